From an optimization exercise on the open Yosys and OpenROAD flow, aimed at small area; shortcuts taken in it are not production practice. Where RTL was checked, it was by simulation tests only, not by an equivalence proof against the original. Order is by start time. A run may have started before the one above it ended, and the first run may already hold edits. The series may have gaps, and a smaller design here may also do less where the tests do not look. The RTL of runs 3, 6 and 15 to 18 was laid out without a check of its function. The clock port is modelled as an ideal driver; clocking choices that lean on that would not hold on a real chip.

===== design.v =====
package ws2812_fade_source_pkg;
  typedef enum logic [1:0] {
    ST_GAP    = 2'd0,
    ST_SEND   = 2'd1,
    ST_TAIL   = 2'd2,
    ST_UPDATE = 2'd3
  } state_t;
  localparam int CH_G       = 0;
  localparam int CH_R       = 1;
  localparam int CH_B       = 2;
  localparam int CH_PER_LED = 3;
endpackage
module fade_step (
  input  logic [7:0] cur,
  input  logic [7:0] tgt,
  input  logic [7:0] random,
  output logic [7:0] cur_next,
  output logic [7:0] tgt_next,
  output logic       load
);
  always_comb begin
    cur_next = cur;
    tgt_next = tgt;
    load     = 1'b0;
    if (cur < tgt) begin
      cur_next = cur + 8'd1;
    end else if (cur > tgt) begin
      cur_next = cur - 8'd1;
    end else begin
      tgt_next = random;
      load     = 1'b1;
    end
  end
endmodule
module ws2812_fade_source #(
  parameter int LED_COUNT  = 16,
  parameter int FADE_DIV   = 4,
  parameter int GAP_CYCLES = 1000
) (
  input  logic       CLK,
  input  logic       RST,
  input  logic [7:0] random,
  input  logic       data_request,
  output logic       trigger,
  output logic [7:0] data,
  output logic       more_data
);
  localparam int NBYTES = ws2812_fade_source_pkg::CH_PER_LED * LED_COUNT;
  localparam int IDX_W  = (NBYTES > 1) ? $clog2(NBYTES) : 1;
  localparam int GAP_W  = (GAP_CYCLES > 1) ? $clog2(GAP_CYCLES + 1) : 1;
  localparam logic [IDX_W-1:0] IDX_LAST  = IDX_W'(NBYTES - 1);
  localparam logic [GAP_W-1:0] GAP_LAST  = GAP_W'(GAP_CYCLES - 1);
  localparam logic [7:0]       FDIV_LAST = 8'(FADE_DIV - 1);
  ws2812_fade_source_pkg::state_t           state, state_next;
  logic [IDX_W-1:0] idx, idx_next;
  logic [7:0]       fdiv, fdiv_next;
  logic [GAP_W-1:0] gap_cnt, gap_cnt_next;
  logic [7:0] cur [NBYTES];
  logic [7:0] tgt [NBYTES];
  logic [7:0] upd_cur;
  logic [7:0] upd_tgt;
  logic       upd_load;
  logic       upd_en;
  fade_step u_fade_step (
    .cur      (cur[idx]),
    .tgt      (tgt[idx]),
    .random   (random),
    .cur_next (upd_cur),
    .tgt_next (upd_tgt),
    .load     (upd_load)
  );
  always_comb begin
    state_next   = state;
    idx_next     = idx;
    fdiv_next    = fdiv;
    gap_cnt_next = gap_cnt;
    upd_en       = 1'b0;
    case (state)
      ws2812_fade_source_pkg::ST_GAP: begin
        if (gap_cnt == GAP_LAST) begin
          state_next   = ws2812_fade_source_pkg::ST_SEND;
          idx_next     = '0;
          gap_cnt_next = '0;
        end else begin
          gap_cnt_next = gap_cnt + GAP_W'(1);
        end
      end
      ws2812_fade_source_pkg::ST_SEND: begin
        if (data_request) begin
          if (idx == IDX_LAST) begin
            state_next = ws2812_fade_source_pkg::ST_TAIL;
          end else begin
            idx_next = idx + IDX_W'(1);
          end
        end
      end
      ws2812_fade_source_pkg::ST_TAIL: begin
        if (data_request) begin
          if (fdiv == FDIV_LAST) begin
            fdiv_next  = '0;
            idx_next   = '0;
            state_next = ws2812_fade_source_pkg::ST_UPDATE;
          end else begin
            fdiv_next  = fdiv + 8'd1;
            state_next = ws2812_fade_source_pkg::ST_GAP;
          end
        end
      end
      ws2812_fade_source_pkg::ST_UPDATE: begin
        upd_en = 1'b1;
        if (idx == IDX_LAST) begin
          state_next = ws2812_fade_source_pkg::ST_GAP;
        end else begin
          idx_next = idx + IDX_W'(1);
        end
      end
      default: state_next = ws2812_fade_source_pkg::ST_GAP;
    endcase
  end
  always_ff @(posedge CLK or posedge RST) begin
    if (RST) begin
      state     <= ws2812_fade_source_pkg::ST_GAP;
      idx       <= '0;
      fdiv      <= '0;
      gap_cnt   <= '0;
      trigger   <= 1'b0;
      more_data <= 1'b0;
      data      <= 8'h00;
    end else begin
      state     <= state_next;
      idx       <= idx_next;
      fdiv      <= fdiv_next;
      gap_cnt   <= gap_cnt_next;
      trigger   <= (state_next == ws2812_fade_source_pkg::ST_SEND);
      more_data <= (state_next == ws2812_fade_source_pkg::ST_SEND);
      data      <= (state_next == ws2812_fade_source_pkg::ST_SEND) ? cur[idx_next] : 8'h00;
    end
  end
  always_ff @(posedge CLK or posedge RST) begin
    if (RST) begin
      for (int i = 0; i < NBYTES; i++) begin
        cur[i] <= 8'h00;
        tgt[i] <= 8'h00;
      end
    end else if (upd_en) begin
      cur[idx] <= upd_cur;
      if (upd_load) begin
        tgt[idx] <= upd_tgt;
      end
    end
  end
endmodule

===== run.sh =====
#!/bin/bash
# synth_recipe.tcl (not shown) runs the flow's synth.tcl, then flattens the netlist and writes it again
# the make line also repeats each setting of config.mk as NAME=value (left out here)
make -C /OpenROAD-flow-scripts/flow DESIGN_CONFIG=/design/flow/config.mk WORK_HOME=/design/flow/orfs CLKGATE_MAP_FILE= SYNTH_SCRIPT=/design/flow/synth_recipe.tcl finish

===== config.mk =====
export PLATFORM = sky130hd
export DESIGN_NAME = ws2812_fade_source
export DESIGN_NICKNAME = ws2812_fade_source
export VERILOG_FILES = /design/flow/design.v
export SDC_FILE = /design/flow/constraint.sdc
export NUM_CORES = 4
export LEC_CHECK = 0
export CAP_MARGIN = 20
export CORE_MARGIN = 2
export CORE_UTILIZATION = 30
export GPL_ROUTABILITY_DRIVEN = 1
export PLACE_DENSITY = 0.4
export SLEW_MARGIN = 20

===== constraint.sdc =====
create_clock -name core_clock -period 10.0 [get_ports {CLK}]
set_input_delay 2.0000 -clock core_clock [delete_from_list [all_inputs] [get_ports {CLK}]]
set_output_delay 2.0000 -clock core_clock [all_outputs]
set_load 0.01 [all_outputs]

==> metrics list, run 1 <==
* Final count of hold timing violations: 0
- DRC violations left: 0
* Type of origin of the critical path: register
- Count of clock tree sinks: 803
- The number of setup buffers added after CTS is 0.
- In the synthesized netlist, the number of instances is 3656.
- The floorplan step set the die height to 366 microns.
- Dividing the detail-routed wire length by the instance count gives around 40 microns.
* Outcome: timing/DRC/antenna clean
- Root Buffer: sky130_fd_sc_hd__clkbuf_16
- Crit Path Category: register to register
- The number of antenna violations at the first check in global routing was 12.
* Maximum level of the CTS H-tree: 3
- Proportion of synthesized chip area in sequential cells: 0.511
* CTS tree: done
- Counting along the longest clock path gives a buffer depth of 3.
- Full die area: 0.134 sq mm
- Total vias in the final route: 33600
* Overall global routing resource usage: 0.328
- STA classifies the critical path endpoint as a register.
- In this run the remaining antenna-violating nets after routing total 0.
- In the finished design, the share of the clock period the worst path needs comes to 0.784.
- Synth cell types: 102
- The initial utilization of the core area, before any placement, comes to 0.303.
* Max-cap viol count: 0
- Aggregate global routing overflow: 0
* Final critical-path required period: 7840 ps
* DRT Pass-1 Iters: 8
- At the worst endpoint, the arrival time is 8460 ps.
- The first routing iteration left 4145 violations.
* Final setup vio count: 0
- Top flip-flop cell by instance count after synthesis: sky130_fd_sc_hd__dfrtp_1
- Wire length of the first global-routing pass: 301 mm
* Layout area overhead: 14.8%
- Maximum number of pins on one net before global-route repair: 166
- The number of gates resized after CTS was 0.
- Hold bufs inserted after CTS: 0
- Number of buffers added on ports: 20
* Required time at the worst-slack endpoint: 10620 ps
- In this run the worst path has a maximum fanout of 23.
- Row count: 132
* DPL Wire Length: 156 mm
* Final standard cell utilization of the core: 0.348
- The min-delay analysis places its worst path in the category register to register.
* Slew of the pin with the lowest slew margin: 1300 ps
* Worst clock skew: around 72 ps
- Die boundary width: 366 microns
* Asr flop ratio synth: 1.00
- 21 I/O pins were placed.
* Register bit count reported by yosys: 803
* Final cell count without fillers: approximately 5500
- Number of nets in the layout: between 3000 and 4000
- Yosys mapped a number of flops with a built-in enable equal to 0.
* Number of warning messages in the yosys log: 6
- Headroom to the max-slew limit: 0.130
- Summing every instance area after synthesis gives 0.0393 sq mm.
- The number of nets in the synthesized netlist is 3683.
- Final GP Congestion: 1.05
- Core Region: 0.130 sq mm
- Number of buffers added by the clock tree synthesis step: 97
- Clock-pin slew was measured on the worst setup and hold paths at approximately 60 ps.
* Number of placed instances, taps included: ~5300
- Setup repair after global routing missed its margin: no
- Derived from the worst setup path, the maximum achievable clock frequency is 128 MHz.
- Mean instance size in the synthesized netlist: 10.8 sq um
- The number of pins exceeding their max-slew limit in the final report came to 0.
- Of the cells placed in the final design, the portion with a size suffix greater than 1 is 0.241.
* Clock network latency to the later pin of the worst-skew pair: around 760 ps
- The via count of the first global-routing pass was approximately 33000.
* Wire length after detailed routing: 224 mm
* Post-detailed-route via-to-cell ratio: 6.15
* Antenna Cells: 0
logic make-up (layout without fill, tap and decap cells):
logic type | after synthesis | in the layout | share of synthesized area
AOI/OAI and AO/OA | 1027 | 1027 | 0.189
and+or+nand+nor | 1006 | 1006 | 0.120
DFF | 803 | 803 | 0.511
muxes | 474 | 474 | 0.135
buffers and inverters | 311 | 375 | 0.0354
xor gates and xnor gates | 19 | 19 | 0.00442
adders and majority gates | 16 | 16 | 0.00509
cells in the mapped netlist, types with 11 or more instances:
library cell,instances,area (sq um)
sky130_fd_sc_hd__buf_4,15,113
sky130_fd_sc_hd__a222oi_1,30,300
sky130_fd_sc_hd__o211ai_1,11,82.6
sky130_fd_sc_hd__clkbuf_1,212,796
sky130_fd_sc_hd__a211oi_1,17,128
sky130_fd_sc_hd__ha_1,16,200
sky130_fd_sc_hd__a2111oi_0,20,175
sky130_fd_sc_hd__buf_2,36,180
sky130_fd_sc_hd__o21ai_1,15,75.1
sky130_fd_sc_hd__mux2i_1,33,330
sky130_fd_sc_hd__a21oi_1,42,210
sky130_fd_sc_hd__nor4_1,14,87.6
sky130_fd_sc_hd__xnor2_1,12,105
sky130_fd_sc_hd__nor2b_1,15,93.8
sky130_fd_sc_hd__nand4_1,70,438
sky130_fd_sc_hd__o31ai_1,30,225
sky130_fd_sc_hd__o31ai_4,18,383
sky130_fd_sc_hd__buf_6,13,146
sky130_fd_sc_hd__o21ai_2,11,96.3
sky130_fd_sc_hd__a221oi_1,45,394
sky130_fd_sc_hd__a22oi_1,289,2170
sky130_fd_sc_hd__nor3_1,28,140
sky130_fd_sc_hd__and3_1,41,257
sky130_fd_sc_hd__inv_1,17,63.8
sky130_fd_sc_hd__nand2_1,515,1930
sky130_fd_sc_hd__nor2_1,127,477
sky130_fd_sc_hd__a31oi_1,26,163
sky130_fd_sc_hd__mux2_2,437,4920
sky130_fd_sc_hd__dfrtp_1,803,20100
sky130_fd_sc_hd__a32oi_1,14,123
sky130_fd_sc_hd__o22ai_1,24,150
sky130_fd_sc_hd__nand3_1,107,536
sky130_fd_sc_hd__a22o_1,46,403
sky130_fd_sc_hd__o21ai_0,301,1510
routing by layer:
| metal | vias to the layer above | track usage | wire (microns) |
|---|---|---|---|
| li1 | 13700 | - | - |
| met1 | 17300 | 0.396 | 86700 |
| met2 | 1830 | 0.518 | 101000 |
| met3 | 748 | 0.0740 | 16400 |
| met4 | 16 | 0.228 | 19400 |
| met5 | - | 0 | 103 |
layout make-up:
class                           instances  area (sq um)
Clock buffer                          145          2830
Tap cell                             1742          2180
Multi-Input combinational cell       2542         18100
Timing Repair Buffer                  180          1450
Inverter                               21          82.6
Fill cell                           13300         84700
Clock inverter                         29           360
Sequential cell                       803         20100
registers in the layout (all words and copies together), names as in the netlist:
| signal | count |
|---|---|
| state | 2 |
| idx | 6 |
| gap_cnt | 10 |
| tgt | 384 |
| fdiv | 8 |
| cur | 384 |
| data | 8 |
| more_data | 1 |
cell usage in the layout, fill, tap and decap left out, types with 22 or more instances in the layout:
cell type,count
sky130_fd_sc_hd__nand4_1,70
sky130_fd_sc_hd__a222oi_1,30
sky130_fd_sc_hd__a21oi_1,41
sky130_fd_sc_hd__mux2_2,437
sky130_fd_sc_hd__nor2_2,36
sky130_fd_sc_hd__o21ai_0,301
sky130_fd_sc_hd__nand3_1,107
sky130_fd_sc_hd__clkbuf_16,97
sky130_fd_sc_hd__a31oi_1,25
sky130_fd_sc_hd__a221oi_1,45
sky130_fd_sc_hd__dfrtp_1,799
sky130_fd_sc_hd__o31ai_1,30
sky130_fd_sc_hd__nor3_1,22
sky130_fd_sc_hd__clkbuf_8,22
sky130_fd_sc_hd__mux2i_1,33
sky130_fd_sc_hd__clkbuf_1,26
sky130_fd_sc_hd__o22ai_1,23
sky130_fd_sc_hd__buf_4,151
sky130_fd_sc_hd__a22oi_1,289
sky130_fd_sc_hd__a22o_1,46
sky130_fd_sc_hd__and3_1,41
sky130_fd_sc_hd__nor2_1,88
sky130_fd_sc_hd__nand2_1,515
final timing paths:
| kind | start | endpoint | slack (ps) | depth (start not counted) |
|---|---|---|---|---|
| worst max-delay path | idx[1] | tgt[4][2] | 2160 | 18 |
| worst min-delay path | fdiv[7] | fdiv[7] | 480 | 1 |
| worst max register to register | idx[1] | tgt[4][2] | 2160 | 18 |
| worst min register to register | fdiv[7] | fdiv[7] | 480 | 1 |
| max in group asynchronous | RST | tgt[20][4] | 6040 | 4 |
| min in group asynchronous | RST | tgt[36][6] | 1850 | 2 |
worst max-delay path: stages, from the launching register on:
cell,delay [ps]
sky130_fd_sc_hd__dfrtp_1,480
sky130_fd_sc_hd__inv_1,130
sky130_fd_sc_hd__ha_1,550
sky130_fd_sc_hd__nor2b_2,1080
sky130_fd_sc_hd__o211ai_1,210
sky130_fd_sc_hd__o211ai_1,220
sky130_fd_sc_hd__a2111o_1,390
sky130_fd_sc_hd__or2_1,850
sky130_fd_sc_hd__mux2i_1,650
sky130_fd_sc_hd__inv_1,240
sky130_fd_sc_hd__ha_1,340
sky130_fd_sc_hd__nand4_1,140
sky130_fd_sc_hd__a21oi_1,160
sky130_fd_sc_hd__a211oi_1,70
sky130_fd_sc_hd__buf_4,170
sky130_fd_sc_hd__nor2_4,650
sky130_fd_sc_hd__buf_4,260
sky130_fd_sc_hd__nand3_1,570
sky130_fd_sc_hd__mux2_2,510
through the flow:
step	hold slack [ps]	cell area (sq um)	TNS, ps	setup slack, ps
6_report	477	45100	0	2160
3_5_place_dp	468	41900	0	2520
2_1_floorplan	447	39300	-2427220	-3020
3_3_place_gp	471	41900	0	2400
5_1_grt	511	45100	0	2130
4_1_cts	481	45100	0	2470
Power of run 1 is not shown: the default activity estimate is doubtful for this run.
==> run 2: changes to the inputs <==
==> design.v (replaced) <==
package ws2812_fade_source_pkg;
  typedef enum logic [1:0] {
    ST_GAP    = 2'd0,
    ST_SEND   = 2'd1,
    ST_TAIL   = 2'd2,
    ST_UPDATE = 2'd3
  } state_t;
  localparam int CH_G       = 0;
  localparam int CH_R       = 1;
  localparam int CH_B       = 2;
  localparam int CH_PER_LED = 3;
endpackage
module fade_step (
  input  logic [7:0] cur,
  input  logic [7:0] tgt,
  input  logic [7:0] random,
  input  logic       en,
  input  logic       fresh,
  output logic [7:0] cur_next,
  output logic [7:0] tgt_next
);
  always_comb begin
    cur_next = cur;
    tgt_next = tgt;
    if (fresh) begin
      cur_next = 8'h00;
      if (en) tgt_next = random;
    end else if (en) begin
      if (cur < tgt) begin
        cur_next = cur + 8'd1;
      end else if (cur > tgt) begin
        cur_next = cur - 8'd1;
      end else begin
        tgt_next = random;
      end
    end
  end
endmodule
module ws2812_fade_source #(
  parameter int LED_COUNT  = 16,
  parameter int FADE_DIV   = 4,
  parameter int GAP_CYCLES = 1000
) (
  input  logic       CLK,
  input  logic       RST,
  input  logic [7:0] random,
  input  logic       data_request,
  output logic       trigger,
  output logic [7:0] data,
  output logic       more_data
);
  localparam int NBYTES = ws2812_fade_source_pkg::CH_PER_LED * LED_COUNT;
  localparam int CNT_W  = $clog2(((GAP_CYCLES > NBYTES) ? GAP_CYCLES : NBYTES) + 1);
  localparam int FDIV_W = (FADE_DIV > 1) ? $clog2(FADE_DIV) : 1;
  localparam logic [CNT_W-1:0]  GAP_LAST  = CNT_W'(GAP_CYCLES - 1);
  localparam logic [CNT_W-1:0]  IDX_LAST  = CNT_W'(NBYTES - 1);
  localparam logic [FDIV_W-1:0] FDIV_LAST = FDIV_W'(FADE_DIV - 1);
  logic send, tail, upd;
  logic fresh;
  logic [CNT_W-1:0]  cnt;
  logic [FDIV_W-1:0] fdiv;
  logic [7:0] cur [NBYTES];
  logic [7:0] tgt [NBYTES];
  logic       gap;
  logic       last;
  logic       rot;
  logic [7:0] cur_in, tgt_in;
  assign gap  = !(send || tail || upd);
  assign last = gap ? (cnt == GAP_LAST) : (cnt == IDX_LAST);
  assign rot  = upd || (send && data_request);
  fade_step u_fade_step (
    .cur      (cur[0]),
    .tgt      (tgt[0]),
    .random   (random),
    .en       (upd),
    .fresh    (fresh),
    .cur_next (cur_in),
    .tgt_next (tgt_in)
  );
  always_ff @(posedge CLK or posedge RST) begin
    if (RST) begin
      send  <= 1'b0;
      tail  <= 1'b0;
      upd   <= 1'b0;
      fresh <= 1'b1;
      cnt   <= '0;
      fdiv  <= '0;
    end else begin
      if (gap) begin
        if (last) begin
          send <= 1'b1;
          cnt  <= '0;
        end else begin
          cnt <= cnt + CNT_W'(1);
        end
      end
      if (send && data_request) begin
        if (last) begin
          send <= 1'b0;
          tail <= 1'b1;
          cnt  <= '0;
        end else begin
          cnt <= cnt + CNT_W'(1);
        end
      end
      if (tail && data_request) begin
        tail <= 1'b0;
        if (fdiv == FDIV_LAST) begin
          fdiv <= '0;
          upd  <= 1'b1;
        end else begin
          fdiv <= fdiv + FDIV_W'(1);
        end
      end
      if (upd) begin
        if (last) begin
          upd   <= 1'b0;
          fresh <= 1'b0;
          cnt   <= '0;
        end else begin
          cnt <= cnt + CNT_W'(1);
        end
      end
    end
  end
  always_ff @(posedge CLK) begin
    if (rot) begin
      for (int i = 0; i < NBYTES - 1; i++) begin
        cur[i] <= cur[i+1];
        tgt[i] <= tgt[i+1];
      end
      cur[NBYTES-1] <= cur_in;
      tgt[NBYTES-1] <= tgt_in;
    end
  end
  assign trigger   = send;
  assign more_data = send;
  assign data      = (send && !fresh) ? cur[0] : 8'h00;
endmodule
==> metrics list, run 2 <==
- Counting buffers and inverters, the worst setup path is 5 cells deep.
- Routed length per placed instance: 14.8 microns
- Crit. End Element: register
- Crit Path Category: input port to register
- Worst-case setup margin in the final layout: 5210 ps
- The clock drives 784 sinks.
- Asr flop ratio synth: 0.0204
- Pre-CTS WS: 4580 ps
- Total vias in the final route: 8851
- Post-CTS Resized: 0
- After legalization and detailed placement, the total HPWL measured around 15 mm.
- The worst hold path was traced through 0 stages.
* Outcome: timing/DRC/antenna clean
* Clock Tree Buf Depth: 3
* Hold bufs inserted after CTS: 0
- Path category of the worst min-delay check: register to register
- Synthesis instantiated 48 different standard cells from the library.
- Together, buffers and inverters on the worst path number 4.
- Crit-path leading delay family: buffers and inverters
- Adding up every negative setup slack in the final design gives 0 ps.
* Slew of the pin with the lowest slew margin: 957 ps
* Most used cells in the layout excluding fill and tap cells: sky130_fd_sc_hd__edfxtp_1 (768), sky130_fd_sc_hd__clkbuf_16 (85), sky130_fd_sc_hd__clkinv_1 (20), sky130_fd_sc_hd__clkdlybuf4s50_1 (20)
- Full die area: around 0.084 sq mm
- CTS tree: done
- Of the synthesized area, sequential elements account for 0.952.
* Worst-case hold slack: 398 ps
- Number of buffers added by the clock tree synthesis step: 84
- The later pin in the worst-skew pair is clocked with a latency of roughly 610 ps.
- Part of the cycle the worst path needs: 0.479
* Cell types with the highest counts after synthesis: sky130_fd_sc_hd__edfxtp_1 (768), sky130_fd_sc_hd__nand2_1 (18), sky130_fd_sc_hd__nor2_1 (18)
* Setup repair after global routing missed its margin: no
- Of all cell types, the one taking the most synthesized area is sky130_fd_sc_hd__edfxtp_1.
* IO Pins: 21
* Aggregate global routing overflow: 0
- Among all cell types in the netlist, the one instantiated most often is sky130_fd_sc_hd__edfxtp_1.
- Overall global routing resource usage: 0.0771
- Leaving out fill and tap cells, the most frequent cell in the layout is sky130_fd_sc_hd__edfxtp_1.
- Post-CTS setup buffer count: 0
- Global routing's busiest layer: met1
- Entering global routing, the biggest net connects 214 pins.
- The average instance in the mapped netlist occupies 25.8 sq um.
- Headroom to the max-slew limit: 0.362
- Leading post-synthesis cells by cell area: sky130_fd_sc_hd__edfxtp_1 (94%), sky130_fd_sc_hd__dfrtp_1 (1.5%), sky130_fd_sc_hd__mux2_2 (0.64%)
- Root Buffer: sky130_fd_sc_hd__clkbuf_16
- From synthesis to final layout, the design area changed by 17.2%.
* Sequence of cells on the critical path: clkdlybuf4s50_1 > a21o_4 > buf_4 > buf_12 > buf_16
- Die boundary width: 291 microns
* Final setup vio count: 0
- After detailed routing, the number of remaining DRC violations is 0.
- Met3 demand-to-capacity share in global routing: 0.0258
* Met1 track utilization from global routing: 0.118
* Fraction of final layout cells with drive strength greater than 1: 0.127
- Final standard cell utilization of the core: 0.353
- Via count of the first global-routing pass: 8836
- The initialized floorplan defines 105 standard-cell rows.
- Number of nets with antenna violations after routing: 0
* Antenna violations before repair: 0
* Maximum level of the CTS H-tree: 3
* Data arrival time of the critical path: 5030 ps
- Counting every net in the synthesized netlist gives 980.
- Vert. Die Dim: 291 microns
- Number of cells traversed by the worst register-to-register path: 4
* Count of flip-flops with a built-in enable after synthesis: roughly 770
* Maximum clock frequency: 209 MHz
- Worst clock skew: around 24 ps
- Maximum fanout count along the critical path: 142
* Post-detailed-route via-to-cell ratio: 4.03
- Wire length of the first global-routing pass: a little over 50 mm
- Final GP Congestion: 0.663
* DRT Pass-1 Iters: 4
- Cell Area, Synth: 0.0246 sq mm
* Wire length after detailed routing: ~33 mm
* Drt first-iter violations: roughly 700
- Max-cap violations in this run came to 0.
* Top flip-flop cell by instance count after synthesis: sky130_fd_sc_hd__edfxtp_1
- The repair_antennas step left the layout with diodes totalling 0.
- Register bit count reported by yosys: slightly below 800
* Synthesized instance count: 957
- Critical path's largest stage delay: between 700 and 800 ps
- STA puts the critical path data required time at 10240 ps.
- Final critical-path required period: 4790 ps
* Number of warning messages in the yosys log: 6
- For this configuration, the core starts out at a cell density of 0.302.
- Clock-pin slew was measured on the worst setup and hold paths at around 50 ps.
- Number of fill cells in the layout: 7488
- Top cell type's share of synthesized area: 0.936
- The number of hold violations in the final report is 0.
* Met2 global-route usage: 0.0977
- Leading registers by flop count: cur: 384 flops, tgt: 384 flops, cnt: 10 flops
* CP max-delay cell: sky130_fd_sc_hd__a21o_4
- The worst setup path is launched from an input port.
- The core region is 0.0817 sq mm.
- During placement, the flow inserted port buffers numbering 20.
* Number of nets in the layout: 1088
* Final Slew Violations: 0
[run 2: cell types whose count changed after synthesis, moves of 288 or more]
cell                       change
sky130_fd_sc_hd__a22oi_1     -288
sky130_fd_sc_hd__mux2_2      -423
sky130_fd_sc_hd__o21ai_0     -293
sky130_fd_sc_hd__edfxtp_1    +768
sky130_fd_sc_hd__nand2_1     -497
sky130_fd_sc_hd__dfrtp_1     -788
[run 2: path summary, 6_finish.rpt]
kind	from	endpoint	slack, ps
worst max-delay path	data_request	tgt[10][2]	5210
worst min-delay path	cur[30][0]	cur[29][0]	400
worst max register to register	send	tgt[10][2]	6670
worst min register to register	cur[30][0]	cur[29][0]	400
max in group asynchronous	RST	cnt[7]	7800
min in group asynchronous	RST	send	1770
[run 2: kinds of logic (layout without fill, tap and decap cells)]
group	after synthesis	in the layout	share of synthesized area
muxes	24	24	0.0105
and+or+nand+nor	85	85	0.0180
adders and majority gates	12	12	0.00609
AOI/OAI and AO/OA	29	29	0.00853
buffers and inverters	18	187	0.00320
DFF	784	784	0.952
xor gates and xnor gates	5	5	0.00178
[run 2: layout make-up]
cell class / instances / area (sq um) / area share
Sequential cell: 784 / 23500 / 0.812
Tap cell: 1070 / 1340 / 0.0463
Inverter: 11 / 41.3 / 0.00143
Clock buffer: 101 / 2190 / 0.0757
Timing Repair Buffer: 29 / 325 / 0.0113
Clock inverter: 46 / 415 / 0.0144
Multi-Input combinational cell: 155 / 1110 / 0.0386
[run 2: stage by stage]
stage	cells	area, sq um
2_1_floorplan	957	24700
3_3_place_gp	2048	26300
3_5_place_dp	2048	26300
4_1_cts	2195	28900
5_1_grt	2196	28900
6_report	2196	28900
[run 2: worst register-to-register path, stage by stage, from the launching register on]
cell and delay [ps]:
sky130_fd_sc_hd__dfrtp_1 500, sky130_fd_sc_hd__a21o_4 790, sky130_fd_sc_hd__buf_4 590, sky130_fd_sc_hd__buf_12 410, sky130_fd_sc_hd__buf_16 520
[run 2: layer usage]
metal / vias up / part of all wire / routed length [microns]
met1: 4592 / 0.52 / 16800
met4: 0 / 0.029 / 932
met3: 74 / 0.053 / 1740
met2: 136 / 0.40 / 13100
li1: 4049 / - / -
met5: - / 0 / 0
Power of run 2 is not shown: the default activity estimate is doubtful for this run.
==> run 3: changes to the inputs <==
--- a/design.v
+++ b/design.v
@@ -19,22 +19,18 @@
   output logic [7:0] cur_next,
   output logic [7:0] tgt_next
 );
+  logic       up, eq, step, load;
+  logic [7:0] flip;
+  assign up   = cur < tgt;
+  assign eq   = cur == tgt;
+  assign step = en && !eq;
+  assign load = en && (eq || fresh);
   always_comb begin
-    cur_next = cur;
-    tgt_next = tgt;
-    if (fresh) begin
-      cur_next = 8'h00;
-      if (en) tgt_next = random;
-    end else if (en) begin
-      if (cur < tgt) begin
-        cur_next = cur + 8'd1;
-      end else if (cur > tgt) begin
-        cur_next = cur - 8'd1;
-      end else begin
-        tgt_next = random;
-      end
-    end
+    flip[0] = 1'b1;
+    for (int i = 1; i < 8; i++) flip[i] = flip[i-1] && (cur[i-1] == up);
   end
+  assign cur_next = fresh ? 8'h00 : (cur ^ (flip & {8{step}}));
+  assign tgt_next = load ? random : tgt;
 endmodule
 module ws2812_fade_source #(
   parameter int LED_COUNT  = 16,
@@ -62,12 +58,17 @@
   logic [7:0] cur [NBYTES];
   logic [7:0] tgt [NBYTES];
   logic       gap;
+  logic       inc;
   logic       last;
   logic       rot;
   logic [7:0] cur_in, tgt_in;
+  function automatic logic ones_of(input logic [CNT_W-1:0] v, input logic [CNT_W-1:0] c);
+    ones_of = ((v & c) == c);
+  endfunction
   assign gap  = !(send || tail || upd);
-  assign last = gap ? (cnt == GAP_LAST) : (cnt == IDX_LAST);
   assign rot  = upd || (send && data_request);
+  assign inc  = gap || rot;
+  assign last = gap ? ones_of(cnt, GAP_LAST) : ones_of(cnt, IDX_LAST);
   fade_step u_fade_step (
     .cur      (cur[0]),
     .tgt      (tgt[0]),
@@ -86,40 +87,24 @@
       cnt   <= '0;
       fdiv  <= '0;
     end else begin
-      if (gap) begin
-        if (last) begin
-          send <= 1'b1;
-          cnt  <= '0;
-        end else begin
-          cnt <= cnt + CNT_W'(1);
-        end
+      if (inc) begin
+        cnt <= last ? '0 : cnt + CNT_W'(1);
       end
-      if (send && data_request) begin
-        if (last) begin
-          send <= 1'b0;
-          tail <= 1'b1;
-          cnt  <= '0;
-        end else begin
-          cnt <= cnt + CNT_W'(1);
-        end
+      if (gap && last) begin
+        send <= 1'b1;
+      end
+      if (send && data_request && last) begin
+        send <= 1'b0;
+        tail <= 1'b1;
       end
       if (tail && data_request) begin
         tail <= 1'b0;
-        if (fdiv == FDIV_LAST) begin
-          fdiv <= '0;
-          upd  <= 1'b1;
-        end else begin
-          fdiv <= fdiv + FDIV_W'(1);
-        end
+        fdiv <= (fdiv == FDIV_LAST) ? '0 : fdiv + FDIV_W'(1);
+        if (fdiv == FDIV_LAST) upd <= 1'b1;
       end
-      if (upd) begin
-        if (last) begin
-          upd   <= 1'b0;
-          fresh <= 1'b0;
-          cnt   <= '0;
-        end else begin
-          cnt <= cnt + CNT_W'(1);
-        end
+      if (upd && last) begin
+        upd   <= 1'b0;
+        fresh <= 1'b0;
       end
     end
   end
@@ -135,5 +120,5 @@
   end
   assign trigger   = send;
   assign more_data = send;
-  assign data      = (send && !fresh) ? cur[0] : 8'h00;
+  assign data      = cur[0] & {8{send && !fresh}};
 endmodule
--- a/config.mk
+++ b/config.mk
@@ -7,7 +7,10 @@
 export LEC_CHECK = 0
 export CAP_MARGIN = 20
 export CORE_MARGIN = 2
-export CORE_UTILIZATION = 30
+export CORE_UTILIZATION = 65
+export CTS_BUF_LIST = sky130_fd_sc_hd__clkbuf_16
+export CTS_CLUSTER_DIAMETER = 100
+export CTS_CLUSTER_SIZE = 35
 export GPL_ROUTABILITY_DRIVEN = 1
-export PLACE_DENSITY = 0.4
+export PLACE_DENSITY = 0.75
 export SLEW_MARGIN = 20
==> metrics list, run 3 <==
* Max-cap viol count: 0
- Setup repair after global routing left no endpoint under its margin.
- Die boundary width: 199 microns
* CP max-delay cell: sky130_fd_sc_hd__buf_4
* Outcome: timing/DRC/antenna clean
- After detailed routing, the number of remaining DRC violations is 0.
- Top cell type's share of synthesized area: 0.936
- Type of origin of the critical path: input port
- Wire length after detailed routing: 28.6 mm
- The repair_antennas step left the layout with diodes totalling 0.
- Register-to-Register Setup Slack: 6500 ps
- Top flip-flop cell by instance count after synthesis: sky130_fd_sc_hd__edfxtp_1
* Cell Area, Synth: between 0.02 and 0.025 sq mm
- Final standard cell utilization of the core: 0.703
- Post-CTS Resized: 0
- Part of the cycle the worst path needs: 0.491
- Using the TritonRoute via totals, the vias-per-cell ratio works out to 5.40.
- Worst-case setup margin in the final layout: ~5000 ps
- Row count: 71
- Most common cell after layout, fill and taps aside: sky130_fd_sc_hd__edfxtp_1
* Setup_tns: 0 ps
- Synthesized instance count: 955
- Clock Tree Buf Depth: 3
- Number of buffers added on ports: 20
- Initial Util: 0.657
- The largest registers in the layout are cur: 384 flops, tgt: 384 flops, cnt: 10 flops.
- Buffers inserted during clock tree synthesis total 26.
- The number of buffers and inverters on the critical path is 4.
* Data arrival time of the critical path: a little over 5000 ps
- Broken down by cell family, the worst path's largest delay share belongs to buffers and inverters.
- Synth cell types: 47
- In this run the number of H-tree levels came out at 1.
- Number of warning messages in the yosys log: 6
* Number of nets in the layout: between 1000 and 1500
* Required time at the worst-slack endpoint: 10230 ps
* Final count of hold timing violations: 0
- Count of clock tree sinks: 784
- Final Slew Violations: 0
- Fraction of final layout cells with drive strength greater than 1: 0.0517
- The core region is 0.0375 sq mm.
* Maximum number of pins on one net before global-route repair: 239
* Post-CTS setup buffer count: 0
- Slew of the pin with the lowest slew margin: between 1000 and 1500 ps
* Crit. End Element: register
* Layout area overhead: 6.89%
- Overall global routing resource usage: 0.143
- Via count of the first global-routing pass: 7787
* Proportion of synthesized chip area in sequential cells: 0.952
- Antenna violations before repair: 1
- The worst setup path is of the input port to register kind.
* Most used cells in the layout excluding fill and tap cells: sky130_fd_sc_hd__edfxtp_1 (768), sky130_fd_sc_hd__inv_1 (30), sky130_fd_sc_hd__clkbuf_16 (27), sky130_fd_sc_hd__clkdlybuf4s50_1 (20), sky130_fd_sc_hd__nand2_1 (16)
* Headroom to the max-slew limit: 0.321
* Maximum fanout count along the critical path: 146
* Final critical-path required period: a little under 5000 ps
- For this run, the slowest stage of the critical path takes 720 ps.
- Dividing the synthesized area by the synthesized cell count gives 25.8 sq um.
- The detail route stage leaves a number of antenna-violating nets equal to 0.
- In the post-synthesis netlist, the biggest area contributors are sky130_fd_sc_hd__edfxtp_1 (94%), sky130_fd_sc_hd__dfrtp_1 (1.5%), sky130_fd_sc_hd__mux2_1 (0.59%).
- After legalization and detailed placement, the total HPWL measured between 10 and 15 mm.
- On the final layout, the worst clock skew is 18.8 ps.
* Routed length per placed instance: ~19 microns
* Pre-CTS WS: 4510 ps
* Register bit count reported by yosys: 784
- Clock-pin slew was measured on the worst setup and hold paths at 120 ps.
* Full die area: 0.0395 sq mm
- Hold repair after CTS inserted 0 buffers.
* Root Buffer: sky130_fd_sc_hd__clkbuf_16
- Vert. Die Dim: 199 microns
- Asr flop ratio synth: 0.0204
- The first global-routing pass estimated 43.0 mm of wire.
- Count of flip-flops with a built-in enable after synthesis: 768
- The total overflow left after global routing is 0.
- Routability-driven placement finished with a final weighted congestion of 0.759.
- The commonest cells after synthesis are sky130_fd_sc_hd__edfxtp_1 (768), sky130_fd_sc_hd__nand2_1 (16), sky130_fd_sc_hd__dfrtp_1 (15).
- Pin placement for this block handled 21 I/O pins.
- TritonCTS built the clock tree.
- Across all layers, the routed design uses around 8300 vias.
* Nets in the synthesized netlist: about 1000
- Clock network latency to the later pin of the worst-skew pair: 580 ps
- Traced cell by cell, the critical path runs through clkdlybuf4s50_1 > a21o_4 > buf_4 > buf_12 > buf_16.
- For this run, the top clock speed supported by timing is about 200 MHz.
* Drt first-iter violations: 841
- Cell type with the largest total area after synthesis: sky130_fd_sc_hd__edfxtp_1
* Final setup vio count: 0
- For this run, the detailed router's first-pass iteration total came to 7.
- sky130_fd_sc_hd__edfxtp_1 is the most common cell in the netlist.
- Path category of the worst min-delay check: register to register
[run 3: cell families (layout without fill, tap and decap cells)]
logic type	after synthesis	in the layout	share of synthesized area
flops	784	784	0.952
simple gates	80	80	0.0192
compound gates	46	46	0.0124
mux	17	17	0.00782
buf+inv	16	87	0.00274
fa+ha+maj	10	10	0.00508
xor+xnor	2	2	0.000711
[run 3: through the flow]
stage                     cell area, sq um  hold WS (ps)  instances
after floorplan                      24700           400        955
after global placement               25500           400       1488
after detailed placement             25500           405       1488
after CTS                            26300           419       1536
after global routing                 26300           414       1537
final                                26300           416       1537
[run 3: metal layers]
layer / global-route usage / vias up / part of all wire
met5: 0 / - / 0
met4: 0.0312 / 0 / 0.019
met3: 0.0178 / 28 / 0.029
met2: 0.210 / 117 / 0.44
met1: 0.238 / 4272 / 0.52
li1: - / 3885 / -
[run 3: layout make-up]
type                    count  area, sq um
inverters                  10         37.5
clock inverters            21          105
fillers                  2147        11100
repair buffers             29          300
well taps                 511          639
clock buffers              27          676
multi-input cells         155         1120
flip-flops and latches    784        23500
[run 3: final timing paths]
| check | from | endpoint | cells after the start |
|---|---|---|---|
| worst max-delay path | data_request | tgt[27][3] | 5 |
| worst min-delay path | tgt[40][4] | tgt[39][4] | 0 |
| worst max register to register | send | tgt[27][3] | 4 |
| worst min register to register | tgt[40][4] | tgt[39][4] | 0 |
| max in group asynchronous | RST | fdiv[1] | 2 |
| min in group asynchronous | RST | cnt[8] | 2 |
[run 3: worst reg2reg max path: cells and delay by family, from the launching register on]
kind	cells	cell delay [ps]
AOI/OAI and AO/OA	1	660
DFF	1	600
buffers and inverters	3	1760
Power of run 3 is not shown: the default activity estimate is doubtful for this run.
==> run 4: changes to the inputs <==
--- a/design.v
+++ b/design.v
@@ -46,34 +46,50 @@
   output logic       more_data
 );
   localparam int NBYTES = ws2812_fade_source_pkg::CH_PER_LED * LED_COUNT;
+  localparam int GRP    = 4;
+  localparam int NGRP   = NBYTES / GRP;
+  localparam int PW     = $clog2(GRP);
   localparam int CNT_W  = $clog2(((GAP_CYCLES > NBYTES) ? GAP_CYCLES : NBYTES) + 1);
   localparam int FDIV_W = (FADE_DIV > 1) ? $clog2(FADE_DIV) : 1;
   localparam logic [CNT_W-1:0]  GAP_LAST  = CNT_W'(GAP_CYCLES - 1);
   localparam logic [CNT_W-1:0]  IDX_LAST  = CNT_W'(NBYTES - 1);
   localparam logic [FDIV_W-1:0] FDIV_LAST = FDIV_W'(FADE_DIV - 1);
+  localparam logic [PW-1:0]     PH_LAST   = PW'(GRP - 1);
   logic send, tail, upd;
   logic fresh;
   logic [CNT_W-1:0]  cnt;
   logic [FDIV_W-1:0] fdiv;
+  logic [PW-1:0] ph;
+  logic [PW-1:0] pp, pu;
+  logic [PW-1:0] dsel_q;
   logic [7:0] cur [NBYTES];
   logic [7:0] tgt [NBYTES];
-  logic       gap;
-  logic       inc;
-  logic       last;
-  logic       rot;
-  logic [7:0] cur_in, tgt_in;
+  logic [7:0] rnd_q [GRP-1];
+  logic          gap, inc, last;
+  logic          req_p, req_u;
+  logic          rot, rot_upd;
+  logic [PW-1:0] pp_next, pu_next, dsel, hsel;
+  logic [7:0]    rnd_d;
+  logic [7:0]    cur_in, tgt_in;
   function automatic logic ones_of(input logic [CNT_W-1:0] v, input logic [CNT_W-1:0] c);
     ones_of = ((v & c) == c);
   endfunction
-  assign gap  = !(send || tail || upd);
-  assign rot  = upd || (send && data_request);
-  assign inc  = gap || rot;
-  assign last = gap ? ones_of(cnt, GAP_LAST) : ones_of(cnt, IDX_LAST);
+  assign gap   = !(send || tail || upd);
+  assign req_p = send && data_request;
+  assign req_u = upd;
+  assign inc   = gap || req_p || req_u;
+  assign last  = gap ? ones_of(cnt, GAP_LAST) : ones_of(cnt, IDX_LAST);
+  assign rot     = (ph == '0) && (pp != '0 || pu != '0 || req_p || req_u);
+  assign rot_upd = (pp == '0) && (pu != '0 || req_u);
+  assign pp_next = pp + PW'(req_p) - PW'(rot && !rot_upd);
+  assign pu_next = pu + PW'(req_u) - PW'(rot && rot_upd);
+  assign dsel  = upd ? pu : dsel_q;
+  assign rnd_d = (dsel == '0) ? random : rnd_q[dsel - PW'(1)];
   fade_step u_fade_step (
     .cur      (cur[0]),
     .tgt      (tgt[0]),
-    .random   (random),
-    .en       (upd),
+    .random   (rnd_d),
+    .en       (rot_upd),
     .fresh    (fresh),
     .cur_next (cur_in),
     .tgt_next (tgt_in)
@@ -86,6 +102,9 @@
       fresh <= 1'b1;
       cnt   <= '0;
       fdiv  <= '0;
+      ph    <= '0;
+      pp    <= '0;
+      pu    <= '0;
     end else begin
       if (inc) begin
         cnt <= last ? '0 : cnt + CNT_W'(1);
@@ -93,7 +112,7 @@
       if (gap && last) begin
         send <= 1'b1;
       end
-      if (send && data_request && last) begin
+      if (req_p && last) begin
         send <= 1'b0;
         tail <= 1'b1;
       end
@@ -103,22 +122,39 @@
         if (fdiv == FDIV_LAST) upd <= 1'b1;
       end
       if (upd && last) begin
-        upd   <= 1'b0;
+        upd <= 1'b0;
+      end
+      if (rot && rot_upd && pu_next == '0 && (!upd || last)) begin
         fresh <= 1'b0;
+      end
+      ph <= rot ? '0 : ((ph == PH_LAST) ? '0 : ph + PW'(1));
+      pp <= pp_next;
+      pu <= pu_next;
+    end
+  end
+  always_ff @(posedge CLK) begin
+    dsel_q   <= dsel;
+    rnd_q[0] <= random;
+    for (int i = 1; i < GRP - 1; i++) rnd_q[i] <= rnd_q[i-1];
+    for (int g = 0; g < NGRP; g++) begin
+      for (int j = 0; j < GRP - 1; j++) begin
+        cur[g*GRP+j] <= cur[g*GRP+j+1];
+        tgt[g*GRP+j] <= tgt[g*GRP+j+1];
+      end
+      if (!rot) begin
+        cur[g*GRP+GRP-1] <= cur[g*GRP];
+        tgt[g*GRP+GRP-1] <= tgt[g*GRP];
+      end else if (g == NGRP - 1) begin
+        cur[g*GRP+GRP-1] <= cur_in;
+        tgt[g*GRP+GRP-1] <= tgt_in;
+      end else begin
+        cur[g*GRP+GRP-1] <= cur[g*GRP+GRP];
+        tgt[g*GRP+GRP-1] <= tgt[g*GRP+GRP];
       end
     end
   end
-  always_ff @(posedge CLK) begin
-    if (rot) begin
-      for (int i = 0; i < NBYTES - 1; i++) begin
-        cur[i] <= cur[i+1];
-        tgt[i] <= tgt[i+1];
-      end
-      cur[NBYTES-1] <= cur_in;
-      tgt[NBYTES-1] <= tgt_in;
-    end
-  end
+  assign hsel      = pp - ph;
   assign trigger   = send;
   assign more_data = send;
-  assign data      = cur[0] & {8{send && !fresh}};
+  assign data      = cur[hsel] & {8{send && !fresh}};
 endmodule
--- a/config.mk
+++ b/config.mk
@@ -10,7 +10,7 @@
 export CORE_UTILIZATION = 65
 export CTS_BUF_LIST = sky130_fd_sc_hd__clkbuf_16
 export CTS_CLUSTER_DIAMETER = 100
-export CTS_CLUSTER_SIZE = 35
+export CTS_CLUSTER_SIZE = 30
 export GPL_ROUTABILITY_DRIVEN = 1
 export PLACE_DENSITY = 0.75
 export SLEW_MARGIN = 20
==> metrics list, run 4 <==
* Synth cell types: 55
- Setup total negative slack on the finished layout was measured at 0 ps.
* Post-CTS Resized: 0
- Most common cell after layout, fill and taps aside: sky130_fd_sc_hd__dfxtp_1
* DRC violations left: 0
- Number of nets with antenna violations after routing: 0
- Synthesized instance count: 1631
* CTS tree: done
- The worst setup path is captured at an output port.
- CP max-delay cell: sky130_fd_sc_hd__xnor2_1
- In this design, the stage delay of the slowest critical-path cell is 650 ps.
- On the final layout, the worst hold slack is 313 ps.
- Final count of hold timing violations: 0
- Most common cell in the synthesized netlist: sky130_fd_sc_hd__dfxtp_1
* Final setup vio count: 0
- Nets in the synthesized netlist: 1659
* Leading post-synthesis cells by cell area: sky130_fd_sc_hd__dfxtp_1 (78%), sky130_fd_sc_hd__nand2_1 (9.8%), sky130_fd_sc_hd__dfrtp_1 (2.6%)
- In this run the horizontal extent of the chip is between 150 and 200 microns.
- Cell type with the largest total area after synthesis: sky130_fd_sc_hd__dfxtp_1
- DRT Pass-1 Iters: 4
* Layout area overhead: 6.55%
* Most used cells in the layout excluding fill and tap cells: sky130_fd_sc_hd__dfxtp_1 (794), sky130_fd_sc_hd__nand2_1 (535), sky130_fd_sc_hd__clkbuf_16 (31), sky130_fd_sc_hd__o21ai_0 (27), sky130_fd_sc_hd__dfrtp_1 (21)
- For the pin with the worst max-slew slack, the measured transition is about 1000 ps.
- Number of buffers added by the clock tree synthesis step: 31
* Mean instance size in the synthesized netlist: around 13 sq um
- Post-detailed-route via-to-cell ratio: 4.79
* Initial Util: 0.655
- Met1 track utilization from global routing: 0.263
- The critical path in this run is classified as register to output port.
- Count of flip-flops with a built-in enable after synthesis: 0
- After filler insertion, the fill cell instance count of the layout stands at 2195.
* FF+latch area: 0.0164 sq mm
- The global routing stage identified its most utilized layer as met2.
- Final GP Congestion: 0.788
* Number of nets in the layout: 1667
- Clock network latency to the later pin of the worst-skew pair: 590 ps
* Clock Tree Buf Depth: 3
* Wire length after detailed routing: 28.1 mm
- Row count: 65
* Top flip-flop cell by instance count after synthesis: sky130_fd_sc_hd__dfxtp_1
* Path category of the worst min-delay check: register to register
* Count of clock tree sinks: roughly 800
* Root Buffer: sky130_fd_sc_hd__clkbuf_16
- In this run the worst path has a maximum fanout of 8.
* Outcome: timing/DRC/antenna clean
- From bottom edge to top edge, the die measures 182 microns.
- The first global-routing pass estimated 48.0 mm of wire.
* Final critical-path required period: 5170 ps
- In the final layout, the registers with the most flip-flops are cur: 384 flops, tgt: 384 flops, rnd_q: 24 flops.
* Maximum clock frequency: 193 MHz
* Via count of the first global-routing pass: 9959
- Of the post-synthesis cell area, the dominant cell type holds 0.775.
- Fraction of final layout cells with drive strength greater than 1: 0.0378
- Entering global routing, the biggest net connects 99 pins.
- Excluding fillers, the count of instances in the completed layout stands at 2043.
- Aggregate global routing overflow: 0
- Data arrives at the worst endpoint at ~3200 ps.
- The signal on the critical path passes through ha_1 > xor2_1 > xnor2_1 > mux4_2 > nor2b_1 > clkdlybuf4s50_1.
- At the end of the flow the core is filled with cells to 0.698.
- Proportion of synthesized chip area in sequential cells: 0.802
- Pin placement for this block handled 21 I/O pins.
- The number of antenna violations at the first check in global routing was 0.
- After clock tree synthesis, the clock-pin slew on the worst setup and hold paths is about 110 ps.
- Met2 global-route usage: 0.272
- After synthesis the netlist holds a flip-flop and latch count of 816.
* Final Slew Violations: 0
* Part of the cycle the worst path needs: 0.517
- For this run, asynchronously set or reset flops after synthesis account for 0.0270.
- Multi-input gate area: between 0.003 and 0.004 sq mm
- The number of antenna diodes in the final layout is 0.
- Required time at the worst-slack endpoint: 8000 ps
* Maximum level of the CTS H-tree: 1
- Post-CTS setup buffer count: 0
- Full die area: 0.0330 sq mm
- Max-cap violations in this run came to 0.
- The first routing iteration left 609 violations.
- Dividing the detail-routed wire length by the instance count gives between 10 and 15 microns.
- For met3 alone, demand over resource in global routing was 0.0203.
* Worst clock skew: roughly 24 ps
* Number of buffers added on ports: 20
- Total vias in the final route: around 9800
- Core Region: roughly 0.031 sq mm
* Setup repair after global routing missed its margin: no
- Cell types with the highest counts after synthesis: sky130_fd_sc_hd__dfxtp_1 (794), sky130_fd_sc_hd__nand2_1 (535), sky130_fd_sc_hd__o21ai_0 (27)
- Number of placed instances, taps included: 2008
* Number of warning messages in the yosys log: 8
* Overall global routing resource usage: 0.174
- After clock tree synthesis, the flow added hold-fix buffers numbering 0.
- The worst setup path is launched from a register.
* DPL Wire Length: between 15 and 20 mm
- Cell Area, Synth: about 0.020 sq mm
- Measured against its own limit, the worst slew margin works out to 0.312.
## run 4: metal layers
layer	share of wire	routed length (microns)
met5	0	0
met1	0.53	14800
met2	0.43	12000
met3	0.027	759
met4	0.021	582
## run 4: worst max-delay path: cells and delay by family, from the launching register on
kind / cells / cell delay (ps)
xor gates and xnor gates: 2 / 800
muxes: 1 / 360
buffers and inverters: 1 / 570
adders and majority gates: 1 / 230
and+or+nand+nor: 1 / 180
DFF: 1 / 440
## run 4: logic make-up (layout without fill, tap and decap cells)
kind of cell | after synthesis | count (layout) | synth area share
compound gates | 77 | 77 | 0.0249
xor+xnor | 19 | 19 | 0.00812
fa+ha+maj | 17 | 17 | 0.0104
buf+inv | 68 | 78 | 0.0148
flops | 816 | 816 | 0.802
mux | 29 | 29 | 0.0195
simple gates | 605 | 605 | 0.120
## run 4: path summary, 6_finish.rpt
path | start | endpoint | slack [ps] | cells past startpoint
worst min-delay path | cur[22][7] | cur[21][7] | 310 | 0
worst min register to register | cur[22][7] | cur[21][7] | 310 | 0
min in group asynchronous | RST | pu[1] | 1860 | 2
max in group asynchronous | RST | tail | 7630 | 2
worst max register to register | upd | cur[47][4] | 6710 | 6
worst max-delay path | ph[0] | data[0] | 4830 | 6
## run 4: final cells by class
type                       count  share of cell area
sequential                   816               0.753
clock inverter                 4             0.00212
clock buffer                  31              0.0355
inverter                      18             0.00309
timing repair buffer          25              0.0109
multi-input combinational    747               0.172
tap                          402              0.0230
## run 4: stage by stage
step	cell area, sq um	worst slack [ps]
after global routing	21800	4620
final	21800	4830
after global placement	21000	4980
after CTS	21800	4770
after detailed placement	21000	4930
after floorplan	20500	6170
Power of run 4 is not shown: the default activity estimate is doubtful for this run.
==> run 5: changes to the inputs <==
--- a/config.mk
+++ b/config.mk
@@ -10,7 +10,7 @@
 export CORE_UTILIZATION = 65
 export CTS_BUF_LIST = sky130_fd_sc_hd__clkbuf_16
 export CTS_CLUSTER_DIAMETER = 100
-export CTS_CLUSTER_SIZE = 30
+export CTS_CLUSTER_SIZE = 35
 export GPL_ROUTABILITY_DRIVEN = 1
 export PLACE_DENSITY = 0.75
 export SLEW_MARGIN = 20
==> metrics list, run 5 <==
- DPL Wire Length: ~16 mm
* Maximum fanout count along the critical path: 8
- Max-cap violations in this run came to 0.
- Of all cell types, the one taking the most synthesized area is sky130_fd_sc_hd__dfxtp_1.
- Root Buffer: sky130_fd_sc_hd__clkbuf_16
* Register bit count reported by yosys: 816
- The synthesized design contains 0 enable-type register cells.
- Setup_tns: 0 ps
- Full die area: 0.0330 sq mm
- Post-CTS setup buffer count: 0
- Most used cells in the layout excluding fill and tap cells: sky130_fd_sc_hd__dfxtp_1 (794), sky130_fd_sc_hd__nand2_1 (535), sky130_fd_sc_hd__o21ai_0 (27), sky130_fd_sc_hd__clkbuf_16 (27), sky130_fd_sc_hd__dfrtp_1 (21)
* Number of nets in the layout: 1663
- In this run, post-CTS hold repair placed 0 buffers.
* Clock Tree Buf Depth: 3
- Slew of the pin with the lowest slew margin: a little over 1000 ps
- Before antenna repair, the detailed router went through 4 iterations.
* Number of nets with antenna violations after routing: 0
- Crit. End Element: output port
* Number of buffers added by the clock tree synthesis step: 27
* Overall global routing resource usage: 0.173
- Synthesized instance count: 1631
- Type of origin of the critical path: register
- Headroom to the max-slew limit came out at 0.312.
- After detailed routing, the number of remaining DRC violations is 0.
* Number of buffers added on ports: 20
- In this run, distinct cell masters in the synthesized netlist total 55.
- Most common cell after layout, fill and taps aside: sky130_fd_sc_hd__dfxtp_1
* Final critical-path required period: 5170 ps
- Worst Setup SP: ph[0]
- IO Pins: 21
- Ranked by instance count, the synthesized netlist is headed by sky130_fd_sc_hd__dfxtp_1 (794), sky130_fd_sc_hd__nand2_1 (535), sky130_fd_sc_hd__o21ai_0 (27).
* Count of clock tree sinks: 816
- Maximum clock frequency: 193 MHz
- Layout area overhead: 6.02%
- Path category of the worst min-delay check: register to register
- Data arrives at the worst endpoint at 3170 ps.
* Met1 track utilization from global routing: 0.265
* Crit Path Category: register to output port
* CTS tree: done
- The floorplan step set the die height to 182 microns.
- For the worst setup path, the data required time is around 8000 ps.
* Final GP Congestion: 0.788
- Asr flop ratio synth: 0.0270
- Worst clock skew: 28.5 ps
- Met2 global-route usage: 0.268
* Nets in the synthesized netlist: 1659
* Mean instance size in the synthesized netlist: 12.6 sq um
- Global routing's busiest layer: met2
* Cell Area, Synth: 0.0205 sq mm
* Worst-case setup margin in the final layout: slightly below 5000 ps
* Fin area: 0.0217 sq mm
* Leading post-synthesis cells by cell area: sky130_fd_sc_hd__dfxtp_1 (78%), sky130_fd_sc_hd__nand2_1 (9.8%), sky130_fd_sc_hd__dfrtp_1 (2.6%)
- Register-to-Register Setup Slack: around 6700 ps
- The via count of the first global-routing pass was 9857.
* Total vias in the final route: roughly 9800
- Setup repair after global routing left no endpoint under its margin.
* Clock network latency to the later pin of the worst-skew pair: 580 ps
- The share of the Yosys chip area taken by registers is 0.802.
- Number of warning messages in the yosys log: 8
* Met3 demand-to-capacity share in global routing: 0.0223
- Drt first-iter violations: 539
* Routed length per placed instance: 13.7 microns
- The most common cell in the synthesized netlist is sky130_fd_sc_hd__dfxtp_1.
- Measured along the x axis, the die boundary spans around 180 microns.
* Startpoint of the worst-slack reg-to-reg timing path: upd
- Row generation in the floorplan step produced 65 rows.
- Wire length after detailed routing: 27.9 mm
- Antenna violations before repair: 0
- Part of the cycle the worst path needs: 0.517
* Hold path start: tgt[25][7]
- Number of fill cells in the layout: 2205
* Leading registers by flop count: cur: 384 flops, tgt: 384 flops, rnd_q: 24 flops
- The flow ran to the end and the layout has no timing, DRC or antenna violations.
- Core Region: 0.0313 sq mm
* Final setup vio count: 0
- Initial Util: 0.655
- Top cell type's share of synthesized area: 0.775
* Post-CTS Resized: 0
- CP max-delay cell: sky130_fd_sc_hd__xnor2_1
- Antenna Cells: 0
- Final count of hold timing violations: 0
- In this run the number of H-tree levels came out at 1.
- On the worst path, the slowest cell contributes a delay of 650 ps.
- Aggregate global routing overflow: 0
- Timing analysis after detailed placement gives a worst setup slack of between 4000 and 5000 ps.
- The signal on the critical path passes through ha_1 > xor2_1 > xnor2_1 > mux4_2 > nor2b_1 > clkdlybuf4s50_1.
* Fraction of final layout cells with drive strength greater than 1: 0.0348
* Post-detailed-route via-to-cell ratio: 4.79
* Final Slew Violations: 0
* Wire length of the first global-routing pass: 47.7 mm
- Top flip-flop cell by instance count after synthesis: sky130_fd_sc_hd__dfxtp_1
- Maximum number of pins on one net before global-route repair: 99
- Cell area after placement: 0.0210 sq mm
- Clock Pin Slew Worst Setup and Hold Paths: 120 ps
## run 5: cell count changes in the layout (fill, tap and decap cells not counted), sizes merged
cell,before,now
clkbuf,31,27
inv,21,20
## run 5: cell families after synthesis
logic type | synth area share
flip-flops | 0.802
XOR/XNOR | 0.00812
AO/OA/AOI/OAI | 0.0249
AND/OR/NAND/NOR | 0.120
buffers and inverters | 0.0148
multiplexers | 0.0195
adder cells (fa/ha/maj) | 0.0104
## run 5: path summary, 6_finish.rpt
kind,end,cells past startpoint
max in group asynchronous,ph[1],2
min in group asynchronous,fdiv[1],2
worst min-delay path,tgt[24][7],0
worst min register to register,tgt[24][7],0
worst max register to register,cur[47][4],6
worst max-delay path,data[0],6
## run 5: routing by layer
layer	share of wire	routed length, microns
met5	0	0
met4	0.014	403
met3	0.028	790
met2	0.43	11900
met1	0.53	14800
## run 5: critical path, delay by kind of cell, from the launching register on
| family | cells | cell delay [ps] |
|---|---|---|
| XOR/XNOR | 2 | 800 |
| buffers and inverters | 1 | 570 |
| flip-flops | 1 | 440 |
| multiplexers | 1 | 360 |
| adder cells (fa/ha/maj) | 1 | 230 |
| AND/OR/NAND/NOR | 1 | 180 |
## run 5: final cells by class
type                    count  area (sq um)  area share
repair buffers             25           238      0.0109
clock buffers              27           676      0.0311
clock inverters             3          37.5     0.00173
inverters                  18          67.6     0.00311
flip-flops and latches    816         16400       0.757
multi-input cells         747          3760       0.173
well taps                 402           503      0.0231
## run 5: stage by stage
stage,util,hold slack [ps],cells
6_report,0.694,307,2038
5_1_grt,0.694,311,2038
4_1_cts,0.694,318,2038
3_5_place_dp,0.671,312,2008
3_3_place_gp,0.671,310,2008
2_1_floorplan,-,310,1631
Power of run 5 is not shown: the default activity estimate is doubtful for this run.
==> run 6: changes to the inputs <==
--- a/design.v
+++ b/design.v
@@ -153,7 +153,7 @@
       end
     end
   end
-  assign hsel      = pp - ph;
+  assign hsel      = (pp >= ph) ? pp - ph : PW'(pp + PW'(GRP) - ph);
   assign trigger   = send;
   assign more_data = send;
   assign data      = cur[hsel] & {8{send && !fresh}};
--- a/config.mk
+++ b/config.mk
@@ -7,10 +7,10 @@
 export LEC_CHECK = 0
 export CAP_MARGIN = 20
 export CORE_MARGIN = 2
-export CORE_UTILIZATION = 65
+export CORE_UTILIZATION = 80
 export CTS_BUF_LIST = sky130_fd_sc_hd__clkbuf_16
 export CTS_CLUSTER_DIAMETER = 100
 export CTS_CLUSTER_SIZE = 35
 export GPL_ROUTABILITY_DRIVEN = 1
-export PLACE_DENSITY = 0.75
+export PLACE_DENSITY = 0.85
 export SLEW_MARGIN = 20
==> metrics list, run 6 <==
- The run finished with no timing, DRC or antenna violations.
- Post-CTS setup buffer count: 0
- For the worst-skew pair, the clock arrives at the later sink with an insertion delay of 610 ps.
- Measured along the x axis, the die boundary spans ~160 microns.
- Top cell type's share of synthesized area: 0.775
- With fillers left out, the area of the finished cells amounts to between 0.02 and 0.025 sq mm.
* Worst clock skew: around 26 ps
- Hold Path Cell Cnt: 0
- Maximum fanout count along the critical path: 8
- STA classifies the critical path startpoint as a register.
* Full die area: approximately 0.027 sq mm
* Leading registers by flop count: cur: 384 flops, tgt: 384 flops, rnd_q: 24 flops
- Number of cells traversed by the worst register-to-register path: 10
- Counting distinct cell types in the post-synthesis netlist gives 56.
* Cell type with the largest total area after synthesis: sky130_fd_sc_hd__dfxtp_1
- In the detailed route, the total length drawn on met3 is between 800 and 900 microns.
- The critical path starts at ph[0].
* DRT Pass-1 Iters: 5
- Number of nets in the layout: 1666
* Via count of the first global-routing pass: 10700
- Initial Util: 0.814
- Path category of the worst min-delay check: register to register
- IO Pins: 21
* CTS tree: done
- Most common cell after layout, fill and taps aside: sky130_fd_sc_hd__dfxtp_1
- The detail route stage leaves a number of antenna-violating nets equal to 0.
- After synthesis, the share of flip-flops with an asynchronous set or reset is 0.0270.
* Required time at the worst-slack endpoint: approximately 8000 ps
- Entering global routing, the biggest net connects 119 pins.
- When the netlist entered floorplanning its net count stood at 1664.
* DRC violations left: 0
* Most used cells in the layout excluding fill and tap cells: sky130_fd_sc_hd__dfxtp_1 (794), sky130_fd_sc_hd__nand2_1 (533), sky130_fd_sc_hd__clkbuf_16 (27), sky130_fd_sc_hd__o21ai_0 (25)
* Antenna violations before repair: 0
- Wire length on met1: around 15 mm
* Core Region: 0.0252 sq mm
- Of the cells placed in the final design, the portion with a size suffix greater than 1 is 0.0353.
- The first global-routing pass estimated 54.3 mm of wire.
- Cell types with the highest counts after synthesis: sky130_fd_sc_hd__dfxtp_1 (794), sky130_fd_sc_hd__nand2_1 (533), sky130_fd_sc_hd__clkbuf_1 (25), sky130_fd_sc_hd__o21ai_0 (25), sky130_fd_sc_hd__dfrtp_1 (21)
- Proportion of synthesized chip area in sequential cells: 0.802
- After synthesis the netlist holds a flip-flop and latch count of 816.
- Routed length per placed instance: around 17 microns
* Final standard cell utilization of the core: 0.860
* Register-to-Register Setup Slack: 6380 ps
* Hold bufs inserted after CTS: 0
- The repair_antennas step left the layout with diodes totalling 0.
- Setup repair after global routing left no endpoint under its margin.
- The count of buffers added on input and output ports is 20.
- By area the synthesized netlist is led by sky130_fd_sc_hd__dfxtp_1 (78%), sky130_fd_sc_hd__nand2_1 (9.8%), sky130_fd_sc_hd__dfrtp_1 (2.6%).
* Drt first-iter violations: around 960
- For the pin with the worst max-slew slack, the measured transition is 1090 ps.
- Counting every instance in the synthesized netlist gives about 1600.
- Count of clock tree sinks: 816
- Startpoint of the worst-slack reg-to-reg timing path: upd
- Part of the cycle the worst path needs: 0.521
- Dividing the synthesized area by the synthesized cell count gives 12.5 sq um.
- The routed design could run at a clock period as short as approximately 5200 ps.
* Count of flip-flops with a built-in enable after synthesis: 0
- Clock tree synthesis inserted a total of 27 buffers.
- DPL Wire Length: 18.4 mm
- Final count of hold timing violations: 0
- After detailed routing, the met2 layer carries 17.3 mm of wire.
- The number of pins exceeding their max-slew limit in the final report is 0.
* Clock Tree Buf Depth: 3
- Wire length after detailed routing: 33.9 mm
- Final setup vio count: 0
* Headroom to the max-slew limit: 0.275
- Dividing the detail-routed via count by the number of cells gives 5.26.
- Max-cap viol count: 0
- Total vias in the final route: 10400
- Cell area after placement: around 0.021 sq mm
- Relative to the synthesized area, the layout overhead comes to 5.63%.
* Row count: 58
- Hold timing on the final database bottoms out at a slack of 325 ps.
- Most common cell in the synthesized netlist: sky130_fd_sc_hd__dfxtp_1
- The congestion estimate from routability-driven global placement came to 0.784.
* Overall global routing resource usage: 0.257
- Root Buffer: sky130_fd_sc_hd__clkbuf_16
- Vert. Die Dim: 164 microns
- Clock Pin Slew Worst Setup and Hold Paths: 120 ps
- Data arrival time of the critical path: 3210 ps
- Number of warning messages in the yosys log: 8
- The cell area that synthesis handed to floorplanning was 0.0205 sq mm.
- CTS built an H-tree with a depth of 1.
* Aggregate global routing overflow: 0
- Derived from the worst setup path, the maximum achievable clock frequency is 192 MHz.
* Highest metal used: met4
- The startpoint identified for the worst hold timing path is tgt[13][3].
- The worst setup path is captured at an output port.
- Crit Path Category: register to output port
- In the synthesized netlist the dominant register cell turns out to be sky130_fd_sc_hd__dfxtp_1.
- Adding up every negative setup slack in the final design gives 0 ps.
* Post-CTS Resized: 0
==> run 6: cell types whose count changed in the layout (fill, tap and decap cells not counted), moves of 2 or more <==
cell / change
sky130_fd_sc_hd__o21ai_1: +6
sky130_fd_sc_hd__xor2_1: -3
sky130_fd_sc_hd__and2b_1: +2
sky130_fd_sc_hd__o21ai_0: -2
sky130_fd_sc_hd__nand4_1: -3
sky130_fd_sc_hd__nand3_1: +3
sky130_fd_sc_hd__nand2_1: -2
sky130_fd_sc_hd__a31oi_1: +3
sky130_fd_sc_hd__o31ai_1: +2
sky130_fd_sc_hd__and2_1: -2
==> run 6: kinds of logic after synthesis <==
logic type	synth area share
compound gates	0.0275
flops	0.802
fa+ha+maj	0.0104
simple gates	0.120
mux	0.0188
buf+inv	0.0153
xor+xnor	0.00641
==> run 6: area by class of cell <==
class,count,area (sq um)
Sequential cell,816,16400
Tap cell,330,413
Timing Repair Buffer,24,230
Inverter,18,67.6
Clock buffer,27,676
Fill cell,1094,3520
Multi-Input combinational cell,751,3770
Clock inverter,5,61.3
==> run 6: worst paths after layout <==
kind | end
worst max register to register | pp[1]
worst min-delay path | tgt[12][3]
worst min register to register | tgt[12][3]
max in group asynchronous | cnt[1]
min in group asynchronous | send
worst max-delay path | data[7]
==> run 6: worst max-delay path: stages, from the launching register on <==
cell and delay (ps):
sky130_fd_sc_hd__dfrtp_1 440, sky130_fd_sc_hd__ha_1 220, sky130_fd_sc_hd__xor2_1 150, sky130_fd_sc_hd__xnor2_1 710, sky130_fd_sc_hd__mux4_2 440, sky130_fd_sc_hd__nor2b_1 150
sky130_fd_sc_hd__clkdlybuf4s50_1 480
==> run 6: per-layer routing <==
| layer | up-vias | GRT usage |
|---|---|---|
| met5 | - | 0 |
| met4 | 0 | 0.0901 |
| met3 | 71 | 0.0245 |
| met2 | 187 | 0.448 |
| met1 | 5013 | 0.341 |
| li1 | 5105 | - |
==> run 6: stage by stage <==
step / worst slack [ps] / instances
after floorplan: 6170 / 1636
after global placement: 4690 / 1939
after detailed placement: 4690 / 1939
after CTS: 4780 / 1971
after global routing: 4610 / 1971
final: 4790 / 1971
Power of run 6 is not shown: the default activity estimate is doubtful for this run.
==> run 7: changes to the inputs <==
--- a/design.v
+++ b/design.v
@@ -54,12 +54,11 @@
   localparam logic [CNT_W-1:0]  GAP_LAST  = CNT_W'(GAP_CYCLES - 1);
   localparam logic [CNT_W-1:0]  IDX_LAST  = CNT_W'(NBYTES - 1);
   localparam logic [FDIV_W-1:0] FDIV_LAST = FDIV_W'(FADE_DIV - 1);
-  localparam logic [PW-1:0]     PH_LAST   = PW'(GRP - 1);
   logic send, tail, upd;
   logic fresh;
   logic [CNT_W-1:0]  cnt;
   logic [FDIV_W-1:0] fdiv;
-  logic [PW-1:0] ph;
+  logic [GRP-1:0] ph;
   logic [PW-1:0] pp, pu;
   logic [PW-1:0] dsel_q;
   logic [7:0] cur [NBYTES];
@@ -67,7 +66,7 @@
   logic [7:0] rnd_q [GRP-1];
   logic          gap, inc, last;
   logic          req_p, req_u;
-  logic          rot, rot_upd;
+  logic          due, rot, turn, rot_upd;
   logic [PW-1:0] pp_next, pu_next, dsel, hsel;
   logic [7:0]    rnd_d;
   logic [7:0]    cur_in, tgt_in;
@@ -79,7 +78,9 @@
   assign req_u = upd;
   assign inc   = gap || req_p || req_u;
   assign last  = gap ? ones_of(cnt, GAP_LAST) : ones_of(cnt, IDX_LAST);
-  assign rot     = (ph == '0) && (pp != '0 || pu != '0 || req_p || req_u);
+  assign due     = pp != '0 || pu != '0 || req_p || req_u;
+  assign rot     = ph[0] && due;
+  assign turn    = (ph[GRP-1:1] != '0) || !due;
   assign rot_upd = (pp == '0) && (pu != '0 || req_u);
   assign pp_next = pp + PW'(req_p) - PW'(rot && !rot_upd);
   assign pu_next = pu + PW'(req_u) - PW'(rot && rot_upd);
@@ -102,7 +103,7 @@
       fresh <= 1'b1;
       cnt   <= '0;
       fdiv  <= '0;
-      ph    <= '0;
+      ph    <= GRP'(1);
       pp    <= '0;
       pu    <= '0;
     end else begin
@@ -127,7 +128,7 @@
       if (rot && rot_upd && pu_next == '0 && (!upd || last)) begin
         fresh <= 1'b0;
       end
-      ph <= rot ? '0 : ((ph == PH_LAST) ? '0 : ph + PW'(1));
+      ph <= rot ? ph : {ph[GRP-2:0], ph[GRP-1]};
       pp <= pp_next;
       pu <= pu_next;
     end
@@ -141,19 +142,19 @@
         cur[g*GRP+j] <= cur[g*GRP+j+1];
         tgt[g*GRP+j] <= tgt[g*GRP+j+1];
       end
-      if (!rot) begin
-        cur[g*GRP+GRP-1] <= cur[g*GRP];
-        tgt[g*GRP+GRP-1] <= tgt[g*GRP];
-      end else if (g == NGRP - 1) begin
-        cur[g*GRP+GRP-1] <= cur_in;
-        tgt[g*GRP+GRP-1] <= tgt_in;
+      if (g == NGRP - 1) begin
+        cur[g*GRP+GRP-1] <= (cur[g*GRP] & {8{turn}}) | (cur_in & {8{rot}});
+        tgt[g*GRP+GRP-1] <= (tgt[g*GRP] & {8{turn}}) | (tgt_in & {8{rot}});
       end else begin
-        cur[g*GRP+GRP-1] <= cur[g*GRP+GRP];
-        tgt[g*GRP+GRP-1] <= tgt[g*GRP+GRP];
+        cur[g*GRP+GRP-1] <= (cur[g*GRP] & {8{turn}}) | (cur[g*GRP+GRP] & {8{rot}});
+        tgt[g*GRP+GRP-1] <= (tgt[g*GRP] & {8{turn}}) | (tgt[g*GRP+GRP] & {8{rot}});
       end
     end
   end
-  assign hsel      = (pp >= ph) ? pp - ph : PW'(pp + PW'(GRP) - ph);
+  always_comb begin
+    hsel = '0;
+    for (int j = 0; j < GRP; j++) if (ph[j]) hsel = PW'((int'(pp) + GRP - j) % GRP);
+  end
   assign trigger   = send;
   assign more_data = send;
   assign data      = cur[hsel] & {8{send && !fresh}};
--- a/config.mk
+++ b/config.mk
@@ -5,12 +5,13 @@
 export SDC_FILE = /design/flow/constraint.sdc
 export NUM_CORES = 4
 export LEC_CHECK = 0
+export ABC_AREA = 1
 export CAP_MARGIN = 20
 export CORE_MARGIN = 2
-export CORE_UTILIZATION = 80
+export CORE_UTILIZATION = 65
 export CTS_BUF_LIST = sky130_fd_sc_hd__clkbuf_16
 export CTS_CLUSTER_DIAMETER = 100
 export CTS_CLUSTER_SIZE = 35
 export GPL_ROUTABILITY_DRIVEN = 1
-export PLACE_DENSITY = 0.85
+export PLACE_DENSITY = 0.75
 export SLEW_MARGIN = 20
==> metrics list, run 7 <==
- Outcome: timing/DRC/antenna clean
- Count of flip-flops with a built-in enable after synthesis: 0
* Number of nets with antenna violations after routing: 0
* Path category of the worst min-delay check: register to register
* Startpoint of the worst-slack reg-to-reg timing path: upd
- Final Slew Violations: 0
* Most common cell after layout, fill and taps aside: sky130_fd_sc_hd__dfxtp_1
* Register bit count reported by yosys: ~820
- Entering global routing, the biggest net connects 129 pins.
- Setup repair after global routing left no endpoint under its margin.
* Max-cap viol count: 0
* Synthesized instance count: between 1500 and 2000
* Top cell type's share of synthesized area: 0.752
* Proportion of synthesized chip area in sequential cells: 0.781
- The routed design could run at a clock period as short as 5280 ps.
- After floorplanning, the core was sized to cover ~0.032 sq mm.
* Headroom to the max-slew limit: 0.338
- Leaving out fill and tap cells, the most frequent cells in the layout are sky130_fd_sc_hd__dfxtp_1 (794), sky130_fd_sc_hd__inv_1 (226), sky130_fd_sc_hd__o22ai_2 (102), sky130_fd_sc_hd__o22ai_1 (83), sky130_fd_sc_hd__nand2_1 (67).
- Wire length of the first global-routing pass: 48.6 mm
* Leading registers by flop count: cur: 384 flops, tgt: 384 flops, rnd_q: 24 flops
- After floorplanning, the core was divided into 66 placement rows.
- In this design, the critical path's most frequently occurring cell is sky130_fd_sc_hd__inv_1.
- In the synthesized netlist the dominant register cell turns out to be sky130_fd_sc_hd__dfxtp_1.
- The via count of the first global-routing pass came to 9735.
- Cell Area, Synth: 0.0211 sq mm
* Synth cell types: 43
- After clock tree synthesis, the flow added hold-fix buffers numbering 0.
* CTS tree: done
- Final GP Congestion: 0.802
* Post-CTS setup buffer count: 0
- FF+latch area: 0.0165 sq mm
- Counting instances, the worst hold path has a depth of 0.
- DPL Wire Length: 17.3 mm
- The average instance in the mapped netlist occupies 13.6 sq um.
* DRT Pass-1 Iters: 4
- For this run, the number of standard cells in the final layout without fillers is 2000.
- Multi-input gate area: 0.00337 sq mm
- Critical path's largest stage delay: 590 ps
- STA classifies the critical path endpoint as an output port.
- In this run the worst path has a maximum fanout of 18.
* Leading post-synthesis cells by cell area: sky130_fd_sc_hd__dfxtp_1 (75%), sky130_fd_sc_hd__o22ai_2 (6.0%), sky130_fd_sc_hd__inv_1 (4.0%)
- For this run, design rule violations remaining after detail routing come to 0.
- The number of hold violations in the final report came to 0.
- Of the cells placed in the final design, the portion with a size suffix greater than 1 is 0.104.
- At the worst endpoint, the required time is 8000 ps.
* Number of fill cells in the layout: 2212
* Worst Setup SP: pp[1]
- Most common cell in the synthesized netlist: sky130_fd_sc_hd__dfxtp_1
- Nets in the synthesized netlist: 1579
- Clock network latency to the later pin of the worst-skew pair: 580 ps
* IO Pins: 21
* Wire length after detailed routing: 29.3 mm
* Initial Util: 0.654
* Antenna Cells: 0
* Antenna violations before repair: 0
- Hold path start: tgt[22][5]
* Number of nets in the layout: 1582
- Buffers inserted during clock tree synthesis total 27.
- For this run, the top clock speed supported by timing is 189 MHz.
* Die boundary width: between 150 and 200 microns
* Asr flop ratio synth: 0.0293
* Setup_tns: 0 ps
- Aggregate global routing overflow: 0
- Number of cells traversed by the worst register-to-register path: 9
* Layout area overhead: 5.17%
- Sequence of cells on the critical path: inv_1 > ha_1 > o211ai_1 > and2_1 > nor2_1 > inv_1 > o21ai_0 > a31oi_1 > clkdlybuf4s50_1
- The biggest area contributor in the post-synthesis netlist is sky130_fd_sc_hd__dfxtp_1.
- On the critical path, the stage with the largest delay is an instance of sky130_fd_sc_hd__clkdlybuf4s50_1.
- Number of buffers added on ports: 20
- Worst clock skew: 28.0 ps
- The worst setup path is launched from a register.
- In this run, post-CTS repair resized a total of 0 instances.
- For this block, the initial DRC count from the detailed router was a little under 700.
- Counting instances in the post-synthesis netlist gives the leading cell types as sky130_fd_sc_hd__dfxtp_1 (794), sky130_fd_sc_hd__inv_1 (224), sky130_fd_sc_hd__o22ai_2 (102).
* Slew of the pin with the lowest slew margin: 993 ps
- Crit Path Category: register to output port
- The clock passes through at most 3 buffers.
- Data arrives at the worst endpoint at 3280 ps.
- Count of clock tree sinks: 818
- Root Buffer: sky130_fd_sc_hd__clkbuf_16
* Overall global routing resource usage: 0.174
- Counting tap cells, the placed design contains a total of 1969 instances.
* Final setup vio count: 0
- Post-detailed-route via-to-cell ratio: 4.90
* Number of warning messages in the yosys log: 8
- In this run the number of H-tree levels came out at 1.
- Routed length per placed instance: around 15 microns
- In the finished design, the share of the clock period the worst path needs comes to 0.528.
* Clock Pin Slew Worst Setup and Hold Paths: 120 ps
- Summing over every cut layer, the via total after detailed routing is between 9000 and 10000.
- Full die area: 0.0340 sq mm
- From bottom edge to top edge, the die measures 184 microns.
[run 7: layout make-up]
| cell class | count | area share |
|---|---|---|
| clock buffer | 27 | 0.0304 |
| clock inverter | 4 | 0.00158 |
| inverter | 229 | 0.0394 |
| multi-input combinational | 458 | 0.152 |
| sequential | 818 | 0.743 |
| tap | 442 | 0.0249 |
| timing repair buffer | 22 | 0.00969 |
[run 7: kinds of logic (layout without fill, tap and decap cells)]
| logic type | Yosys count | after routing | synth area share |
|---|---|---|---|
| AND/OR/NAND/NOR | 174 | 174 | 0.0399 |
| adder cells (fa/ha/maj) | 15 | 15 | 0.00888 |
| flip-flops | 818 | 818 | 0.781 |
| buffers and inverters | 277 | 282 | 0.0597 |
| AO/OA/AOI/OAI | 255 | 255 | 0.104 |
| XOR/XNOR | 14 | 14 | 0.00616 |
[run 7: stage by stage]
stage / instance area (sq um) / util / hold slack (ps) / setup WS, ps
detailed placement: 21500 / 0.666 / 312 / 4960
floorplan: 21100 / - / 310 / 6340
CTS: 22200 / 0.688 / 316 / 4700
global route: 22200 / 0.688 / 325 / 4360
global placement: 21500 / 0.666 / 310 / 4950
finish: 22200 / 0.688 / 313 / 4720
[run 7: final timing paths]
path                              end  slack (ps)
hold / removal             tgt[21][5]         310
setup / recovery              data[5]        4720
max in group asynchronous       ph[1]        7520
hold reg to reg            tgt[21][5]         310
min in group asynchronous       pp[1]        1900
setup reg to reg           cur[47][1]        6860
[run 7: critical path, delay by kind of cell, from the launching register on]
family / cells / cell delay, ps
fa+ha+maj: 1 / 280
flops: 1 / 430
buf+inv: 3 / 840
simple gates: 2 / 620
compound gates: 3 / 520
[run 7: routing by layer]
layer	up-vias	track usage	routed length, microns
met5	-	0	0
met4	0	0.0403	590
met3	45	0.0225	829
met2	105	0.276	13100
met1	4680	0.257	14800
li1	4967	-	-
Power of run 7 is not shown: the default activity estimate is doubtful for this run.
==> run 8: changes to the inputs <==
==> flow/run.sh (new file) <==
#!/bin/bash
# Layout flow: the standard synthesis, then its combinational logic mapped
# again by ABC for area (the registers are kept as synthesis made them, names
# and cell types), then the standard layout from floorplan on, with the
# port buffers made of the smallest buffer cell. Each tool writes its own log
# in this folder.
set -euo pipefail
HERE=$(pwd)
RES=$HERE/orfs/results/$FLOW_PLATFORM/ws2812_fade_source/base
LIB=$FLOW_HOME/platforms/$FLOW_PLATFORM/lib/sky130_fd_sc_hd__tt_025C_1v80.lib

# 1. Standard synthesis.
bash standard.sh synth > synth.log 2>&1
cp "$RES/1_2_yosys.v" "$HERE/synth_standard.v"

# 2. Area remap of the logic between the registers.
sed -e "s|@LIB@|$LIB|g" \
    -e "s|@IN@|$HERE/synth_standard.v|" \
    -e "s|@OUT@|$RES/1_2_yosys.v|" \
    -e "s|@ABC@|$HERE/flow/area.abc|" \
    flow/remap.ys.in > remap.ys
yosys -s remap.ys > remap.log 2>&1
printf 'read_liberty -lib %s\nread_verilog %s\nhierarchy -top %s\ncheck -assert\n' \
  "$LIB" "$RES/1_2_yosys.v" "$FLOW_TOP" > remap_check.ys
yosys -s remap_check.ys > remap_check.log 2>&1
rm -f "$RES/1_synth.odb" "$RES/1_synth.sdc"

# 3. Standard layout from the remapped netlist.
export BUFFER_PORTS_ARGS="-buffer_cell sky130_fd_sc_hd__buf_1"
bash standard.sh > layout.log 2>&1
==> flow/area.abc (new file) <==
&get -n
&st
&syn2
&dch
&nf -a
&st
&syn2
&dch
&nf -a
&put
==> flow/remap.ys.in (new file) <==
# Remap the combinational logic of the standard synthesis for area.
read_liberty -overwrite -ignore_miss_func -setattr liberty_cell @LIB@
read_verilog @IN@
hierarchy -top ws2812_fade_source
# Registers stay as they are: same instances, names and cells.
setattr -mod -set keep_hierarchy 1 sky130_fd_sc_hd__df*
flatten
opt_clean -purge
abc -liberty @LIB@ -script @ABC@ -dont_use sky130_fd_sc_hd__probe* -dont_use sky130_fd_sc_hd__lpflow*
opt_clean -purge
hilomap -singleton -hicell sky130_fd_sc_hd__conb_1 HI -locell sky130_fd_sc_hd__conb_1 LO
insbuf -buf sky130_fd_sc_hd__buf_1 A X
splitnets
opt_clean -purge
setattr -mod -unset keep_hierarchy sky130_fd_sc_hd__df*
stat -liberty @LIB@
# Write the top module only, not the library cells read above.
select ws2812_fade_source
write_verilog -noattr -nohex -nodec -selected @OUT@
==> standard.sh (new file) <==
#!/bin/bash
# synth_recipe.tcl (not shown) runs the flow's synth.tcl, then flattens the netlist and writes it again
# the make line also repeats each setting of config.mk as NAME=value (left out here)
make -C /OpenROAD-flow-scripts/flow DESIGN_CONFIG=/design/flow/config.mk WORK_HOME=/design/flow/orfs CLKGATE_MAP_FILE= SYNTH_SCRIPT=/design/flow/synth_recipe.tcl "${@:-finish}"
--- a/config.mk
+++ b/config.mk
@@ -5,7 +5,6 @@
 export SDC_FILE = /design/flow/constraint.sdc
 export NUM_CORES = 4
 export LEC_CHECK = 0
-export ABC_AREA = 1
 export CAP_MARGIN = 20
 export CORE_MARGIN = 2
 export CORE_UTILIZATION = 65
removed: run.sh
==> metrics list, run 8 <==
- STA puts the critical path data arrival time at 2540 ps.
- From left edge to right edge, the die measures 178 microns.
* Clock Pin Slew Worst Setup and Hold Paths: 120 ps
- Drt first-iter violations: 608
- The via count of the first global-routing pass came to 8897.
- Full die area: 0.0317 sq mm
- Final GP Congestion: 0.747
- After technology mapping, the gate count stands at 1275.
- Setup repair after global routing left no endpoint under its margin.
- The number of antenna violations at the first check in global routing came to 0.
* Hold bufs inserted after CTS: 0
- After floorplanning, the core was divided into 63 placement rows.
* Final setup vio count: 0
- DRC violations left: 0
* Worst Setup SP: ph[3]
- Final critical-path required period: 4540 ps
- Number of buffers added on ports: 20
* Mean instance size in the synthesized netlist: ~15 sq um
- Cell area after placement: 0.0203 sq mm
- The number of pins exceeding their max-slew limit in the final report is 0.
- Once detailed placement completed, the half-perimeter wirelength came to 15.3 mm.
- Maximum fanout count along the critical path: 13
- Layout area overhead: 6.99%
* Total vias in the final route: 8995
- Maximum level of the CTS H-tree: 1
- Headroom to the max-slew limit: 0.306
- Initial Util: 0.662
- Hold path start: tgt[39][0]
- Global routing finished with a remaining overflow of 0.
- The largest registers in the layout are cur: 384 flops, tgt: 384 flops, rnd_q: 24 flops.
- Counting the fill cells in the layout gives roughly 1900.
- Number of nets with antenna violations after routing: 0
* Maximum clock frequency: 220 MHz
- After detailed routing, the average wire length per cell comes to 15.7 microns.
- Number of warning messages in the yosys log: 8
- TritonCTS created 27 clock buffers.
* Post-detailed-route via-to-cell ratio: 5.21
- The path class of the tightest hold or removal check is register to register.
- Crit. End Element: output port
* Number of nets in the layout: 1342
* Endpoint of the most critical setup path: data[3]
* Wire length of the first global-routing pass: 44.7 mm
* Final cell count without fillers: approximately 1700
- Wire length after detailed routing: 27.1 mm
- IO Pins: 21
- Most used cells in the layout excluding fill and tap cells: sky130_fd_sc_hd__dfxtp_1 (794), sky130_fd_sc_hd__a22o_1 (176), sky130_fd_sc_hd__nand2_1 (58), sky130_fd_sc_hd__a21oi_1 (39), sky130_fd_sc_hd__clkbuf_16 (27)
- Root Buffer: sky130_fd_sc_hd__clkbuf_16
- Cell Area, Synth: ~0.020 sq mm
* R2R Path End: tgt[19][2]
* Register-to-Register Setup Slack: 6950 ps
- Number of cells traversed by the worst register-to-register path: 5
* Number of placed instances, taps included: 1690
- Maximum number of pins on one net before global-route repair: 97
- Across every metal layer, demand over resource in global routing totals 0.174.
- Required time at the worst-slack endpoint: 8000 ps
- Fin area: 0.0210 sq mm
- Vert. Die Dim: ~180 microns
- Of the available clock period, the critical path in the final layout requires 0.454.
- The run finished with no timing, DRC or antenna violations.
- In this run the post-CTS setup repair buffer count came out at 0.
- For the worst-skew pair, the clock arrives at the later sink with an insertion delay of roughly 590 ps.
* Crit Path Category: register to output port
- The region available for standard cell placement spans 0.0297 sq mm.
- Count of clock tree sinks: slightly above 800
- Fraction of final layout cells with drive strength greater than 1: 0.0300
* Max-cap viol count: 0
* Final count of hold timing violations: 0
- The number of gates resized after CTS was 0.
* CTS tree: done
- At the pin with the least slew margin, the transition time is roughly 1000 ps.
* Type of origin of the critical path: register
- On the final layout, the worst clock skew is 21.5 ps.
- Most common cell after layout, fill and taps aside: sky130_fd_sc_hd__dfxtp_1
* Startpoint of the worst-slack reg-to-reg timing path: send
- DRT Pass-1 Iters: 5
* Nets in the synthesized netlist: 1286
- Across all hold checks on the routed design, the worst slack comes to 319 ps.
* Antenna Cells: 0
* Setup_tns: 0 ps
- Clock Tree Buf Depth: 3
-- run 8: metrics by stage --
step           utilization  setup WS [ps]
2_1_floorplan            -           2140
6_report             0.708           5460
3_5_place_dp         0.682           5380
5_1_grt              0.708           5260
3_3_place_gp         0.682           5430
4_1_cts              0.706           5010
-- run 8: critical path, stage by stage (launching register included) --
cell and delay (ps):
sky130_fd_sc_hd__dfrtp_1 470, sky130_fd_sc_hd__and2_0 160, sky130_fd_sc_hd__o21ai_0 170, sky130_fd_sc_hd__nand3_1 340
sky130_fd_sc_hd__buf_6 300, sky130_fd_sc_hd__mux2i_1 120, sky130_fd_sc_hd__o22ai_1 210, sky130_fd_sc_hd__buf_1 180
-- run 8: metal layers --
layer / GRT usage / vias up / routed length [microns]
met5: 0 / - / 0
met4: 0.0437 / 0 / 524
met3: 0.0234 / 35 / 665
met2: 0.268 / 89 / 11700
met1: 0.263 / 4345 / 14300
li1: - / 4526 / -
-- run 8: layout make-up --
cell class	instances	area (sq um)	share of cell area
flip-flops and latches	818	16500	0.784
clock inverters	6	53.8	0.00256
repair buffers	28	159	0.00755
clock buffers	27	676	0.0321
multi-input cells	445	3120	0.148
well taps	390	488	0.0232
inverters	11	41.3	0.00196
-- run 8: how the worst min path moves through the flow --
stage                 end  slack [ps]  cells past startpoint
6_report       tgt[38][0]         320                      0
5_1_grt        tgt[36][0]         320                      0
4_1_cts        tgt[38][0]         320                      0
3_5_place_dp   tgt[12][0]         310                      0
3_3_place_gp    tgt[1][1]         310                      0
2_1_floorplan  cur[10][0]         310                      0
Power of run 8 is not shown: the default activity estimate is doubtful for this run.
==> run 9: changes to the inputs <==
==> run.sh (new file) <==
#!/bin/bash
# synth_recipe.tcl (not shown) runs the flow's synth.tcl, then flattens the netlist and writes it again
# the make line also repeats each setting of config.mk as NAME=value (left out here)
make -C /OpenROAD-flow-scripts/flow DESIGN_CONFIG=/design/flow/config.mk WORK_HOME=/design/flow/orfs CLKGATE_MAP_FILE= SYNTH_SCRIPT=/design/flow/synth_recipe.tcl finish
removed: flow/run.sh
removed: flow/area.abc
removed: flow/remap.ys.in
removed: standard.sh
==> metrics list, run 9 <==
- Outcome: timing/DRC/antenna clean
- DPL Wire Length: 16.1 mm
- The critical path is of the register to output port type.
- Before antenna repair, the detailed router went through 4 iterations.
- In this run the tightest slew margin relative to its limit is 0.299.
- Dividing the detail-routed wire length by the instance count gives 16.3 microns.
- Cell Area, Synth: 0.0203 sq mm
- Layout area overhead: 5.92%
* Clock Tree Buf Depth: 3
* Core Region: 0.0307 sq mm
* Vert. Die Dim: 181 microns
- In this run, synthesis produced a sequential element count of 818.
- Count of flip-flops with a built-in enable after synthesis: 0
* Hold bufs inserted after CTS: 0
* Startpoint of the worst-slack reg-to-reg timing path: upd
* Wire length of the first global-routing pass: roughly 46 mm
* Required time at the worst-slack endpoint: around 8000 ps
* CP max-delay cell: sky130_fd_sc_hd__clkdlybuf4s50_1
- Antenna violations before repair: 0
- Full die area: 0.0326 sq mm
- Asr flop ratio synth: 0.0293
* IO Pins: 21
* R2R Path End: tgt[35][4]
- After synthesis, the cell types taking the most area are sky130_fd_sc_hd__dfxtp_1 (78%), sky130_fd_sc_hd__a22o_1 (7.6%), sky130_fd_sc_hd__dfrtp_1 (2.7%).
- CTS tree: done
- Leading registers by flop count: cur: 384 flops, tgt: 384 flops, rnd_q: 24 flops
* Maximum level of the CTS H-tree: 1
* Cell types with the highest counts after synthesis: sky130_fd_sc_hd__dfxtp_1 (794), sky130_fd_sc_hd__a22o_1 (175), sky130_fd_sc_hd__buf_2 (38)
- In the final design database the tool counted 1362 nets.
- Count of clock tree sinks: a little over 800
- Post-detailed-route via-to-cell ratio: 5.25
- The number of nets in the synthesized netlist is 1361.
- Antenna Cells: 0
- Fill cells in the final layout number 2072.
- Most used cells in the layout excluding fill and tap cells: sky130_fd_sc_hd__dfxtp_1 (794), sky130_fd_sc_hd__a22o_1 (175), sky130_fd_sc_hd__mux2i_1 (34), sky130_fd_sc_hd__nand2_1 (32), sky130_fd_sc_hd__clkbuf_16 (27)
* Type of origin of the critical path: register
- Number of buffers added on ports: 20
- Final GP Congestion: 0.796
- Most common cell after layout, fill and taps aside: sky130_fd_sc_hd__dfxtp_1
- The number of gates resized after CTS was 0.
* Register-to-Register Setup Slack: 7370 ps
- The via count of the first global-routing pass came to 8963.
* Path category of the worst min-delay check: register to register
- Synthesis instantiated 66 different standard cells from the library.
- Once detail routing completed, the nets flagged for antenna violations numbered 0.
* End point of the worst hold path: cur[25][2]
- Between clock sinks in the finished design, the worst skew comes to 29.9 ps.
- At the placement stage, the worst setup path has a slack of between 5000 and 6000 ps.
- The cell count after synthesis came out at 1335.
- Total buffers and inverters traversed by the critical path: 3
* Die boundary width: 181 microns
* Worst-case setup margin in the final layout: 4570 ps
* Top flip-flop cell by instance count after synthesis: sky130_fd_sc_hd__dfxtp_1
* Root Buffer: sky130_fd_sc_hd__clkbuf_16
- Number of warning messages in the yosys log: 8
- STA puts the critical path data arrival time at 3430 ps.
- In the routed design, unresolved DRC markers number 0.
- Max-cap viol count: 0
- The first routing iteration left 528 violations.
- For this run, the total global-route usage over all layers was measured as 0.171.
* Part of the cycle the worst path needs: 0.543
* Maximum fanout count along the critical path: 16
- sky130_fd_sc_hd__dfxtp_1 takes more of the synthesized area than any other cell.
* Hold path start: cur[26][2]
* Final Slew Violations: 0
- Setup_tns: 0 ps
* Proportion of synthesized chip area in sequential cells: 0.814
- Maximum clock frequency: between 150 and 200 MHz
- Critical path's largest stage delay: between 500 and 600 ps
* Crit-path leading delay family: compound AO/OA/AOI/OAI gates
- Final setup vio count: 0
- Setup repair after global routing missed its margin: no
- Top cell type's share of synthesized area: 0.784
- The average instance in the mapped netlist occupies 15.2 sq um.
- After floorplanning, the core was divided into 64 placement rows.
* Number of cells traversed by the worst register-to-register path: 5
- Final count of hold timing violations: 0
- At the later pin of the worst-skew pair, clock insertion delay measures 580 ps.
- Traced cell by cell, the critical path runs through inv_1 > ha_1 > inv_1 > a221oi_1 > a211oi_1 > a21oi_4 > mux2i_1 > o22ai_1 > clkdlybuf4s50_1.
* Fraction of final layout cells with drive strength greater than 1: 0.0434
- The worst path needs 5430 ps of the cycle, external delays included.
* Crit. End Element: output port
* Number of buffers added by the clock tree synthesis step: 27
- The cell that appears most often on the critical path is sky130_fd_sc_hd__inv_1.
- Initial Util: 0.661
- Slew of the pin with the lowest slew margin: roughly 1100 ps
- Entering global routing, the biggest net connects 180 pins.
- Detailed routing inserted a total of 9101 vias.
- Buffers added to address setup during post-CTS repair amount to 0.
- Clock Pin Slew Worst Setup and Hold Paths: 110 ps
- For this run the aggregate overflow at the end of global routing stands at 0.
* Most common cell in the synthesized netlist: sky130_fd_sc_hd__dfxtp_1
* Hold Path Cell Cnt: 0
* Wire length after detailed routing: about 28 mm
run 9: how the worst max path moves through the flow:
| stage | cells after the start | end | startpoint | slack (ps) |
|---|---|---|---|---|
| floorplan | 9 | data[6] | pp[1] | 6070 |
| global placement | 7 | cur[47][7] | data_request | 5040 |
| detailed placement | 6 | tgt[27][3] | data_request | 5030 |
| CTS | 9 | data[1] | pp[1] | 4540 |
| global route | 9 | data[1] | pp[1] | 4350 |
| finish | 9 | data[1] | pp[1] | 4570 |
run 9: cells by family after synthesis:
group	share of synthesized area
and+or+nand+nor	0.0317
AOI/OAI and AO/OA	0.106
xor gates and xnor gates	0.00432
DFF	0.814
muxes	0.0180
adders and majority gates	0.00926
buffers and inverters	0.0173
run 9: area by class of cell:
class / instances / area [sq um] / area share
Sequential cell: 818 / 16500 / 0.768
Multi-Input combinational cell: 445 / 3430 / 0.160
Clock buffer: 27 / 676 / 0.0315
Tap cell: 396 / 495 / 0.0231
Timing Repair Buffer: 25 / 270 / 0.0126
Inverter: 19 / 71.3 / 0.00332
Clock inverter: 3 / 31.3 / 0.00146
run 9: per-stage QoR:
| stage | cells | area, sq um | hold slack [ps] | utilization |
|---|---|---|---|---|
| 6_report | 1733 | 21500 | 330 | 0.700 |
| 5_1_grt | 1733 | 21500 | 338 | 0.700 |
| 4_1_cts | 1732 | 21400 | 335 | 0.699 |
| 3_5_place_dp | 1702 | 20700 | 312 | 0.676 |
| 3_3_place_gp | 1702 | 20700 | 310 | 0.676 |
| 2_1_floorplan | 1335 | 20300 | 310 | - |
run 9: routing by layer:
metal	routed length (microns)	GRT usage	vias up
met3	694	0.0206	27
li1	-	-	4569
met5	0	0	-
met4	438	0.0329	0
met1	15100	0.272	4408
met2	12000	0.256	97
Power of run 9 is not shown: the default activity estimate is doubtful for this run.
==> run 10: changes to the inputs <==
--- a/design.v
+++ b/design.v
@@ -67,7 +67,8 @@
   logic          gap, inc, last;
   logic          req_p, req_u;
   logic          due, rot, turn, rot_upd;
-  logic [PW-1:0] pp_next, pu_next, dsel, hsel;
+  logic [PW-1:0] pp_next, pu_next, dsel;
+  logic [GRP-1:0] hs;
   logic [7:0]    rnd_d;
   logic [7:0]    cur_in, tgt_in;
   function automatic logic ones_of(input logic [CNT_W-1:0] v, input logic [CNT_W-1:0] c);
@@ -152,10 +153,15 @@
     end
   end
   always_comb begin
-    hsel = '0;
-    for (int j = 0; j < GRP; j++) if (ph[j]) hsel = PW'((int'(pp) + GRP - j) % GRP);
+    hs = '0;
+    for (int j = 0; j < GRP; j++)
+      for (int i = 0; i < GRP; i++)
+        if (ph[j] && int'(pp) == (i + j) % GRP) hs[i] = send && !fresh;
+  end
+  always_comb begin
+    data = 8'h00;
+    for (int i = 0; i < GRP; i++) data = data | (cur[i] & {8{hs[i]}});
   end
   assign trigger   = send;
   assign more_data = send;
-  assign data      = cur[hsel] & {8{send && !fresh}};
 endmodule
==> flow/run.sh (new file) <==
#!/bin/bash
# Layout flow: the standard synthesis, then its combinational logic mapped
# again by ABC for area (the registers are kept as synthesis made them, names
# and cell types), then the standard layout from floorplan on, with the
# port buffers made of the smallest buffer cell. Each tool writes its own log
# in this folder.
set -euo pipefail
HERE=$(pwd)
RES=$HERE/orfs/results/$FLOW_PLATFORM/ws2812_fade_source/base
LIB=$FLOW_HOME/platforms/$FLOW_PLATFORM/lib/sky130_fd_sc_hd__tt_025C_1v80.lib

# 1. Standard synthesis.
bash standard.sh synth > synth.log 2>&1
cp "$RES/1_2_yosys.v" "$HERE/synth_standard.v"

# 2. Area remap of the logic between the registers.
sed -e "s|@LIB@|$LIB|g" \
    -e "s|@IN@|$HERE/synth_standard.v|" \
    -e "s|@OUT@|$RES/1_2_yosys.v|" \
    -e "s|@ABC@|$HERE/flow/area.abc|" \
    flow/remap.ys.in > remap.ys
yosys -s remap.ys > remap.log 2>&1
printf 'read_liberty -lib %s\nread_verilog %s\nhierarchy -top %s\ncheck -assert\n' \
  "$LIB" "$RES/1_2_yosys.v" "$FLOW_TOP" > remap_check.ys
yosys -s remap_check.ys > remap_check.log 2>&1
rm -f "$RES/1_synth.odb" "$RES/1_synth.sdc"

# 3. Standard layout from the remapped netlist.
export BUFFER_PORTS_ARGS="-buffer_cell sky130_fd_sc_hd__buf_1"
bash standard.sh > layout.log 2>&1
==> flow/area.abc (new file) <==
&get -n
&st
&syn2
&dch
&nf -a
&st
&syn2
&dch
&nf -a
&put
==> flow/remap.ys.in (new file) <==
# Remap the combinational logic of the standard synthesis for area.
read_liberty -overwrite -ignore_miss_func -setattr liberty_cell @LIB@
read_verilog @IN@
hierarchy -top ws2812_fade_source
# Registers stay as they are: same instances, names and cells.
setattr -mod -set keep_hierarchy 1 sky130_fd_sc_hd__df*
flatten
opt_clean -purge
abc -liberty @LIB@ -script @ABC@ -dont_use sky130_fd_sc_hd__probe* -dont_use sky130_fd_sc_hd__lpflow*
opt_clean -purge
hilomap -singleton -hicell sky130_fd_sc_hd__conb_1 HI -locell sky130_fd_sc_hd__conb_1 LO
insbuf -buf sky130_fd_sc_hd__buf_1 A X
splitnets
opt_clean -purge
setattr -mod -unset keep_hierarchy sky130_fd_sc_hd__df*
stat -liberty @LIB@
# Write the top module only, not the library cells read above.
select ws2812_fade_source
write_verilog -noattr -nohex -nodec -selected @OUT@
==> standard.sh (new file) <==
#!/bin/bash
# synth_recipe.tcl (not shown) runs the flow's synth.tcl, then flattens the netlist and writes it again
# the make line also repeats each setting of config.mk as NAME=value (left out here)
make -C /OpenROAD-flow-scripts/flow DESIGN_CONFIG=/design/flow/config.mk WORK_HOME=/design/flow/orfs CLKGATE_MAP_FILE= SYNTH_SCRIPT=/design/flow/synth_recipe.tcl "${@:-finish}"
removed: run.sh
==> metrics list, run 10 <==
* Final GP Congestion: 0.793
- Headroom to the max-slew limit: 0.296
- Wire length of the first global-routing pass: 46.4 mm
- The critical path goes through nand2b_1 > o21ai_0 > a21o_1 > a21oi_1 > a222oi_1 > nand2_1 > buf_1.
* Crit-path leading delay family: compound AO/OA/AOI/OAI gates
- The via count of the first global-routing pass was roughly 9000.
* DRT Pass-1 Iters: 5
- The number of hold buffers added after CTS was 0.
* Antenna Cells: 0
* Core Region: 0.0296 sq mm
- Row count: 63
* CP max-delay cell: sky130_fd_sc_hd__a21oi_1
- The detailed router finished its first iteration with 570 violations.
- Antenna violations before repair: 0
* Wire length after detailed routing: about 28 mm
- Number of buffers added on ports: 20
* Cell Area, Synth: 0.0196 sq mm
- Crit. End Element: output port
- Together, buffers and inverters on the worst path number 1.
- Most used cells in the layout excluding fill and tap cells: sky130_fd_sc_hd__dfxtp_1 (794), sky130_fd_sc_hd__a22o_1 (184), sky130_fd_sc_hd__nand2_1 (47), sky130_fd_sc_hd__a21oi_1 (35), sky130_fd_sc_hd__clkbuf_16 (27)
- The worst hold path belongs to the class register to register.
* Outcome: timing/DRC/antenna clean
* Global routing's busiest layer: met2
* Setup_tns: 0 ps
* Number of buffers added by the clock tree synthesis step: 27
- After detailed routing, the average wire length per cell comes to 16.6 microns.
* Synthesized instance count: 1248
* Aggregate global routing overflow: 0
- The die is 178 microns wide.
* Layout area overhead: 6.81%
- The clock passes through at most 3 buffers.
- During synthesis, Yosys emitted a total of 8 warnings.
* Most common cell after layout, fill and taps aside: sky130_fd_sc_hd__dfxtp_1
- Final count of hold timing violations: 0
* Setup repair after global routing missed its margin: no
* Type of origin of the critical path: register
- Data arrival time of the critical path: 3010 ps
- DRC violations left: 0
* Post-CTS setup buffer count: 0
- The average instance in the mapped netlist occupies 15.7 sq um.
* Met2 global-route usage: 0.286
- Total vias in the final route: 8953
- Fraction of final layout cells with drive strength greater than 1: 0.0284
- For the worst-skew pair, the clock arrives at the later sink with an insertion delay of 580 ps.
- TritonCTS built the clock tree.
* Critical path's largest stage delay: 730 ps
* Final Slew Violations: 0
- Initial Util: 0.660
* Worst clock skew: 21.7 ps
- Static timing analysis puts the maximum clock frequency at around 200 MHz.
- Part of the cycle the worst path needs: 0.501
- Across the run, the number of max-cap violations was 0.
- In this run the number of H-tree levels came out at 1.
* Crit Path Category: register to output port
* Vert. Die Dim: 178 microns
- For this run, the total global-route usage over all layers was measured as 0.181.
* Met1 track utilization from global routing: 0.271
- Clock-pin slew was measured on the worst setup and hold paths at 120 ps.
* Maximum number of pins on one net before global-route repair: 98
- The floorplan step defined a die boundary enclosing between 0.03 and 0.04 sq mm.
* Post-detailed-route via-to-cell ratio: 5.29
- The wire-length estimate of the detail-placed layout is 15.4 mm.
- Maximum fanout count along the critical path: 8
- IO Pins: 21
* Met3 demand-to-capacity share in global routing: 0.0231
- Slew of the pin with the lowest slew margin: 1060 ps
* Count of clock tree sinks: 818
* Required time at the worst-slack endpoint: 8000 ps
* Post-CTS Resized: 0
- Clock tree synthesis selected as its root buffer the cell sky130_fd_sc_hd__clkbuf_16.
* Number of nets in the layout: 1312
* Final critical-path required period: about 5000 ps
* Leading registers by flop count: cur: 384 flops, tgt: 384 flops, rnd_q: 24 flops
- Counting every net in the synthesized netlist gives around 1300.
- Final setup vio count: 0
- The detail route stage leaves a number of antenna-violating nets equal to 0.
## run 10: layout make-up
class | count | area (sq um)
timing repair buffer | 25 | 113
fill | 2005 | 8740
inverter | 10 | 37.5
sequential | 818 | 16500
clock buffer | 27 | 676
multi-input combinational | 419 | 3050
tap | 390 | 488
clock inverter | 4 | 41.3
## run 10: per-stage QoR
step	setup WS [ps]	hold WS [ps]	util	cells	cell area (sq um)
5_1_grt	4840	318	0.705	1693	20900
6_report	4990	314	0.705	1693	20900
4_1_cts	5040	321	0.705	1693	20900
3_5_place_dp	4990	312	0.681	1662	20200
3_3_place_gp	5060	310	0.681	1662	20200
2_1_floorplan	2720	310	-	1248	19600
## run 10: routing by layer
| layer | share of wire | wire, microns |
|---|---|---|
| met5 | 0 | 0 |
| met3 | 0.027 | 768 |
| met1 | 0.51 | 14200 |
| met4 | 0.018 | 508 |
| met2 | 0.45 | 12500 |
## run 10: path summary, 6_finish.rpt
check / from / end / slack [ps] / cells past startpoint
worst min register to register: tgt[5][2] / tgt[4][2] / 310 / 0
worst max register to register: send / tgt[31][1] / 6800 / 6
max in group asynchronous: RST / pp[1] / 8150 / 2
worst max-delay path: ph[0] / data[1] / 4990 / 7
min in group asynchronous: RST / ph[3] / 1450 / 2
worst min-delay path: tgt[5][2] / tgt[4][2] / 310 / 0
## run 10: worst reg2reg max path, cell delays in order, from the launching register on
cell                      delay, ps
sky130_fd_sc_hd__dfrtp_1        500
sky130_fd_sc_hd__and2_0         390
sky130_fd_sc_hd__nor3_1         110
sky130_fd_sc_hd__nand2_1        100
sky130_fd_sc_hd__and2_4         770
sky130_fd_sc_hd__buf_4          890
sky130_fd_sc_hd__a22o_1         380
Power of run 10 is not shown: the default activity estimate is doubtful for this run.
==> run 11: changes to the inputs <==
--- a/config.mk
+++ b/config.mk
@@ -8,9 +8,9 @@
 export CAP_MARGIN = 20
 export CORE_MARGIN = 2
 export CORE_UTILIZATION = 65
-export CTS_BUF_LIST = sky130_fd_sc_hd__clkbuf_16
-export CTS_CLUSTER_DIAMETER = 100
-export CTS_CLUSTER_SIZE = 35
+export CTS_BUF_LIST = sky130_fd_sc_hd__clkbuf_8
+export CTS_CLUSTER_DIAMETER = 60
+export CTS_CLUSTER_SIZE = 20
 export GPL_ROUTABILITY_DRIVEN = 1
 export PLACE_DENSITY = 0.75
 export SLEW_MARGIN = 20
==> metrics list, run 11 <==
- Max-cap viol count: 0
- IO Pins: 21
* Antenna violations before repair: 0
- Crit Path Category: register to output port
* Post-CTS setup buffer count: 0
- In this run, the number of DRC markers left after iteration 0 of detailed routing was between 600 and 700.
- Most used cells in the layout excluding fill and tap cells: sky130_fd_sc_hd__dfxtp_1 (794), sky130_fd_sc_hd__a22o_1 (184), sky130_fd_sc_hd__nand2_1 (47), sky130_fd_sc_hd__clkbuf_8 (47), sky130_fd_sc_hd__a21oi_1 (35)
- The clock net in this run drives a total of slightly above 800 sinks.
* Maximum fanout count along the critical path: 8
* Layout area overhead: 6.67%
* CTS tree: done
- Summing every instance area after synthesis gives 0.0196 sq mm.
- Crit-path leading delay family: compound AO/OA/AOI/OAI gates
- Maximum clock frequency: 197 MHz
- In this run the critical register-to-register path is captured at tgt[35][1].
- Nets in the synthesized netlist: 1259
- Synthesis produced a netlist whose cell count is 1248.
- The run finished with no timing, DRC or antenna violations.
* Antenna Cells: 0
- The worst hold path was traced through 0 stages.
* Post-CTS Resized: 0
- Of the cells placed in the final design, the portion with a size suffix greater than 1 is 0.0445.
* Critical path's largest stage delay: a little under 800 ps
- Multi-input gate area: 0.00305 sq mm
- The floorplan step set the die width to 178 microns.
* Number of nets with antenna violations after routing: 0
- Data arrival time of the critical path: 3070 ps
- The startpoint identified for the worst hold timing path is tgt[14][2].
- The die covers between 0.03 and 0.04 sq mm.
- Slew of the pin with the lowest slew margin: 1050 ps
- Worst clock skew: 19.5 ps
- In the final design database the tool counted 1331 nets.
- Maximum number of pins on one net before global-route repair: 98
- DRT Pass-1 Iters: 5
- Mean instance size in the synthesized netlist: 15.7 sq um
- Number of fill cells in the layout: 2013
- Dividing the final minimum period by the clock period gives 0.507.
* Setup repair after global routing missed its margin: no
- Traced cell by cell, the critical path runs through nand2b_1 > o21ai_0 > a21o_1 > a21oi_1 > a222oi_1 > nand2_1 > buf_1.
- Final count of hold timing violations: 0
- During synthesis, Yosys emitted a total of 8 warnings.
* Maximum level of the CTS H-tree: 2
* Vert. Die Dim: 178 microns
- Number of buffers added by the clock tree synthesis step: 46
* Routed length per placed instance: 16.1 microns
- After detailed routing, the number of vias per cell comes to 5.27.
- For hold timing, the worst endpoint is tgt[13][2].
- The library cell used most frequently in the layout, excluding fill and tap cells, is sky130_fd_sc_hd__dfxtp_1.
* Number of buffers added on ports: 20
- The tree is rooted in a sky130_fd_sc_hd__clkbuf_8.
* Via count of the first global-routing pass: between 9000 and 10000
- STA classifies the critical path startpoint as a register.
- Across every metal layer, demand over resource in global routing totals 0.180.
* Clock network latency to the later pin of the worst-skew pair: 590 ps
* Final setup vio count: 0
- The worst path needs approximately 5000 ps of the cycle, external delays included.
- The congestion estimate from routability-driven global placement came to 0.793.
- Aggregate global routing overflow: 0
* Number of cells traversed by the worst register-to-register path: 6
- The largest registers in the layout are cur: 384 flops, tgt: 384 flops, rnd_q: 24 flops.
* Initial Util: 0.660
- The tightest min-delay check is of the register to register type.
- Row count: 63
* Wire length of the first global-routing pass: between 40 and 50 mm
* Register-to-Register Setup Slack: 6860 ps
* Total buffers and inverters traversed by the critical path: 1
* FF+latch area: 0.0165 sq mm
* Final Slew Violations: 0
- The floorplan step defined a core boundary enclosing 0.0296 sq mm.
- Wire length after detailed routing: 27.7 mm
- Headroom to the max-slew limit: 0.298
* Crit. End Element: output port
* Setup_tns: 0 ps
- CP max-delay cell: sky130_fd_sc_hd__a21oi_1
- Total vias in the final route: 9047
- Startpoint of the worst-slack reg-to-reg timing path: send
- Detailed placement ended at an HPWL of 15.4 mm.
- The longest clock path from root to sink contains 3 buffers.
* Clock Pin Slew Worst Setup and Hold Paths: 120 ps
- Buffers inserted to repair hold after CTS numbered 0.
- DRC violations left: 0
- Required time at the worst-slack endpoint: 8000 ps
==> run 11: cell types whose count changed in the layout (fill, tap and decap cells not counted), sizes merged <==
cell      previous run  this run
clkbuf              27        47
clkinvlp             0         2
inv                  3         6
clkinv              11        10
==> run 11: metrics by stage <==
stage | instances | hold slack, ps | setup slack [ps] | utilization | area [sq um]
after CTS | 1717 | 328 | 4980 | 0.704 | 20900
final | 1717 | 329 | 4930 | 0.704 | 20900
after global placement | 1662 | 310 | 5060 | 0.681 | 20200
after detailed placement | 1662 | 312 | 4990 | 0.681 | 20200
after floorplan | 1248 | 310 | 2720 | - | 19600
after global routing | 1717 | 335 | 4770 | 0.704 | 20900
==> run 11: area by class of cell <==
cell class,instances,share of cell area
Multi-Input combinational cell,419,0.146
Timing Repair Buffer,25,0.00540
Sequential cell,818,0.790
Tap cell,390,0.0234
Clock buffer,47,0.0310
Inverter,10,0.00180
Clock inverter,8,0.00204
==> run 11: worst max path at each step <==
stage / slack (ps) / end / cells after the start / start
global placement: 5060 / tgt[31][4] / 7 / data_request
CTS: 4980 / data[1] / 7 / ph[0]
detailed placement: 4990 / tgt[35][1] / 7 / data_request
finish: 4930 / data[1] / 7 / ph[0]
global route: 4770 / data[1] / 7 / ph[0]
floorplan: 2720 / cur[11][0] / 5 / data_request
==> run 11: per-layer routing <==
layer | vias to the layer above | part of all wire | global-route usage
met1 | 4412 | 0.51 | 0.266
met4 | 0 | 0.017 | 0.0553
met2 | 123 | 0.44 | 0.275
met3 | 42 | 0.036 | 0.0289
met5 | - | 0 | 0
li1 | 4470 | - | -
Power of run 11 is not shown: the default activity estimate is doubtful for this run.
==> run 12: changes to the inputs <==
--- a/config.mk
+++ b/config.mk
@@ -8,9 +8,9 @@
 export CAP_MARGIN = 20
 export CORE_MARGIN = 2
 export CORE_UTILIZATION = 65
-export CTS_BUF_LIST = sky130_fd_sc_hd__clkbuf_8
-export CTS_CLUSTER_DIAMETER = 60
-export CTS_CLUSTER_SIZE = 20
+export CTS_BUF_LIST = sky130_fd_sc_hd__clkbuf_4
+export CTS_CLUSTER_DIAMETER = 50
+export CTS_CLUSTER_SIZE = 12
 export GPL_ROUTABILITY_DRIVEN = 1
 export PLACE_DENSITY = 0.75
 export SLEW_MARGIN = 20
==> metrics list, run 12 <==
- For the pin with the worst max-slew slack, the measured transition is about 1100 ps.
- Data arrives at the worst endpoint at about 3100 ps.
- Buffers inserted to repair hold after CTS numbered 0.
* Register-to-Register Setup Slack: 6850 ps
* Setup repair after global routing missed its margin: no
- R2R Path End: tgt[43][5]
- The total area inside the core boundary comes to 0.0296 sq mm.
* CTS tree: done
- Routed length per placed instance: about 16 microns
- Summing all multi-input logic gate instances after layout gives 0.00305 sq mm.
- The longest clock path from root to sink contains 3 buffers.
- Post-detailed-route via-to-cell ratio: ~5.3
- Synthesis produced 1248 cells.
* Count of clock tree sinks: 818
* Startpoint of the worst-slack reg-to-reg timing path: send
- Final count of hold timing violations: 0
* Initial Util: 0.660
* Post-CTS setup buffer count: 0
- Layout area overhead: 6.91%
- Nets in the synthesized netlist: 1259
* Most used cells in the layout excluding fill and tap cells: sky130_fd_sc_hd__dfxtp_1 (794), sky130_fd_sc_hd__a22o_1 (184), sky130_fd_sc_hd__clkbuf_4 (85), sky130_fd_sc_hd__nand2_1 (47), sky130_fd_sc_hd__a21oi_1 (35)
* Worst clock skew: 32.0 ps
* Hold path start: tgt[5][6]
- Across the run, the number of max-cap violations was 0.
* Drt first-iter violations: 529
* Crit Path Category: register to output port
- The congestion estimate from routability-driven global placement came to about 0.79.
* Wire length of the first global-routing pass: 47.3 mm
* Maximum fanout count along the critical path: 8
- Part of the cycle the worst path needs: 0.510
- Root Buffer: sky130_fd_sc_hd__clkbuf_4
* DRT Pass-1 Iters: 7
- Full die area: 0.0315 sq mm
- Path category of the worst min-delay check: register to register
* End point of the worst hold path: tgt[4][6]
- The library cell used most frequently in the layout, excluding fill and tap cells, is sky130_fd_sc_hd__dfxtp_1.
* Worst-case hold slack: about 320 ps
- The HPWL after detailed placement is 15.4 mm.
- After clock tree synthesis, the repair step resized 0 gates.
- Summing every instance area after synthesis gives a little under 0.02 sq mm.
- Number of buffers added on ports: 20
* Total vias in the final route: slightly above 9000
- Crit. End Element: output port
* Number of warning messages in the yosys log: 8
* Maximum level of the CTS H-tree: 3
* Wire length after detailed routing: between 20 and 30 mm
* Required time at the worst-slack endpoint: 8000 ps
- Hold Path Cell Cnt: 0
* DRC violations left: 0
- Maximum number of pins on one net before global-route repair: 98
- At the later pin of the worst-skew pair, clock insertion delay measures a little over 700 ps.
- Overall global routing resource usage: 0.186
- IO Pins: 21
- Via count of the first global-routing pass: 9572
- STA classifies the critical path startpoint as a register.
* Aggregate global routing overflow: 0
- The number of clock buffers added by TritonCTS is 78.
- For the finished layout, the period the worst path requires is 5100 ps.
* Row count: 63
- Counting cells, the worst reg-to-reg path comes to 6.
- The average instance in the mapped netlist occupies 15.7 sq um.
- Measured along the y axis, the die boundary spans 178 microns.
- Fill cells in the final layout number 2002.
- Maximum clock frequency: around 200 MHz
* Headroom to the max-slew limit: 0.295
* Antenna violations before repair: 1
- The count of nets left with antenna violations once routing finished came out at 0.
- Adding up every negative setup slack in the final design gives 0 ps.
- In this run the horizontal extent of the chip is ~180 microns.
* Final Slew Violations: 0
* FF+latch area: 0.0165 sq mm
- Clock Pin Slew Worst Setup and Hold Paths: 120 ps
* Outcome: timing/DRC/antenna clean
- Setup violations remaining at the end of the flow were counted as 0.
- The largest registers in the layout are cur: 384 flops, tgt: 384 flops, rnd_q: 24 flops.
* Fraction of final layout cells with drive strength greater than 1: 0.0740
* Worst Setup SP: ph[0]
- At the end of the flow, the number of nets in the layout was ~1400.
==> run 12: cell type report <==
| class | instances | area share |
|---|---|---|
| sequential | 818 | 0.789 |
| antenna | 1 | 0.000120 |
| clock buffer | 85 | 0.0305 |
| inverter | 10 | 0.00179 |
| tap | 390 | 0.0233 |
| multi-input combinational | 419 | 0.146 |
| timing repair buffer | 25 | 0.00538 |
| clock inverter | 8 | 0.00455 |
==> run 12: worst max-delay path by stage <==
stage                      end  cells after the start
floorplan           cur[11][0]                      5
global placement    tgt[31][4]                      7
detailed placement  tgt[35][1]                      7
CTS                    data[1]                      7
global route           data[1]                      7
finish                 data[1]                      7
==> run 12: critical path: stages, from the launching register on <==
cell	delay [ps]
sky130_fd_sc_hd__dfstp_2	600
sky130_fd_sc_hd__nand2b_1	140
sky130_fd_sc_hd__o21ai_0	140
sky130_fd_sc_hd__a21o_1	220
sky130_fd_sc_hd__a21oi_1	690
sky130_fd_sc_hd__a222oi_1	260
sky130_fd_sc_hd__nand2_1	180
sky130_fd_sc_hd__buf_1	170
==> run 12: routing by layer <==
| metal | wire length (microns) | vias up | global-route usage |
|---|---|---|---|
| met4 | 498 | 0 | 0.0628 |
| met5 | 0 | - | 0 |
| met2 | 12400 | 151 | 0.279 |
| met3 | 1140 | 51 | 0.0428 |
| li1 | - | 4553 | - |
| met1 | 14200 | 4473 | 0.268 |
==> run 12: per-stage QoR <==
step | util | cells | cell area [sq um] | worst slack, ps
6_report | 0.706 | 1756 | 20900 | 4900
3_3_place_gp | 0.681 | 1662 | 20200 | 5060
4_1_cts | 0.705 | 1755 | 20900 | 4880
5_1_grt | 0.706 | 1756 | 20900 | 4640
3_5_place_dp | 0.681 | 1662 | 20200 | 4990
2_1_floorplan | - | 1248 | 19600 | 2720
Power of run 12 is not shown: the default activity estimate is doubtful for this run.
==> run 13: changes to the inputs <==
--- a/config.mk
+++ b/config.mk
@@ -8,9 +8,9 @@
 export CAP_MARGIN = 20
 export CORE_MARGIN = 2
 export CORE_UTILIZATION = 65
-export CTS_BUF_LIST = sky130_fd_sc_hd__clkbuf_4
-export CTS_CLUSTER_DIAMETER = 50
-export CTS_CLUSTER_SIZE = 12
+export CTS_BUF_LIST = sky130_fd_sc_hd__clkbuf_8 sky130_fd_sc_hd__clkbuf_16
+export CTS_CLUSTER_DIAMETER = 80
+export CTS_CLUSTER_SIZE = 25
 export GPL_ROUTABILITY_DRIVEN = 1
 export PLACE_DENSITY = 0.75
 export SLEW_MARGIN = 20
==> metrics list, run 13 <==
* DRT Pass-1 Iters: 5
- From synthesis to final layout, the design area changed by 8.32%.
- IO Pins: 21
- The repair_antennas step left the layout with diodes totalling 0.
- In the global route stage, overall resource usage came out at 0.187.
- Maximum clock frequency: between 200 and 250 MHz
* Full die area: 0.0315 sq mm
* Initial Util: 0.660
- Maximum fanout count along the critical path: 8
- Number of warning messages in the yosys log: 8
- Endpoint of the most critical setup path: data[1]
- Number of cells traversed by the worst register-to-register path: 6
* Fraction of final layout cells with drive strength greater than 1: 0.0379
- TritonCTS built the clock tree.
- The H-tree was split into 2 levels.
- The run finished with no timing, DRC or antenna violations.
- After detailed routing, the average wire length per cell comes to 16.9 microns.
* Type of origin of the critical path: register
- Setup slack on the worst reg-to-reg path comes out at 6860 ps.
- Leading registers by flop count: cur: 384 flops, tgt: 384 flops, rnd_q: 24 flops
- Final count of hold timing violations: 0
- After detailed routing, the number of remaining DRC violations is 0.
* Number of nets with antenna violations after routing: 0
* Most common cell after layout, fill and taps aside: sky130_fd_sc_hd__dfxtp_1
* Hold path start: tgt[13][3]
- For this block, wires on met1 add up to ~14 mm.
- Final Slew Violations: 0
* FF+latch area: roughly 0.016 sq mm
- Dividing the synthesized area by the synthesized cell count gives 15.7 sq um.
- Counting every sink on the clock net gives 818.
- DPL Wire Length: 15.4 mm
* Hold bufs inserted after CTS: 0
* Maximum number of pins on one net before global-route repair: 98
* Multi-input gate area: 0.00305 sq mm
- Routability-driven placement finished with a final weighted congestion of 0.793.
- Crit. End Element: output port
- The detailed router used layers up to and including met4.
* Cell Area, Synth: 0.0196 sq mm
* Root Buffer: sky130_fd_sc_hd__clkbuf_16
- The worst path in the final design needs a cycle of 4960 ps, including I/O delays and setup.
- Post-CTS setup buffer count: 0
- The first global-routing pass estimated ~47 mm of wire.
* Worst clock skew: a little over 30 ps
* Vert. Die Dim: 178 microns
- The via count of the first global-routing pass came to 9264.
- Max-cap viol count: 0
* Die boundary width: 178 microns
- After the first detailed-routing iteration, the DRC count stood at 632.
- Number of fill cells in the layout: 1947
- Wire length after detailed routing: between 20 and 30 mm
- In this run the critical register-to-register path is launched from send.
* R2R Path End: tgt[35][1]
* Row count: 63
- In the routed layout, each cell is associated on average with a via count of 5.31.
- STA puts the critical path data required time at approximately 8000 ps.
* Most used cells in the layout excluding fill and tap cells: sky130_fd_sc_hd__dfxtp_1 (794), sky130_fd_sc_hd__a22o_1 (184), sky130_fd_sc_hd__nand2_1 (47), sky130_fd_sc_hd__clkbuf_16 (39), sky130_fd_sc_hd__a21oi_1 (35)
- Clock network latency to the later pin of the worst-skew pair: 550 ps
- Headroom to the max-slew limit: 0.295
- Clock Pin Slew Worst Setup and Hold Paths: 100 ps
- Synthesized instance count: between 1000 and 1500
- Setup violations remaining at the end of the flow were counted as 0.
* Clock Tree Buf Depth: 3
* Path category of the worst min-delay check: register to register
* Part of the cycle the worst path needs: 0.496
- Setup repair after global routing missed its margin: no
- Counting the buffers created by CTS gives 38.
* Setup_tns: 0 ps
- Summed over all nets, wire length on met3 after detailed routing comes to 1.04 mm.
* Core Region: 0.0296 sq mm
* Aggregate global routing overflow: 0
* Nets in the synthesized netlist: 1259
- At the pin with the least slew margin, the transition time is 1060 ps.
* Crit Path Category: register to output port
- At the worst endpoint, the arrival time is 2960 ps.
* Total length of routed met2 wires: approximately 13 mm
- The detailed router placed 9069 vias in this run.
- Worst Setup SP: ph[0]
* Antenna violations before repair: 0
* Post-CTS Resized: 0
- Number of nets in the layout: approximately 1300
- Input and output buffers added on the ports amount to 20.
-- run 13: final cells by class --
type,instances,area share
clock buffer,39,0.0460
timing repair buffer,25,0.00531
inverter,10,0.00177
tap,390,0.0230
multi-input combinational,419,0.144
sequential,818,0.778
clock inverter,7,0.00171
-- run 13: worst min path at each step --
stage	cells past startpoint	endpoint	slack, ps
2_1_floorplan	0	cur[10][0]	310
3_3_place_gp	0	tgt[21][4]	310
3_5_place_dp	0	cur[10][5]	310
4_1_cts	0	tgt[40][3]	320
5_1_grt	0	tgt[12][3]	320
6_report	0	tgt[12][3]	310
-- run 13: routing by layer --
layer | up-vias | track usage
met5 | - | 0
met3 | 37 | 0.0293
met4 | 0 | 0.0523
met2 | 136 | 0.293
met1 | 4436 | 0.273
li1 | 4460 | -
-- run 13: through the flow --
step / setup slack, ps / utilization / cells / hold slack [ps] / area [sq um]
6_report: 5040 / 0.715 / 1708 / 312 / 21200
5_1_grt: 4870 / 0.715 / 1708 / 322 / 21200
4_1_cts: 4980 / 0.715 / 1708 / 317 / 21200
3_5_place_dp: 4990 / 0.681 / 1662 / 312 / 20200
3_3_place_gp: 5060 / 0.681 / 1662 / 310 / 20200
2_1_floorplan: 2720 / - / 1248 / 310 / 19600
-- run 13: critical path: stages (launching register included) --
cell	delay [ps]
sky130_fd_sc_hd__dfstp_2	590
sky130_fd_sc_hd__nand2b_1	140
sky130_fd_sc_hd__o21ai_0	140
sky130_fd_sc_hd__a21o_1	210
sky130_fd_sc_hd__a21oi_1	700
sky130_fd_sc_hd__a222oi_1	280
sky130_fd_sc_hd__nand2_1	180
sky130_fd_sc_hd__buf_1	170
Power of run 13 is not shown: the default activity estimate is doubtful for this run.
==> run 14: changes to the inputs <==
--- a/config.mk
+++ b/config.mk
@@ -8,9 +8,9 @@
 export CAP_MARGIN = 20
 export CORE_MARGIN = 2
 export CORE_UTILIZATION = 65
-export CTS_BUF_LIST = sky130_fd_sc_hd__clkbuf_8 sky130_fd_sc_hd__clkbuf_16
-export CTS_CLUSTER_DIAMETER = 80
-export CTS_CLUSTER_SIZE = 25
+export CTS_BUF_LIST = sky130_fd_sc_hd__clkbuf_8
+export CTS_CLUSTER_DIAMETER = 65
+export CTS_CLUSTER_SIZE = 22
 export GPL_ROUTABILITY_DRIVEN = 1
 export PLACE_DENSITY = 0.75
 export SLEW_MARGIN = 20
==> metrics list, run 14 <==
- Post-CTS setup buffer count: 0
- Leading registers by flop count: cur: 384 flops, tgt: 384 flops, rnd_q: 24 flops
- The number of pins exceeding their max-slew limit in the final report was 0.
- Counting every instance in the synthesized netlist gives 1248.
- Nets in the synthesized netlist: roughly 1300
- The endpoint identified for the worst register-to-register timing path is tgt[35][1].
- The critical path in this run is classified as register to output port.
- Number of cells traversed by the worst register-to-register path: 6
- The floorplan step defined a die boundary enclosing 0.0315 sq mm.
- During placement, the flow inserted port buffers numbering 20.
* DRC violations left: 0
- Maximum fanout count along the critical path: 8
- The number of gates resized after CTS was 0.
- End point of the worst hold path: cur[37][3]
- Global routing finished with a remaining overflow of 0.
- Clock Pin Slew Worst Setup and Hold Paths: 120 ps
* Type of origin of the critical path: register
- Across every metal layer, demand over resource in global routing totals 0.180.
- For the final database, setup skew stands at just under 30 ps.
* Initial Util: 0.660
- Root Buffer: sky130_fd_sc_hd__clkbuf_8
- The worst path in the final design needs a cycle of between 5000 and 6000 ps, including I/O delays and setup.
- The longest clock path from root to sink contains 3 buffers.
- DPL Wire Length: between 15 and 20 mm
- The total area inside the core boundary comes to between 0.02 and 0.03 sq mm.
- In the final routing, the length of wire on met1 measures 14.1 mm.
- Register-to-Register Setup Slack: 6900 ps
* Hold path start: cur[38][3]
* Outcome: timing/DRC/antenna clean
- In this run the tightest slew margin relative to its limit is 0.301.
* CTS tree: done
- Fraction of final layout cells with drive strength greater than 1: 0.0452
* Die boundary width: 178 microns
* Wire length after detailed routing: 27.6 mm
* Maximum number of pins on one net before global-route repair: 98
- The worst register-to-register path begins at send.
* Antenna violations before repair: 0
- The number of hold violations in the final report came to 0.
- Number of warning messages in the yosys log: 8
- Number of nets in the layout: 1328
- Drt first-iter violations: 697
- Number of buffers added by the clock tree synthesis step: 43
* Mean instance size in the synthesized netlist: about 16 sq um
* Total vias in the final route: around 9000
* Row count: 63
- Setup repair after global routing missed its margin: no
- For the worst setup path, the data arrival time is 3020 ps.
- Wire length of the first global-routing pass: 46.1 mm
* Path category of the worst min-delay check: register to register
- Hold Path Cell Cnt: 0
- Setup_tns: 0 ps
- Routability-driven placement finished with a final weighted congestion of slightly below 0.8.
- Most used cells in the layout excluding fill and tap cells: sky130_fd_sc_hd__dfxtp_1 (794), sky130_fd_sc_hd__a22o_1 (184), sky130_fd_sc_hd__nand2_1 (47), sky130_fd_sc_hd__clkbuf_8 (44), sky130_fd_sc_hd__a21oi_1 (35)
- Count of clock tree sinks: 818
* Clock network latency to the later pin of the worst-skew pair: 590 ps
- Via count of the first global-routing pass: 9263
* Max-cap viol count: 0
* Highest metal used: met4
- IO Pins: 21
* Post-detailed-route via-to-cell ratio: 5.24
* Antenna Cells: 0
- Maximum clock frequency: 199 MHz
- Hold bufs inserted after CTS: 0
- For this run, the detailed router's first-pass iteration total came to 5.
- Most common cell after layout, fill and taps aside: sky130_fd_sc_hd__dfxtp_1
- In this run the remaining antenna-violating nets after routing total 0.
- Routed length per placed instance: around 16 microns
- Part of the cycle the worst path needs: 0.502
* Total length of routed met2 wires: 12.1 mm
* Maximum level of the CTS H-tree: 2
- Cell Area, Synth: 0.0196 sq mm
* Required time at the worst-slack endpoint: 8000 ps
* Final setup vio count: 0
- Vert. Die Dim: 178 microns
- Crit. End Element: output port
- After detailed routing, the met3 layer carries 965 microns of wire.
* Layout area overhead: 6.53%
- Slew of the pin with the lowest slew margin: between 1000 and 1500 ps
-- run 14: layer usage --
| layer | GRT usage | vias up |
|---|---|---|
| met5 | 0 | - |
| met4 | 0.0468 | 0 |
| met3 | 0.0298 | 36 |
| met2 | 0.278 | 134 |
| met1 | 0.267 | 4371 |
| li1 | - | 4458 |
-- run 14: metrics by stage --
step	util	std cells	cell area [sq um]	hold slack, ps	setup WS, ps
floorplan	-	1248	19600	310	2720
global placement	0.681	1662	20200	310	5060
detailed placement	0.681	1662	20200	312	4990
CTS	0.703	1716	20800	310	4960
global route	0.703	1716	20800	329	4780
finish	0.703	1716	20800	329	4980
-- run 14: cell type report --
type                       instances  area, sq um
clock buffer                      44          606
clock inverter                    10         56.3
fill                            2012         8790
inverter                          10         37.5
multi-input combinational        419         3050
sequential                       818        16500
tap                              390          488
timing repair buffer              25          113
-- run 14: critical path: stages (launching register included) --
cell	delay [ps]
sky130_fd_sc_hd__dfstp_2	600
sky130_fd_sc_hd__nand2b_1	140
sky130_fd_sc_hd__o21ai_0	140
sky130_fd_sc_hd__a21o_1	210
sky130_fd_sc_hd__a21oi_1	730
sky130_fd_sc_hd__a222oi_1	270
sky130_fd_sc_hd__nand2_1	180
sky130_fd_sc_hd__buf_1	170
-- run 14: worst max-delay path by stage --
| stage | start | to | slack (ps) | depth (start not counted) |
|---|---|---|---|---|
| 2_1_floorplan | data_request | cur[11][0] | 2720 | 5 |
| 3_3_place_gp | data_request | tgt[31][4] | 5060 | 7 |
| 3_5_place_dp | data_request | tgt[35][1] | 4990 | 7 |
| 4_1_cts | ph[0] | data[1] | 4960 | 7 |
| 5_1_grt | ph[0] | data[1] | 4780 | 7 |
| 6_report | ph[0] | data[1] | 4980 | 7 |
Power of run 14 is not shown: the default activity estimate is doubtful for this run.
==> run 15: changes to the inputs <==
--- a/design.v
+++ b/design.v
@@ -60,7 +60,6 @@
   logic [FDIV_W-1:0] fdiv;
   logic [GRP-1:0] ph;
   logic [PW-1:0] pp, pu;
-  logic [PW-1:0] dsel_q;
   logic [7:0] cur [NBYTES];
   logic [7:0] tgt [NBYTES];
   logic [7:0] rnd_q [GRP-1];
@@ -85,7 +84,7 @@
   assign rot_upd = (pp == '0) && (pu != '0 || req_u);
   assign pp_next = pp + PW'(req_p) - PW'(rot && !rot_upd);
   assign pu_next = pu + PW'(req_u) - PW'(rot && rot_upd);
-  assign dsel  = upd ? pu : dsel_q;
+  assign dsel  = upd ? pu : pu + cnt[PW-1:0];
   assign rnd_d = (dsel == '0) ? random : rnd_q[dsel - PW'(1)];
   fade_step u_fade_step (
     .cur      (cur[0]),
@@ -135,7 +134,6 @@
     end
   end
   always_ff @(posedge CLK) begin
-    dsel_q   <= dsel;
     rnd_q[0] <= random;
     for (int i = 1; i < GRP - 1; i++) rnd_q[i] <= rnd_q[i-1];
     for (int g = 0; g < NGRP; g++) begin
--- a/config.mk
+++ b/config.mk
@@ -7,10 +7,10 @@
 export LEC_CHECK = 0
 export CAP_MARGIN = 20
 export CORE_MARGIN = 2
-export CORE_UTILIZATION = 65
+export CORE_UTILIZATION = 75
 export CTS_BUF_LIST = sky130_fd_sc_hd__clkbuf_8
-export CTS_CLUSTER_DIAMETER = 65
-export CTS_CLUSTER_SIZE = 22
+export CTS_CLUSTER_DIAMETER = 60
+export CTS_CLUSTER_SIZE = 20
 export GPL_ROUTABILITY_DRIVEN = 1
-export PLACE_DENSITY = 0.75
+export PLACE_DENSITY = 0.85
 export SLEW_MARGIN = 20
==> metrics list, run 15 <==
* Final GP Congestion: 0.797
- Leaving out fill and tap cells, the most frequent cell in the layout is sky130_fd_sc_hd__dfxtp_1.
- The floorplan step set the die width to 166 microns.
* Outcome: timing/DRC/antenna clean
- Along the worst path, the maximum fanout reaches 8.
* Overall global routing resource usage: 0.218
- The area growth from synthesis to layout is 6.48%.
* Total vias in the final route: between 9000 and 10000
- CTS built an H-tree with a depth of 2.
- Via count of the first global-routing pass: ~9400
- Hold repair after CTS inserted 0 buffers.
- Post-detailed-route via-to-cell ratio: 5.57
- Maximum clock frequency: 209 MHz
- During synthesis, Yosys emitted a total of 8 warnings.
* Wire length after detailed routing: ~29 mm
- Count of clock tree sinks: 816
- Post-CTS timing repair inserted 0 buffers for setup.
* Initial Util: 0.757
* Crit Path Category: register to output port
* Maximum number of pins on one net before global-route repair: 91
* Wire length of the first global-routing pass: roughly 47 mm
- The clock arrives with approximately 22 ps of skew.
* Routed length per placed instance: ~17 microns
- Required time at the worst-slack endpoint: 8000 ps
- Clock network latency to the later pin of the worst-skew pair: 580 ps
- Most used cells in the layout excluding fill and tap cells: sky130_fd_sc_hd__dfxtp_1 (792), sky130_fd_sc_hd__a22o_1 (184), sky130_fd_sc_hd__nand2_1 (72), sky130_fd_sc_hd__clkbuf_8 (49), sky130_fd_sc_hd__a21oi_1 (27)
- Final Slew Violations: 0
- Final count of hold timing violations: 0
* CTS tree: done
- Vert. Die Dim: 166 microns
- Setup repair after global routing left no endpoint under its margin.
- Number of buffers added by the clock tree synthesis step: 46
- The tool flagged a number of max-cap violations equal to 0.
- Across all setup checks in the final design, the least slack found is around 5200 ps.
* Number of buffers added on ports: 20
- Pre-CTS WS: around 5300 ps
- Worst-case hold slack: 323 ps
- DPL Wire Length: 16.7 mm
* Path category of the worst min-delay check: register to register
- Slew of the pin with the lowest slew margin: 1010 ps
- CTS placed an instance of sky130_fd_sc_hd__clkbuf_8 at the clock tree root.
* Clock Pin Slew Worst Setup and Hold Paths: 110 ps
* Type of origin of the critical path: register
- In this run the count of I/O pins placed on the die edge is 21.
* Crit. End Element: output port
- Aggregate global routing overflow: 0
- Met1 track utilization from global routing: 0.318
- Cell Area, Synth: 0.0196 sq mm
- For this run, global-route usage on met2 was measured as 0.345.
* Number of fill cells in the layout: between 1000 and 1500
- Counting cells, the worst reg-to-reg path comes to 7.
- Counting I/O delays and the setup requirement, the final critical path takes 4780 ps.
- The floorplan has roughly 60 rows.
- A synthesized cell averages 15.5 sq um.
- In this run the tightest slew margin relative to its limit is 0.325.
- Full die area: between 0.02 and 0.03 sq mm
- The largest registers in the layout are cur: 384 flops, tgt: 384 flops, rnd_q: 24 flops.
- Number of nets in the layout: 1349
- Drt first-iter violations: 647
* DRT Pass-1 Iters: 5
* Post-CTS Resized: 0
* End point of the worst hold path: tgt[21][6]
- In this run the worst setup path begins at pp[0].
- The floorplan step defined a core boundary enclosing 0.0258 sq mm.
- The number of antenna violations at the first check in global routing is 0.
- met2 is the most crowded layer.
- R2R Path End: tgt[39][2]
- Setup_tns: 0 ps
- For this run, global-route usage on met3 was measured as 0.0375.
* Clock Tree Buf Depth: 3
- Nets in the synthesized netlist: 1276
- Fraction of final layout cells with drive strength greater than 1: 0.0446
* Final setup vio count: 0
- Data arrival time of the critical path: ~2800 ps
- DRC violations left: 0
* Startpoint of the worst-slack reg-to-reg timing path: pp[0]
- For flop-to-flop paths, the worst setup slack is 6840 ps.
* Synthesized instance count: 1265
- The worst hold path begins at tgt[22][6].
- In the finished design, the share of the clock period the worst path needs comes to 0.478.
* Number of nets with antenna violations after routing: 0
- The worst hold path passes through 0 cells.
- The number of antenna diodes in the final layout is 0.
-- run 15: final cells by class --
type | instances | area, sq um | area share
tap | 335 | 419 | 0.0201
timing repair buffer | 26 | 120 | 0.00576
sequential | 816 | 16500 | 0.790
clock buffer | 49 | 674 | 0.0324
clock inverter | 6 | 48.8 | 0.00234
multi-input combinational | 438 | 3080 | 0.148
inverter | 10 | 37.5 | 0.00180
-- run 15: metrics by stage --
step / utilization / area, sq um / instances
final: 0.806 / 20800 / 1680
after global routing: 0.806 / 20800 / 1680
after CTS: 0.806 / 20800 / 1680
after detailed placement: 0.778 / 20100 / 1625
after global placement: 0.778 / 20100 / 1625
after floorplan: - / 19600 / 1265
-- run 15: worst max-delay path by stage --
stage	endpoint	slack [ps]
finish	data[2]	5220
global route	data[5]	5110
CTS	data[2]	5280
detailed placement	tgt[7][2]	5280
global placement	tgt[27][3]	5390
floorplan	cur[11][0]	2880
-- run 15: routing by layer --
metal  wire, microns  up-vias
met2           13400      196
li1                -     4542
met4             454        0
met1           13900     4579
met5               0        -
met3            1310       41
-- run 15: worst max-delay path: stages, from the launching register on --
cell and delay, ps:
sky130_fd_sc_hd__dfrtp_1 510, sky130_fd_sc_hd__clkinv_1 240, sky130_fd_sc_hd__a21o_1 210, sky130_fd_sc_hd__a21oi_1 690, sky130_fd_sc_hd__a222oi_1 260, sky130_fd_sc_hd__nand2_1 130
sky130_fd_sc_hd__buf_1 150
Power of run 15 is not shown: the default activity estimate is doubtful for this run.
==> run 16: changes to the inputs <==
==> config.mk (replaced) <==
export PLATFORM = sky130hd
export DESIGN_NAME = ws2812_fade_source
export DESIGN_NICKNAME = ws2812_fade_source
export VERILOG_FILES = /design/flow/design.v
export SDC_FILE = /design/flow/constraint.sdc
export NUM_CORES = 4
export LEC_CHECK = 0
export CAP_MARGIN = 5
export CORE_MARGIN = 2
export CORE_UTILIZATION = 65
export CTS_BUF_LIST = sky130_fd_sc_hd__clkbuf_8
export CTS_CLUSTER_DIAMETER = 60
export CTS_CLUSTER_SIZE = 20
export GPL_ROUTABILITY_DRIVEN = 1
export PLACE_DENSITY = 0.75
export SLEW_MARGIN = 5
==> metrics list, run 16 <==
- Mean instance size in the synthesized netlist: 15.5 sq um
- Slew of the pin with the lowest slew margin: 1090 ps
- Setup violations remaining at the end of the flow were counted as 0.
- The count of buffers added on input and output ports is 20.
- Headroom to the max-slew limit came out at 0.270.
- Initial Util: 0.660
- For this block, the initial DRC count from the detailed router was 627.
- Crit. End Element: output port
- After clock tree synthesis, the clock-pin slew on the worst setup and hold paths is ~120 ps.
- For this run, the top clock speed supported by timing is 209 MHz.
- Wire length of the first global-routing pass: 46.4 mm
- The min-delay analysis places its worst path in the category register to register.
- Counting every sink on the clock net gives 816.
- The library cell used most frequently in the layout, excluding fill and tap cells, is sky130_fd_sc_hd__dfxtp_1.
- Number of nets with antenna violations after routing: 0
- TritonCTS created between 40 and 50 clock buffers.
- DPL Wire Length: 15.7 mm
* DRC violations left: 0
- Row count: 63
- Max-cap viol count: 0
- For the finished layout, the period the worst path requires is approximately 4800 ps.
- STA classifies the critical path startpoint as a register.
* Most used cells in the layout excluding fill and tap cells: sky130_fd_sc_hd__dfxtp_1 (792), sky130_fd_sc_hd__a22o_1 (184), sky130_fd_sc_hd__nand2_1 (72), sky130_fd_sc_hd__clkbuf_8 (50), sky130_fd_sc_hd__a21oi_1 (27)
* Die boundary width: around 180 microns
- The largest registers in the layout are cur: 384 flops, tgt: 384 flops, rnd_q: 24 flops.
* Wire length after detailed routing: 27.6 mm
* Full die area: roughly 0.032 sq mm
- The number of antenna violations at the first check in global routing came to 0.
* Pre-CTS WS: 5270 ps
- The clock arrives with 14.6 ps of skew.
- Layout area overhead: 6.73%
- On the final layout, the worst hold slack is 324 ps.
- After detailed routing, the number of vias per cell comes to 5.32.
- Outcome: timing/DRC/antenna clean
* Total vias in the final route: 9220
- Synthesized instance count: between 1000 and 1500
* CTS tree: done
- Setup_tns: 0 ps
- Maximum fanout count along the critical path: 10
- Vert. Die Dim: 178 microns
- Crit Path Category: register to output port
- In this run the deepest clock path goes through 3 buffers.
- The H-tree generated during clock tree synthesis spans 2 levels.
- Clock network latency to the later pin of the worst-skew pair: 580 ps
- Data arrives at the worst endpoint at 2790 ps.
- The number of hold violations in the final report was 0.
- Fin area: ~0.021 sq mm
* Required time at the worst-slack endpoint: about 8000 ps
- Nets in the synthesized netlist: between 1000 and 1500
- The first detailed-routing pass ran for 5 iterations.
- Number of nets in the layout: between 1000 and 1500
- After global routing the overflow that remains totals 0.
- The congestion estimate from routability-driven global placement came to 0.797.
* Core Region: 0.0296 sq mm
* Cell Area, Synth: 0.0196 sq mm
- Part of the cycle the worst path needs: 0.479
- The worst path meets setup with 5210 ps of slack.
- Post-CTS setup buffer count: 0
- Number of warning messages in the yosys log: 8
- Routed length per placed instance: roughly 16 microns
- Hold bufs inserted after CTS: 0
- During I/O placement, the number of pins put on the boundary was 21.
- Fraction of final layout cells with drive strength greater than 1: 0.0446
- Root Buffer: sky130_fd_sc_hd__clkbuf_8
* Final Slew Violations: 0
* Setup repair after global routing missed its margin: no
- Entering global routing, the biggest net connects a little under 100 pins.
* Overall global routing resource usage: 0.182
- Antenna Cells: 0
- Post-CTS Resized: 0
- In this run the cell area measured after placement is 0.0202 sq mm.
* Via count of the first global-routing pass: a little over 9000
[run 16: cell types whose count changed in the layout (fill, tap and decap cells not counted), sizes merged]
cell / previous run / this run
bufinv: 1 / 0
clkbuf: 49 / 50
inv: 5 / 4
[run 16: path summary, 6_finish.rpt]
kind                       slack, ps          to        from  cells after the start
setup reg to reg                6890  tgt[31][7]       pp[0]                      7
hold / removal                   320  tgt[12][4]  tgt[13][4]                      0
setup / recovery                5210     data[2]       pp[1]                      6
max in group asynchronous       8160      cnt[0]         RST                      2
hold reg to reg                  320  tgt[12][4]  tgt[13][4]                      0
min in group asynchronous       1440     fdiv[0]         RST                      2
[run 16: final cells by class]
| type | instances | area, sq um |
|---|---|---|
| fillers | 2012 | 8750 |
| multi-input cells | 438 | 3080 |
| clock buffers | 50 | 688 |
| clock inverters | 4 | 15.0 |
| repair buffers | 26 | 120 |
| flip-flops and latches | 816 | 16500 |
| inverters | 10 | 37.5 |
| well taps | 390 | 488 |
[run 16: critical path, stage by stage (launching register included)]
cell and delay, ps:
sky130_fd_sc_hd__dfrtp_1 550, sky130_fd_sc_hd__mux2i_1 160, sky130_fd_sc_hd__a21o_1 190, sky130_fd_sc_hd__a21oi_1 740, sky130_fd_sc_hd__a222oi_1 290, sky130_fd_sc_hd__nand2_1 120
sky130_fd_sc_hd__buf_1 150
[run 16: metal layers]
metal / wire length, microns / part of all wire / track usage / up-vias
met4: 475 / 0.017 / 0.0427 / 0
met2: 11900 / 0.43 / 0.277 / 149
met3: 1230 / 0.044 / 0.0336 / 43
li1: - / - / - / 4533
met1: 14000 / 0.51 / 0.271 / 4495
met5: 0 / 0 / 0 / -
[run 16: per-stage QoR]
step | instances | util
2_1_floorplan | 1265 | -
3_3_place_gp | 1680 | 0.681
3_5_place_dp | 1680 | 0.681
4_1_cts | 1734 | 0.705
5_1_grt | 1734 | 0.705
6_report | 1734 | 0.705
Power of run 16 is not shown: the default activity estimate is doubtful for this run.
==> run 17: changes to the inputs <==
==> config.mk (replaced) <==
export PLATFORM = sky130hd
export DESIGN_NAME = ws2812_fade_source
export DESIGN_NICKNAME = ws2812_fade_source
export VERILOG_FILES = /design/flow/design.v
export SDC_FILE = /design/flow/constraint.sdc
export NUM_CORES = 4
export LEC_CHECK = 0
export CAP_MARGIN = 20
export CORE_MARGIN = 2
export CORE_UTILIZATION = 65
export CTS_BUF_LIST = sky130_fd_sc_hd__clkbuf_16
export CTS_CLUSTER_DIAMETER = 100
export CTS_CLUSTER_SIZE = 35
export GPL_ROUTABILITY_DRIVEN = 1
export PLACE_DENSITY = 0.75
export SLEW_MARGIN = 20
==> metrics list, run 17 <==
- Antenna violations before repair: 0
* Worst Setup SP: pp[0]
- Headroom to the max-slew limit: 0.278
- The die covers 0.0315 sq mm.
* Cell Area, Synth: 0.0196 sq mm
- Worst-case hold slack: between 300 and 400 ps
- Antenna Cells: 0
* DRT Pass-1 Iters: 5
- The floorplan step defined a core boundary enclosing approximately 0.030 sq mm.
- The run finished with no timing, DRC or antenna violations.
* Highest metal used: met4
- Overall global routing resource usage: 0.180
- The largest registers in the layout are cur: 384 flops, tgt: 384 flops, rnd_q: 24 flops.
- The critical path contains buffers and inverters numbering 2 combined.
- Crit. End Element: output port
- For this configuration, the core starts out at a cell density of 0.660.
- The path class of the tightest hold or removal check is register to register.
* Crit-path leading delay family: compound AO/OA/AOI/OAI gates
* Maximum number of pins on one net before global-route repair: 97
* Die boundary width: 178 microns
- In this run, CTS created clock tree buffers numbering 27.
- Total vias in the final route: 9088
- Averaged over all synthesized cells, the footprint is 15.5 sq um.
- Post-CTS Resized: 0
- The library cells used most frequently in the layout, excluding fill and tap cells, are sky130_fd_sc_hd__dfxtp_1 (792), sky130_fd_sc_hd__a22o_1 (184), sky130_fd_sc_hd__nand2_1 (72), sky130_fd_sc_hd__a21oi_1 (27), sky130_fd_sc_hd__clkbuf_16 (27).
- In this run the number of cells on the critical path is 6.
- Critical path's largest stage delay: 730 ps
- After clock tree synthesis, the flow added hold-fix buffers numbering 0.
- Type of origin of the critical path: register
- The number of hold violations in the final report came to 0.
* Required time at the worst-slack endpoint: 8000 ps
* Worst clock skew: 30.5 ps
- After detailed routing, the number of vias per cell comes to 5.31.
- CP max-delay cell: sky130_fd_sc_hd__a21oi_1
* Startpoint of the worst-slack reg-to-reg timing path: pp[0]
* Sequence of cells on the critical path: clkinv_1 > a21o_1 > a21oi_1 > a222oi_1 > nand2_1 > buf_1
* Number of nets in the layout: approximately 1300
* Wire length on met1: 14.3 mm
* Final critical-path required period: 4770 ps
* Drt first-iter violations: 623
* Clock network latency to the later pin of the worst-skew pair: a little under 600 ps
- Following the worst setup path forward leads to its endpoint at data[2].
- Dividing the detail-routed wire length by the instance count gives around 16 microns.
* Number of warning messages in the yosys log: 8
- In this run the critical register-to-register path is captured at tgt[31][7].
* Synthesized instance count: about 1300
- Crit Path Category: register to output port
- The first global-routing pass estimated about 46 mm of wire.
- Of the available clock period, the critical path in the final layout requires 0.477.
* CTS tree: done
- After legalization and detailed placement, the total HPWL measured about 16 mm.
- Of the cells placed in the final design, the portion with a size suffix greater than 1 is 0.0288.
- Setup violations remaining at the end of the flow were counted as 0.
- Nets in the synthesized netlist: 1276
- Compared with the post-synthesis result, the final layout area differs by 6.80%.
- The filler cells instantiated in the layout total 2005.
* Maximum clock frequency: 210 MHz
- Maximum level of the CTS H-tree: 1
- Including well taps, the total number of placed cells is 1680.
- IO Pins: 21
- For this run, the number of standard cells in the final layout without fillers is 1711.
* Post-CTS setup buffer count: 0
- Row count: 63
* Wire length after detailed routing: 27.5 mm
- Port buffering added 20 buffers.
* Register-to-Register Setup Slack: 6880 ps
- STA puts the critical path data arrival time at 2770 ps.
- Setup total negative slack on the finished layout was measured at 0 ps.
- The number of pins exceeding their max-slew limit in the final report came to 0.
- Vert. Die Dim: 178 microns
- Number of nets with antenna violations after routing: 0
- Final GP Congestion: between 0.7 and 0.8
* Setup repair after global routing missed its margin: no
- Clock-pin slew was measured on the worst setup and hold paths at between 100 and 150 ps.
- In the routed design, unresolved DRC markers number 0.
- Slew of the pin with the lowest slew margin: 1080 ps
* Clock Tree Buf Depth: 3
- Met3 WL: 816 microns
- Maximum fanout count along the critical path: 8
- The via count of the first global-routing pass is 9002.
- Root Buffer: sky130_fd_sc_hd__clkbuf_16
* Aggregate global routing overflow: 0
* Total length of routed met2 wires: 11.9 mm
- Across the run, the number of max-cap violations was 0.
* FF+latch area: 0.0165 sq mm
- Multi-input gate area: 0.00308 sq mm
- Count of clock tree sinks: about 820
* Number of cells traversed by the worst register-to-register path: 7
- Leaving out fill and tap cells, the most frequent cell in the layout is sky130_fd_sc_hd__dfxtp_1.
run 17: per-layer routing:
layer / vias up / track usage
li1: 4501 / -
met1: 4452 / 0.277
met2: 104 / 0.276
met3: 31 / 0.0242
met4: 0 / 0.0335
met5: - / 0
run 17: final cells by class:
type                            instances  area share
Timing Repair Buffer                   26     0.00575
Sequential cell                       816       0.788
Tap cell                              390      0.0233
Clock buffer                           27      0.0323
Inverter                               10     0.00180
Multi-Input combinational cell        438       0.147
Clock inverter                          4     0.00198
run 17: worst min-delay path by stage:
stage               start          to  slack [ps]  cells after the start
2_1_floorplan  cur[11][0]  cur[10][0]         310                      0
4_1_cts        tgt[10][6]   tgt[9][6]         310                      0
3_5_place_dp   cur[13][5]  cur[12][5]         310                      0
3_3_place_gp   tgt[37][6]  tgt[36][6]         310                      0
5_1_grt        tgt[18][6]  tgt[17][6]         310                      0
6_report       tgt[10][6]   tgt[9][6]         310                      0
run 17: through the flow:
stage               setup slack, ps   util  cell area, sq um
floorplan                      2880      -             19600
global placement               5330  0.681             20200
detailed placement             5270  0.681             20200
CTS                            5180  0.705             20900
global route                   5040  0.705             20900
finish                         5230  0.705             20900
Power of run 17 is not shown: the default activity estimate is doubtful for this run.
==> run 18: changes to the inputs <==
--- a/config.mk
+++ b/config.mk
@@ -8,9 +8,9 @@
 export CAP_MARGIN = 20
 export CORE_MARGIN = 2
 export CORE_UTILIZATION = 65
-export CTS_BUF_LIST = sky130_fd_sc_hd__clkbuf_16
-export CTS_CLUSTER_DIAMETER = 100
-export CTS_CLUSTER_SIZE = 35
+export CTS_BUF_LIST = sky130_fd_sc_hd__clkbuf_8
+export CTS_CLUSTER_DIAMETER = 60
+export CTS_CLUSTER_SIZE = 20
 export GPL_ROUTABILITY_DRIVEN = 1
 export PLACE_DENSITY = 0.75
 export SLEW_MARGIN = 20
==> metrics list, run 18 <==
- Fraction of final layout cells with drive strength greater than 1: 0.0446
* Final count of hold timing violations: 0
* Hold bufs inserted after CTS: 0
* Initial Util: 0.660
* CTS tree: done
* Number of fill cells in the layout: slightly above 2000
* Nets in the synthesized netlist: 1276
- Clock Tree Buf Depth: 3
- The number of pins exceeding their max-slew limit in the final report was 0.
* Layout area overhead: 6.73%
* Number of nets with antenna violations after routing: 0
- Total vias in the final route: a little over 9000
- Outcome: timing/DRC/antenna clean
* Wire length of the first global-routing pass: 46.4 mm
- The kind of cell with the highest combined delay along the critical path is compound AO/OA/AOI/OAI gates.
* Max-cap viol count: 0
- Antenna violations before repair: 0
- On the critical path, the stage with the largest delay is an instance of sky130_fd_sc_hd__a21oi_1.
- Total buffers and inverters traversed by the critical path: 1
- Between clock sinks in the finished design, the worst skew comes to roughly 15 ps.
- Entering global routing, the biggest net connects 97 pins.
- For the worst setup path, the data required time is 8000 ps.
- Root Buffer: sky130_fd_sc_hd__clkbuf_8
* Antenna Cells: 0
- Maximum fanout count along the critical path: 10
* Maximum level of the CTS H-tree: 2
- The number of clock buffers added by TritonCTS is 46.
- Via count of the first global-routing pass: 9335
- Wire length after detailed routing: 27.6 mm
- DRC violations left: 0
- Clock latency on the worst-skew pair, taken at its later pin, is 580 ps.
* Critical path's largest stage delay: 740 ps
* Sequence of cells on the critical path: mux2i_1 > a21o_1 > a21oi_1 > a222oi_1 > nand2_1 > buf_1
* DRT Pass-1 Iters: 5
- IO Pins: 21
- Setup violations remaining at the end of the flow were counted as 0.
- Synthesized instance count: approximately 1300
- Headroom to the max-slew limit: 0.270
- In this run the cell area of the synthesized design comes to 0.0196 sq mm.
- Row generation in the floorplan step produced 63 rows.
- Clock Pin Slew Worst Setup and Hold Paths: 120 ps
- Detailed placement finished with a half-perimeter wire length of 15.7 mm.
- Number of nets in the layout: 1349
* Leading registers by flop count: cur: 384 flops, tgt: 384 flops, rnd_q: 24 flops
* Overall global routing resource usage: 0.182
- STA puts the critical path data arrival time at 2790 ps.
- Global routing finished with a remaining overflow of 0.
- Post-CTS setup buffer count: 0
- Setup_tns: 0 ps
- Input and output buffers added on the ports amount to 20.
* Die boundary width: 178 microns
* Fin area: 0.0209 sq mm
* Drt first-iter violations: 627
* Final critical-path required period: roughly 4800 ps
- Dividing the detail-routed wire length by the instance count gives between 15 and 20 microns.
* Post-detailed-route via-to-cell ratio: 5.32
- In the finished design, the share of the clock period the worst path needs comes to 0.479.
- Routability-driven placement finished with a final weighted congestion of about 0.8.
* FF+latch area: 0.0165 sq mm
- Number of warning messages in the yosys log: 8
* Path category of the worst min-delay check: register to register
- Setup repair after global routing missed its margin: no
* Crit. End Element: output port
- Full die area: 0.0315 sq mm
- Most used cells in the layout excluding fill and tap cells: sky130_fd_sc_hd__dfxtp_1 (792), sky130_fd_sc_hd__a22o_1 (184), sky130_fd_sc_hd__nand2_1 (72), sky130_fd_sc_hd__clkbuf_8 (50), sky130_fd_sc_hd__a21oi_1 (27)
- Most common cell after layout, fill and taps aside: sky130_fd_sc_hd__dfxtp_1
- The clock net in this run drives a total of 816 sinks.
* Core Region: around 0.03 sq mm
- In this run the cell area measured after placement is 0.0202 sq mm.
- Type of origin of the critical path: register
* Post-CTS Resized: 0
- Slew of the pin with the lowest slew margin: 1090 ps
* Mean instance size in the synthesized netlist: roughly 15 sq um
- Vert. Die Dim: ~180 microns
* Maximum clock frequency: approximately 210 MHz
- Crit Path Category: register to output port
- Multi-input gate area: 0.00308 sq mm
==> run 18: cell count changes in the layout (fill, tap and decap cells not counted) <==
cell	change
sky130_fd_sc_hd__clkbuf_16	-27
sky130_fd_sc_hd__inv_1	+1
sky130_fd_sc_hd__clkinv_16	-1
sky130_fd_sc_hd__clkbuf_8	+50
==> run 18: layer usage <==
| metal | global-route usage | share of wire |
|---|---|---|
| met1 | 0.271 | 0.51 |
| met2 | 0.277 | 0.43 |
| met3 | 0.0336 | 0.044 |
| met4 | 0.0427 | 0.017 |
| met5 | 0 | 0 |
==> run 18: worst paths after layout <==
check	start	endpoint	slack (ps)	cells past startpoint
setup reg to reg	pp[0]	tgt[31][7]	6890	7
min in group asynchronous	RST	fdiv[0]	1440	2
max in group asynchronous	RST	cnt[0]	8160	2
setup / recovery	pp[1]	data[2]	5210	6
hold reg to reg	tgt[13][4]	tgt[12][4]	320	0
hold / removal	tgt[13][4]	tgt[12][4]	320	0
==> run 18: metrics by stage <==
step           utilization  setup WS [ps]  instances  hold WS, ps
4_1_cts              0.705           5160       1734          328
6_report             0.705           5210       1734          324
2_1_floorplan            -           2880       1265          310
5_1_grt              0.705           5030       1734          334
3_3_place_gp         0.681           5330       1680          310
3_5_place_dp         0.681           5270       1680          312
==> run 18: area by class of cell <==
class,instances,share of cell area
clock buffers,50,0.0329
clock inverters,4,0.000719
inverters,10,0.00180
multi-input cells,438,0.147
flip-flops and latches,816,0.788
well taps,390,0.0234
repair buffers,26,0.00575
Power of run 18 is not shown: the default activity estimate is doubtful for this run.
==> run 19: changes to the inputs <==
--- a/design.v
+++ b/design.v
@@ -60,6 +60,7 @@
   logic [FDIV_W-1:0] fdiv;
   logic [GRP-1:0] ph;
   logic [PW-1:0] pp, pu;
+  logic [PW-1:0] dsel_q;
   logic [7:0] cur [NBYTES];
   logic [7:0] tgt [NBYTES];
   logic [7:0] rnd_q [GRP-1];
@@ -84,7 +85,7 @@
   assign rot_upd = (pp == '0) && (pu != '0 || req_u);
   assign pp_next = pp + PW'(req_p) - PW'(rot && !rot_upd);
   assign pu_next = pu + PW'(req_u) - PW'(rot && rot_upd);
-  assign dsel  = upd ? pu : pu + cnt[PW-1:0];
+  assign dsel  = upd ? pu : dsel_q;
   assign rnd_d = (dsel == '0) ? random : rnd_q[dsel - PW'(1)];
   fade_step u_fade_step (
     .cur      (cur[0]),
@@ -134,6 +135,7 @@
     end
   end
   always_ff @(posedge CLK) begin
+    dsel_q   <= dsel;
     rnd_q[0] <= random;
     for (int i = 1; i < GRP - 1; i++) rnd_q[i] <= rnd_q[i-1];
     for (int g = 0; g < NGRP; g++) begin
--- a/config.mk
+++ b/config.mk
@@ -9,8 +9,8 @@
 export CORE_MARGIN = 2
 export CORE_UTILIZATION = 65
 export CTS_BUF_LIST = sky130_fd_sc_hd__clkbuf_8
-export CTS_CLUSTER_DIAMETER = 60
-export CTS_CLUSTER_SIZE = 20
-export GPL_ROUTABILITY_DRIVEN = 1
+export CTS_CLUSTER_DIAMETER = 65
+export CTS_CLUSTER_SIZE = 22
+export GPL_ROUTABILITY_DRIVEN = 0
 export PLACE_DENSITY = 0.75
 export SLEW_MARGIN = 20
==> metrics list, run 19 <==
- The run finished with no timing, DRC or antenna violations.
- The number of hold violations in the final report was 0.
- Routed length per placed instance: 16.1 microns
- The worst register-to-register path begins at send.
- DRT Pass-1 Iters: 5
* Data arrival time of the critical path: 3020 ps
- For this run, the top clock speed supported by timing is 199 MHz.
- Maximum number of pins on one net before global-route repair: 98
- Maximum level of the CTS H-tree: 2
- In this run the tool buffered the top-level ports with 20 buffer cells.
- After clock tree synthesis, the repair step resized 0 gates.
- Post-CTS timing repair inserted 0 buffers for setup.
- Count of clock tree sinks: 818
- Drt first-iter violations: 697
- The number of nets handed over by synthesis was 1259.
- IO Pins: 21
- Once detailed placement completed, the half-perimeter wirelength came to about 15 mm.
- For this run, design rule violations remaining after detail routing come to 0.
- Full die area: approximately 0.032 sq mm
* Overall global routing resource usage: 0.180
- Hold path start: cur[38][3]
- Required time at the worst-slack endpoint: 8000 ps
- Row count: 63
* Max-cap viol count: 0
* Final Slew Violations: 0
- Via count of the first global-routing pass: 9263
* Worst Setup SP: ph[0]
- Synthesis produced a netlist whose cell count is 1248.
* Type of origin of the critical path: register
- Vert. Die Dim: 178 microns
* Core Region: between 0.02 and 0.03 sq mm
- The longest clock path from root to sink contains 3 buffers.
* Number of buffers added by the clock tree synthesis step: 43
* Mean instance size in the synthesized netlist: ~16 sq um
- Headroom to the max-slew limit: 0.301
* Wire length after detailed routing: ~28 mm
* Worst clock skew: 29.5 ps
* Crit. End Element: output port
- Setup violations remaining at the end of the flow were counted as 0.
- Maximum fanout count along the critical path: 8
- Register-to-Register Setup Slack: a little under 7000 ps
- Most used cells in the layout excluding fill and tap cells: sky130_fd_sc_hd__dfxtp_1 (794), sky130_fd_sc_hd__a22o_1 (184), sky130_fd_sc_hd__nand2_1 (47), sky130_fd_sc_hd__clkbuf_8 (44), sky130_fd_sc_hd__a21oi_1 (35)
- Leading registers by flop count: cur: 384 flops, tgt: 384 flops, rnd_q: 24 flops
* Die boundary width: around 180 microns
- Setup_tns: 0 ps
* Part of the cycle the worst path needs: 0.502
- Clock Pin Slew Worst Setup and Hold Paths: 120 ps
* Path category of the worst min-delay check: register to register
- Total vias in the final route: 8999
* Number of warning messages in the yosys log: 8
- Setup repair after global routing left no endpoint under its margin.
- Antenna violations before repair: 0
- Antenna Cells: 0
- Number of fill cells in the layout: about 2000
- Crit Path Category: register to output port
- Clock network latency to the later pin of the worst-skew pair: between 500 and 600 ps
* Final critical-path required period: 5020 ps
* Slew of the pin with the lowest slew margin: 1050 ps
- Initial Util: 0.660
- Wire length of the first global-routing pass: 46.1 mm
- Fraction of final layout cells with drive strength greater than 1: 0.0452
- Root Buffer: sky130_fd_sc_hd__clkbuf_8
* Number of nets in the layout: 1328
- The library cell used most frequently in the layout, excluding fill and tap cells, is sky130_fd_sc_hd__dfxtp_1.
- Relative to the synthesized area, the layout overhead comes to 6.53%.
* CTS tree: done
* Hold bufs inserted after CTS: 0
- Using the TritonRoute via totals, the vias-per-cell ratio works out to 5.24.
- Number of nets with antenna violations after routing: 0
- Aggregate global routing overflow: 0
* Cell Area, Synth: between 0.015 and 0.02 sq mm
==> run 19: cell type report <==
| cell class | instances | area [sq um] | area share |
|---|---|---|---|
| repair buffers | 25 | 113 | 0.00540 |
| flip-flops and latches | 818 | 16500 | 0.791 |
| clock buffers | 44 | 606 | 0.0291 |
| clock inverters | 10 | 56.3 | 0.00270 |
| multi-input cells | 419 | 3050 | 0.146 |
| inverters | 10 | 37.5 | 0.00180 |
| well taps | 390 | 488 | 0.0234 |
==> run 19: critical path, stage by stage, from the launching register on <==
cell	delay, ps
sky130_fd_sc_hd__dfstp_2	600
sky130_fd_sc_hd__nand2b_1	140
sky130_fd_sc_hd__o21ai_0	140
sky130_fd_sc_hd__a21o_1	210
sky130_fd_sc_hd__a21oi_1	730
sky130_fd_sc_hd__a222oi_1	270
sky130_fd_sc_hd__nand2_1	180
sky130_fd_sc_hd__buf_1	170
==> run 19: worst paths after layout <==
check	end	cells after the start
max in group asynchronous	pu[0]	2
worst min-delay path	cur[37][3]	0
worst max register to register	tgt[35][1]	6
worst min register to register	cur[37][3]	0
worst max-delay path	data[1]	7
min in group asynchronous	cnt[0]	2
==> run 19: per-stage QoR <==
step                utilization  std cells  setup slack, ps  hold WS [ps]  area, sq um
CTS                       0.703       1716             4960           310        20800
global route              0.703       1716             4780           329        20800
detailed placement        0.681       1662             4990           312        20200
finish                    0.703       1716             4980           329        20800
global placement          0.681       1662             5060           310        20200
floorplan                     -       1248             2720           310        19600
==> run 19: per-layer routing <==
metal	up-vias	GRT usage	wire length, microns
li1	4458	-	-
met1	4371	0.267	14100
met2	134	0.278	12100
met3	36	0.0298	965
met4	0	0.0468	461
met5	-	0	0
Power of run 19 is not shown: the default activity estimate is doubtful for this run.
==> run 20: changes to the inputs <==
--- a/config.mk
+++ b/config.mk
@@ -11,6 +11,6 @@
 export CTS_BUF_LIST = sky130_fd_sc_hd__clkbuf_8
 export CTS_CLUSTER_DIAMETER = 65
 export CTS_CLUSTER_SIZE = 22
-export GPL_ROUTABILITY_DRIVEN = 0
-export PLACE_DENSITY = 0.75
+export GPL_ROUTABILITY_DRIVEN = 1
+export PLACE_DENSITY = 0.9
 export SLEW_MARGIN = 20
==> metrics list, run 20 <==
- Total length of routed met2 wires: approximately 15 mm
- Register-to-Register Setup Slack: 6360 ps
- Subtracting the final worst setup slack from the clock period gives just under 5000 ps.
- Clock Pin Slew Worst Setup and Hold Paths: between 100 and 150 ps
* Via count of the first global-routing pass: 9664
* Worst clock skew: roughly 44 ps
- Required time at the worst-slack endpoint: 8000 ps
* Final cell count without fillers: 1713
- The floorplan step set the die width to around 180 microns.
* Clock Tree Buf Depth: 3
* DRC violations left: 0
- The tightest min-delay check is of the register to register type.
* Setup repair after global routing missed its margin: no
- In this run the cell area of the synthesized design comes to 0.0196 sq mm.
- R2R Path End: tgt[47][4]
* Core Region: 0.0296 sq mm
- The H-tree was split into 2 levels.
- Post-CTS timing repair inserted 0 buffers for setup.
* Startpoint of the worst-slack reg-to-reg timing path: upd
* CTS tree: done
* Wire length of the first global-routing pass: 49.8 mm
* Row count: 63
- The number of pins exceeding their max-slew limit in the final report came to 0.
- From bottom edge to top edge, the die measures 178 microns.
- In the routed layout, each cell is associated on average with a via count of 5.38.
- Synthesized instance count: 1248
- Summing over every cut layer, the via total after detailed routing is about 9200.
- The worst setup path is captured at an output port.
* DPL Wire Length: about 18 mm
* Hold Path Cell Cnt: 0
* Antenna violations before repair: 1
- Mean instance size in the synthesized netlist: 15.7 sq um
- Number of buffers added on ports: 20
- Max-cap viol count: 0
- In the detailed route, the total length drawn on met3 is 995 microns.
- Number of buffers added by the clock tree synthesis step: 43
- Wire length after detailed routing: 30.6 mm
* Number of cells traversed by the worst register-to-register path: 7
- The first detailed-routing pass ran for 5 iterations.
* Maximum number of pins on one net before global-route repair: 82
- Setup_tns: 0 ps
* Overall global routing resource usage: 0.199
- Outcome: timing/DRC/antenna clean
* End point of the worst hold path: tgt[0][3]
- Number of placed instances, taps included: 1663
- In this run the most critical hold path is launched from tgt[1][3].
* Crit Path Category: register to output port
- Wire length on met1: 14.4 mm
- Clock network latency to the later pin of the worst-skew pair: 610 ps
- For this run the aggregate overflow at the end of global routing stands at 0.
- Hold bufs inserted after CTS: 0
* Leading registers by flop count: cur: 384 flops, tgt: 384 flops, rnd_q: 24 flops
- From synthesis to final layout, the design area changed by 6.54%.
- Of the available clock period, the critical path in the final layout requires 0.496.
- Based on the critical path, the design can be clocked at up to 201 MHz.
- Post-CTS Resized: 0
- Type of origin of the critical path: register
- Final GP Congestion: 0.774
- At the worst endpoint, the arrival time is between 2000 and 3000 ps.
- Routed length per placed instance: 17.9 microns
* Full die area: 0.0315 sq mm
* Drt first-iter violations: approximately 640
- Setup violations remaining at the end of the flow were counted as 0.
- For this configuration, the core starts out at a cell density of 0.660.
* Slew of the pin with the lowest slew margin: 1080 ps
* Nets in the synthesized netlist: 1259
- The worst pin sits at a relative slew slack of 0.279.
- Maximum fanout count along the critical path: 8
- The highest layer touched by signal routing is met4.
- Root Buffer: sky130_fd_sc_hd__clkbuf_8
- Number of warning messages in the yosys log: 8
* Number of nets in the layout: approximately 1300
- Most common cell after layout, fill and taps aside: sky130_fd_sc_hd__dfxtp_1
- Number of nets with antenna violations after routing: 0
* Final count of hold timing violations: 0
- Count of clock tree sinks: ~800
* IO Pins: 21
- Fraction of final layout cells with drive strength greater than 1: 0.0431
* Most used cells in the layout excluding fill and tap cells: sky130_fd_sc_hd__dfxtp_1 (794), sky130_fd_sc_hd__a22o_1 (184), sky130_fd_sc_hd__nand2_1 (47), sky130_fd_sc_hd__clkbuf_8 (43), sky130_fd_sc_hd__a21oi_1 (35)
-- run 20: cell count changes in the layout (fill, tap and decap cells not counted) --
cell / delta
sky130_fd_sc_hd__clkinvlp_4: -3
sky130_fd_sc_hd__clkinv_2: -2
sky130_fd_sc_hd__inv_4: -2
sky130_fd_sc_hd__inv_6: +2
sky130_fd_sc_hd__buf_4: +1
sky130_fd_sc_hd__bufinv_16: +1
sky130_fd_sc_hd__clkbuf_8: -1
sky130_fd_sc_hd__diode_2: +1
sky130_fd_sc_hd__inv_1: -1
sky130_fd_sc_hd__inv_12: +1
sky130_fd_sc_hd__nand2_4: +1
sky130_fd_sc_hd__nand2_8: -1
-- run 20: routing by layer --
layer | global-route usage | vias to the layer above
met2 | 0.326 | 135
met1 | 0.275 | 4583
met3 | 0.0338 | 53
met4 | 0.0543 | 0
li1 | - | 4452
met5 | 0 | -
-- run 20: final cells by class --
type / count / area (sq um)
multi-input combinational: 419 / 3040
timing repair buffer: 26 / 120
sequential: 818 / 16500
fill: 1843 / 8790
clock inverter: 6 / 71.3
clock buffer: 43 / 592
tap: 390 / 488
antenna: 1 / 2.50
inverter: 10 / 37.5
-- run 20: how the worst max path moves through the flow --
stage	start	to	slack, ps	depth (start not counted)
2_1_floorplan	data_request	cur[11][0]	2720	5
3_3_place_gp	data_request	tgt[7][2]	5730	7
3_5_place_dp	data_request	tgt[47][6]	5550	8
4_1_cts	ph[0]	data[1]	5050	7
5_1_grt	ph[0]	data[6]	4860	7
6_report	ph[0]	data[1]	5040	7
-- run 20: per-stage QoR --
stage           util  setup slack (ps)  hold WS [ps]  area [sq um]
3_5_place_dp   0.681              5550           312         20200
4_1_cts        0.703              5050           306         20800
2_1_floorplan      -              2720           310         19600
6_report       0.703              5040           305         20800
3_3_place_gp   0.681              5730           310         20200
5_1_grt        0.703              4860           316         20800
-- run 20: critical path: stages (launching register included) --
cell and delay [ps]:
sky130_fd_sc_hd__dfstp_2 610, sky130_fd_sc_hd__nand2b_1 160, sky130_fd_sc_hd__o21ai_0 140, sky130_fd_sc_hd__a21o_1 210, sky130_fd_sc_hd__a21oi_1 660, sky130_fd_sc_hd__a222oi_1 260
sky130_fd_sc_hd__nand2_1 180, sky130_fd_sc_hd__buf_1 160
Power of run 20 is not shown: the default activity estimate is doubtful for this run.

-- re-timing with driven ports --
No port has a modelled driver above. Below, the same layouts with a new extraction and two added sets of constraints. Step 1 sets driving cells, clkbuf_16 on the clock port and buf_2 on the other inputs (assumed; they add their load-dependent delay and slew). Step 2 adds t to the input delays and takes it off the output delays; t is the mean of the earliest and latest rising clock arrival at the registers after step 1. Input paths then give back, and output paths get back, about the clock's delay inside the block. Three values: ideal ports, drivers, drivers and shift; two values: the first two.
run | t, ns | setup slack, ns | latest minus earliest clock arrival (ns) | pins driven straight from the clock port
run 1 | 0.802 | 2.161 / 2.161 / 2.161 | 0.072 / 0.071 | 1
run 2 | 0.659 | 5.208 / 5.240 / 4.581 | 0.027 / 0.028 | 1
run 3 | 0.625 | 5.095 / 5.117 / 4.492 | 0.025 / 0.025 | 1
run 4 | 0.636 | 4.827 / 4.773 / 5.026 | 0.029 / 0.030 | 1
run 5 | 0.623 | 4.828 / 4.775 / 4.994 | 0.030 / 0.031 | 1
run 6 | 0.641 | 4.788 / 4.741 / 4.658 | 0.028 / 0.027 | 1
run 7 | 0.621 | 4.717 / 4.666 / 4.949 | 0.028 / 0.029 | 1
run 8 | 0.627 | 5.460 / 5.410 / 5.372 | 0.025 / 0.025 | 1
run 9 | 0.619 | 4.575 / 4.523 / 5.142 | 0.031 / 0.031 | 1
run 10 | 0.619 | 4.988 / 4.937 / 5.102 | 0.022 / 0.022 | 1
run 11 | 0.633 | 4.930 / 4.880 / 5.159 | 0.025 / 0.024 | 1
run 12 | 0.742 | 4.896 / 4.854 / 5.156 | 0.041 / 0.041 | 1
run 13 | 0.586 | 5.045 / 4.993 / 5.125 | 0.030 / 0.030 | 1
run 14 | 0.624 | 4.978 / 4.930 / 5.184 | 0.032 / 0.032 | 1
run 15 | 0.617 | 5.220 / 5.176 / 5.220 | 0.024 / 0.023 | 1
run 16 | 0.623 | 5.214 / 5.166 / 5.247 | 0.015 / 0.015 | 1
run 17 | 0.615 | 5.232 / 5.183 / 5.249 | 0.032 / 0.031 | 1
run 18 | 0.623 | 5.214 / 5.166 / 5.247 | 0.015 / 0.015 | 1
run 19 | 0.624 | 4.978 / 4.930 / 5.184 | 0.032 / 0.032 | 1
run 20 | 0.637 | 5.036 / 4.989 / 5.455 | 0.045 / 0.045 | 1
After both steps every run listed still meets setup and hold. The setup slack of run 2, which loses most, moves by +0.032 ns with the drivers and by -0.627 ns with both steps.
